Background: an optimization exercise with open tools, aiming at small area. Do not read the settings as production practice.
At most, simulation tests tie the RTL to the original design; equivalence was not proved.
The runs stand in the order in which they began. Some may have run side by side, so a run need not build on the results above it, and the first need not be the original design.
Some runs may be left out. An edit can pass the tests and still lose a function that they never use.
For run 12, only the layout was checked, not whether the RTL still works.

<file path="flow/run.sh">
#!/bin/bash
# synth_recipe.tcl (not shown) runs the flow's synth.tcl, then flattens the netlist and writes it again
# the make line also repeats each setting of config.mk as NAME=value (left out here)
make -C /OpenROAD-flow-scripts/flow DESIGN_CONFIG=/design/flow/config.mk WORK_HOME=/design/flow/orfs CLKGATE_MAP_FILE= SYNTH_SCRIPT=/design/flow/synth_recipe.tcl finish
</file>
<file path="flow/config.mk">
export PLATFORM = sky130hd
export DESIGN_NAME = cordic_rotator
export DESIGN_NICKNAME = cordic_rotator
export VERILOG_FILES = /design/flow/design.v
export SDC_FILE = /design/flow/constraint.sdc
export NUM_CORES = 4
export LEC_CHECK = 0
export CAP_MARGIN = 20
export CORE_MARGIN = 2
export CORE_UTILIZATION = 40
export SLEW_MARGIN = 20
</file>
<file path="flow/constraint.sdc">
create_clock -name core_clock -period 11.0 [get_ports {clk}]
set_input_delay 2.2000 -clock core_clock [delete_from_list [all_inputs] [get_ports {clk}]]
set_output_delay 2.2000 -clock core_clock [all_outputs]
set_load 0.01 [all_outputs]
</file>
<file path="flow/design.v">
package cordic_pkg;
    typedef struct packed {
        logic                            valid;
        logic signed [9-1:0]  x;
        logic signed [9-1:0]  y;
        logic signed [9-1:0]  angle;
    } sample_t;
    typedef struct packed {
        logic                            valid;
        logic signed [32-1:0]     x;
        logic signed [32-1:0]     y;
        logic signed [32-1:0]     z;
        logic signed [9-1:0]  angle;
    } vec_t;
    typedef struct packed {
        logic                            valid;
        logic signed [32-1:0]     x;
        logic signed [32-1:0]     y;
    } result_t;
endpackage
`timescale 1ns/1ps
module cordic_quadrant_stage (
    input  logic                 clk,
    input  logic                 rst_n,
    input  cordic_pkg::sample_t  in_sample,
    output cordic_pkg::vec_t     out_vec
);
    logic signed [32-1:0] x_s;
    logic signed [32-1:0] y_s;
    logic signed [32-1:0] z_s;
    cordic_pkg::vec_t            next_vec;
    assign x_s = in_sample.x * 10000;
    assign y_s = in_sample.y * 10000;
    assign z_s = in_sample.angle * 10000;
    always_comb
    begin
        next_vec.valid = in_sample.valid;
        next_vec.angle = in_sample.angle;
        if (in_sample.angle < -135)
        begin
            next_vec.x = -x_s;
            next_vec.y = -y_s;
            next_vec.z = z_s + 1800000;
        end
        else if (in_sample.angle < -45)
        begin
            next_vec.x = -y_s;
            next_vec.y = x_s;
            next_vec.z = z_s + 900000;
        end
        else if (in_sample.angle < 45)
        begin
            next_vec.x = x_s;
            next_vec.y = y_s;
            next_vec.z = z_s;
        end
        else if (in_sample.angle < 135)
        begin
            next_vec.x = y_s;
            next_vec.y = -x_s;
            next_vec.z = z_s - 900000;
        end
        else
        begin
            next_vec.x = -x_s;
            next_vec.y = -y_s;
            next_vec.z = z_s - 1800000;
        end
    end
    always_ff @(posedge clk)
    begin
        if (!rst_n)
        begin
            out_vec <= '0;
        end
        else
        begin
            out_vec <= next_vec;
        end
    end
endmodule
`timescale 1ns/1ps
module cordic_friendly_stage (
    input  logic              clk,
    input  logic              rst_n,
    input  cordic_pkg::vec_t  in_vec,
    output cordic_pkg::vec_t  out_vec
);
    logic signed [32-1:0] coef_a;
    logic signed [32-1:0] coef_b;
    logic signed [32-1:0] atan;
    cordic_pkg::vec_t            next_vec;
    always_comb
    begin
        if (in_vec.z < -265650 || in_vec.z >= 265650)
        begin
            coef_a = 20;
            coef_b = 15;
            atan   = 368700;
        end
        else if (in_vec.z < -103050 || in_vec.z >= 103050)
        begin
            coef_a = 24;
            coef_b = 7;
            atan   = 162600;
        end
        else
        begin
            coef_a = 25;
            coef_b = 0;
            atan   = 0;
        end
    end
    always_comb
    begin
        next_vec.valid = in_vec.valid;
        next_vec.angle = in_vec.angle;
        if (in_vec.z < 0)
        begin
            next_vec.x = coef_a * in_vec.x - coef_b * in_vec.y;
            next_vec.y = coef_a * in_vec.y + coef_b * in_vec.x;
            next_vec.z = in_vec.z + atan;
        end
        else
        begin
            next_vec.x = coef_a * in_vec.x + coef_b * in_vec.y;
            next_vec.y = coef_a * in_vec.y - coef_b * in_vec.x;
            next_vec.z = in_vec.z - atan;
        end
    end
    always_ff @(posedge clk)
    begin
        if (!rst_n)
        begin
            out_vec <= '0;
        end
        else
        begin
            out_vec <= next_vec;
        end
    end
endmodule
`timescale 1ns/1ps
module cordic_usr_stage (
    input  logic              clk,
    input  logic              rst_n,
    input  cordic_pkg::vec_t  in_vec,
    output cordic_pkg::vec_t  out_vec
);
    function automatic logic signed [32-1:0] pre_trim(
        input logic signed [32-1:0] v
    );
        pre_trim = (v >>> 5) + (v >>> 6) - (v >>> 8) - (v >>> 9) - (v >>> 10);
    endfunction
    logic signed [32-1:0] x_t;
    logic signed [32-1:0] y_t;
    logic signed [32-1:0] x_r;
    logic signed [32-1:0] y_r;
    cordic_pkg::vec_t            next_vec;
    assign x_t = pre_trim(in_vec.x);
    assign y_t = pre_trim(in_vec.y);
    always_comb
    begin
        next_vec.valid = in_vec.valid;
        next_vec.angle = in_vec.angle;
        if (in_vec.z < -35630)
        begin
            x_r        = 128 * x_t - 16 * y_t;
            y_r        = 128 * y_t + 16 * x_t;
            next_vec.z = in_vec.z + 71250;
        end
        else if (in_vec.z > 35630)
        begin
            x_r        = 128 * x_t + 16 * y_t;
            y_r        = 128 * y_t - 16 * x_t;
            next_vec.z = in_vec.z - 71250;
        end
        else
        begin
            x_r        = 129 * x_t;
            y_r        = 129 * y_t;
            next_vec.z = in_vec.z;
        end
        next_vec.x = (x_r >>> 7) - (x_r >>> 14);
        next_vec.y = (y_r >>> 7) + (y_r >>> 14);
    end
    always_ff @(posedge clk)
    begin
        if (!rst_n)
        begin
            out_vec <= '0;
        end
        else
        begin
            out_vec <= next_vec;
        end
    end
endmodule
`timescale 1ns/1ps
module cordic_nominal_stage #(
    parameter int SHIFT = 5,
    parameter int ATAN  = 17900
) (
    input  logic              clk,
    input  logic              rst_n,
    input  cordic_pkg::vec_t  in_vec,
    output cordic_pkg::vec_t  out_vec
);
    cordic_pkg::vec_t next_vec;
    always_comb
    begin
        next_vec.valid = in_vec.valid;
        next_vec.angle = in_vec.angle;
        if (in_vec.z < 0)
        begin
            next_vec.x = in_vec.x - (in_vec.y >>> SHIFT);
            next_vec.y = in_vec.y + (in_vec.x >>> SHIFT);
            next_vec.z = in_vec.z + ATAN;
        end
        else
        begin
            next_vec.x = in_vec.x + (in_vec.y >>> SHIFT);
            next_vec.y = in_vec.y - (in_vec.x >>> SHIFT);
            next_vec.z = in_vec.z - ATAN;
        end
    end
    always_ff @(posedge clk)
    begin
        if (!rst_n)
        begin
            out_vec <= '0;
        end
        else
        begin
            out_vec <= next_vec;
        end
    end
endmodule
`timescale 1ns/1ps
module cordic_micro_stage #(
    parameter int SHIFT = 10,
    parameter int ATAN  = 560
) (
    input  logic              clk,
    input  logic              rst_n,
    input  cordic_pkg::vec_t  in_vec,
    output cordic_pkg::vec_t  out_vec
);
    logic [32:0] z_abs2;
    logic [3:0]         m_mag;
    logic signed [4:0]  m;
    cordic_pkg::vec_t   next_vec;
    always_comb
    begin
        z_abs2 = in_vec.z[32-1] ? {-in_vec.z, 1'b0} : {in_vec.z, 1'b0};
        m_mag  = '0;
        for (int k = 1; k <= 8; k++)
        begin
            if (z_abs2 >= (2 * k - 1) * ATAN)
            begin
                m_mag = 4'(k);
            end
        end
        m = in_vec.z[32-1] ? -$signed({1'b0, m_mag}) : $signed({1'b0, m_mag});
    end
    always_comb
    begin
        next_vec.valid = in_vec.valid;
        next_vec.angle = in_vec.angle;
        next_vec.x     = in_vec.x + m * (in_vec.y >>> SHIFT);
        next_vec.y     = in_vec.y - m * (in_vec.x >>> SHIFT);
        next_vec.z     = in_vec.z - m * ATAN;
    end
    always_ff @(posedge clk)
    begin
        if (!rst_n)
        begin
            out_vec <= '0;
        end
        else
        begin
            out_vec <= next_vec;
        end
    end
endmodule
`timescale 1ns/1ps
module cordic_sign_fix (
    input  logic                 clk,
    input  logic                 rst_n,
    input  cordic_pkg::vec_t     in_vec,
    output cordic_pkg::result_t  out_result
);
    logic signed [32-1:0] x_pos;
    logic signed [32-1:0] x_neg;
    logic signed [32-1:0] y_pos;
    logic signed [32-1:0] y_neg;
    cordic_pkg::result_t         next_result;
    assign x_pos = (in_vec.x < 0) ? -in_vec.x : in_vec.x;
    assign x_neg = (in_vec.x > 0) ? -in_vec.x : in_vec.x;
    assign y_pos = (in_vec.y < 0) ? -in_vec.y : in_vec.y;
    assign y_neg = (in_vec.y > 0) ? -in_vec.y : in_vec.y;
    always_comb
    begin
        next_result.valid = in_vec.valid;
        if (in_vec.angle <= -90)
        begin
            next_result.x = x_neg;
            next_result.y = y_neg;
        end
        else if (in_vec.angle <= 0)
        begin
            next_result.x = x_pos;
            next_result.y = y_neg;
        end
        else if (in_vec.angle <= 90)
        begin
            next_result.x = x_pos;
            next_result.y = y_pos;
        end
        else
        begin
            next_result.x = x_neg;
            next_result.y = y_pos;
        end
    end
    always_ff @(posedge clk)
    begin
        if (!rst_n)
        begin
            out_result <= '0;
        end
        else
        begin
            out_result <= next_result;
        end
    end
endmodule
`timescale 1ns/1ps
module cordic_rotator (
    input  logic                    clk,
    input  logic                    rst_n,
    input  logic                    in_valid,
    input  logic [9-1:0] in_x,
    input  logic [9-1:0] in_y,
    input  logic [9-1:0] in_angle,
    output logic                    out_valid,
    output logic [32-1:0]    out_x,
    output logic [32-1:0]    out_y
);
    cordic_pkg::sample_t in_sample;
    cordic_pkg::result_t out_result;
    assign in_sample.valid = in_valid;
    assign in_sample.x     = in_x;
    assign in_sample.y     = in_y;
    assign in_sample.angle = in_angle;
    assign out_valid       = out_result.valid;
    assign out_x           = out_result.x;
    assign out_y           = out_result.y;
    cordic_pkg::vec_t s_quad;
    cordic_pkg::vec_t s_friendly;
    cordic_pkg::vec_t s_usr;
    cordic_pkg::vec_t s_nom5;
    cordic_pkg::vec_t s_nom6;
    cordic_pkg::vec_t s_nom7;
    cordic_pkg::vec_t s_micro;
    cordic_quadrant_stage u_quadrant (
        .clk       (clk),
        .rst_n     (rst_n),
        .in_sample (in_sample),
        .out_vec   (s_quad)
    );
    cordic_friendly_stage u_friendly (
        .clk     (clk),
        .rst_n   (rst_n),
        .in_vec  (s_quad),
        .out_vec (s_friendly)
    );
    cordic_usr_stage u_usr (
        .clk     (clk),
        .rst_n   (rst_n),
        .in_vec  (s_friendly),
        .out_vec (s_usr)
    );
    cordic_nominal_stage #(.SHIFT(5), .ATAN(17900)) u_nom5 (
        .clk     (clk),
        .rst_n   (rst_n),
        .in_vec  (s_usr),
        .out_vec (s_nom5)
    );
    cordic_nominal_stage #(.SHIFT(6), .ATAN(8950)) u_nom6 (
        .clk     (clk),
        .rst_n   (rst_n),
        .in_vec  (s_nom5),
        .out_vec (s_nom6)
    );
    cordic_nominal_stage #(.SHIFT(7), .ATAN(4480)) u_nom7 (
        .clk     (clk),
        .rst_n   (rst_n),
        .in_vec  (s_nom6),
        .out_vec (s_nom7)
    );
    cordic_micro_stage #(
        .SHIFT (10),
        .ATAN  (560)
    ) u_micro (
        .clk     (clk),
        .rst_n   (rst_n),
        .in_vec  (s_nom7),
        .out_vec (s_micro)
    );
    cordic_sign_fix u_sign (
        .clk        (clk),
        .rst_n      (rst_n),
        .in_vec     (s_micro),
        .out_result (out_result)
    );
endmodule
</file>
==> results of run 1 <==
synthesized netlist by cell type (64+ instances only):
cell type,instances
sky130_fd_sc_hd__ha_1,1773
sky130_fd_sc_hd__inv_1,1328
sky130_fd_sc_hd__nor2_1,1231
sky130_fd_sc_hd__dfxtp_1,734
sky130_fd_sc_hd__a21oi_1,718
sky130_fd_sc_hd__nand2_1,589
sky130_fd_sc_hd__fa_1,556
sky130_fd_sc_hd__o21ai_0,525
sky130_fd_sc_hd__xnor2_1,511
sky130_fd_sc_hd__xor2_1,399
sky130_fd_sc_hd__nor3_1,285
sky130_fd_sc_hd__clkbuf_1,257
sky130_fd_sc_hd__and2_1,247
sky130_fd_sc_hd__a21o_1,238
sky130_fd_sc_hd__nor2b_1,179
sky130_fd_sc_hd__nand3_1,167
sky130_fd_sc_hd__o21a_1,161
sky130_fd_sc_hd__nand2b_1,145
sky130_fd_sc_hd__and3_1,122
sky130_fd_sc_hd__a31oi_1,116
sky130_fd_sc_hd__a211oi_1,112
sky130_fd_sc_hd__or3_1,87
sky130_fd_sc_hd__o21bai_1,77
sky130_fd_sc_hd__nor4_1,64
final cells by class:
type                    instances  area, um2
fillers                     23598     132800
clock inverters                43      753.2
inverters                    1333       5011
multi-input cells            9162      74290
flip-flops and latches        734      14700
clock buffers                 109       2307
repair buffers                211       1871
diodes                          2      5.005
well taps                    3150       3941
how the worst min path moves through the flow:
| stage | from | end | slack (ps) |
|---|---|---|---|
| after global routing | u_usr.out_vec[8]$_SDFF_PN0_ | u_nom5.out_vec[8]$_SDFF_PN0_ | 420 |
| after floorplan | u_nom7.out_vec[2]$_SDFF_PN0_ | u_micro.out_vec[2]$_SDFF_PN0_ | 410 |
| final | u_usr.out_vec[8]$_SDFF_PN0_ | u_nom5.out_vec[8]$_SDFF_PN0_ | 410 |
| after global placement | u_usr.out_vec[10]$_SDFF_PN0_ | u_nom5.out_vec[10]$_SDFF_PN0_ | 420 |
| after CTS | u_usr.out_vec[8]$_SDFF_PN0_ | u_nom5.out_vec[8]$_SDFF_PN0_ | 400 |
| after detailed placement | u_nom7.out_vec[0]$_SDFF_PN0_ | u_micro.out_vec[0]$_SDFF_PN0_ | 420 |
flip-flops by register name (all words and copies together) (netlist names):
register / count
u_friendly.out_vec: 94
u_micro.out_vec: 74
u_nom5.out_vec: 105
u_nom6.out_vec: 105
u_nom7.out_vec: 105
u_quadrant.out_vec: 93
u_sign.out_result: 65
u_usr.out_vec: 93
metal layers:
metal / wire length (um) / up-vias
li1: - / 39568
met5: 0 / -
met3: 10050 / 376
met4: 8258 / 0
met2: 121900 / 1673
met1: 117100 / 37554
critical path: cells and delay by family (launching register included):
family	cells	cell delay (ps)
adders and majority gates	8	2920
DFF	1	300
buffers and inverters	2	140
and+or+nand+nor	11	2150
AOI/OAI and AO/OA	23	4320
xor gates and xnor gates	2	330
cell families after synthesis:
family | Yosys count
AO/OA/AOI/OAI | 2496
XOR/XNOR | 914
adder cells (fa/ha/maj) | 2329
buffers and inverters | 1623
flip-flops | 734
multiplexers | 45
other | 2
AND/OR/NAND/NOR | 3361
stage by stage:
stage / cells / instance area [um2] / hold WS (ps) / utilization (%)
floorplan: 11519 / 94990 / 405.7 / -
global placement: 14589 / 99770 / 416.7 / 42.34
detailed placement: 14589 / 99770 / 420.6 / 42.34
CTS: 14741 / 102800 / 400.8 / 43.64
global route: 14743 / 102900 / 420.7 / 43.66
finish: 14744 / 102900 / 406.5 / 43.66
timing repair:
item                                    in CTS  in global routing
endpoints found under the setup margin       0                  9
gates resized for setup                      0                  8
setup buffers                                0                  1
==> flow_metrics.py, run 1 <==
metrics = {
    "global_route": {
        "antenna_violations_before_repair": 2,
        "gr-usage-met1_pct": 27.26,
        "via_count_of_the_first_global_routing_pass": 78664,
        "grt_start_max_net_pins": 175,
        "first_pass_grt_wire_length_um": 415700,
        "global_route.peak_usage_layer": "met2",
        "globalRouteTotalUtil_pct": 20.89,
        "grt_overflow_total": 0,
        "grt_use_met3_pct": 1.926,
        "grt_util_met2_pct": 36.25,
    },
    "worst_setup_path": {
        "cp_data_required_time_ps": 11650,
        "setup.worst_path.class": "flop to flop",
        "ff2ff_path_depth": 46,
        "crit_start": "u_friendly.out_vec[79]$_SDFF_PN0_",
        "setup.worst_path.start_class": "flop",
        "worst_path_max_delay_cell": "sky130_fd_sc_hd__or4_1",
        "endpoint": "u_usr.out_vec[96]$_SDFF_PN0_",
        "worst-r2r-setup-slack_ps": 760,
        "cp_max_fo": 5,
        "worst_reg2reg_path_startpoint": "u_friendly.out_vec[79]$_SDFF_PN0_",
        "crit_path_end_kind": "flop",
        "slowest_delay_ps": 550,
        "rr_endpoint": "u_usr.out_vec[96]$_SDFF_PN0_",
        "crit_arrival_ps": 10890,
    },
    "clock_tree": {
        "cts-buffers-inserted": 85,
        "htree_levels": 3,
        "cts_hold_repair.buffers": 0,
        "clkSlewWorstSetupHoldPaths_ps": 60,
        "clock_tree.buffer_depth": 3,
        "clock-root-buffer": "sky130_fd_sc_hd__clkbuf_16",
        "cts_tree": "built",
        "numClockSinks": 734,
        "clkLatencyLatePin_ps": 730,
    },
    "floorplanning": {
        "die_width_um": 491.2,
        "initial_core_util_pct": 40.29,
        "design.portCount": 95,
        "placement_rows": 178,
        "design.die.area_um2": 241200,
        "coreArea_um2": 235600,
        "die_height_um": 491.2,
    },
    "routing": {
        "wl_um": 257300,
        "post_drt_wl_per_cell_um": 17.45,
        "ant_nets": 0,
        "drc_errors": 0,
        "route.vias.total": 79171,
        "drt_first_pass_iters": 7,
        "drt_first_iter_violations": 4158,
        "vias_per_cell": 5.370,
    },
    "timing": {
        "finalHoldViolations": 0,
        "setup_slack_ps": 758.8,
        "max_freq_mhz": 97.65,
        "timing_worst_slew_pin_value_ps": 1177,
        "slew_headroom_pct": 21.52,
        "finalSetupViolCount": 0,
        "finalMaxSlewViolations": 0,
        "fin_skew_ps": 48.38,
        "tns_ps": 0,
        "period_share_pct": 93.10,
        "finalWorstPathRequiredPeriod_ps": 10240,
    },
    "status": {
        "result_of_the_run": "no timing/DRC/antenna violations",
    },
    "layout": {
        "design.final.nets": 13886,
        "area.growth.synth_to_final_pct": 8.367,
        "layout.cells.most_common": "sky130_fd_sc_hd__ha_1",
        "layout.cells.most_common_list": "sky130_fd_sc_hd__ha_1 (1,772), sky130_fd_sc_hd__inv_1 (1,327), sky130_fd_sc_hd__nor2_1 (1,230)",
        "drive_above_1_share_pct": 3.442,
    },
    "yosys": {
        "dominant_combinational_cell_family_by_area_after_synthesis": "adder cells",
        "synth_edf_count": 0,
        "netlist.area_leader.share_pct": 23.37,
        "synth_simple_gate_area_share_pct": 17.11,
        "total_of_flip_flops_plus_latches_after_synthesis": 734,
        "muxShareOfSynthArea_pct": 0.4877,
        "syn_area_per_cell_um2": 8.252,
        "syn_inst": 11504,
        "syn_area_um2": 94930,
        "synth-seq-area-share_pct": 15.48,
        "ys.warnings.count": 8,
        "post_synth_num_cell_types": 107,
        "synthAdderAreaFrac_pct": 35.09,
        "netlist_top_cells_area": "sky130_fd_sc_hd__ha_1 (23%), sky130_fd_sc_hd__dfxtp_1 (15%), sky130_fd_sc_hd__fa_1 (12%), sky130_fd_sc_hd__inv_1 (5.3%), sky130_fd_sc_hd__nor2_1 (4.9%)",
        "synthXorXnorAreaFrac_pct": 8.496,
        "synthArstFlopShare_pct": 0,
        "synth_flop_cell": "sky130_fd_sc_hd__dfxtp_1",
        "netlist.top_cell.by_area": "sky130_fd_sc_hd__ha_1",
        "area_fraction_in_compound_gates_after_synthesis_pct": 16.86,
    },
    "run": {
        "cap_violations": 0,
    },
    "placement": {
        "place.port_buffers": 94,
        "gpl.final_weighted_congestion": 0.9077,
        "place_ws_ps": 497.0,
        "dpl.hpwl_um": 212400,
    },
    "hold_path": {
        "worst_min_delay_path_category": "flop to flop",
        "hold_depth": 1,
    },
}
Power of run 1 is not shown: default switching activity piles up to over one toggle a cycle in this logic, so the estimate is an artifact.
==> run 2: too many edits to list; what changed since run 1 <==
flow/design.v: 417 -> 5744 lines; modules unchanged: 0
  cordic_fa: new, 10 lines
  cordic_ha: new, 9 lines
  cordic_rotator: edited, 79 -> 5704 lines, shown in part
  removed: cordic_quadrant_stage, cordic_friendly_stage, cordic_usr_stage, cordic_nominal_stage, cordic_micro_stage, cordic_sign_fix
  code outside the modules changed too, not shown
==> module cordic_fa as of run 2 <==
module cordic_fa (
    input  logic a,
    input  logic b,
    input  logic c,
    output logic s,
    output logic co
);
    assign s  = a ^ b ^ c;
    assign co = (a & b) | (a & c) | (b & c);
endmodule
==> module cordic_ha as of run 2 <==
module cordic_ha (
    input  logic a,
    input  logic b,
    output logic s,
    output logic co
);
    assign s  = a ^ b;
    assign co = a & b;
endmodule
==> module cordic_rotator, changes in run 2, first 55 of 5781 lines <==
@@ -1,79 +1,5704 @@
 module cordic_rotator (
-    input  logic                    clk,
-    input  logic                    rst_n,
-    input  logic                    in_valid,
-    input  logic [9-1:0] in_x,
-    input  logic [9-1:0] in_y,
-    input  logic [9-1:0] in_angle,
-    output logic                    out_valid,
-    output logic [32-1:0]    out_x,
-    output logic [32-1:0]    out_y
+    input  logic       clk,
+    input  logic       rst_n,
+    input  logic       in_valid,
+    input  logic [8:0] in_x,
+    input  logic [8:0] in_y,
+    input  logic [8:0] in_angle,
+    output logic       out_valid,
+    output logic [31:0] out_x,
+    output logic [31:0] out_y
 );
-    cordic_pkg::sample_t in_sample;
-    cordic_pkg::result_t out_result;
-    assign in_sample.valid = in_valid;
-    assign in_sample.x     = in_x;
-    assign in_sample.y     = in_y;
-    assign in_sample.angle = in_angle;
-    assign out_valid       = out_result.valid;
-    assign out_x           = out_result.x;
-    assign out_y           = out_result.y;
-    cordic_pkg::vec_t s_quad;
-    cordic_pkg::vec_t s_friendly;
-    cordic_pkg::vec_t s_usr;
-    cordic_pkg::vec_t s_nom5;
-    cordic_pkg::vec_t s_nom6;
-    cordic_pkg::vec_t s_nom7;
-    cordic_pkg::vec_t s_micro;
-    cordic_quadrant_stage u_quadrant (
-        .clk       (clk),
-        .rst_n     (rst_n),
-        .in_sample (in_sample),
-        .out_vec   (s_quad)
-    );
-    cordic_friendly_stage u_friendly (
-        .clk     (clk),
-        .rst_n   (rst_n),
-        .in_vec  (s_quad),
-        .out_vec (s_friendly)
-    );
-    cordic_usr_stage u_usr (
-        .clk     (clk),
-        .rst_n   (rst_n),
-        .in_vec  (s_friendly),
-        .out_vec (s_usr)
-    );
--- a/flow/config.mk
+++ b/flow/config.mk
@@ -6,6 +6,10 @@
 export NUM_CORES = 4
 export LEC_CHECK = 0
+export ABC_AREA = 1
+export ABC_CLOCK_PERIOD_IN_PS = 11000
 export CAP_MARGIN = 20
 export CORE_MARGIN = 2
 export CORE_UTILIZATION = 40
 export SLEW_MARGIN = 20
+export SYNTH_HIERARCHICAL = 1
+export SYNTH_MINIMUM_KEEP_SIZE = 0
==> flow_metrics.py, run 2 <==
metrics = {
    "clock_tree": {
        "cts_tree": "built",
        "number_of_setup_buffers_added_after_cts": 0,
        "cts_hold_repair.buffers": 0,
        "post_cts.resized_instances": 0,
        "numClockSinks": 271,
        "htree_levels": 2,
        "clkSlewWorstSetupHoldPaths_ps": 60,
        "cts-buffers-inserted": 35,
        "clkLatencyLatePin_ps": 570,
        "clock-root-buffer": "sky130_fd_sc_hd__clkbuf_16",
        "clock_tree.buffer_depth": 3,
    },
    "yosys": {
        "synthAdderAreaFrac_pct": 40.70,
        "netlist.top_cell.by_area": "sky130_fd_sc_hd__fa_1",
        "syn_area_um2": 27520,
        "total_of_flip_flops_plus_latches_after_synthesis": 271,
        "synth_flop_cell": "sky130_fd_sc_hd__dfxtp_1",
        "synth.top_cells.by_count": "sky130_fd_sc_hd__fa_1 (497), sky130_fd_sc_hd__nand2_1 (451), sky130_fd_sc_hd__inv_1 (324)",
        "post_synth_num_cell_types": 60,
        "netlist_top_cells_area": "sky130_fd_sc_hd__fa_1 (36%), sky130_fd_sc_hd__dfxtp_1 (20%), sky130_fd_sc_hd__nand2_1 (6.2%), sky130_fd_sc_hd__xor2_1 (6.1%), sky130_fd_sc_hd__ha_1 (4.5%)",
        "post-synth-top-count-cell": "sky130_fd_sc_hd__fa_1",
        "synthArstFlopShare_pct": 0,
        "netlist.area_leader.share_pct": 36.15,
        "dominant_combinational_cell_family_by_area_after_synthesis": "adder cells",
        "muxShareOfSynthArea_pct": 0.03637,
        "syn_area_per_cell_um2": 9.383,
        "synth_edf_count": 0,
        "ys.warnings.count": 7,
        "area_fraction_in_compound_gates_after_synthesis_pct": 10.80,
        "synth-seq-area-share_pct": 19.71,
        "syn_inst": 2933,
        "synthXorXnorAreaFrac_pct": 7.701,
        "synth_simple_gate_area_share_pct": 12.37,
    },
    "timing": {
        "finalSetupViolCount": 0,
        "finalHoldViolations": 0,
        "finalWorstPathRequiredPeriod_ps": 10340,
        "unrepaired_setup_endpoints_after_global_routing": "no",
        "timing_worst_slew_pin_value_ps": 960.7,
        "tns_ps": 0,
        "slew_headroom_pct": 35.87,
        "fin_skew_ps": 37.56,
        "max_freq_mhz": 96.68,
        "finalMaxSlewViolations": 0,
        "period_share_pct": 94.03,
    },
    "routing": {
        "post_drt_wl_per_cell_um": 19.49,
        "drc_errors": 0,
        "drt_first_iter_violations": 1579,
        "route.vias.total": 20171,
        "vias_per_cell": 5.275,
        "wl_um": 74530,
        "ant_nets": 0,
        "drt_first_pass_iters": 6,
    },
    "worst_setup_path": {
        "cp_max_fo": 23,
        "crit_path_end_kind": "primary output",
        "endpoint": "out_y[5]",
        "crit_arrival_ps": 8140,
        "worst-r2r-setup-slack_ps": 870,
        "cp_data_required_time_ps": 8800,
        "crit_start": "p4_n1690$_DFF_P_",
        "worst_reg2reg_path_startpoint": "p2_n36$_DFF_P_",
        "setup.worst_path.start_class": "flop",
        "setup.worst_path.class": "flop to primary output",
        "ff2ff_path_depth": 27,
        "rr_endpoint": "p3_n1740$_DFF_P_",
    },
    "global_route": {
        "grt_start_max_net_pins": 48,
        "globalRouteTotalUtil_pct": 21.47,
        "via_count_of_the_first_global_routing_pass": 21006,
        "grt_overflow_total": 0,
        "antenna_violations_before_repair": 0,
        "first_pass_grt_wire_length_um": 118400,
    },
    "layout": {
        "top_register": "vld",
        "drive_above_1_share_pct": 4.861,
        "design.final.nets": 3545,
        "diodes_inserted": 0,
        "area.growth.synth_to_final_pct": 8.915,
        "nFillCells": 6565,
        "layout.cells.most_common_list": "sky130_fd_sc_hd__fa_1 (497), sky130_fd_sc_hd__nand2_1 (451), sky130_fd_sc_hd__inv_1 (323)",
        "largest_register_ffs": 4,
        "layout.cells.most_common": "sky130_fd_sc_hd__fa_1",
    },
    "floorplanning": {
        "initial_core_util_pct": 40.27,
        "coreArea_um2": 68350,
        "die_width_um": 266.3,
        "die_height_um": 266.3,
        "design.die.area_um2": 70920,
        "design.portCount": 95,
        "placement_rows": 96,
    },
    "placement": {
        "place.port_buffers": 94,
        "gpl.final_weighted_congestion": 1.011,
        "dpl.hpwl_um": 59810,
    },
    "hold_path": {
        "worst_min_delay_path_category": "flop to flop",
        "min-delay-start": "p3_n49$_DFF_P_",
    },
    "status": {
        "result_of_the_run": "no timing/DRC/antenna violations",
    },
    "run": {
        "cap_violations": 0,
    },
}
==> run 2: critical path, stage by stage, from the launching register on <==
cell                              delay (ps)
sky130_fd_sc_hd__dfxtp_1                 420
sky130_fd_sc_hd__inv_1                    90
sky130_fd_sc_hd__o21ai_0                 150
sky130_fd_sc_hd__o21ai_0                 120
sky130_fd_sc_hd__xor2_1                  170
sky130_fd_sc_hd__fa_1                    420
sky130_fd_sc_hd__fa_1                    390
sky130_fd_sc_hd__fa_1                    390
sky130_fd_sc_hd__fa_1                    400
sky130_fd_sc_hd__fa_1                    390
sky130_fd_sc_hd__fa_1                    500
sky130_fd_sc_hd__xor2_1                  240
sky130_fd_sc_hd__fa_1                    510
sky130_fd_sc_hd__fa_1                    390
sky130_fd_sc_hd__fa_1                    380
sky130_fd_sc_hd__fa_1                    390
sky130_fd_sc_hd__fa_1                    390
sky130_fd_sc_hd__fa_1                    520
sky130_fd_sc_hd__xnor2_1                 120
sky130_fd_sc_hd__buf_4                   260
sky130_fd_sc_hd__o21ai_0                 140
sky130_fd_sc_hd__xor2_1                  220
sky130_fd_sc_hd__clkdlybuf4s50_1         580
==> run 2: final cells by class <==
type / instances / area (um2) / share of cell area (%)
Multi-Input combinational cell: 2132 / 19710 / 65.74
Clock buffer: 38 / 907.1 / 3.026
Clock inverter: 23 / 312.8 / 1.044
Tap cell: 882 / 1104 / 3.682
Sequential cell: 271 / 5428 / 18.11
Inverter: 349 / 1315 / 4.387
Timing Repair Buffer: 129 / 1204 / 4.016
==> run 2: per-stage QoR <==
stage          utilization [%]  setup WS [ps]  hold WS, ps  cells  area (um2)
2_1_floorplan                -          914.2        309.6   2933       27520
3_3_place_gp             42.07          950.5        310.6   3763       28760
3_5_place_dp             42.07          830.3        314.7   3763       28760
4_1_cts                  43.86          604.5        328.4   3824       29980
5_1_grt                  43.86          163.6        337.1   3824       29980
6_report                 43.86          656.3        326.7   3824       29980
==> run 2: kinds of logic after synthesis <==
kind of cell	after synthesis
flops	271
buf+inv	530
xor+xnor	242
simple gates	799
fa+ha+maj	597
compound gates	493
mux	1
==> run 2: routing by layer <==
layer  vias to the layer above  share of wire [%]  global-route usage (%)
li1                       9323                  -                       -
met1                      9773                 42                   27.73
met2                       844                 48                   36.12
met3                       231                6.0                   2.782
met4                         0                4.7                   9.429
met5                         -                  0                       0
==> run 2: worst min path at each step <==
stage | slack, ps | cells past startpoint | endpoint
6_report | 330 | 0 | p4_n49$_DFF_P_
5_1_grt | 340 | 0 | p4_n49$_DFF_P_
4_1_cts | 330 | 0 | p4_n49$_DFF_P_
3_5_place_dp | 310 | 0 | p4_n49$_DFF_P_
3_3_place_gp | 310 | 0 | p4_n48$_DFF_P_
2_1_floorplan | 310 | 0 | p4_n48$_DFF_P_
==> run 2: Yosys stat by module (local to each module, per instance) <==
| module | area [um2] | cells inside | flops+latches |
|---|---|---|---|
| cordic_rotator | 17040 | 2393 | 271 |
| cordic_fa | 20.02 | 1 | 0 |
| cordic_ha | 12.51 | 1 | 0 |
Power of run 2 is left out for the same reason.
## Run 3: large edit since run 2, in outline
flow/design.v: 5744 -> 4715 lines; modules unchanged: 2
  cordic_rotator: edited, 5704 -> 4675 lines, shown in part
==> module cordic_rotator as of run 3, first 97 of 4675 lines <==
module cordic_rotator (
    input  logic       clk,
    input  logic       rst_n,
    input  logic       in_valid,
    input  logic [8:0] in_x,
    input  logic [8:0] in_y,
    input  logic [8:0] in_angle,
    output logic       out_valid,
    output logic [31:0] out_x,
    output logic [31:0] out_y
);
    logic [4:1] vld;
    localparam logic [128*12-1:0] ROM0 = {
        12'h4a9,
        12'h99,
        12'h439,
        12'h4,
        12'h464,
        12'hd4,
        12'h4f4,
        12'h14c,
        12'h49c,
        12'h2bc,
        12'hb1a,
        12'h2ba,
        12'h401,
        12'h21,
        12'h251,
        12'haf1,
        12'h2c9,
        12'hb69,
        12'hb39,
        12'h284,
        12'haa4,
        12'h214,
        12'h274,
        12'hacc,
        12'h2ec,
        12'hb5c,
        12'hb42,
        12'hb12,
        12'h2b2,
        12'ha8a,
        12'h42a,
        12'h1a,
        12'h47a,
        12'h2c1,
        12'hb61,
        12'h131,
        12'h489,
        12'ha9,
        12'h419,
        12'h39,
        12'h444,
        12'he4,
        12'h4d4,
        12'h10c,
        12'h4ac,
        12'h4ac,
        12'h4ac,
        12'h4ac,
        12'h4ac,
        12'h4ac,
        12'h4ac,
        12'h4ac,
        12'h4ac,
        12'h4ac,
        12'h4ac,
        12'h4ac,
        12'h4ac,
        12'h4ac,
        12'h4ac,
        12'h4ac,
        12'h4ac,
        12'h4ac,
        12'h4ac,
        12'h4ac,
        12'h172,
        12'h172,
        12'h172,
        12'h172,
        12'h172,
        12'h172,
        12'h172,
        12'h172,
        12'h172,
        12'h172,
        12'h172,
        12'h172,
        12'h172,
        12'h172,
        12'h172,
        12'h172,
        12'h172,
        12'h172,
        12'h172,
        12'h172,
==> flow_metrics.py, run 3 <==
metrics = {
    "yosys": {
        "netlist.top_cell.by_area": "sky130_fd_sc_hd__fa_1",
        "synth_flop_cell": "sky130_fd_sc_hd__dfxtp_1",
        "area_fraction_in_compound_gates_after_synthesis_pct": 7.841,
        "post-synth-top-count-cell": "sky130_fd_sc_hd__fa_1",
        "synthArstFlopShare_pct": 0,
        "synth-seq-area-share_pct": 22.55,
        "synthAdderAreaFrac_pct": 44.16,
        "synth.top_cells.by_count": "sky130_fd_sc_hd__fa_1 (501), sky130_fd_sc_hd__dfxtp_1 (280), sky130_fd_sc_hd__inv_1 (277)",
        "dominant_combinational_cell_family_by_area_after_synthesis": "adder cells",
        "syn_inst": 2293,
        "muxShareOfSynthArea_pct": 0,
        "netlist.area_leader.share_pct": 40.34,
        "synth_edf_count": 0,
        "synthXorXnorAreaFrac_pct": 9.838,
        "total_of_flip_flops_plus_latches_after_synthesis": 280,
        "syn_area_per_cell_um2": 10.84,
        "ys.warnings.count": 7,
        "synth_simple_gate_area_share_pct": 7.443,
        "netlist_top_cells_area": "sky130_fd_sc_hd__fa_1 (40%), sky130_fd_sc_hd__dfxtp_1 (23%), sky130_fd_sc_hd__xor2_1 (7.3%), sky130_fd_sc_hd__inv_1 (4.2%), sky130_fd_sc_hd__ha_1 (3.8%)",
        "post_synth_num_cell_types": 60,
        "syn_area_um2": 24860,
    },
    "timing": {
        "max_freq_mhz": 95.86,
        "fin_skew_ps": 28.35,
        "finalMaxSlewViolations": 0,
        "finalHoldViolations": 0,
        "finalSetupViolCount": 0,
        "timing_worst_slew_pin_value_ps": 926.4,
        "slew_headroom_pct": 38.03,
        "finalWorstPathRequiredPeriod_ps": 10430,
        "tns_ps": 0,
        "unrepaired_setup_endpoints_after_global_routing": "no",
        "period_share_pct": 94.83,
    },
    "placement": {
        "place.port_buffers": 94,
        "place_inst": 3098,
        "dpl.hpwl_um": 46380,
        "gpl.final_weighted_congestion": 0.8991,
        "post_dp_cell_area_um2": 26080,
    },
    "worst_setup_path": {
        "cp_max_fo": 16,
        "setup.worst_path.class": "flop to primary output",
        "crit_path_end_kind": "primary output",
        "setup.worst_path.start_class": "flop",
        "cp_data_required_time_ps": 8800,
        "crit_arrival_ps": 8230,
    },
    "floorplanning": {
        "design.die.area_um2": 64170,
        "die_height_um": 253.3,
        "die_width_um": 253.3,
        "coreArea_um2": 61600,
        "design.portCount": 95,
        "initial_core_util_pct": 40.36,
        "placement_rows": 91,
    },
    "layout": {
        "layout.cells.most_common_list": "sky130_fd_sc_hd__fa_1 (501), sky130_fd_sc_hd__dfxtp_1 (279), sky130_fd_sc_hd__inv_1 (277)",
        "largest_register_ffs": 4,
        "layout.cells.most_common": "sky130_fd_sc_hd__fa_1",
        "design.final.nets": 2907,
        "nFillCells": 5769,
        "diodes_inserted": 0,
        "drive_above_1_share_pct": 7.785,
        "top_register": "vld",
        "area.growth.synth_to_final_pct": 10.24,
        "layout.cell_area.non_filler_um2": 27410,
        "fin_cells": 3162,
    },
    "routing": {
        "drt_first_pass_iters": 5,
        "drt_first_iter_violations": 848,
        "ant_nets": 0,
        "vias_per_cell": 4.828,
        "route.vias.total": 15266,
        "drc_errors": 0,
        "wl_um": 55080,
        "post_drt_wl_per_cell_um": 17.42,
    },
    "clock_tree": {
        "clkSlewWorstSetupHoldPaths_ps": 60,
        "post_cts.resized_instances": 0,
        "clock_tree.buffer_depth": 3,
        "htree_levels": 2,
        "cts_hold_repair.buffers": 0,
        "numClockSinks": 280,
        "clock-root-buffer": "sky130_fd_sc_hd__clkbuf_16",
        "number_of_setup_buffers_added_after_cts": 0,
        "cts_tree": "built",
        "cts-buffers-inserted": 37,
        "clkLatencyLatePin_ps": 560,
    },
    "global_route": {
        "globalRouteTotalUtil_pct": 18.18,
        "grt_overflow_total": 0,
        "via_count_of_the_first_global_routing_pass": 17069,
        "first_pass_grt_wire_length_um": 91200,
        "antenna_violations_before_repair": 0,
        "grt_start_max_net_pins": 51,
    },
    "status": {
        "result_of_the_run": "no timing/DRC/antenna violations",
    },
    "hold_path": {
        "worst_min_delay_path_category": "flop to flop",
    },
    "run": {
        "cap_violations": 0,
    },
}
==> run 3: changes by cell type after synthesis, sizes merged, moves of 18 or more <==
cell / previous run / this run
buf: 134 / 109
nand3: 92 / 38
o211ai: 27 / 9
inv: 344 / 290
ha: 100 / 76
xor2: 193 / 227
a21oi: 91 / 37
o21ai: 206 / 164
nand2: 458 / 228
nor2: 169 / 114
==> run 3: kinds of logic after synthesis <==
kind of cell    count (synthesis)
simple gates                  417
buf+inv                       436
flops                         280
xor+xnor                      263
compound gates                320
fa+ha+maj                     577
==> run 3: final timing paths <==
check / start / to / slack [ps] / cells past startpoint
worst max-delay path: p4_n1881$_DFF_P_ / out_y[10] / 570 / 22
worst min-delay path: p3_n93$_DFF_P_ / p4_n93$_DFF_P_ / 320 / 0
worst max register to register: p2_n229$_DFF_P_ / p3_n1927$_DFF_P_ / 720 / 26
worst min register to register: p3_n93$_DFF_P_ / p4_n93$_DFF_P_ / 320 / 0
==> run 3: worst max-delay path, cell delays in order (launching register included) <==
cell,delay (ps)
sky130_fd_sc_hd__dfxtp_1,400
sky130_fd_sc_hd__inv_1,100
sky130_fd_sc_hd__o21ai_0,150
sky130_fd_sc_hd__o21ai_0,110
sky130_fd_sc_hd__xor2_1,170
sky130_fd_sc_hd__fa_1,420
sky130_fd_sc_hd__fa_1,390
sky130_fd_sc_hd__fa_1,390
sky130_fd_sc_hd__fa_1,390
sky130_fd_sc_hd__fa_1,390
sky130_fd_sc_hd__fa_1,500
sky130_fd_sc_hd__xor2_1,240
sky130_fd_sc_hd__fa_1,510
sky130_fd_sc_hd__fa_1,390
sky130_fd_sc_hd__fa_1,390
sky130_fd_sc_hd__fa_1,390
sky130_fd_sc_hd__fa_1,390
sky130_fd_sc_hd__fa_1,500
sky130_fd_sc_hd__xnor2_2,370
sky130_fd_sc_hd__buf_4,270
sky130_fd_sc_hd__o21ai_0,130
sky130_fd_sc_hd__xor2_1,150
sky130_fd_sc_hd__clkdlybuf4s50_1,550
==> run 3: cell type report <==
| class | count | area, um2 | area share [%] |
|---|---|---|---|
| clock buffer | 46 | 1030 | 3.757 |
| clock inverter | 18 | 285.3 | 1.041 |
| inverter | 292 | 1125 | 4.104 |
| multi-input combinational | 1577 | 17240 | 62.89 |
| sequential | 280 | 5607 | 20.46 |
| tap | 837 | 1047 | 3.821 |
| timing repair buffer | 112 | 1076 | 3.926 |
==> run 3: layer usage <==
metal,GRT usage (%),part of all wire (%),vias up
met4,5.765,3.0,0
met1,21.34,40,7747
li1,-,-,7098
met5,0,0,-
met2,34.49,54,326
met3,1.891,3.1,95
==> run 3: per-stage QoR <==
stage	hold slack (ps)	setup WS [ps]	util (%)
after global placement	312.6	899.0	42.34
after global routing	331.2	56.22	44.49
final	325.0	568.3	44.49
after CTS	325.6	347.8	44.48
after floorplan	309.6	914.2	-
after detailed placement	313.5	792.2	42.34
==> run 3: Yosys stat by module, one instance, submodules excluded <==
module          times used  area (um2)  flops+latches
cordic_fa              501       20.02              0
cordic_ha               45       12.51              0
cordic_rotator           1       14270            280
Power of run 3 is left out for the same reason.
==> run 4: too many edits to list; what changed since run 3 <==
flow/design.v: 4715 -> 4621 lines; modules unchanged: 2
  cordic_rotator: edited, 4675 -> 4581 lines, shown in part
==> module cordic_rotator, changes in run 4, first 109 of 7190 lines <==
@@ -143,77 +143,30 @@
     logic [6:0] rom0_a;
     logic [11:0] rom0;
-    logic n20;
-    logic n21;
     logic n28;
-    logic n27;
-    logic n43;
-    logic n26;
-    logic n41;
-    logic n25;
-    logic n39;
-    logic n24;
-    logic n37;
-    logic n23;
-    logic n35;
-    logic n22;
-    logic n33;
+    logic n20;
     logic n30;
+    logic n21;
     logic n31;
-    logic n46;
-    logic n47;
-    logic n48;
-    logic n49;
-    logic n50;
-    logic n51;
-    logic n52;
-    logic n53;
     logic n32;
+    logic n22;
+    logic n33;
     logic n34;
+    logic n23;
+    logic n35;
     logic n36;
+    logic n24;
+    logic n37;
     logic n38;
+    logic n25;
+    logic n39;
     logic n40;
+    logic n26;
+    logic n41;
     logic n42;
+    logic n27;
+    logic n43;
     logic n44;
     logic n45;
     logic n68;
-    logic n69;
-    logic n61;
-    logic n62;
-    logic n63;
-    logic n64;
-    logic n65;
-    logic n66;
-    logic n67;
-    logic n54;
-    logic n55;
-    logic n56;
-    logic n57;
-    logic n58;
-    logic n59;
-    logic n60;
-    logic n70;
-    logic n71;
-    logic n73;
-    logic n99;
-    logic n72;
-    logic n94;
-    logic n95;
-    logic n100;
-    logic n101;
-    logic n96;
-    logic n102;
-    logic n103;
-    logic n97;
-    logic n104;
-    logic n105;
-    logic n98;
-    logic n106;
-    logic n107;
-    logic n108;
-    logic n109;
-    logic n235;
-    logic n234;
-    logic n233;
-    logic n232;
     logic n126;
     logic n127;
@@ -224,7 +177,23 @@
     logic n211;
     logic n212;
+    logic n46;
+    logic n47;
+    logic n48;
+    logic n49;
+    logic n50;
+    logic n51;
+    logic n52;
+    logic n53;
     logic n213;
     logic n214;
     logic n215;
+    logic n54;
+    logic n55;
+    logic n56;
==> flow_metrics.py, run 4 <==
metrics = {
    "status": {
        "result_of_the_run": "no timing/DRC/antenna violations",
    },
    "routing": {
        "drc_errors": 0,
        "post_drt_wl_per_cell_um": 17.77,
        "route.vias.total": 14725,
        "vias_per_cell": 4.915,
        "wl_um": 53230,
        "drt_first_pass_iters": 8,
        "drt_first_iter_violations": 791,
        "ant_nets": 0,
    },
    "yosys": {
        "post_synth_num_cell_types": 48,
        "synth_edf_count": 0,
        "total_of_flip_flops_plus_latches_after_synthesis": 254,
        "ys.warnings.count": 7,
        "post-synth-top-count-cell": "sky130_fd_sc_hd__fa_1",
        "synth.top_cells.by_count": "sky130_fd_sc_hd__fa_1 (501), sky130_fd_sc_hd__nand2_1 (258), sky130_fd_sc_hd__dfxtp_1 (254)",
        "netlist_top_cells_area": "sky130_fd_sc_hd__fa_1 (42%), sky130_fd_sc_hd__dfxtp_1 (21%), sky130_fd_sc_hd__xor2_1 (5.3%), sky130_fd_sc_hd__xnor2_1 (4.8%), sky130_fd_sc_hd__nand2_1 (4.1%)",
        "synthArstFlopShare_pct": 0,
        "syn_area_um2": 23710,
        "synth-seq-area-share_pct": 21.45,
        "syn_inst": 2191,
        "syn_area_per_cell_um2": 10.82,
        "netlist.area_leader.share_pct": 42.31,
        "netlist.top_cell.by_area": "sky130_fd_sc_hd__fa_1",
        "synth_flop_cell": "sky130_fd_sc_hd__dfxtp_1",
    },
    "global_route": {
        "grt_overflow_total": 0,
        "grt_start_max_net_pins": 38,
        "globalRouteTotalUtil_pct": 18.01,
        "via_count_of_the_first_global_routing_pass": 16183,
        "first_pass_grt_wire_length_um": 86340,
        "antenna_violations_before_repair": 0,
    },
    "worst_setup_path": {
        "setup.worst_path.class": "flop to primary output",
        "worst_path_max_delay_cell": "sky130_fd_sc_hd__fa_2",
        "worst-path-buf-inv": 3,
        "slowest_delay_ps": 740,
        "setup.worst_path.start_class": "flop",
        "crit_arrival_ps": 8440,
        "cp_max_fo": 12,
        "worstPathCellList": "inv_1, o21ai_2, xor2_1, fa_1, xnor2_1, fa_1, fa_1, fa_1, fa_1, fa_1, fa_1, fa_1, fa_1, fa_1, fa_1, fa_1, fa_2, xnor2_4, buf_12, o21ai_0, xor2_1, clkdlybuf4s50_1",
        "ff2ff_path_depth": 24,
        "crit_path_end_kind": "primary output",
        "worst-path-stages": 22,
        "cp_data_required_time_ps": 8800,
        "crit_path_frequent_cell": "sky130_fd_sc_hd__fa_1",
        "timing.critical_path.max_delay_family": "adder cells",
    },
    "timing": {
        "period_share_pct": 96.72,
        "slew_headroom_pct": 38.41,
        "finalSetupViolCount": 0,
        "finalHoldViolations": 0,
        "fin_skew_ps": 30.84,
        "max_freq_mhz": 93.99,
        "tns_ps": 0,
        "finalWorstPathRequiredPeriod_ps": 10640,
        "finalMaxSlewViolations": 0,
        "unrepaired_setup_endpoints_after_global_routing": "no",
        "timing_worst_slew_pin_value_ps": 921.3,
    },
    "hold_path": {
        "hold_depth": 0,
        "worst_min_delay_path_category": "flop to flop",
    },
    "layout": {
        "area.growth.synth_to_final_pct": 10.25,
        "drive_above_1_share_pct": 5.353,
        "top_register": "vld",
        "largest_register_ffs": 4,
        "design.final.nets": 2810,
        "nFillCells": 5526,
        "diodes_inserted": 0,
        "layout.cells.most_common_list": "sky130_fd_sc_hd__fa_1 (500), sky130_fd_sc_hd__nand2_1 (258), sky130_fd_sc_hd__dfxtp_1 (251)",
        "layout.cells.most_common": "sky130_fd_sc_hd__fa_1",
    },
    "placement": {
        "dpl.hpwl_um": 44970,
        "place.port_buffers": 94,
        "gpl.final_weighted_congestion": 0.9127,
    },
    "floorplanning": {
        "initial_core_util_pct": 40.32,
        "design.die.area_um2": 61230,
        "die_height_um": 247.4,
        "design.portCount": 95,
        "placement_rows": 89,
        "coreArea_um2": 58800,
        "die_width_um": 247.4,
    },
    "clock_tree": {
        "clkSlewWorstSetupHoldPaths_ps": 60,
        "cts_tree": "built",
        "clkLatencyLatePin_ps": 580,
        "cts-buffers-inserted": 29,
        "cts_hold_repair.buffers": 0,
        "htree_levels": 1,
        "clock-root-buffer": "sky130_fd_sc_hd__clkbuf_16",
        "clock_tree.buffer_depth": 3,
        "numClockSinks": 254,
    },
    "run": {
        "cap_violations": 0,
    },
}
[run 4: changes by cell type in the layout (fill, tap and decap cells not counted), moves of 8 or more]
cell / delta
sky130_fd_sc_hd__nor2_1: -21
sky130_fd_sc_hd__xor2_1: -64
sky130_fd_sc_hd__xor2_2: -19
sky130_fd_sc_hd__dfxtp_1: -28
sky130_fd_sc_hd__inv_1: -77
sky130_fd_sc_hd__xnor2_1: +92
sky130_fd_sc_hd__o21ai_0: +11
sky130_fd_sc_hd__nand2_1: +48
sky130_fd_sc_hd__nand2_2: -14
sky130_fd_sc_hd__clkbuf_16: -8
sky130_fd_sc_hd__o21ai_2: -15
[run 4: per-stage QoR]
step | cell area [um2] | setup slack (ps) | hold WS [ps] | cells | util (%)
after floorplan | 23710 | 333.0 | 309.6 | 2191 | -
after global placement | 24950 | 471.5 | 310.5 | 2940 | 42.44
after detailed placement | 24950 | 274.4 | 312.1 | 2940 | 42.44
after CTS | 26030 | 17.55 | 326.6 | 2992 | 44.28
after global routing | 26140 | 8.119 | 330.5 | 2996 | 44.45
final | 26140 | 360.9 | 326.0 | 2996 | 44.45
[run 4: final cells by class]
type	instances	area, um2	area share (%)
repair buffers	120	1175	4.495
multi-input cells	1585	17060	65.29
clock buffers	38	809.5	3.097
inverters	213	799.5	3.059
clock inverters	13	232.7	0.8905
flip-flops and latches	254	5089	19.47
well taps	773	967.2	3.701
[run 4: cells by family after synthesis]
| logic type | synth area share, % |
|---|---|
| AO/OA/AOI/OAI | 7.527 |
| flip-flops | 21.45 |
| buffers and inverters | 6.904 |
| AND/OR/NAND/NOR | 7.638 |
| adder cells (fa/ha/maj) | 46.32 |
| XOR/XNOR | 10.16 |
[run 4: Yosys stat by module, one instance, submodules excluded]
module / cells inside / times used / flops+latches / area (um2)
cordic_ha: 1 / 45 / 0 / 12.51
cordic_rotator: 1645 / 1 / 254 / 13110
cordic_fa: 1 / 501 / 0 / 20.02
[run 4: worst paths after layout]
kind	slack, ps	to	start
worst max-delay path	360	out_x[5]	p4_n1867$_DFF_P_
worst min-delay path	330	p3_n235$_DFF_P_	p2_n235$_DFF_P_
worst max register to register	460	p3_n1403$_DFF_P_	p2_n230$_DFF_P_
worst min register to register	330	p3_n235$_DFF_P_	p2_n235$_DFF_P_
[run 4: routing by layer]
layer / track usage, % / routed length [um] / up-vias
li1: - / - / 6881
met1: 22.06 / 22110 / 7471
met2: 34.05 / 28230 / 291
met3: 1.600 / 1513 / 82
met4: 4.227 / 1370 / 0
met5: 0 / 0 / -
[run 4: timing repair]
item | in CTS | in global routing
pin swaps | 1 | 3
cloned | 1 | 0
setup buffers | 0 | 3
setup endpoints to repair | 21 | 43
resized for setup | 2 | 15
Power of run 4 is left out for the same reason.
==> run 5: changes to the inputs <==
--- a/flow/config.mk
+++ b/flow/config.mk
@@ -11,4 +11,5 @@
 export CORE_MARGIN = 2
 export CORE_UTILIZATION = 40
+export CTS_BUF_LIST = sky130_fd_sc_hd__clkbuf_4 sky130_fd_sc_hd__clkbuf_8
 export SLEW_MARGIN = 20
 export SYNTH_HIERARCHICAL = 1
==> flow_metrics.py, run 5 <==
metrics = {
    "hold_path": {
        "worst_min_delay_path_category": "flop to flop",
        "hold_depth": 0,
        "min-delay-start": "p2_n240$_DFF_P_",
    },
    "clock_tree": {
        "clock_tree.buffer_depth": 3,
        "clkLatencyLatePin_ps": 630,
        "cts_tree": "built",
        "numClockSinks": 254,
        "cts-buffers-inserted": 45,
        "cts_hold_repair.buffers": 0,
        "clock-root-buffer": "sky130_fd_sc_hd__clkbuf_8",
        "htree_levels": 2,
        "clkSlewWorstSetupHoldPaths_ps": 60,
    },
    "yosys": {
        "synth_edf_count": 0,
        "syn_area_um2": 23710,
        "post-synth-top-count-cell": "sky130_fd_sc_hd__fa_1",
        "synth.top_cells.by_count": "sky130_fd_sc_hd__fa_1 (501), sky130_fd_sc_hd__nand2_1 (258), sky130_fd_sc_hd__dfxtp_1 (254)",
        "synth_flop_cell": "sky130_fd_sc_hd__dfxtp_1",
        "netlist.area_leader.share_pct": 42.31,
        "syn_area_per_cell_um2": 10.82,
        "syn_inst": 2191,
        "netlist_top_cells_area": "sky130_fd_sc_hd__fa_1 (42%), sky130_fd_sc_hd__dfxtp_1 (21%), sky130_fd_sc_hd__xor2_1 (5.3%), sky130_fd_sc_hd__xnor2_1 (4.8%), sky130_fd_sc_hd__nand2_1 (4.1%)",
        "synthArstFlopShare_pct": 0,
        "synth-seq-area-share_pct": 21.45,
        "netlist.top_cell.by_area": "sky130_fd_sc_hd__fa_1",
        "post_synth_num_cell_types": 48,
        "ys.warnings.count": 7,
        "total_of_flip_flops_plus_latches_after_synthesis": 254,
    },
    "timing": {
        "timing_worst_slew_pin_value_ps": 918.5,
        "finalMaxSlewViolations": 0,
        "finalWorstPathRequiredPeriod_ps": 10650,
        "period_share_pct": 96.83,
        "hold_slack_ps": 322.0,
        "slew_headroom_pct": 38.60,
        "max_freq_mhz": 93.89,
        "unrepaired_setup_endpoints_after_global_routing": "no",
        "finalSetupViolCount": 0,
        "fin_skew_ps": 36.22,
        "tns_ps": 0,
        "finalHoldViolations": 0,
    },
    "worst_setup_path": {
        "crit_start": "p4_n1867$_DFF_P_",
        "crit_path_end_kind": "primary output",
        "setup.worst_path.start_class": "flop",
        "cp_max_fo": 11,
        "ff2ff_path_depth": 25,
        "cp_data_required_time_ps": 8800,
        "crit_arrival_ps": 8450,
        "worst_reg2reg_path_startpoint": "p2_n1018$_DFF_P_",
        "setup.worst_path.class": "flop to primary output",
    },
    "status": {
        "result_of_the_run": "no timing/DRC/antenna violations",
    },
    "placement": {
        "place.port_buffers": 94,
        "post_dp_cell_area_um2": 24950,
        "dpl.hpwl_um": 44970,
        "gpl.final_weighted_congestion": 0.9127,
    },
    "layout": {
        "area.growth.synth_to_final_pct": 10.33,
        "design.final.nets": 2825,
        "diodes_inserted": 0,
        "top_register": "vld",
        "layout.cell_area.non_filler_um2": 26160,
        "layout.cells.most_common": "sky130_fd_sc_hd__fa_1",
        "layout.cells.most_common_list": "sky130_fd_sc_hd__fa_1 (500), sky130_fd_sc_hd__nand2_1 (258), sky130_fd_sc_hd__dfxtp_1 (250)",
        "drive_above_1_share_pct": 6.835,
        "largest_register_ffs": 4,
    },
    "routing": {
        "top_signal_layer_used": "met4",
        "drt_first_pass_iters": 5,
        "vias_per_cell": 4.898,
        "wl_um": 53630,
        "dr_wl_met3_um": 1812,
        "dr_wl_met2_um": 28240,
        "metal_1_wl_um": 22080,
        "route.vias.total": 14820,
        "drt_first_iter_violations": 843,
        "ant_nets": 0,
        "post_drt_wl_per_cell_um": 17.72,
        "drc_errors": 0,
    },
    "floorplanning": {
        "die_height_um": 247.4,
        "placement_rows": 89,
        "initial_core_util_pct": 40.32,
        "design.die.area_um2": 61230,
        "coreArea_um2": 58800,
        "design.portCount": 95,
        "die_width_um": 247.4,
    },
    "global_route": {
        "via_count_of_the_first_global_routing_pass": 16371,
        "antenna_violations_before_repair": 0,
        "globalRouteTotalUtil_pct": 18.28,
        "grt_start_max_net_pins": 38,
        "grt_overflow_total": 0,
        "first_pass_grt_wire_length_um": 87090,
    },
    "run": {
        "cap_violations": 0,
    },
}
-- run 5: changes by cell type in the layout (fill, tap and decap cells not counted), moves of 4 or more --
cell and change:
sky130_fd_sc_hd__clkbuf_8 +53, sky130_fd_sc_hd__clkbuf_16 -29, sky130_fd_sc_hd__clkbuf_4 +6, sky130_fd_sc_hd__clkbuf_1 -4, sky130_fd_sc_hd__clkinv_2 +4
-- run 5: what timing repair did --
item,CTS,global route
cloned,1,0
pin swaps,1,4
gates resized for setup,3,17
endpoints found under the setup margin,21,44
setup buffers,0,2
-- run 5: layout make-up --
type                    instances  area [um2]
repair buffers                119        1172
well taps                     773       967.2
clock buffers                  64       843.3
multi-input cells            1585       17060
clock inverters                18       220.2
fillers                      5527       32640
flip-flops and latches        254        5090
inverters                     213       799.5
-- run 5: worst paths after layout --
path | slack [ps] | end
worst max-delay path | 350 | out_x[11]
worst min-delay path | 320 | p3_n240$_DFF_P_
worst max register to register | 470 | p3_n1560$_DFF_P_
worst min register to register | 320 | p3_n240$_DFF_P_
-- run 5: critical path, stage by stage (launching register included) --
cell                              delay [ps]
sky130_fd_sc_hd__dfxtp_1                 370
sky130_fd_sc_hd__inv_1                   100
sky130_fd_sc_hd__o21ai_2                 170
sky130_fd_sc_hd__xor2_1                  190
sky130_fd_sc_hd__fa_1                    490
sky130_fd_sc_hd__xnor2_1                 160
sky130_fd_sc_hd__fa_1                    400
sky130_fd_sc_hd__fa_1                    430
sky130_fd_sc_hd__fa_1                    430
sky130_fd_sc_hd__fa_1                    420
sky130_fd_sc_hd__fa_1                    430
sky130_fd_sc_hd__fa_1                    420
sky130_fd_sc_hd__fa_1                    410
sky130_fd_sc_hd__fa_1                    380
sky130_fd_sc_hd__fa_1                    390
sky130_fd_sc_hd__fa_1                    390
sky130_fd_sc_hd__fa_1                    410
sky130_fd_sc_hd__fa_2                    740
sky130_fd_sc_hd__xnor2_4                 160
sky130_fd_sc_hd__buf_12                  160
sky130_fd_sc_hd__nand2_1                  70
sky130_fd_sc_hd__xor2_1                  150
sky130_fd_sc_hd__clkdlybuf4s50_1         550
-- run 5: per-module statistics from Yosys, one instance, submodules excluded --
| module | flip-flops and latches | area [um2] | cells inside |
|---|---|---|---|
| cordic_rotator | 254 | 13110 | 1645 |
| cordic_fa | 0 | 20.02 | 1 |
| cordic_ha | 0 | 12.51 | 1 |
-- run 5: stage by stage --
| step | utilization, % | cells | setup WS (ps) |
|---|---|---|---|
| 6_report | 44.48 | 3026 | 348.7 |
| 4_1_cts | 44.32 | 3023 | 80.22 |
| 3_3_place_gp | 42.44 | 2940 | 471.5 |
| 5_1_grt | 44.48 | 3026 | 2.918 |
| 2_1_floorplan | - | 2191 | 333.0 |
| 3_5_place_dp | 42.44 | 2940 | 274.4 |
-- run 5: kinds of logic after synthesis --
| group | synth area share [%] |
|---|---|
| flops | 21.45 |
| fa+ha+maj | 46.32 |
| xor+xnor | 10.16 |
| compound gates | 7.527 |
| simple gates | 7.638 |
| buf+inv | 6.904 |
-- run 5: per-layer routing --
metal,vias to the layer above,global-route usage [%]
met2,329,33.86
met5,-,0
met1,7489,22.08
li1,6917,-
met4,0,5.970
met3,85,2.000
Power of run 5 is left out for the same reason.
--- run 6: outline of the changes from run 5 ---
flow/design.v: 4621 -> 4510 lines; modules unchanged: 2
  cordic_rotator: edited, 4581 -> 4470 lines, shown in part
==> module cordic_rotator as of run 6, first 98 of 4470 lines <==
module cordic_rotator (
    input  logic       clk,
    input  logic       rst_n,
    input  logic       in_valid,
    input  logic [8:0] in_x,
    input  logic [8:0] in_y,
    input  logic [8:0] in_angle,
    output logic       out_valid,
    output logic [31:0] out_x,
    output logic [31:0] out_y
);
    logic [4:1] vld;
    localparam logic [128*10-1:0] ROM0 = {
        10'h194,
        10'h10c,
        10'h9c,
        10'h2,
        10'hb2,
        10'h12a,
        10'h1ba,
        10'h226,
        10'h18e,
        10'h15e,
        10'h1cd,
        10'h15d,
        10'h80,
        10'h10,
        10'h68,
        10'hf8,
        10'h164,
        10'h1f4,
        10'h1dc,
        10'h142,
        10'hd2,
        10'h4a,
        10'h7a,
        10'he6,
        10'h176,
        10'h1ee,
        10'h1e1,
        10'h1c9,
        10'h159,
        10'hc5,
        10'h95,
        10'hd,
        10'hbd,
        10'h160,
        10'h1f0,
        10'h218,
        10'h184,
        10'h114,
        10'h8c,
        10'h1c,
        10'ha2,
        10'h132,
        10'h1aa,
        10'h206,
        10'h196,
        10'h196,
        10'h196,
        10'h196,
        10'h196,
        10'h196,
        10'h196,
        10'h196,
        10'h196,
        10'h196,
        10'h196,
        10'h196,
        10'h196,
        10'h196,
        10'h196,
        10'h196,
        10'h196,
        10'h196,
        10'h196,
        10'h196,
        10'h239,
        10'h239,
        10'h239,
        10'h239,
        10'h239,
        10'h239,
        10'h239,
        10'h239,
        10'h239,
        10'h239,
        10'h239,
        10'h239,
        10'h239,
        10'h239,
        10'h239,
        10'h239,
        10'h239,
        10'h239,
        10'h239,
        10'h239,
        10'h195,
--- a/flow/config.mk
+++ b/flow/config.mk
@@ -11,5 +11,4 @@
 export CORE_MARGIN = 2
 export CORE_UTILIZATION = 40
-export CTS_BUF_LIST = sky130_fd_sc_hd__clkbuf_4 sky130_fd_sc_hd__clkbuf_8
 export SLEW_MARGIN = 20
 export SYNTH_HIERARCHICAL = 1
==> flow_metrics.py, run 6 <==
metrics = {
    "status": {
        "result_of_the_run": "no timing/DRC/antenna violations",
    },
    "worst_setup_path": {
        "crit_path_end_kind": "primary output",
        "worst_reg2reg_path_startpoint": "p2_n829$_DFF_P_",
        "crit_start": "p4_n1825$_DFF_P_",
        "cp_data_required_time_ps": 8800,
        "worst-r2r-setup-slack_ps": 460,
        "setup.worst_path.start_class": "flop",
        "rr_endpoint": "p3_n1361$_DFF_P_",
        "ff2ff_path_depth": 24,
        "cp_max_fo": 23,
        "crit_arrival_ps": 8370,
        "setup.worst_path.class": "flop to primary output",
    },
    "layout": {
        "design.final.nets": 2756,
        "top_register": "vld",
        "layout.cells.most_common": "sky130_fd_sc_hd__fa_1",
        "fin_cells": 2943,
        "diodes_inserted": 0,
        "finalCoreUtilization_pct": 44.73,
        "drive_above_1_share_pct": 5.005,
        "nFillCells": 5337,
        "area.growth.synth_to_final_pct": 10.80,
        "layout.cells.most_common_list": "sky130_fd_sc_hd__fa_1 (494), sky130_fd_sc_hd__nand2_1 (255), sky130_fd_sc_hd__dfxtp_1 (252)",
        "largest_register_ffs": 4,
    },
    "routing": {
        "drt_first_pass_iters": 5,
        "ant_nets": 0,
        "drc_errors": 0,
        "route.vias.total": 14343,
        "post_drt_wl_per_cell_um": 18.27,
        "vias_per_cell": 4.874,
        "drt_first_iter_violations": 832,
        "wl_um": 53780,
    },
    "run": {
        "cap_violations": 0,
    },
    "timing": {
        "setup_slack_ps": 429.5,
        "timing_worst_slew_pin_value_ps": 1147,
        "finalHoldViolations": 0,
        "tns_ps": 0,
        "finalWorstPathRequiredPeriod_ps": 10570,
        "finalMaxSlewViolations": 0,
        "finalSetupViolCount": 0,
        "max_freq_mhz": 94.60,
        "fin_skew_ps": 25.86,
        "slew_headroom_pct": 23.54,
        "period_share_pct": 96.10,
        "unrepaired_setup_endpoints_after_global_routing": "no",
    },
    "floorplanning": {
        "design.die.area_um2": 59950,
        "coreArea_um2": 57480,
        "design.portCount": 95,
        "die_height_um": 244.8,
        "placement_rows": 88,
        "die_width_um": 244.8,
        "initial_core_util_pct": 40.37,
    },
    "yosys": {
        "ys.warnings.count": 7,
        "total_of_flip_flops_plus_latches_after_synthesis": 255,
        "post_synth_num_cell_types": 48,
        "synthArstFlopShare_pct": 0,
        "syn_inst": 2128,
        "netlist.area_leader.share_pct": 42.88,
        "synth_flop_cell": "sky130_fd_sc_hd__dfxtp_1",
        "netlist.top_cell.by_area": "sky130_fd_sc_hd__fa_1",
        "synth-seq-area-share_pct": 22.00,
        "syn_area_um2": 23200,
        "synth_edf_count": 0,
        "netlist_top_cells_area": "sky130_fd_sc_hd__fa_1 (43%), sky130_fd_sc_hd__dfxtp_1 (22%), sky130_fd_sc_hd__xnor2_1 (5.0%), sky130_fd_sc_hd__xor2_1 (4.9%), sky130_fd_sc_hd__nand2_1 (4.1%)",
        "synth.top_cells.by_count": "sky130_fd_sc_hd__fa_1 (497), sky130_fd_sc_hd__dfxtp_1 (255), sky130_fd_sc_hd__nand2_1 (255)",
        "post-synth-top-count-cell": "sky130_fd_sc_hd__fa_1",
        "syn_area_per_cell_um2": 10.90,
    },
    "global_route": {
        "via_count_of_the_first_global_routing_pass": 15763,
        "grt_overflow_total": 0,
        "antenna_violations_before_repair": 0,
        "first_pass_grt_wire_length_um": 87140,
        "grt_start_max_net_pins": 38,
        "globalRouteTotalUtil_pct": 18.64,
    },
    "clock_tree": {
        "cts-buffers-inserted": 29,
        "number_of_setup_buffers_added_after_cts": 0,
        "clock-root-buffer": "sky130_fd_sc_hd__clkbuf_16",
        "clkLatencyLatePin_ps": 560,
        "htree_levels": 1,
        "numClockSinks": 255,
        "clock_tree.buffer_depth": 3,
        "cts_tree": "built",
        "clkSlewWorstSetupHoldPaths_ps": 70,
    },
    "placement": {
        "gpl.final_weighted_congestion": 0.9322,
        "place_inst": 2889,
        "place_ws_ps": 389.7,
        "place.port_buffers": 94,
        "dpl.hpwl_um": 45890,
    },
    "hold_path": {
        "worstHoldEndpoint": "p2_n87$_DFF_P_",
        "min-delay-start": "p1_n87$_DFF_P_",
        "hold_depth": 0,
        "worst_min_delay_path_category": "flop to flop",
    },
}
-- run 6: changes by cell type after synthesis, moves of 8 or more --
cell,previous run,this run
sky130_fd_sc_hd__xor2_1,144,129
sky130_fd_sc_hd__o22ai_1,54,43
sky130_fd_sc_hd__a21oi_1,32,41
sky130_fd_sc_hd__o21ai_1,26,16
sky130_fd_sc_hd__o211ai_1,9,19
sky130_fd_sc_hd__nand3_1,37,22
sky130_fd_sc_hd__clkbuf_1,46,54
sky130_fd_sc_hd__inv_1,202,192
sky130_fd_sc_hd__buf_4,73,65
sky130_fd_sc_hd__nor2_1,82,104
-- run 6: cell families (layout without fill, tap and decap cells) --
family / count (synthesis) / count (layout) / synth area share (%)
adders and majority gates: 570 / 570 / 46.82
and+or+nand+nor: 415 / 415 / 7.167
xor gates and xnor gates: 264 / 264 / 10.11
muxes: 1 / 1 / 0.04314
AOI/OAI and AO/OA: 292 / 292 / 7.345
buffers and inverters: 331 / 381 / 6.514
DFF: 255 / 255 / 22.00
-- run 6: layer usage --
metal	share of wire (%)	GRT usage [%]	up-vias
met5	0	0	-
met4	4.0	6.994	0
met3	4.0	1.913	101
met2	49	32.46	397
met1	43	24.00	7131
li1	-	-	6714
-- run 6: worst max-delay path by stage --
stage                       endpoint  slack, ps  depth (start not counted)
floorplan           p4_n1765$_DFF_P_        340                         26
global placement    p3_n1518$_DFF_P_        530                         25
detailed placement  p3_n1361$_DFF_P_        390                         24
CTS                         out_x[5]        140                         22
global route        p3_n1518$_DFF_P_          3                         25
finish                      out_x[5]        430                         22
-- run 6: what timing repair did --
| action | in CTS | in global routing |
|---|---|---|
| hold buffers | 0 | 0 |
| setup endpoints to repair | 0 | 41 |
| gates resized for setup | 0 | 15 |
-- run 6: critical path, cell delays in order (launching register included) --
cell and delay [ps]:
sky130_fd_sc_hd__dfxtp_1 380, sky130_fd_sc_hd__inv_1 90, sky130_fd_sc_hd__o21ai_0 200, sky130_fd_sc_hd__xor2_1 210
sky130_fd_sc_hd__fa_1 460, sky130_fd_sc_hd__xnor2_1 170, sky130_fd_sc_hd__fa_1 420, sky130_fd_sc_hd__fa_1 430
sky130_fd_sc_hd__fa_1 430, sky130_fd_sc_hd__fa_1 420, sky130_fd_sc_hd__fa_1 460, sky130_fd_sc_hd__fa_1 440
sky130_fd_sc_hd__fa_1 410, sky130_fd_sc_hd__fa_1 380, sky130_fd_sc_hd__fa_1 390, sky130_fd_sc_hd__fa_1 390
sky130_fd_sc_hd__fa_1 390, sky130_fd_sc_hd__fa_1 480, sky130_fd_sc_hd__xnor2_1 200, sky130_fd_sc_hd__buf_6 210
sky130_fd_sc_hd__o21ai_0 130, sky130_fd_sc_hd__xor2_1 150, sky130_fd_sc_hd__clkdlybuf4s50_1 550
-- run 6: final cells by class --
| class | count | area (um2) | share of cell area, % |
|---|---|---|---|
| inverters | 196 | 735.7 | 2.862 |
| flip-flops and latches | 255 | 5109 | 19.87 |
| multi-input cells | 1542 | 16640 | 64.74 |
| well taps | 765 | 957.2 | 3.723 |
| repair buffers | 132 | 1234 | 4.799 |
| clock inverters | 16 | 224.0 | 0.8712 |
| clock buffers | 37 | 805.8 | 3.134 |
-- run 6: through the flow --
stage               hold WS, ps  area (um2)
floorplan                 309.6       23200
global placement          312.5       24600
detailed placement        312.1       24600
CTS                       324.4       25630
global route              333.2       25710
finish                    319.4       25710
-- run 6: modules after synthesis, one instance, submodules excluded --
module	area, um2	times used	flops+latches
cordic_rotator	12720	1	255
cordic_ha	12.51	44	0
cordic_fa	20.02	496	0
Power of run 6 is left out for the same reason.
==> run 7: changes to the inputs <==
--- a/flow/config.mk
+++ b/flow/config.mk
@@ -11,4 +11,6 @@
 export CORE_MARGIN = 2
 export CORE_UTILIZATION = 40
+export CTS_CLUSTER_DIAMETER = 60
+export CTS_CLUSTER_SIZE = 30
 export SLEW_MARGIN = 20
 export SYNTH_HIERARCHICAL = 1
==> flow_metrics.py, run 7 <==
metrics = {
    "layout": {
        "drive_above_1_share_pct": 4.606,
        "top_register": "vld",
        "diodes_inserted": 0,
        "design.final.nets": 2752,
        "largest_register_ffs": 4,
        "layout.cells.most_common_list": "sky130_fd_sc_hd__fa_1 (496), sky130_fd_sc_hd__nand2_1 (255), sky130_fd_sc_hd__dfxtp_1 (252)",
        "layout.cells.most_common": "sky130_fd_sc_hd__fa_1",
        "nFillCells": 5372,
        "multiInputGateArea_um2": 16620,
        "area.growth.synth_to_final_pct": 10.21,
        "final-seq-area_um2": 5109,
    },
    "global_route": {
        "gr-usage-met1_pct": 23.97,
        "globalRouteTotalUtil_pct": 18.49,
        "grt_util_met2_pct": 32.27,
        "grt_overflow_total": 0,
        "antenna_violations_before_repair": 0,
        "global_route.peak_usage_layer": "met2",
        "via_count_of_the_first_global_routing_pass": 15671,
        "grt_start_max_net_pins": 38,
        "grt_use_met3_pct": 1.760,
        "first_pass_grt_wire_length_um": 86660,
    },
    "worst_setup_path": {
        "worst-path-buf-inv": 3,
        "timing.critical_path.max_delay_family": "adder cells",
        "worst_path_max_delay_cell": "sky130_fd_sc_hd__clkdlybuf4s50_1",
        "crit_path_end_kind": "primary output",
        "setup.worst_path.start_class": "flop",
        "crit_path_frequent_cell": "sky130_fd_sc_hd__fa_1",
        "slowest_delay_ps": 550,
        "crit_arrival_ps": 8370,
        "cp_max_fo": 23,
        "worstPathCellList": "inv_1, o21ai_0, xor2_1, fa_1, xnor2_1, fa_1, fa_1, fa_1, fa_1, fa_1, fa_1, fa_1, fa_1, fa_1, fa_1, fa_1, fa_1, xnor2_1, buf_6, o21ai_0, xor2_1, clkdlybuf4s50_1",
        "setup.worst_path.class": "flop to primary output",
        "cp_data_required_time_ps": 8800,
    },
    "timing": {
        "slew_headroom_pct": 24.17,
        "finalSetupViolCount": 0,
        "timing_worst_slew_pin_value_ps": 1138,
        "finalHoldViolations": 0,
        "fin_skew_ps": 20.17,
        "unrepaired_setup_endpoints_after_global_routing": "no",
        "tns_ps": 0,
        "max_freq_mhz": 94.64,
        "finalWorstPathRequiredPeriod_ps": 10570,
        "finalMaxSlewViolations": 0,
        "period_share_pct": 96.06,
    },
    "yosys": {
        "post_synth_num_cell_types": 48,
        "synth.top_cells.by_count": "sky130_fd_sc_hd__fa_1 (497), sky130_fd_sc_hd__dfxtp_1 (255), sky130_fd_sc_hd__nand2_1 (255)",
        "total_of_flip_flops_plus_latches_after_synthesis": 255,
        "ys.warnings.count": 7,
        "syn_area_per_cell_um2": 10.90,
        "netlist.area_leader.share_pct": 42.88,
        "post-synth-top-count-cell": "sky130_fd_sc_hd__fa_1",
        "synth_flop_cell": "sky130_fd_sc_hd__dfxtp_1",
        "syn_area_um2": 23200,
        "syn_inst": 2128,
        "synthArstFlopShare_pct": 0,
        "netlist.top_cell.by_area": "sky130_fd_sc_hd__fa_1",
        "synth_edf_count": 0,
        "synth-seq-area-share_pct": 22.00,
        "netlist_top_cells_area": "sky130_fd_sc_hd__fa_1 (43%), sky130_fd_sc_hd__dfxtp_1 (22%), sky130_fd_sc_hd__xnor2_1 (5.0%), sky130_fd_sc_hd__xor2_1 (4.9%), sky130_fd_sc_hd__nand2_1 (4.1%)",
    },
    "clock_tree": {
        "clkLatencyLatePin_ps": 560,
        "htree_levels": 1,
        "clkSlewWorstSetupHoldPaths_ps": 80,
        "cts_tree": "built",
        "clock_tree.buffer_depth": 3,
        "cts_hold_repair.buffers": 0,
        "numClockSinks": 255,
        "cts-buffers-inserted": 26,
        "clock-root-buffer": "sky130_fd_sc_hd__clkbuf_16",
    },
    "status": {
        "result_of_the_run": "no timing/DRC/antenna violations",
    },
    "routing": {
        "drt_first_iter_violations": 819,
        "ant_nets": 0,
        "drc_errors": 0,
        "wl_um": 53250,
        "post_drt_wl_per_cell_um": 18.14,
        "drt_first_pass_iters": 7,
        "vias_per_cell": 4.891,
        "route.vias.total": 14359,
    },
    "floorplanning": {
        "die_width_um": 244.8,
        "die_height_um": 244.8,
        "design.portCount": 95,
        "initial_core_util_pct": 40.37,
        "placement_rows": 88,
        "design.die.area_um2": 59950,
        "coreArea_um2": 57480,
    },
    "hold_path": {
        "worst_min_delay_path_category": "flop to flop",
    },
    "placement": {
        "gpl.final_weighted_congestion": 0.9322,
        "dpl.hpwl_um": 45890,
        "place.port_buffers": 94,
    },
    "run": {
        "cap_violations": 0,
    },
}
## run 7: Yosys stat by module (local to each module, per instance)
module          flip-flops and latches  cells inside  times used
cordic_fa                            0             1         496
cordic_rotator                     255          1588           1
cordic_ha                            0             1          44
## run 7: final timing paths
path	from	cells past startpoint	slack, ps	endpoint
max reg2reg	p3_n183$_DFF_P_	24	470	p4_n1765$_DFF_P_
max	p4_n1825$_DFF_P_	22	430	out_x[5]
min	p1_n93$_DFF_P_	0	320	p2_n93$_DFF_P_
min reg2reg	p1_n93$_DFF_P_	0	320	p2_n93$_DFF_P_
## run 7: area by class of cell
class | count | area share (%)
clock inverter | 17 | 0.8416
timing repair buffer | 131 | 4.795
clock buffer | 30 | 2.764
sequential | 255 | 19.98
multi-input combinational | 1542 | 65.00
inverter | 196 | 2.877
tap | 765 | 3.743
## run 7: kinds of logic after synthesis
| family | Yosys count | synth area share [%] |
|---|---|---|
| adders and majority gates | 570 | 46.82 |
| and+or+nand+nor | 415 | 7.167 |
| buffers and inverters | 331 | 6.514 |
| AOI/OAI and AO/OA | 292 | 7.345 |
| xor gates and xnor gates | 264 | 10.11 |
| DFF | 255 | 22.00 |
| muxes | 1 | 0.04314 |
## run 7: metrics by stage
| step | std cells | setup slack (ps) | area [um2] | hold WS, ps | util, % |
|---|---|---|---|---|---|
| floorplan | 2128 | 337.2 | 23200 | 309.6 | - |
| global placement | 2889 | 526.9 | 24600 | 312.5 | 42.81 |
| detailed placement | 2889 | 389.7 | 24600 | 312.1 | 42.81 |
| CTS | 2936 | 137.2 | 25530 | 325.2 | 44.41 |
| global route | 2936 | 3.519 | 25570 | 334.5 | 44.49 |
| finish | 2936 | 433.9 | 25570 | 322.7 | 44.49 |
## run 7: timing repair
action                                  in CTS  in global routing
setup buffers                                0                  0
endpoints found under the setup margin       0                 41
resized for setup                            0                  9
## run 7: per-layer routing
layer  vias up  wire length (um)
met2       402             26200
met1      7157             22860
li1       6712                 -
met3        88              2051
met4         0              2136
met5         -                 0
Power of run 7 is left out for the same reason.
==> run 8: changes to the inputs <==
--- a/flow/config.mk
+++ b/flow/config.mk
@@ -11,6 +11,6 @@
 export CORE_MARGIN = 2
 export CORE_UTILIZATION = 40
-export CTS_CLUSTER_DIAMETER = 60
-export CTS_CLUSTER_SIZE = 30
+export CTS_CLUSTER_DIAMETER = 80
+export CTS_CLUSTER_SIZE = 20
 export SLEW_MARGIN = 20
 export SYNTH_HIERARCHICAL = 1
==> flow_metrics.py, run 8 <==
metrics = {
    "worst_setup_path": {
        "ff2ff_path_depth": 24,
        "crit_path_frequent_cell": "sky130_fd_sc_hd__fa_1",
        "crit_path_end_kind": "flop",
        "worst-r2r-setup-slack_ps": 400,
        "worst_path_max_delay_cell": "sky130_fd_sc_hd__dfxtp_2",
        "worstPathCellList": "inv_1, fa_1, fa_1, fa_1, fa_1, fa_1, fa_1, fa_1, fa_1, fa_1, fa_1, fa_1, fa_1, fa_1, fa_1, fa_1, fa_1, fa_1, fa_1, fa_1, fa_1, fa_1, fa_1, fa_1",
        "endpoint": "p4_n1765$_DFF_P_",
        "rr_endpoint": "p4_n1765$_DFF_P_",
        "setup.worst_path.class": "flop to flop",
        "crit_arrival_ps": 11000,
        "slowest_delay_ps": 490,
        "cp_max_fo": 10,
        "worst_reg2reg_path_startpoint": "p3_n183$_DFF_P_",
        "setup.worst_path.start_class": "flop",
        "cp_data_required_time_ps": 11400,
        "crit_start": "p3_n183$_DFF_P_",
    },
    "timing": {
        "max_freq_mhz": 94.37,
        "slew_headroom_pct": 24.53,
        "fin_skew_ps": 13.65,
        "finalSetupViolCount": 0,
        "timing_worst_slew_pin_value_ps": 1132,
        "finalHoldViolations": 0,
        "period_share_pct": 96.33,
        "tns_ps": 0,
        "finalWorstPathRequiredPeriod_ps": 10600,
        "finalMaxSlewViolations": 0,
    },
    "layout": {
        "drive_above_1_share_pct": 3.941,
        "nFillCells": 5391,
        "layout.cell_area.non_filler_um2": 25340,
        "finalCoreUtilization_pct": 44.08,
        "final-seq-area_um2": 5107,
        "layout.cells.most_common_list": "sky130_fd_sc_hd__fa_1 (495), sky130_fd_sc_hd__nand2_1 (255), sky130_fd_sc_hd__dfxtp_1 (253)",
        "design.final.nets": 2746,
        "multiInputGateArea_um2": 16620,
        "top_register": "vld",
        "area.growth.synth_to_final_pct": 9.194,
        "layout.cells.most_common": "sky130_fd_sc_hd__fa_1",
        "largest_register_ffs": 4,
    },
    "global_route": {
        "grt_overflow_total": 0,
        "globalRouteTotalUtil_pct": 18.54,
        "first_pass_grt_wire_length_um": 86890,
        "antenna_violations_before_repair": 0,
        "via_count_of_the_first_global_routing_pass": 15615,
        "grt_start_max_net_pins": 38,
    },
    "clock_tree": {
        "cts_hold_repair.buffers": 0,
        "numClockSinks": 255,
        "post_cts.resized_instances": 0,
        "number_of_setup_buffers_added_after_cts": 0,
        "clkSlewWorstSetupHoldPaths_ps": 80,
        "htree_levels": 1,
        "clkLatencyLatePin_ps": 530,
        "clock-root-buffer": "sky130_fd_sc_hd__clkbuf_16",
        "cts-buffers-inserted": 20,
        "cts_tree": "built",
        "clock_tree.buffer_depth": 3,
    },
    "yosys": {
        "netlist.top_cell.by_area": "sky130_fd_sc_hd__fa_1",
        "post_synth_num_cell_types": 48,
        "netlist.area_leader.share_pct": 42.88,
        "syn_inst": 2128,
        "netlist_top_cells_area": "sky130_fd_sc_hd__fa_1 (43%), sky130_fd_sc_hd__dfxtp_1 (22%), sky130_fd_sc_hd__xnor2_1 (5.0%), sky130_fd_sc_hd__xor2_1 (4.9%), sky130_fd_sc_hd__nand2_1 (4.1%)",
        "synth_flop_cell": "sky130_fd_sc_hd__dfxtp_1",
        "synth.top_cells.by_count": "sky130_fd_sc_hd__fa_1 (497), sky130_fd_sc_hd__dfxtp_1 (255), sky130_fd_sc_hd__nand2_1 (255)",
        "syn_area_um2": 23200,
        "synth_edf_count": 0,
        "synth-seq-area-share_pct": 22.00,
        "total_of_flip_flops_plus_latches_after_synthesis": 255,
        "syn_area_per_cell_um2": 10.90,
        "synthArstFlopShare_pct": 0,
        "post-synth-top-count-cell": "sky130_fd_sc_hd__fa_1",
        "ys.warnings.count": 7,
    },
    "placement": {
        "post_dp_cell_area_um2": 24600,
        "gpl.final_weighted_congestion": 0.9322,
        "dpl.hpwl_um": 45890,
        "place.port_buffers": 94,
    },
    "routing": {
        "ant_nets": 0,
        "route.vias.total": 14290,
        "drc_errors": 0,
        "vias_per_cell": 4.889,
        "wl_um": 53430,
        "drt_first_pass_iters": 5,
        "post_drt_wl_per_cell_um": 18.28,
        "drt_first_iter_violations": 879,
    },
    "run": {
        "cap_violations": 0,
    },
    "floorplanning": {
        "die_height_um": 244.8,
        "coreArea_um2": 57480,
        "initial_core_util_pct": 40.37,
        "placement_rows": 88,
        "design.portCount": 95,
        "design.die.area_um2": 59950,
        "die_width_um": 244.8,
    },
    "hold_path": {
        "min-delay-start": "p2_n184$_DFF_P_",
        "worst_min_delay_path_category": "flop to flop",
        "hold_depth": 0,
    },
    "status": {
        "result_of_the_run": "no timing/DRC/antenna violations",
    },
}
[run 8: cell counts after synthesis]
No cell type changed its count.
[run 8: final cells by class]
class / count / share of cell area, %
Multi-Input combinational cell: 1542 / 65.62
Clock buffer: 23 / 2.104
Tap cell: 765 / 3.778
Timing Repair Buffer: 131 / 4.840
Clock inverter: 10 / 0.5877
Antenna cell: 1 / 0.009877
Inverter: 196 / 2.904
Sequential cell: 255 / 20.16
[run 8: per-stage QoR]
step / std cells / setup WS, ps / hold slack (ps)
floorplan: 2128 / 337.2 / 309.6
global placement: 2889 / 526.9 / 312.5
detailed placement: 2889 / 389.7 / 312.1
CTS: 2922 / 156.9 / 329.6
global route: 2922 / -0.6857 / 341.2
finish: 2923 / 403.8 / 328.7
[run 8: worst max-delay path: cells and delay by family (launching register included)]
kind / cells / cell delay [ps]
fa+ha+maj: 23 / 9830
buf+inv: 1 / 140
flops: 1 / 490
[run 8: per-module statistics from Yosys (local to each module, per instance)]
module | area (um2) | times used
cordic_fa | 20.02 | 496
cordic_rotator | 12720 | 1
cordic_ha | 12.51 | 44
[run 8: how the worst min path moves through the flow]
| stage | endpoint |
|---|---|
| floorplan | p2_n87$_DFF_P_ |
| global placement | p3_n187$_DFF_P_ |
| detailed placement | p3_n184$_DFF_P_ |
| CTS | p3_n184$_DFF_P_ |
| global route | p3_n187$_DFF_P_ |
| finish | p3_n184$_DFF_P_ |
[run 8: cells by family (layout without fill, tap and decap cells)]
kind of cell	count (synthesis)	in the layout	share of synthesized area, %
other	0	1	0
and+or+nand+nor	415	415	7.167
adders and majority gates	570	570	46.82
buffers and inverters	331	360	6.514
DFF	255	255	22.00
xor gates and xnor gates	264	264	10.11
AOI/OAI and AO/OA	292	292	7.345
muxes	1	1	0.04314
[run 8: routing by layer]
layer	global-route usage, %	wire length, um	up-vias	part of all wire [%]
met5	0	0	-	0
met2	32.97	26790	381	50
li1	-	-	6687	-
met4	5.308	1606	0	3.0
met1	24.08	23080	7147	43
met3	1.717	1957	75	3.7
Power of run 8 is left out for the same reason.
## Run 9: large edit since run 8, in outline
flow/design.v: 4510 -> 4454 lines; modules unchanged: 2
  cordic_rotator: edited, 4470 -> 4414 lines, shown in part
==> module cordic_rotator, changes in run 9, first 105 of 6802 lines <==
@@ -267,7 +267,7 @@
     logic n256;
     logic n404;
-    logic n463;
-    logic n520;
-    logic n534;
+    logic n461;
+    logic n516;
+    logic n529;
     logic n160;
     logic n162;
@@ -303,5 +303,5 @@
     logic n318;
     logic n415;
-    logic n473;
+    logic n471;
     logic n212;
     logic n250;
@@ -314,28 +314,28 @@
     logic n261;
     logic n262;
-    logic n466;
-    logic n487;
+    logic n464;
+    logic n485;
     logic n260;
-    logic n465;
-    logic n486;
+    logic n463;
     logic n484;
+    logic n482;
     logic n258;
-    logic n464;
-    logic n485;
+    logic n462;
+    logic n483;
+    logic n493;
     logic n495;
-    logic n497;
-    logic n498;
-    logic n523;
-    logic n316;
     logic n496;
-    logic n522;
-    logic n307;
+    logic n519;
+    logic n316;
     logic n494;
-    logic n521;
+    logic n518;
+    logic n307;
+    logic n492;
+    logic n517;
+    logic n530;
+    logic n532;
+    logic n534;
     logic n535;
-    logic n537;
-    logic n539;
-    logic n540;
-    logic n652;
+    logic n645;
     logic n10;
     logic n19;
@@ -431,31 +431,31 @@
     logic n273;
     logic n274;
-    logic n472;
-    logic n483;
-    logic n493;
-    logic n272;
-    logic n482;
-    logic n471;
-    logic n270;
-    logic n481;
     logic n470;
-    logic n268;
+    logic n272;
     logic n480;
+    logic n491;
     logic n469;
-    logic n266;
+    logic n270;
     logic n479;
     logic n468;
-    logic n264;
+    logic n268;
     logic n478;
-    logic n492;
     logic n467;
+    logic n266;
     logic n477;
-    logic n491;
+    logic n466;
+    logic n264;
     logic n476;
     logic n490;
+    logic n465;
     logic n475;
     logic n489;
     logic n474;
     logic n488;
+    logic n473;
+    logic n487;
+    logic n472;
==> flow_metrics.py, run 9 <==
metrics = {
    "hold_path": {
        "worst_min_delay_path_category": "flop to flop",
    },
    "clock_tree": {
        "cts-buffers-inserted": 23,
        "clkSlewWorstSetupHoldPaths_ps": 80,
        "clock_tree.buffer_depth": 3,
        "clkLatencyLatePin_ps": 540,
        "numClockSinks": 249,
        "htree_levels": 1,
        "clock-root-buffer": "sky130_fd_sc_hd__clkbuf_16",
        "cts_tree": "built",
    },
    "routing": {
        "route.vias.total": 14213,
        "drt_first_pass_iters": 5,
        "ant_nets": 0,
        "wl_um": 51130,
        "drc_errors": 0,
        "vias_per_cell": 4.915,
        "drt_first_iter_violations": 944,
        "post_drt_wl_per_cell_um": 17.68,
    },
    "timing": {
        "slew_headroom_pct": 37.42,
        "unrepaired_setup_endpoints_after_global_routing": "no",
        "fin_skew_ps": 33.01,
        "period_share_pct": 96.76,
        "finalWorstPathRequiredPeriod_ps": 10640,
        "timing_worst_slew_pin_value_ps": 937.4,
        "tns_ps": 0,
        "finalMaxSlewViolations": 0,
        "max_freq_mhz": 93.96,
        "finalHoldViolations": 0,
        "finalSetupViolCount": 0,
    },
    "layout": {
        "diodes_inserted": 0,
        "largest_register_ffs": 4,
        "layout.cells.most_common_list": "sky130_fd_sc_hd__fa_1 (480), sky130_fd_sc_hd__dfxtp_1 (244), sky130_fd_sc_hd__nand2_1 (229)",
        "area.growth.synth_to_final_pct": 9.528,
        "layout.cells.most_common": "sky130_fd_sc_hd__fa_1",
        "design.final.nets": 2716,
        "top_register": "vld",
        "drive_above_1_share_pct": 5.337,
        "finalCoreUtilization_pct": 44.45,
    },
    "placement": {
        "place.port_buffers": 94,
        "gpl.final_weighted_congestion": 0.9513,
        "dpl.hpwl_um": 44190,
    },
    "floorplanning": {
        "coreArea_um2": 56500,
        "die_width_um": 243.4,
        "initial_core_util_pct": 40.58,
        "placement_rows": 87,
        "die_height_um": 243.4,
        "design.portCount": 95,
        "design.die.area_um2": 59250,
    },
    "global_route": {
        "gr-usage-met1_pct": 21.44,
        "grt_overflow_total": 0,
        "grt_util_met2_pct": 33.44,
        "globalRouteTotalUtil_pct": 17.81,
        "grt_use_met3_pct": 1.399,
        "antenna_violations_before_repair": 0,
        "via_count_of_the_first_global_routing_pass": 15590,
        "global_route.peak_usage_layer": "met2",
        "grt_start_max_net_pins": 43,
        "first_pass_grt_wire_length_um": 83660,
    },
    "worst_setup_path": {
        "cp_data_required_time_ps": 11410,
        "crit_arrival_ps": 11050,
        "crit_path_end_kind": "flop",
        "cp_max_fo": 6,
        "setup.worst_path.start_class": "flop",
        "setup.worst_path.class": "flop to flop",
    },
    "yosys": {
        "syn_area_per_cell_um2": 10.89,
        "synth.top_cells.by_count": "sky130_fd_sc_hd__fa_1 (491), sky130_fd_sc_hd__dfxtp_1 (249), sky130_fd_sc_hd__nand2_1 (229)",
        "syn_area_um2": 22930,
        "synthArstFlopShare_pct": 0,
        "synth-seq-area-share_pct": 21.74,
        "dominant_combinational_cell_family_by_area_after_synthesis": "adder cells",
        "netlist_top_cells_area": "sky130_fd_sc_hd__fa_1 (43%), sky130_fd_sc_hd__dfxtp_1 (22%), sky130_fd_sc_hd__xor2_1 (4.9%), sky130_fd_sc_hd__xnor2_1 (4.9%), sky130_fd_sc_hd__ha_1 (4.0%)",
        "syn_inst": 2105,
        "synth_edf_count": 0,
        "synth_flop_cell": "sky130_fd_sc_hd__dfxtp_1",
        "synthXorXnorAreaFrac_pct": 9.817,
        "synthAdderAreaFrac_pct": 46.85,
        "total_of_flip_flops_plus_latches_after_synthesis": 249,
        "area_fraction_in_compound_gates_after_synthesis_pct": 7.722,
        "ys.warnings.count": 7,
        "synth_simple_gate_area_share_pct": 7.269,
        "post_synth_num_cell_types": 49,
        "muxShareOfSynthArea_pct": 0,
        "netlist.top_cell.by_area": "sky130_fd_sc_hd__fa_1",
        "post-synth-top-count-cell": "sky130_fd_sc_hd__fa_1",
        "netlist.area_leader.share_pct": 42.87,
    },
    "status": {
        "result_of_the_run": "no timing/DRC/antenna violations",
    },
    "run": {
        "cap_violations": 0,
    },
}
==> run 9: per-layer routing <==
layer / vias up / wire length, um / share of wire [%]
met5: - / 0 / 0
met4: 0 / 1761 / 3.4
met3: 100 / 1389 / 2.7
met2: 297 / 27090 / 53
met1: 7195 / 20890 / 41
li1: 6621 / - / -
==> run 9: timing repair <==
item                                    4_1_cts  5_1_grt
hold buffers                                  0        0
endpoints found under the setup margin        0       11
setup buffers                                 0        2
resized for setup                             0       20
==> run 9: worst max-delay path, stage by stage (launching register included) <==
cell and delay [ps]:
sky130_fd_sc_hd__dfxtp_4 390, sky130_fd_sc_hd__fa_1 430, sky130_fd_sc_hd__fa_1 420, sky130_fd_sc_hd__fa_2 600
sky130_fd_sc_hd__nand2_1 60, sky130_fd_sc_hd__o21ai_0 130, sky130_fd_sc_hd__fa_2 540, sky130_fd_sc_hd__fa_2 620
sky130_fd_sc_hd__xnor2_1 100, sky130_fd_sc_hd__fa_1 420, sky130_fd_sc_hd__fa_1 420, sky130_fd_sc_hd__fa_1 430
sky130_fd_sc_hd__fa_1 420, sky130_fd_sc_hd__fa_1 450, sky130_fd_sc_hd__fa_1 430, sky130_fd_sc_hd__fa_1 430
sky130_fd_sc_hd__fa_1 430, sky130_fd_sc_hd__fa_1 420, sky130_fd_sc_hd__fa_1 450, sky130_fd_sc_hd__fa_1 430
sky130_fd_sc_hd__fa_1 430, sky130_fd_sc_hd__fa_1 450, sky130_fd_sc_hd__fa_1 430, sky130_fd_sc_hd__fa_1 550
sky130_fd_sc_hd__xor2_1 200, sky130_fd_sc_hd__fa_1 450
==> run 9: per-module statistics from Yosys, one instance, submodules excluded <==
module	flops+latches	cell area, um2
cordic_fa	0	20.02
cordic_ha	0	12.51
cordic_rotator	249	12570
==> run 9: final timing paths <==
| path | from | to | slack [ps] | depth (start not counted) |
|---|---|---|---|---|
| worst max-delay path | p2_n822$_DFF_P_ | p3_n1609$_DFF_P_ | 360 | 25 |
| worst min-delay path | p2_n185$_DFF_P_ | p3_n185$_DFF_P_ | 320 | 0 |
| worst max register to register | p2_n822$_DFF_P_ | p3_n1609$_DFF_P_ | 360 | 25 |
| worst min register to register | p2_n185$_DFF_P_ | p3_n185$_DFF_P_ | 320 | 0 |
==> run 9: through the flow <==
step	cells	cell area [um2]	hold slack (ps)	setup slack, ps
finish	2892	25110	324.5	356.9
global route	2892	25110	328.9	4.708
CTS	2890	25050	327.9	116.0
detailed placement	2851	24270	312.1	119.4
global placement	2851	24270	313.4	181.6
floorplan	2105	22930	309.6	250.4
==> run 9: final cells by class <==
| type | count | area [um2] |
|---|---|---|
| Fill cell | 5240 | 31380 |
| Multi-Input combinational cell | 1526 | 16470 |
| Sequential cell | 249 | 4994 |
| Timing Repair Buffer | 125 | 1177 |
| Tap cell | 756 | 945.9 |
| Inverter | 197 | 744.5 |
| Clock buffer | 25 | 583.1 |
| Clock inverter | 14 | 202.7 |
==> run 9: cells by family after synthesis <==
| group | count (synthesis) |
|---|---|
| flip-flops | 249 |
| adder cells (fa/ha/maj) | 564 |
| XOR/XNOR | 257 |
| AO/OA/AOI/OAI | 302 |
| AND/OR/NAND/NOR | 403 |
| buffers and inverters | 330 |
Power of run 9 is left out for the same reason.
==> run 10: changes to the inputs <==
--- a/flow/config.mk
+++ b/flow/config.mk
@@ -11,6 +11,6 @@
 export CORE_MARGIN = 2
 export CORE_UTILIZATION = 40
-export CTS_CLUSTER_DIAMETER = 80
-export CTS_CLUSTER_SIZE = 20
+export CTS_CLUSTER_DIAMETER = 110
+export CTS_CLUSTER_SIZE = 25
 export SLEW_MARGIN = 20
 export SYNTH_HIERARCHICAL = 1
==> flow_metrics.py, run 10 <==
metrics = {
    "status": {
        "result_of_the_run": "no timing/DRC/antenna violations",
    },
    "yosys": {
        "synthArstFlopShare_pct": 0,
        "total_of_flip_flops_plus_latches_after_synthesis": 249,
        "synth_edf_count": 0,
        "netlist.area_leader.share_pct": 42.87,
        "syn_inst": 2105,
        "syn_area_per_cell_um2": 10.89,
        "post_synth_num_cell_types": 49,
        "ys.warnings.count": 7,
        "synth_flop_cell": "sky130_fd_sc_hd__dfxtp_1",
        "netlist.top_cell.by_area": "sky130_fd_sc_hd__fa_1",
        "synth-seq-area-share_pct": 21.74,
        "post-synth-top-count-cell": "sky130_fd_sc_hd__fa_1",
        "synth.top_cells.by_count": "sky130_fd_sc_hd__fa_1 (491), sky130_fd_sc_hd__dfxtp_1 (249), sky130_fd_sc_hd__nand2_1 (229)",
        "syn_area_um2": 22930,
        "netlist_top_cells_area": "sky130_fd_sc_hd__fa_1 (43%), sky130_fd_sc_hd__dfxtp_1 (22%), sky130_fd_sc_hd__xor2_1 (4.9%), sky130_fd_sc_hd__xnor2_1 (4.9%), sky130_fd_sc_hd__ha_1 (4.0%)",
    },
    "routing": {
        "route.vias.total": 14078,
        "vias_per_cell": 4.898,
        "post_drt_wl_per_cell_um": 17.79,
        "drc_errors": 0,
        "ant_nets": 0,
        "drt_first_pass_iters": 5,
        "drt_first_iter_violations": 924,
        "wl_um": 51120,
    },
    "timing": {
        "finalHoldViolations": 0,
        "finalMaxSlewViolations": 0,
        "period_share_pct": 96.57,
        "finalSetupViolCount": 0,
        "slew_headroom_pct": 36.00,
        "fin_skew_ps": 24.48,
        "finalWorstPathRequiredPeriod_ps": 10620,
        "max_freq_mhz": 94.13,
        "tns_ps": 0,
        "unrepaired_setup_endpoints_after_global_routing": "no",
        "timing_worst_slew_pin_value_ps": 958.7,
    },
    "run": {
        "cap_violations": 0,
    },
    "worst_setup_path": {
        "crit_arrival_ps": 11020,
        "cp_data_required_time_ps": 11390,
        "cp_max_fo": 2,
        "setup.worst_path.class": "flop to flop",
        "crit_path_end_kind": "flop",
        "setup.worst_path.start_class": "flop",
    },
    "floorplanning": {
        "die_height_um": 243.4,
        "initial_core_util_pct": 40.58,
        "placement_rows": 87,
        "design.die.area_um2": 59250,
        "design.portCount": 95,
        "coreArea_um2": 56500,
        "die_width_um": 243.4,
    },
    "clock_tree": {
        "clkLatencyLatePin_ps": 510,
        "clock_tree.buffer_depth": 3,
        "htree_levels": 1,
        "cts_hold_repair.buffers": 0,
        "cts_tree": "built",
        "clock-root-buffer": "sky130_fd_sc_hd__clkbuf_16",
        "clkSlewWorstSetupHoldPaths_ps": 100,
        "cts-buffers-inserted": 15,
        "numClockSinks": 249,
    },
    "global_route": {
        "globalRouteTotalUtil_pct": 17.76,
        "antenna_violations_before_repair": 0,
        "grt_overflow_total": 0,
        "grt_start_max_net_pins": 43,
        "via_count_of_the_first_global_routing_pass": 15470,
        "first_pass_grt_wire_length_um": 83440,
    },
    "layout": {
        "design.final.nets": 2709,
        "layout.cells.most_common_list": "sky130_fd_sc_hd__fa_1 (480), sky130_fd_sc_hd__dfxtp_1 (243), sky130_fd_sc_hd__nand2_1 (229)",
        "area.growth.synth_to_final_pct": 8.065,
        "top_register": "vld",
        "nFillCells": 5270,
        "diodes_inserted": 0,
        "largest_register_ffs": 4,
        "layout.cells.most_common": "sky130_fd_sc_hd__fa_1",
        "drive_above_1_share_pct": 4.627,
    },
    "placement": {
        "dpl.hpwl_um": 44190,
        "gpl.final_weighted_congestion": 0.9513,
        "place.port_buffers": 94,
    },
    "hold_path": {
        "worst_min_delay_path_category": "flop to flop",
    },
}
run 10: cell counts after synthesis:
Identical to the previous run, type by type.
run 10: area by class of cell:
type / instances / area (um2) / area share [%]
multi-input combinational: 1526 / 16470 / 66.45
sequential: 249 / 4997 / 20.17
timing repair buffer: 126 / 1185 / 4.782
tap: 756 / 945.9 / 3.818
inverter: 197 / 744.5 / 3.005
clock buffer: 16 / 379.1 / 1.530
clock inverter: 4 / 60.06 / 0.2424
run 10: cells by family after synthesis:
family | Yosys count | synth area share (%)
buf+inv | 330 | 6.597
simple gates | 403 | 7.269
xor+xnor | 257 | 9.817
flops | 249 | 21.74
compound gates | 302 | 7.722
fa+ha+maj | 564 | 46.85
run 10: worst paths after layout:
kind	start	to	slack (ps)	cells after the start
worst max-delay path	p2_n969$_DFF_P_	p3_n1511$_DFF_P_	380	25
worst min-delay path	p2_n183$_DFF_P_	p3_n183$_DFF_P_	330	0
worst max register to register	p2_n969$_DFF_P_	p3_n1511$_DFF_P_	380	25
worst min register to register	p2_n183$_DFF_P_	p3_n183$_DFF_P_	330	0
run 10: routing by layer:
| metal | global-route usage, % | wire [um] | up-vias |
|---|---|---|---|
| li1 | - | - | 6593 |
| met5 | 0 | 0 | - |
| met3 | 1.509 | 1300 | 90 |
| met1 | 21.55 | 21150 | 7124 |
| met4 | 4.818 | 1573 | 0 |
| met2 | 33.56 | 27100 | 271 |
run 10: per-module statistics from Yosys (local to each module, per instance):
module / copies in the design / cells inside / flip-flops and latches
cordic_rotator: 1 / 1571 / 249
cordic_fa: 490 / 1 / 0
cordic_ha: 44 / 1 / 0
run 10: per-stage QoR:
stage	setup slack [ps]	hold slack (ps)	utilization [%]	instance area, um2	instances
floorplan	250.4	309.6	-	22930	2105
global placement	181.6	313.4	42.95	24270	2851
detailed placement	119.4	312.1	42.95	24270	2851
CTS	97.08	333.3	43.73	24710	2871
global route	8.633	331.4	43.86	24780	2874
finish	376.9	326.6	43.86	24780	2874
run 10: critical path: stages, from the launching register on:
cell                      delay (ps)
sky130_fd_sc_hd__dfxtp_1         350
sky130_fd_sc_hd__ha_1            220
sky130_fd_sc_hd__fa_1            420
sky130_fd_sc_hd__fa_1            440
sky130_fd_sc_hd__fa_2            420
sky130_fd_sc_hd__fa_1            440
sky130_fd_sc_hd__fa_1            430
sky130_fd_sc_hd__fa_1            430
sky130_fd_sc_hd__fa_1            400
sky130_fd_sc_hd__fa_1            390
sky130_fd_sc_hd__fa_1            400
sky130_fd_sc_hd__fa_1            420
sky130_fd_sc_hd__fa_2            620
sky130_fd_sc_hd__xor2_2          200
sky130_fd_sc_hd__fa_1            500
sky130_fd_sc_hd__xnor2_1         170
sky130_fd_sc_hd__fa_1            400
sky130_fd_sc_hd__fa_1            420
sky130_fd_sc_hd__fa_1            420
sky130_fd_sc_hd__fa_1            430
sky130_fd_sc_hd__fa_1            430
sky130_fd_sc_hd__fa_1            430
sky130_fd_sc_hd__fa_1            420
sky130_fd_sc_hd__fa_1            420
sky130_fd_sc_hd__fa_1            420
sky130_fd_sc_hd__fa_1            450
run 10: repair_timing:
| action | in CTS | in global routing |
|---|---|---|
| setup buffers | 0 | 3 |
| gates resized for setup | 0 | 22 |
| setup endpoints to repair | 0 | 5 |
Power of run 10 is left out for the same reason.
==> run 11: changes to the inputs <==
==> flow/flow/run.sh (new file) <==
#!/bin/bash
# The standard layout, with the smallest buffer on every input and output port
# (the standard flow buffers every port too, with a larger cell).
set -euo pipefail
export BUFFER_PORTS_ARGS="-buffer_cell sky130_fd_sc_hd__buf_1"
bash standard.sh > standard.log 2>&1
==> flow/standard.sh (new file) <==
#!/bin/bash
# synth_recipe.tcl (not shown) runs the flow's synth.tcl, then flattens the netlist and writes it again
# the make line also repeats each setting of config.mk as NAME=value (left out here)
make -C /OpenROAD-flow-scripts/flow DESIGN_CONFIG=/design/flow/config.mk WORK_HOME=/design/flow/orfs CLKGATE_MAP_FILE= SYNTH_SCRIPT=/design/flow/synth_recipe.tcl "${@:-finish}"
removed: flow/run.sh
==> flow_metrics.py, run 11 <==
metrics = {
    "yosys": {
        "netlist_top_cells_area": "sky130_fd_sc_hd__fa_1 (43%), sky130_fd_sc_hd__dfxtp_1 (22%), sky130_fd_sc_hd__xor2_1 (4.9%), sky130_fd_sc_hd__xnor2_1 (4.9%), sky130_fd_sc_hd__ha_1 (4.0%)",
        "total_of_flip_flops_plus_latches_after_synthesis": 249,
        "syn_area_um2": 22930,
        "synth-seq-area-share_pct": 21.74,
        "synth_flop_cell": "sky130_fd_sc_hd__dfxtp_1",
        "syn_area_per_cell_um2": 10.89,
        "ys.warnings.count": 7,
        "synth_edf_count": 0,
        "netlist.top_cell.by_area": "sky130_fd_sc_hd__fa_1",
        "synth.top_cells.by_count": "sky130_fd_sc_hd__fa_1 (491), sky130_fd_sc_hd__dfxtp_1 (249), sky130_fd_sc_hd__nand2_1 (229)",
        "synthArstFlopShare_pct": 0,
        "post-synth-top-count-cell": "sky130_fd_sc_hd__fa_1",
        "syn_inst": 2105,
        "netlist.area_leader.share_pct": 42.87,
        "post_synth_num_cell_types": 49,
    },
    "timing": {
        "finalSetupViolCount": 0,
        "period_share_pct": 97.08,
        "timing_worst_slew_pin_value_ps": 914.5,
        "fin_skew_ps": 28.08,
        "finalWorstPathRequiredPeriod_ps": 10680,
        "finalMaxSlewViolations": 0,
        "max_freq_mhz": 93.65,
        "finalHoldViolations": 0,
        "unrepaired_setup_endpoints_after_global_routing": "no",
        "slew_headroom_pct": 38.89,
        "tns_ps": 0,
    },
    "clock_tree": {
        "numClockSinks": 249,
        "clkSlewWorstSetupHoldPaths_ps": 100,
        "cts-buffers-inserted": 15,
        "clock_tree.buffer_depth": 3,
        "clkLatencyLatePin_ps": 530,
        "cts_hold_repair.buffers": 0,
        "cts_tree": "built",
        "htree_levels": 1,
        "clock-root-buffer": "sky130_fd_sc_hd__clkbuf_16",
    },
    "global_route": {
        "via_count_of_the_first_global_routing_pass": 15441,
        "first_pass_grt_wire_length_um": 84160,
        "global_route.peak_usage_layer": "met2",
        "globalRouteTotalUtil_pct": 17.96,
        "grt_overflow_total": 0,
        "grt_start_max_net_pins": 43,
        "grt_use_met3_pct": 1.707,
        "grt_util_met2_pct": 33.77,
        "gr-usage-met1_pct": 22.02,
        "antenna_violations_before_repair": 0,
    },
    "routing": {
        "drt_first_pass_iters": 5,
        "drt_first_iter_violations": 801,
        "wl_um": 51730,
        "drc_errors": 0,
        "post_drt_wl_per_cell_um": 18.01,
        "route.vias.total": 14059,
        "ant_nets": 0,
        "vias_per_cell": 4.893,
    },
    "worst_setup_path": {
        "setup.worst_path.class": "flop to flop",
        "setup.worst_path.start_class": "flop",
        "crit_path_end_kind": "flop",
        "timing.critical_path.max_delay_family": "adder cells",
        "worst-path-buf-inv": 0,
        "slowest_delay_ps": 610,
        "cp_data_required_time_ps": 11420,
        "crit_path_frequent_cell": "sky130_fd_sc_hd__fa_1",
        "cp_max_fo": 6,
        "worst_path_max_delay_cell": "sky130_fd_sc_hd__fa_1",
        "crit_arrival_ps": 11100,
    },
    "layout": {
        "top_register": "vld",
        "layout.cells.most_common_list": "sky130_fd_sc_hd__fa_1 (484), sky130_fd_sc_hd__dfxtp_1 (245), sky130_fd_sc_hd__nand2_1 (229)",
        "layout.cell_area.non_filler_um2": 24180,
        "area.growth.synth_to_final_pct": 5.479,
        "drive_above_1_share_pct": 4.299,
        "largest_register_ffs": 4,
        "diodes_inserted": 0,
        "layout.cells.most_common": "sky130_fd_sc_hd__fa_1",
        "design.final.nets": 2706,
        "finalCoreUtilization_pct": 42.81,
    },
    "floorplanning": {
        "design.die.area_um2": 59250,
        "coreArea_um2": 56500,
        "placement_rows": 87,
        "die_height_um": 243.4,
        "design.portCount": 95,
        "initial_core_util_pct": 40.58,
        "die_width_um": 243.4,
    },
    "placement": {
        "place.port_buffers": 94,
        "gpl.final_weighted_congestion": 0.9611,
        "dpl.hpwl_um": 44350,
        "post_dp_cell_area_um2": 23670,
    },
    "hold_path": {
        "worst_min_delay_path_category": "flop to flop",
    },
    "status": {
        "result_of_the_run": "no timing/DRC/antenna violations",
    },
    "run": {
        "cap_violations": 0,
    },
}
==> run 11: cell counts after synthesis <==
No cell type changed its count.
==> run 11: repair_timing <==
item	4_1_cts	5_1_grt
setup buffers	0	1
resized for setup	0	11
endpoints found under the setup margin	0	3
==> run 11: cell type report <==
class	instances	area (um2)
fillers	5323	32310
multi-input cells	1526	16460
flip-flops and latches	249	4992
well taps	756	945.9
inverters	197	744.5
repair buffers	123	570.5
clock buffers	16	379.1
clock inverters	6	96.34
==> run 11: final timing paths <==
path | end | from | slack [ps] | depth (start not counted)
setup reg to reg | p3_n1609$_DFF_P_ | p2_n822$_DFF_P_ | 320 | 25
hold / removal | p3_n184$_DFF_P_ | p2_n184$_DFF_P_ | 320 | 0
hold reg to reg | p3_n184$_DFF_P_ | p2_n184$_DFF_P_ | 320 | 0
setup / recovery | p3_n1609$_DFF_P_ | p2_n822$_DFF_P_ | 320 | 25
==> run 11: cell families (layout without fill, tap and decap cells) <==
| logic type | Yosys count | in the layout | synth area share (%) |
|---|---|---|---|
| AO/OA/AOI/OAI | 302 | 302 | 7.722 |
| XOR/XNOR | 257 | 257 | 9.817 |
| adder cells (fa/ha/maj) | 564 | 564 | 46.85 |
| buffers and inverters | 330 | 342 | 6.597 |
| flip-flops | 249 | 249 | 21.74 |
| AND/OR/NAND/NOR | 403 | 403 | 7.269 |
==> run 11: routing by layer <==
metal / share of wire, % / vias up
li1: - / 6592
met3: 3.3 / 62
met5: 0 / -
met4: 2.3 / 0
met1: 41 / 7067
met2: 53 / 338
==> run 11: stage by stage <==
step / hold WS, ps / instances / setup WS (ps)
final: 323.9 / 2873 / 321.7
after CTS: 320.7 / 2872 / 99.24
after global routing: 341.0 / 2873 / 4.219
after global placement: 312.4 / 2850 / 166.6
after detailed placement: 312.1 / 2850 / 98.31
after floorplan: 309.6 / 2105 / 250.4
==> run 11: per-module statistics from Yosys (local to each module, per instance) <==
module / flip-flops and latches / times used
cordic_fa: 0 / 490
cordic_rotator: 249 / 1
cordic_ha: 0 / 44
Power of run 11 is left out for the same reason.
==> run 12: changes to the inputs <==
--- a/flow/design.v
+++ b/flow/design.v
@@ -2327,56 +2327,46 @@
     logic p1_n147;
     logic p1_n178;
+    logic p1_n227;
+    logic p1_n256;
     logic p1_n404;
-    logic p1_n529;
+    logic p1_n461;
     logic p1_n170;
-    logic p1_n535;
+    logic p1_n229;
+    logic p1_n233;
+    logic p1_n231;
+    logic p1_n262;
+    logic p1_n260;
+    logic p1_n258;
     logic p1_n245;
     logic p1_n243;
     logic p1_n241;
     logic p1_n239;
-    logic p1_n297;
-    logic p1_n296;
-    logic p1_n294;
-    logic p1_n292;
-    logic p1_n290;
-    logic p1_n323;
+    logic p1_n237;
+    logic p1_n235;
     logic p1_n274;
     logic p1_n272;
     logic p1_n270;
     logic p1_n268;
-    logic p1_n477;
-    logic p1_n476;
-    logic p1_n475;
-    logic p1_n503;
-    logic p1_n522;
-    logic p1_n540;
-    logic p1_n539;
-    logic p1_n537;
-    logic p1_n533;
-    logic p1_n531;
+    logic p1_n266;
+    logic p1_n264;
+    logic p2_n665;
+    logic p2_n663;
+    logic p2_n661;
+    logic p2_n730;
     logic p2_n179;
     logic p2_n180;
     logic p2_n199;
-    logic p1_n354;
-    logic p1_n387;
-    logic p1_n572;
-    logic p1_n596;
-    logic p1_n589;
-    logic p1_n591;
+    logic p1_n407;
+    logic p1_n417;
+    logic p1_n405;
+    logic p1_n438;
+    logic p1_n588;
     logic p1_n587;
     logic p1_n585;
-    logic p1_n595;
-    logic p1_n593;
-    logic p1_n361;
-    logic p1_n360;
-    logic p1_n358;
-    logic p1_n356;
-    logic p1_n422;
-    logic p1_n421;
-    logic p1_n420;
-    logic p1_n448;
     logic p2_n818;
     logic p2_n816;
     logic p2_n814;
+    logic p2_n812;
+    logic p2_n810;
     logic p2_n883;
     logic p2_n675;
@@ -2386,11 +2376,19 @@
     logic p2_n667;
     logic p2_n744;
+    logic p2_n728;
+    logic p2_n881;
     logic p2_n742;
+    logic p2_n935;
+    logic p2_n879;
     logic p2_n740;
+    logic p2_n877;
     logic p2_n738;
     logic p2_n736;
-    logic p2_n969;
+    logic p2_n734;
+    logic p2_n732;
+    logic p2_n966;
     logic p2_n1109;
     logic p2_n181;
+    logic p3_n181;
     logic p2_n822;
     logic p2_n820;
@@ -2398,38 +2396,29 @@
     logic p2_n885;
     logic p2_n1057;
-    logic p2_n746;
-    logic p2_n898;
-    logic p2_n897;
-    logic p2_n895;
+    logic p2_n745;
+    logic p2_n894;
     logic p2_n893;
     logic p2_n891;
+    logic p2_n1028;
     logic p2_n889;
-    logic p2_n1066;
+    logic p2_n1060;
     logic p2_n1055;
     logic p2_n1053;
     logic p2_n1051;
-    logic p2_n1065;
     logic p2_n1049;
-    logic p2_n1063;
     logic p2_n1047;
-    logic p2_n1061;
     logic p2_n182;
     logic p3_n182;
     logic p2_n1059;
-    logic p2_n748;
-    logic p2_n751;
-    logic p2_n750;
-    logic p2_n974;
-    logic p2_n973;
-    logic p2_n971;
     logic p2_n1114;
     logic p2_n1119;
     logic p2_n1124;
     logic p2_n1129;
-    logic p2_n1134;
-    logic p2_n1139;
+    logic p2_n965;
     logic p3_n1466;
     logic p2_n183;
     logic p3_n183;
+    logic p3_n1238;
+    logic p3_n1240;
     logic p3_n1242;
     logic p3_n1244;
@@ -2438,4 +2427,7 @@
     logic p3_n1329;
     logic p3_n1324;
+    logic p3_n1319;
+    logic p3_n1314;
+    logic p3_n1309;
     logic p3_n1605;
     logic p2_n184;
@@ -2448,32 +2440,29 @@
     logic p3_n186;
     logic p4_n189;
+    logic p3_n999;
     logic p3_n1421;
+    logic p3_n1180;
     logic p3_n1246;
     logic p3_n1248;
+    logic p3_n1350;
     logic p3_n1250;
-    logic p3_n1354;
+    logic p3_n1419;
     logic p3_n1349;
+    logic p3_n1417;
     logic p3_n1344;
-    logic p3_n1610;
+    logic p3_n1606;
     logic p3_n1184;
-    logic p3_n1355;
     logic p3_n1252;
-    logic p3_n1358;
-    logic p3_n1204;
-    logic p3_n1400;
+    logic p3_n1201;
     logic p3_n1200;
     logic p3_n1196;
     logic p3_n1192;
     logic p3_n1188;
-    logic p3_n1434;
+    logic p3_n1430;
     logic p3_n1423;
     logic p3_n1425;
+    logic p3_n1497;
     logic p3_n1427;
     logic p3_n1429;
-    logic p3_n1431;
-    logic p3_n1512;
-    logic p3_n1433;
-    logic p3_n1609;
-    logic p3_n1607;
     logic p3_n1603;
     logic p3_n1601;
@@ -2481,9 +2470,6 @@
     logic p3_n1597;
     logic p3_n1595;
-    logic p3_n1511;
     logic p3_n1593;
-    logic p3_n1506;
     logic p3_n1591;
-    logic p3_n1501;
     logic p4_n1798;
     logic p4_n196;
@@ -2496,4 +2482,5 @@
     logic p3_n87;
     logic p4_n87;
+    logic p4_n1635;
     logic p3_n1496;
     logic p3_n1491;
@@ -2508,5 +2495,6 @@
     logic p4_n191;
     logic p4_n194;
-    logic p4_n1822;
+    logic p4_n1777;
+    logic p4_n1821;
     logic p4_n1820;
     logic p4_n1818;
@@ -2515,9 +2503,11 @@
     logic p4_n1812;
     logic p4_n1810;
+    logic p4_n1844;
+    logic p4_n1888;
     logic p4_n1808;
     logic p4_n1806;
     logic p4_n1804;
     logic p4_n1802;
-    logic p4_n1914;
+    logic p4_n1910;
     logic p4_n1754;
     logic p4_n1750;
@@ -2533,7 +2523,9 @@
     logic p4_n1705;
     logic p4_n1700;
-    logic p4_n2084;
-    logic p4_n2087;
-    logic p4_n1913;
+    logic p4_n1695;
+    logic p4_n1690;
+    logic p4_n2074;
+    logic p4_n2077;
+    logic p4_n1909;
     logic p4_n2053;
     logic p4_n2058;
@@ -2541,6 +2533,4 @@
     logic p4_n2068;
     logic p4_n2073;
-    logic p4_n2078;
-    logic p4_n2083;
     logic p4_n2182;
     logic p4_n2184;
@@ -2549,12 +2539,13 @@
     logic p3_n93;
     logic p4_n93;
-    logic p4_n1752;
-    logic p4_n1948;
+    logic p4_n1748;
     logic p4_n1947;
-    logic p4_n2014;
-    logic p4_n2013;
+    logic p4_n1946;
+    logic p4_n2012;
     logic p4_n1796;
-    logic p4_n2169;
-    logic p4_n2199;
+    logic p4_n2011;
+    logic p4_n1794;
+    logic p4_n2167;
+    logic p4_n2197;
     logic p4_n2186;
     logic p4_n2188;
@@ -2563,5 +2554,4 @@
     logic p4_n2194;
     logic p4_n2196;
-    logic p4_n2198;
     assign rom0_a = {p1_n151, p1_n150, p1_n149, p1_n148, p1_n147, p1_n105, p1_n20};
     assign rom0 = ROM0[rom0_a * 10 +: 10];
@@ -2683,5 +2673,5 @@
     assign n200 = n73 ? n11 : n2;
     assign n218 = n74 ^ n200;
-    assign n306 = n178 & n227;
+    assign n306 = p1_n178 & p1_n227;
     assign n75 = n45 | n70;
     assign n209 = n73 ? n2 : n11;
@@ -2689,5 +2679,5 @@
     assign n404 = ~n178;
     assign n461 = n256 & n404;
-    assign n516 = n151 ^ n461;
+    assign n516 = p1_n151 ^ p1_n461;
     assign n160 = n158 | n159;
     assign n162 = n160 & n161;
@@ -2702,5 +2692,5 @@
     assign n201 = n73 ? n12 : n3;
     assign n219 = n74 ^ n201;
-    assign n277 = n170 ? n229 : n227;
+    assign n277 = p1_n170 ? p1_n229 : p1_n227;
     assign n5 = in_x[3];
     assign n14 = in_y[3];
@@ -2711,9 +2701,9 @@
     assign n202 = n73 ? n13 : n4;
     assign n220 = n74 ^ n202;
-    assign n309 = n178 & n233;
-    assign n276 = n170 & n227;
-    assign n308 = n178 & n231;
-    assign n415 = ~n170;
-    assign n471 = n415 & n461;
+    assign n309 = p1_n178 & p1_n233;
+    assign n276 = p1_n170 & p1_n227;
+    assign n308 = p1_n178 & p1_n231;
+    assign n415 = ~p1_n170;
+    assign n471 = n415 & p1_n461;
     assign n212 = n73 ? n5 : n14;
     assign n250 = n75 ^ n212;
@@ -2722,15 +2712,15 @@
     assign n210 = n73 ? n3 : n12;
     assign n248 = n75 ^ n210;
-    assign n464 = n262 & n404;
+    assign n464 = p1_n262 & p1_n404;
     assign n485 = ~n464;
-    assign n463 = n260 & n404;
+    assign n463 = p1_n260 & p1_n404;
     assign n484 = ~n463;
-    assign n482 = ~n461;
-    assign n462 = n258 & n404;
+    assign n482 = ~p1_n461;
+    assign n462 = p1_n258 & p1_n404;
     assign n483 = ~n462;
-    assign n519 = n151 ^ n496;
-    assign n518 = n151 ^ n494;
-    assign n307 = n178 & n229;
-    assign n517 = n151 ^ n492;
+    assign n519 = p1_n151 ^ n496;
+    assign n518 = p1_n151 ^ n494;
+    assign n307 = p1_n178 & p1_n229;
+    assign n517 = p1_n151 ^ n492;
     assign n10 = in_x[8];
     assign n19 = in_y[8];
@@ -2755,16 +2745,16 @@
     assign n285 = p1_n170 ? p1_n245 : p1_n243;
     assign n284 = p1_n170 ? p1_n243 : p1_n241;
-    assign n283 = n170 ? n241 : n239;
-    assign n282 = n170 ? n239 : n237;
-    assign n281 = n170 ? n237 : n235;
-    assign n280 = n170 ? n235 : n233;
-    assign n279 = n170 ? n233 : n231;
-    assign n278 = n170 ? n231 : n229;
+    assign n283 = p1_n170 ? p1_n241 : p1_n239;
+    assign n282 = p1_n170 ? p1_n239 : p1_n237;
+    assign n281 = p1_n170 ? p1_n237 : p1_n235;
+    assign n280 = p1_n170 ? p1_n235 : p1_n233;
+    assign n279 = p1_n170 ? p1_n233 : p1_n231;
+    assign n278 = p1_n170 ? p1_n231 : p1_n229;
     assign n315 = p1_n178 & p1_n245;
     assign n314 = p1_n178 & p1_n243;
     assign n313 = p1_n178 & p1_n241;
     assign n312 = p1_n178 & p1_n239;
-    assign n311 = n178 & n237;
-    assign n310 = n178 & n235;
+    assign n311 = p1_n178 & p1_n237;
+    assign n310 = p1_n178 & p1_n235;
     assign n217 = n73 ? n10 : n19;
     assign n255 = n75 ^ n217;
@@ -2784,17 +2774,17 @@
     assign n468 = p1_n270 & p1_n404;
     assign n478 = p1_n170 ? p1_n268 : n468;
-    assign n467 = n268 & n404;
-    assign n477 = n170 ? n266 : n467;
-    assign n466 = n266 & n404;
-    assign n476 = n170 ? n264 : n466;
+    assign n467 = p1_n268 & p1_n404;
+    assign n477 = p1_n170 ? p1_n266 : n467;
+    assign n466 = p1_n266 & p1_n404;
+    assign n476 = p1_n170 ? p1_n264 : n466;
     assign n490 = ~n469;
-    assign n465 = n264 & n404;
-    assign n475 = n170 ? n262 : n465;
+    assign n465 = p1_n264 & p1_n404;
+    assign n475 = p1_n170 ? p1_n262 : n465;
     assign n489 = ~n468;
-    assign n474 = n170 ? n260 : n464;
+    assign n474 = p1_n170 ? p1_n260 : n464;
     assign n488 = ~n467;
-    assign n473 = n170 ? n258 : n463;
+    assign n473 = p1_n170 ? p1_n258 : n463;
     assign n487 = ~n466;
-    assign n472 = n170 ? n256 : n462;
+    assign n472 = p1_n170 ? p1_n256 : n462;
     assign n486 = ~n465;
     assign n528 = p1_n151 ^ n514;
@@ -2804,46 +2794,46 @@
     assign n524 = p1_n151 ^ n506;
     assign n523 = p1_n151 ^ n504;
-    assign n522 = n151 ^ n502;
-    assign n521 = n151 ^ n500;
-    assign n520 = n151 ^ n498;
-    assign n690 = ~p1_n531;
-    assign n701 = p1_n529 & n690;
-    assign n702 = p1_n533 & n701;
-    assign n677 = ~p1_n529;
-    assign n678 = p1_n531 ? n677 : p1_n529;
-    assign n703 = p1_n533 | n678;
-    assign n704 = p1_n535 ? n703 : n702;
-    assign n705 = p1_n533 & n677;
-    assign n706 = p1_n535 ? n677 : n705;
-    assign n707 = p1_n537 ? n706 : n704;
-    assign n681 = p1_n531 ? p1_n529 : n677;
-    assign n708 = p1_n533 | n681;
-    assign n709 = p1_n535 & n708;
+    assign n522 = p1_n151 ^ n502;
+    assign n521 = p1_n151 ^ n500;
+    assign n520 = p1_n151 ^ n498;
+    assign n690 = ~n531;
+    assign n701 = n529 & n690;
+    assign n702 = n533 & n701;
+    assign n677 = ~n529;
+    assign n678 = n531 ? n677 : n529;
+    assign n703 = n533 | n678;
+    assign n704 = n535 ? n703 : n702;
+    assign n705 = n533 & n677;
+    assign n706 = n535 ? n677 : n705;
+    assign n707 = n537 ? n706 : n704;
+    assign n681 = n531 ? n529 : n677;
+    assign n708 = n533 | n681;
+    assign n709 = n535 & n708;
     assign n710 = n677 & n690;
     assign n711 = n677 | n690;
-    assign n712 = p1_n533 ? n711 : n677;
-    assign n713 = p1_n535 ? n712 : n710;
-    assign n714 = p1_n537 ? n713 : n709;
-    assign n715 = p1_n539 ? n714 : n707;
-    assign n679 = p1_n531 | n677;
-    assign n680 = p1_n533 ? n679 : n678;
-    assign n682 = ~p1_n533;
+    assign n712 = n533 ? n711 : n677;
+    assign n713 = n535 ? n712 : n710;
+    assign n714 = n537 ? n713 : n709;
+    assign n715 = n539 ? n714 : n707;
+    assign n679 = n531 | n677;
+    assign n680 = n533 ? n679 : n678;
+    assign n682 = ~n533;
     assign n683 = n681 & n682;
-    assign n684 = p1_n535 ? n683 : n680;
-    assign n685 = p1_n529 & p1_n531;
-    assign n686 = p1_n533 ? n685 : n677;
-    assign n687 = p1_n529 | p1_n533;
-    assign n688 = p1_n535 ? n687 : n686;
-    assign n689 = p1_n537 ? n688 : n684;
-    assign n691 = p1_n529 | n690;
-    assign n692 = p1_n533 | n691;
+    assign n684 = n535 ? n683 : n680;
+    assign n685 = n529 & n531;
+    assign n686 = n533 ? n685 : n677;
+    assign n687 = n529 | n533;
+    assign n688 = n535 ? n687 : n686;
+    assign n689 = n537 ? n688 : n684;
+    assign n691 = n529 | n690;
+    assign n692 = n533 | n691;
     assign n693 = n678 & n682;
-    assign n694 = p1_n535 ? n693 : n692;
-    assign n695 = p1_n531 & n677;
-    assign n696 = p1_n533 ? n678 : n695;
-    assign n697 = p1_n533 ? n681 : n690;
-    assign n698 = p1_n535 ? n697 : n696;
-    assign n699 = p1_n537 ? n698 : n694;
-    assign n700 = p1_n539 ? n699 : n689;
+    assign n694 = n535 ? n693 : n692;
+    assign n695 = n531 & n677;
+    assign n696 = n533 ? n678 : n695;
+    assign n697 = n533 ? n681 : n690;
+    assign n698 = n535 ? n697 : n696;
+    assign n699 = n537 ? n698 : n694;
+    assign n700 = n539 ? n699 : n689;
     assign n179 = rom0[0];
     assign n197 = ~n179;
@@ -2851,41 +2841,41 @@
     assign n198 = ~n180;
     assign n199 = n197 & n198;
-    assign n344 = n170 ? n264 : n262;
-    assign n343 = n170 ? n262 : n260;
-    assign n342 = n170 ? n260 : n258;
+    assign n344 = p1_n170 ? p1_n264 : p1_n262;
+    assign n343 = p1_n170 ? p1_n262 : p1_n260;
+    assign n342 = p1_n170 ? p1_n260 : p1_n258;
     assign n376 = p1_n178 & p1_n268;
-    assign n375 = n178 & n266;
-    assign n374 = n178 & n264;
-    assign n341 = n170 ? n258 : n256;
-    assign n373 = n178 & n262;
-    assign n340 = n170 & n256;
-    assign n372 = n178 & n260;
-    assign n408 = n233 & n404;
-    assign n419 = n170 ? n231 : n408;
-    assign n411 = n239 & n404;
+    assign n375 = p1_n178 & p1_n266;
+    assign n374 = p1_n178 & p1_n264;
+    assign n341 = p1_n170 ? p1_n258 : p1_n256;
+    assign n373 = p1_n178 & p1_n262;
+    assign n340 = p1_n170 & p1_n256;
+    assign n372 = p1_n178 & p1_n260;
+    assign n408 = p1_n233 & p1_n404;
+    assign n419 = p1_n170 ? p1_n231 : n408;
+    assign n411 = p1_n239 & p1_n404;
     assign n433 = ~n411;
     assign n407 = n231 & n404;
-    assign n418 = n170 ? n229 : n407;
-    assign n410 = n237 & n404;
+    assign n418 = p1_n170 ? p1_n229 : p1_n407;
+    assign n410 = p1_n237 & p1_n404;
     assign n432 = ~n410;
     assign n406 = n229 & n404;
     assign n417 = n170 ? n227 : n406;
-    assign n409 = n235 & n404;
+    assign n409 = p1_n235 & p1_n404;
     assign n431 = ~n409;
     assign n405 = n227 & n404;
-    assign n416 = n405 & n415;
+    assign n416 = p1_n405 & n415;
     assign n430 = ~n408;
-    assign n429 = ~n407;
+    assign n429 = ~p1_n407;
     assign n427 = ~n405;
     assign n428 = ~n406;
-    assign n571 = n151 ^ n447;
+    assign n571 = p1_n151 ^ n447;
     assign n572 = ~n571;
-    assign n569 = n151 ^ n445;
+    assign n569 = p1_n151 ^ n445;
     assign n570 = ~n569;
-    assign n567 = n151 ^ n443;
+    assign n567 = p1_n151 ^ n443;
     assign n568 = ~n567;
-    assign n565 = n151 ^ n441;
+    assign n565 = p1_n151 ^ n441;
     assign n566 = ~n565;
-    assign n563 = n151 ^ n439;
+    assign n563 = p1_n151 ^ n439;
     assign n564 = ~n563;
     assign n371 = n178 & n258;
@@ -2898,7 +2888,7 @@
     assign n349 = p1_n170 ? p1_n274 : p1_n272;
     assign n348 = p1_n170 ? p1_n272 : p1_n270;
-    assign n347 = n170 ? n270 : n268;
-    assign n346 = n170 ? n268 : n266;
-    assign n345 = n170 ? n266 : n264;
+    assign n347 = p1_n170 ? p1_n270 : p1_n268;
+    assign n346 = p1_n170 ? p1_n268 : p1_n266;
+    assign n345 = p1_n170 ? p1_n266 : p1_n264;
     assign n379 = p1_n178 & p1_n274;
     assign n378 = p1_n178 & p1_n272;
@@ -2911,8 +2901,8 @@
     assign n412 = p1_n241 & p1_n404;
     assign n423 = p1_n170 ? p1_n239 : n412;
-    assign n422 = n170 ? n237 : n411;
-    assign n421 = n170 ? n235 : n410;
+    assign n422 = p1_n170 ? p1_n237 : n411;
+    assign n421 = p1_n170 ? p1_n235 : n410;
     assign n435 = ~n413;
-    assign n420 = n170 ? n233 : n409;
+    assign n420 = p1_n170 ? p1_n233 : n409;
     assign n434 = ~n412;
     assign n583 = p1_n151 ^ n459;
@@ -2930,43 +2920,43 @@
     assign n837 = ~p1_n587;
     assign n848 = p1_n585 & n837;
-    assign n849 = p1_n589 & n848;
+    assign n849 = n589 & n848;
     assign n824 = ~p1_n585;
     assign n825 = p1_n587 ? n824 : p1_n585;
-    assign n850 = p1_n589 | n825;
-    assign n851 = p1_n591 ? n850 : n849;
-    assign n852 = p1_n589 & n824;
-    assign n853 = p1_n591 ? n824 : n852;
-    assign n854 = p1_n593 ? n853 : n851;
+    assign n850 = n589 | n825;
+    assign n851 = n591 ? n850 : n849;
+    assign n852 = n589 & n824;
+    assign n853 = n591 ? n824 : n852;
+    assign n854 = n593 ? n853 : n851;
     assign n828 = p1_n587 ? p1_n585 : n824;
-    assign n855 = p1_n589 | n828;
-    assign n856 = p1_n591 & n855;
+    assign n855 = n589 | n828;
+    assign n856 = n591 & n855;
     assign n857 = n824 & n837;
     assign n858 = n824 | n837;
-    assign n859 = p1_n589 ? n858 : n824;
-    assign n860 = p1_n591 ? n859 : n857;
-    assign n861 = p1_n593 ? n860 : n856;
-    assign n862 = p1_n595 ? n861 : n854;
+    assign n859 = n589 ? n858 : n824;
+    assign n860 = n591 ? n859 : n857;
+    assign n861 = n593 ? n860 : n856;
+    assign n862 = n595 ? n861 : n854;
     assign n826 = p1_n587 | n824;
-    assign n827 = p1_n589 ? n826 : n825;
-    assign n829 = ~p1_n589;
+    assign n827 = n589 ? n826 : n825;
+    assign n829 = ~n589;
     assign n830 = n828 & n829;
-    assign n831 = p1_n591 ? n830 : n827;
+    assign n831 = n591 ? n830 : n827;
     assign n832 = p1_n585 & p1_n587;
-    assign n833 = p1_n589 ? n832 : n824;
-    assign n834 = p1_n585 | p1_n589;
-    assign n835 = p1_n591 ? n834 : n833;
-    assign n836 = p1_n593 ? n835 : n831;
+    assign n833 = n589 ? n832 : n824;
+    assign n834 = p1_n585 | n589;
+    assign n835 = n591 ? n834 : n833;
+    assign n836 = n593 ? n835 : n831;
     assign n838 = p1_n585 | n837;
-    assign n839 = p1_n589 | n838;
+    assign n839 = n589 | n838;
     assign n840 = n825 & n829;
-    assign n841 = p1_n591 ? n840 : n839;
+    assign n841 = n591 ? n840 : n839;
     assign n842 = p1_n587 & n824;
-    assign n843 = p1_n589 ? n825 : n842;
-    assign n844 = p1_n589 ? n828 : n837;
-    assign n845 = p1_n591 ? n844 : n843;
-    assign n846 = p1_n593 ? n845 : n841;
-    assign n847 = p1_n595 ? n846 : n836;
-    assign n916 = n180 ^ n883;
-    assign n936 = n199 ? n744 : n916;
+    assign n843 = n589 ? n825 : n842;
+    assign n844 = n589 ? n828 : n837;
+    assign n845 = n591 ? n844 : n843;
+    assign n846 = n593 ? n845 : n841;
+    assign n847 = n595 ? n846 : n836;
+    assign n916 = p2_n180 ^ p2_n883;
+    assign n936 = p2_n199 ? p2_n744 : n916;
     assign n915 = n180 ^ n881;
     assign n935 = n199 ? n742 : n915;
@@ -3010,14 +3000,14 @@
     assign n1045 = n1043 & n1044;
     assign n1046 = n179 & n1045;
-    assign n1013 = p2_n179 ^ p2_n746;
+    assign n1013 = p2_n179 ^ n746;
     assign n1033 = p2_n199 ? n901 : n1013;
     assign n1012 = p2_n179 ^ p2_n744;
     assign n1032 = p2_n199 ? n899 : n1012;
     assign n1011 = p2_n179 ^ p2_n742;
-    assign n1031 = p2_n199 ? p2_n897 : n1011;
-    assign n1010 = n179 ^ n740;
-    assign n1030 = n199 ? n895 : n1010;
-    assign n1009 = n179 ^ n738;
-    assign n1029 = n199 ? n893 : n1009;
+    assign n1031 = p2_n199 ? n897 : n1011;
+    assign n1010 = p2_n179 ^ p2_n740;
+    assign n1030 = p2_n199 ? n895 : n1010;
+    assign n1009 = p2_n179 ^ p2_n738;
+    assign n1029 = p2_n199 ? p2_n893 : n1009;
     assign n1008 = n179 ^ n736;
     assign n1028 = n199 ? n891 : n1008;
@@ -3028,5 +3018,5 @@
     assign n182 = rom0[3];
     assign n1447 = ~p2_n182;
-    assign n1014 = p2_n179 ^ p2_n748;
+    assign n1014 = p2_n179 ^ n748;
     assign n1034 = p2_n199 ? n903 : n1014;
     assign n927 = p2_n180 ^ n905;
@@ -3038,7 +3028,7 @@
     assign n924 = p2_n180 ^ n899;
     assign n944 = p2_n199 ? n760 : n924;
-    assign n923 = p2_n180 ^ p2_n897;
+    assign n923 = p2_n180 ^ n897;
     assign n943 = p2_n199 ? n758 : n923;
-    assign n922 = p2_n180 ^ p2_n895;
+    assign n922 = p2_n180 ^ n895;
     assign n942 = p2_n199 ? n756 : n922;
     assign n921 = p2_n180 ^ p2_n893;
@@ -3047,19 +3037,19 @@
     assign n940 = p2_n199 ? n752 : n920;
     assign n919 = p2_n180 ^ p2_n889;
-    assign n939 = p2_n199 ? p2_n750 : n919;
-    assign n918 = n180 ^ n887;
-    assign n938 = n199 ? n748 : n918;
-    assign n917 = n180 ^ n885;
-    assign n937 = n199 ? n746 : n917;
+    assign n939 = p2_n199 ? n750 : n919;
+    assign n918 = p2_n180 ^ p2_n887;
+    assign n938 = p2_n199 ? n748 : n918;
+    assign n917 = p2_n180 ^ p2_n885;
+    assign n937 = p2_n199 ? n746 : n917;
     assign n1097 = ~n977;
     assign n1096 = ~n975;
-    assign n1095 = ~p2_n973;
-    assign n1094 = ~p2_n971;
-    assign n1093 = ~p2_n969;
+    assign n1095 = ~n973;
+    assign n1094 = ~n971;
+    assign n1093 = ~n969;
     assign n1114 = ~n957;
     assign n1119 = ~n959;
     assign n1124 = ~n961;
     assign n1129 = ~n963;
-    assign n1134 = ~n965;
+    assign n1134 = ~p2_n965;
     assign n1139 = ~n967;
     assign n1389 = p2_n181 ^ n1160;
@@ -3074,5 +3064,5 @@
     assign n183 = rom0[4];
     assign n1637 = ~p3_n183;
-    assign n1015 = p2_n179 ^ p2_n750;
+    assign n1015 = p2_n179 ^ n750;
     assign n1035 = p2_n199 ? n905 : n1015;
     assign n928 = p2_n180 ^ n907;
@@ -3142,20 +3132,20 @@
     assign n1270 = p2_n181 ^ n1248;
     assign n1348 = ~n1270;
-    assign n1271 = p2_n181 ^ n1250;
+    assign n1271 = p3_n181 ^ p3_n1250;
     assign n1353 = ~n1271;
-    assign n1584 = p3_n182 ^ p3_n1354;
-    assign n1583 = p2_n182 ^ n1349;
-    assign n1582 = p2_n182 ^ n1344;
+    assign n1584 = p3_n182 ^ n1354;
+    assign n1583 = p3_n182 ^ p3_n1349;
+    assign n1582 = p3_n182 ^ p3_n1344;
     assign n1103 = ~n989;
-    assign n1272 = p2_n181 ^ n1252;
+    assign n1272 = p3_n181 ^ p3_n1252;
     assign n1358 = ~n1272;
-    assign n1108 = ~n999;
+    assign n1108 = ~p3_n999;
     assign n1107 = ~n997;
     assign n1106 = ~n995;
     assign n1105 = ~n993;
     assign n1104 = ~n991;
-    assign n1400 = p2_n181 ^ n1204;
-    assign n1399 = p2_n181 ^ n1200;
-    assign n1398 = p2_n181 ^ n1196;
+    assign n1400 = p3_n181 ^ n1204;
+    assign n1399 = p3_n181 ^ p3_n1200;
+    assign n1398 = p3_n181 ^ p3_n1196;
     assign n1397 = p2_n181 ^ n1192;
     assign n1396 = p2_n181 ^ n1188;
@@ -3176,11 +3166,11 @@
     assign n1454 = p2_n182 ^ n1425;
     assign n1495 = ~n1454;
-    assign n1455 = p2_n182 ^ n1427;
+    assign n1455 = p3_n182 ^ p3_n1427;
     assign n1500 = ~n1455;
-    assign n1456 = p2_n182 ^ n1429;
+    assign n1456 = p3_n182 ^ p3_n1429;
     assign n1505 = ~n1456;
-    assign n1457 = p2_n182 ^ n1431;
+    assign n1457 = p3_n182 ^ n1431;
     assign n1510 = ~n1457;
-    assign n1458 = p3_n182 ^ p3_n1433;
+    assign n1458 = p3_n182 ^ n1433;
     assign n1515 = ~n1458;
     assign n1459 = p3_n182 ^ n1435;
@@ -3202,7 +3192,7 @@
     assign n1766 = p3_n183 ^ n1521;
     assign n1765 = p3_n183 ^ n1516;
-    assign n1764 = p3_n183 ^ p3_n1511;
-    assign n1763 = p3_n183 ^ p3_n1506;
-    assign n1762 = p3_n183 ^ p3_n1501;
+    assign n1764 = p3_n183 ^ n1511;
+    assign n1763 = p3_n183 ^ n1506;
+    assign n1762 = p3_n183 ^ n1501;
     assign n1851 = p3_n185 & n1798;
     assign n195 = ~p3_n185;
@@ -3214,5 +3204,5 @@
     assign n2042 = ~n2026;
     assign n2045 = ~n2043;
-    assign n1639 = p3_n183 ^ p3_n1607;
+    assign n1639 = p3_n183 ^ n1607;
     assign n1659 = ~n1639;
     assign n1585 = p3_n182 ^ n1359;
@@ -3242,5 +3232,5 @@
     assign n1653 = p3_n183 ^ n1635;
     assign n1729 = ~n1653;
-    assign n1640 = p3_n183 ^ p3_n1609;
+    assign n1640 = p3_n183 ^ n1609;
     assign n1664 = ~n1640;
     assign n1641 = p3_n183 ^ n1611;
@@ -3279,8 +3269,8 @@
     assign n1775 = p3_n183 ^ n1562;
     assign n1774 = p3_n183 ^ n1558;
-    assign n1836 = p4_n194 & p4_n1822;
-    assign n1850 = p4_n191 ? p4_n1822 : n1836;
-    assign n1863 = p4_n185 & p4_n1822;
-    assign n1878 = p4_n196 ? p4_n1822 : n1863;
+    assign n1836 = p4_n194 & n1822;
+    assign n1850 = p4_n191 ? n1822 : n1836;
+    assign n1863 = p4_n185 & n1822;
+    assign n1878 = p4_n196 ? n1822 : n1863;
     assign n1892 = p4_n189 ^ n1878;
     assign n1849 = p4_n191 ? p4_n1820 : n1836;
@@ -3296,9 +3286,9 @@
     assign n1876 = p4_n196 ? p4_n1818 : n1862;
     assign n1890 = p4_n189 ^ n1876;
-    assign n1832 = n194 & n1814;
-    assign n1845 = n191 ? n1812 : n1832;
-    assign n1861 = p3_n185 & n1818;
-    assign n1875 = n196 ? n1816 : n1861;
-    assign n1889 = n189 ^ n1875;
+    assign n1832 = p4_n194 & p4_n1814;
+    assign n1845 = p4_n191 ? p4_n1812 : n1832;
+    assign n1861 = p4_n185 & p4_n1818;
+    assign n1875 = p4_n196 ? p4_n1816 : n1861;
+    assign n1889 = p4_n189 ^ n1875;
     assign n1831 = n194 & n1812;
     assign n1844 = n191 ? n1810 : n1831;
@@ -3355,9 +3345,9 @@
     assign n2033 = p3_n184 ^ n1907;
     assign n2077 = ~n2033;
-    assign n2034 = p3_n184 ^ n1909;
+    assign n2034 = p4_n184 ^ p4_n1909;
     assign n2082 = ~n2034;
-    assign n2035 = p3_n184 ^ n1911;
+    assign n2035 = p4_n184 ^ n1911;
     assign n2087 = ~n2035;
-    assign n2036 = p4_n184 ^ p4_n1913;
+    assign n2036 = p4_n184 ^ n1913;
     assign n2092 = ~n2036;
     assign n2037 = p4_n184 ^ n1915;
@@ -3402,12 +3392,12 @@
     assign n2253 = n2075 | n2249;
     assign n2254 = n2229 & n2253;
-    assign n2255 = p4_n2078 ^ n2254;
+    assign n2255 = n2078 ^ n2254;
     assign n2256 = ~n2255;
-    assign n2080 = ~p4_n2078;
+    assign n2080 = ~n2078;
     assign n2257 = n2080 | n2253;
     assign n2258 = n2229 & n2257;
-    assign n2259 = p4_n2083 ^ n2258;
+    assign n2259 = n2083 ^ n2258;
     assign n2260 = ~n2259;
-    assign n2085 = ~p4_n2083;
+    assign n2085 = ~n2083;
     assign n2261 = n2085 | n2257;
     assign n2262 = n2229 & n2261;
@@ -3506,9 +3496,9 @@
     assign n1950 = p4_n191 ? n1756 : n1937;
     assign n1936 = p4_n194 & n1756;
-    assign n1752 = ~n1750;
-    assign n1949 = p4_n191 ? p4_n1752 : n1936;
-    assign n1935 = n194 & n1752;
+    assign n1752 = ~p4_n1750;
+    assign n1949 = p4_n191 ? n1752 : n1936;
+    assign n1935 = p4_n194 & n1752;
     assign n1748 = ~n1746;
-    assign n1948 = n191 ? n1748 : n1935;
+    assign n1948 = p4_n191 ? p4_n1748 : n1935;
     assign n1977 = p4_n196 ? n1756 : n1964;
     assign n1991 = p4_n189 ^ n1977;
@@ -3517,12 +3507,12 @@
     assign n1947 = n191 ? n1744 : n1934;
     assign n1963 = p4_n185 & n1756;
-    assign n1976 = p4_n196 ? p4_n1752 : n1963;
+    assign n1976 = p4_n196 ? n1752 : n1963;
     assign n1990 = p4_n189 ^ n1976;
     assign n1933 = n194 & n1744;
     assign n1740 = ~n1738;
     assign n1946 = n191 ? n1740 : n1933;
-    assign n1962 = p3_n185 & n1752;
-    assign n1975 = n196 ? n1748 : n1962;
-    assign n1989 = n189 ^ n1975;
+    assign n1962 = p4_n185 & n1752;
+    assign n1975 = p4_n196 ? p4_n1748 : n1962;
+    assign n1989 = p4_n189 ^ n1975;
     assign n1932 = n194 & n1740;
     assign n1736 = ~n1734;
@@ -3580,7 +3570,7 @@
     assign n2172 = p4_n184 ^ n2015;
     assign n2173 = ~n2172;
-    assign n2170 = p4_n184 ^ p4_n2013;
+    assign n2170 = p4_n184 ^ n2013;
     assign n2171 = ~n2170;
-    assign n2168 = p3_n184 ^ n2011;
+    assign n2168 = p4_n184 ^ p4_n2011;
     assign n2169 = ~n2168;
     assign n2166 = p3_n184 ^ n2009;
@@ -3621,6 +3611,6 @@
     assign n2339 = p4_n2196 | n2336;
     assign n2340 = n2318 & n2339;
-    assign n2341 = p4_n2198 ^ n2340;
-    assign n2342 = p4_n2198 | n2339;
+    assign n2341 = n2198 ^ n2340;
+    assign n2342 = n2198 | n2339;
     assign n2343 = n2318 & n2342;
     assign n2344 = n2200 ^ n2343;
@@ -3671,8 +3661,8 @@
     cordic_fa u5 (.a(n873), .b(n1026), .c(n1056), .s(n1057), .co(n1058));
     cordic_fa u6 (.a(n875), .b(n1027), .c(n1058), .s(n1059), .co(n1060));
-    cordic_fa u7 (.a(n877), .b(n1028), .c(n1060), .s(n1061), .co(n1062));
-    cordic_fa u8 (.a(n879), .b(n1029), .c(n1062), .s(n1063), .co(n1064));
-    cordic_fa u9 (.a(n881), .b(n1030), .c(n1064), .s(n1065), .co(n1066));
-    cordic_fa u10 (.a(p2_n883), .b(n1031), .c(p2_n1066), .s(n1067), .co(n1068));
+    cordic_fa u7 (.a(p2_n877), .b(p2_n1028), .c(p2_n1060), .s(n1061), .co(n1062));
+    cordic_fa u8 (.a(p2_n879), .b(n1029), .c(n1062), .s(n1063), .co(n1064));
+    cordic_fa u9 (.a(p2_n881), .b(n1030), .c(n1064), .s(n1065), .co(n1066));
+    cordic_fa u10 (.a(p2_n883), .b(n1031), .c(n1066), .s(n1067), .co(n1068));
     cordic_fa u11 (.a(p2_n885), .b(n1032), .c(n1068), .s(n1069), .co(n1070));
     cordic_fa u12 (.a(p2_n887), .b(n1033), .c(n1070), .s(n1071), .co(n1072));
@@ -3680,6 +3670,6 @@
     cordic_fa u14 (.a(p2_n891), .b(n1035), .c(n1074), .s(n1075), .co(n1076));
     cordic_fa u15 (.a(p2_n893), .b(n1036), .c(n1076), .s(n1077), .co(n1078));
-    cordic_fa u16 (.a(p2_n895), .b(n1037), .c(n1078), .s(n1079), .co(n1080));
-    cordic_fa u17 (.a(p2_n897), .b(n1038), .c(n1080), .s(n1081), .co(n1082));
+    cordic_fa u16 (.a(n895), .b(n1037), .c(n1078), .s(n1079), .co(n1080));
+    cordic_fa u17 (.a(n897), .b(n1038), .c(n1080), .s(n1081), .co(n1082));
     cordic_fa u18 (.a(n899), .b(n1039), .c(n1082), .s(n1083), .co(n1084));
     cordic_fa u19 (.a(n901), .b(n1040), .c(n1084), .s(n1085), .co(n1086));
@@ -3687,11 +3677,11 @@
     cordic_fa u21 (.a(n905), .b(n1040), .c(n1088), .s(n1089), .co(n1090));
     cordic_fa u22 (.a(n907), .b(n1040), .c(n1090), .s(n1091), .co());
-    cordic_ha u23 (.a(p2_n969), .b(p2_n1109), .s(n1110), .co(n1111));
-    cordic_fa u24 (.a(p2_n971), .b(n1111), .c(p2_n1114), .s(n1115), .co(n1116));
-    cordic_fa u25 (.a(p2_n973), .b(n1116), .c(p2_n1119), .s(n1120), .co(n1121));
+    cordic_ha u23 (.a(n969), .b(p2_n1109), .s(n1110), .co(n1111));
+    cordic_fa u24 (.a(n971), .b(n1111), .c(p2_n1114), .s(n1115), .co(n1116));
+    cordic_fa u25 (.a(n973), .b(n1116), .c(p2_n1119), .s(n1120), .co(n1121));
     cordic_fa u26 (.a(n975), .b(n1121), .c(p2_n1124), .s(n1125), .co(n1126));
     cordic_fa u27 (.a(n977), .b(n1126), .c(p2_n1129), .s(n1130), .co(n1131));
-    cordic_fa u28 (.a(n979), .b(n1131), .c(p2_n1134), .s(n1135), .co(n1136));
-    cordic_fa u29 (.a(n981), .b(n1136), .c(p2_n1139), .s(n1140), .co(n1141));
+    cordic_fa u28 (.a(n979), .b(n1131), .c(n1134), .s(n1135), .co(n1136));
+    cordic_fa u29 (.a(n981), .b(n1136), .c(n1139), .s(n1140), .co(n1141));
     cordic_fa u30 (.a(n983), .b(n1093), .c(n1141), .s(n1144), .co(n1145));
     cordic_fa u31 (.a(n985), .b(n1094), .c(n1145), .s(n1148), .co(n1149));
@@ -3709,15 +3699,15 @@
     cordic_fa u43 (.a(n999), .b(n1106), .c(n1193), .s(n1196), .co(n1197));
     cordic_fa u44 (.a(n999), .b(n1107), .c(n1197), .s(n1200), .co(n1201));
-    cordic_fa u45 (.a(n999), .b(n1108), .c(n1201), .s(n1204), .co());
-    cordic_ha u46 (.a(p2_n1047), .b(p2_n1061), .s(n1208), .co(n1209));
-    cordic_fa u47 (.a(p2_n1049), .b(p2_n1063), .c(n1209), .s(n1210), .co(n1211));
-    cordic_fa u48 (.a(p2_n1051), .b(p2_n1065), .c(n1211), .s(n1212), .co(n1213));
+    cordic_fa u45 (.a(p3_n999), .b(n1108), .c(p3_n1201), .s(n1204), .co());
+    cordic_ha u46 (.a(p2_n1047), .b(n1061), .s(n1208), .co(n1209));
+    cordic_fa u47 (.a(p2_n1049), .b(n1063), .c(n1209), .s(n1210), .co(n1211));
+    cordic_fa u48 (.a(p2_n1051), .b(n1065), .c(n1211), .s(n1212), .co(n1213));
     cordic_fa u49 (.a(p2_n1053), .b(n1067), .c(n1213), .s(n1214), .co(n1215));
     cordic_fa u50 (.a(p2_n1055), .b(n1069), .c(n1215), .s(n1216), .co(n1217));
     cordic_fa u51 (.a(p2_n1057), .b(n1071), .c(n1217), .s(n1218), .co(n1219));
     cordic_fa u52 (.a(p2_n1059), .b(n1073), .c(n1219), .s(n1220), .co(n1221));
-    cordic_fa u53 (.a(p2_n1061), .b(n1075), .c(n1221), .s(n1222), .co(n1223));
-    cordic_fa u54 (.a(p2_n1063), .b(n1077), .c(n1223), .s(n1224), .co(n1225));
-    cordic_fa u55 (.a(p2_n1065), .b(n1079), .c(n1225), .s(n1226), .co(n1227));
+    cordic_fa u53 (.a(n1061), .b(n1075), .c(n1221), .s(n1222), .co(n1223));
+    cordic_fa u54 (.a(n1063), .b(n1077), .c(n1223), .s(n1224), .co(n1225));
+    cordic_fa u55 (.a(n1065), .b(n1079), .c(n1225), .s(n1226), .co(n1227));
     cordic_fa u56 (.a(n1067), .b(n1081), .c(n1227), .s(n1228), .co(n1229));
     cordic_fa u57 (.a(n1069), .b(n1083), .c(n1229), .s(n1230), .co(n1231));
@@ -3749,11 +3739,11 @@
     cordic_fa u83 (.a(n1172), .b(n1340), .c(n1343), .s(n1344), .co(n1345));
     cordic_fa u84 (.a(n1176), .b(n1345), .c(n1348), .s(n1349), .co(n1350));
-    cordic_fa u85 (.a(n1180), .b(n1350), .c(n1353), .s(n1354), .co(n1355));
-    cordic_fa u86 (.a(p3_n1184), .b(p3_n1355), .c(p3_n1358), .s(n1359), .co(n1360));
-    cordic_fa u87 (.a(p3_n1188), .b(p3_n1358), .c(n1360), .s(n1363), .co(n1364));
-    cordic_fa u88 (.a(p3_n1192), .b(p3_n1358), .c(n1364), .s(n1367), .co(n1368));
-    cordic_fa u89 (.a(p3_n1196), .b(p3_n1358), .c(n1368), .s(n1371), .co(n1372));
-    cordic_fa u90 (.a(p3_n1200), .b(p3_n1358), .c(n1372), .s(n1375), .co(n1376));
-    cordic_fa u91 (.a(p3_n1204), .b(p3_n1358), .c(n1376), .s(n1379), .co());
+    cordic_fa u85 (.a(p3_n1180), .b(p3_n1350), .c(n1353), .s(n1354), .co(n1355));
+    cordic_fa u86 (.a(p3_n1184), .b(n1355), .c(n1358), .s(n1359), .co(n1360));
+    cordic_fa u87 (.a(p3_n1188), .b(n1358), .c(n1360), .s(n1363), .co(n1364));
+    cordic_fa u88 (.a(p3_n1192), .b(n1358), .c(n1364), .s(n1367), .co(n1368));
+    cordic_fa u89 (.a(p3_n1196), .b(n1358), .c(n1368), .s(n1371), .co(n1372));
+    cordic_fa u90 (.a(p3_n1200), .b(n1358), .c(n1372), .s(n1375), .co(n1376));
+    cordic_fa u91 (.a(n1204), .b(n1358), .c(n1376), .s(n1379), .co());
     cordic_fa u92 (.a(n1208), .b(n1254), .c(n1383), .s(n1401), .co(n1402));
     cordic_fa u93 (.a(n1210), .b(n1384), .c(n1402), .s(n1403), .co(n1404));
@@ -3771,12 +3761,12 @@
     cordic_fa u105 (.a(n1234), .b(n1396), .c(n1426), .s(n1427), .co(n1428));
     cordic_fa u106 (.a(n1236), .b(n1397), .c(n1428), .s(n1429), .co(n1430));
-    cordic_fa u107 (.a(n1238), .b(n1398), .c(n1430), .s(n1431), .co(n1432));
-    cordic_fa u108 (.a(n1240), .b(n1399), .c(n1432), .s(n1433), .co(n1434));
-    cordic_fa u109 (.a(p3_n1242), .b(p3_n1400), .c(p3_n1434), .s(n1435), .co(n1436));
-    cordic_fa u110 (.a(p3_n1244), .b(p3_n1400), .c(n1436), .s(n1437), .co(n1438));
-    cordic_fa u111 (.a(p3_n1246), .b(p3_n1400), .c(n1438), .s(n1439), .co(n1440));
-    cordic_fa u112 (.a(p3_n1248), .b(p3_n1400), .c(n1440), .s(n1441), .co(n1442));
-    cordic_fa u113 (.a(p3_n1250), .b(p3_n1400), .c(n1442), .s(n1443), .co(n1444));
-    cordic_fa u114 (.a(p3_n1252), .b(p3_n1400), .c(n1444), .s(n1445), .co());
+    cordic_fa u107 (.a(p3_n1238), .b(n1398), .c(p3_n1430), .s(n1431), .co(n1432));
+    cordic_fa u108 (.a(p3_n1240), .b(n1399), .c(n1432), .s(n1433), .co(n1434));
+    cordic_fa u109 (.a(p3_n1242), .b(n1400), .c(n1434), .s(n1435), .co(n1436));
+    cordic_fa u110 (.a(p3_n1244), .b(n1400), .c(n1436), .s(n1437), .co(n1438));
+    cordic_fa u111 (.a(p3_n1246), .b(n1400), .c(n1438), .s(n1439), .co(n1440));
+    cordic_fa u112 (.a(p3_n1248), .b(n1400), .c(n1440), .s(n1441), .co(n1442));
+    cordic_fa u113 (.a(p3_n1250), .b(n1400), .c(n1442), .s(n1443), .co(n1444));
+    cordic_fa u114 (.a(p3_n1252), .b(n1400), .c(n1444), .s(n1445), .co());
     cordic_fa u115 (.a(n1274), .b(n1447), .c(n1465), .s(n1466), .co(n1467));
     cordic_fa u116 (.a(n1279), .b(n1467), .c(n1470), .s(n1471), .co(n1472));
@@ -3786,8 +3776,8 @@
     cordic_fa u120 (.a(n1299), .b(n1487), .c(n1490), .s(n1491), .co(n1492));
     cordic_fa u121 (.a(n1304), .b(n1492), .c(n1495), .s(n1496), .co(n1497));
-    cordic_fa u122 (.a(n1309), .b(n1497), .c(n1500), .s(n1501), .co(n1502));
-    cordic_fa u123 (.a(n1314), .b(n1502), .c(n1505), .s(n1506), .co(n1507));
-    cordic_fa u124 (.a(n1319), .b(n1507), .c(n1510), .s(n1511), .co(n1512));
-    cordic_fa u125 (.a(p3_n1324), .b(p3_n1512), .c(n1515), .s(n1516), .co(n1517));
+    cordic_fa u122 (.a(p3_n1309), .b(p3_n1497), .c(n1500), .s(n1501), .co(n1502));
+    cordic_fa u123 (.a(p3_n1314), .b(n1502), .c(n1505), .s(n1506), .co(n1507));
+    cordic_fa u124 (.a(p3_n1319), .b(n1507), .c(n1510), .s(n1511), .co(n1512));
+    cordic_fa u125 (.a(p3_n1324), .b(n1512), .c(n1515), .s(n1516), .co(n1517));
     cordic_fa u126 (.a(p3_n1329), .b(n1517), .c(n1520), .s(n1521), .co(n1522));
     cordic_fa u127 (.a(p3_n1334), .b(n1522), .c(n1525), .s(n1526), .co(n1527));
@@ -3795,5 +3785,5 @@
     cordic_fa u129 (.a(p3_n1344), .b(n1532), .c(n1535), .s(n1536), .co(n1537));
     cordic_fa u130 (.a(p3_n1349), .b(n1537), .c(n1540), .s(n1541), .co(n1542));
-    cordic_fa u131 (.a(p3_n1354), .b(n1542), .c(n1545), .s(n1546), .co(n1547));
+    cordic_fa u131 (.a(n1354), .b(n1542), .c(n1545), .s(n1546), .co(n1547));
     cordic_fa u132 (.a(n1359), .b(n1545), .c(n1547), .s(n1550), .co(n1551));
     cordic_fa u133 (.a(n1363), .b(n1545), .c(n1551), .s(n1554), .co(n1555));
@@ -3810,13 +3800,13 @@
     cordic_fa u144 (.a(n1413), .b(n1580), .c(n1602), .s(n1603), .co(n1604));
     cordic_fa u145 (.a(n1415), .b(n1581), .c(n1604), .s(n1605), .co(n1606));
-    cordic_fa u146 (.a(n1417), .b(n1582), .c(n1606), .s(n1607), .co(n1608));
-    cordic_fa u147 (.a(n1419), .b(n1583), .c(n1608), .s(n1609), .co(n1610));
-    cordic_fa u148 (.a(p3_n1421), .b(n1584), .c(p3_n1610), .s(n1611), .co(n1612));
+    cordic_fa u146 (.a(p3_n1417), .b(n1582), .c(p3_n1606), .s(n1607), .co(n1608));
+    cordic_fa u147 (.a(p3_n1419), .b(n1583), .c(n1608), .s(n1609), .co(n1610));
+    cordic_fa u148 (.a(p3_n1421), .b(n1584), .c(n1610), .s(n1611), .co(n1612));
     cordic_fa u149 (.a(p3_n1423), .b(n1585), .c(n1612), .s(n1613), .co(n1614));
     cordic_fa u150 (.a(p3_n1425), .b(n1586), .c(n1614), .s(n1615), .co(n1616));
     cordic_fa u151 (.a(p3_n1427), .b(n1587), .c(n1616), .s(n1617), .co(n1618));
     cordic_fa u152 (.a(p3_n1429), .b(n1588), .c(n1618), .s(n1619), .co(n1620));
-    cordic_fa u153 (.a(p3_n1431), .b(n1589), .c(n1620), .s(n1621), .co(n1622));
-    cordic_fa u154 (.a(p3_n1433), .b(n1590), .c(n1622), .s(n1623), .co(n1624));
+    cordic_fa u153 (.a(n1431), .b(n1589), .c(n1620), .s(n1621), .co(n1622));
+    cordic_fa u154 (.a(n1433), .b(n1590), .c(n1622), .s(n1623), .co(n1624));
     cordic_fa u155 (.a(n1435), .b(n1590), .c(n1624), .s(n1625), .co(n1626));
     cordic_fa u156 (.a(n1437), .b(n1590), .c(n1626), .s(n1627), .co(n1628));
@@ -3832,7 +3822,7 @@
     cordic_fa u166 (.a(p3_n1491), .b(n1676), .c(n1679), .s(n1680), .co(n1681));
     cordic_fa u167 (.a(p3_n1496), .b(n1681), .c(n1684), .s(n1685), .co(n1686));
-    cordic_fa u168 (.a(p3_n1501), .b(n1686), .c(n1689), .s(n1690), .co(n1691));
-    cordic_fa u169 (.a(p3_n1506), .b(n1691), .c(n1694), .s(n1695), .co(n1696));
-    cordic_fa u170 (.a(p3_n1511), .b(n1696), .c(n1699), .s(n1700), .co(n1701));
+    cordic_fa u168 (.a(n1501), .b(n1686), .c(n1689), .s(n1690), .co(n1691));
+    cordic_fa u169 (.a(n1506), .b(n1691), .c(n1694), .s(n1695), .co(n1696));
+    cordic_fa u170 (.a(n1511), .b(n1696), .c(n1699), .s(n1700), .co(n1701));
     cordic_fa u171 (.a(n1516), .b(n1701), .c(n1704), .s(n1705), .co(n1706));
     cordic_fa u172 (.a(n1521), .b(n1706), .c(n1709), .s(n1710), .co(n1711));
@@ -3856,6 +3846,6 @@
     cordic_fa u190 (.a(p3_n1603), .b(n1768), .c(n1789), .s(n1790), .co(n1791));
     cordic_fa u191 (.a(p3_n1605), .b(n1769), .c(n1791), .s(n1792), .co(n1793));
-    cordic_fa u192 (.a(p3_n1607), .b(n1770), .c(n1793), .s(n1794), .co(n1795));
-    cordic_fa u193 (.a(p3_n1609), .b(n1771), .c(n1795), .s(n1796), .co(n1797));
+    cordic_fa u192 (.a(n1607), .b(n1770), .c(n1793), .s(n1794), .co(n1795));
+    cordic_fa u193 (.a(n1609), .b(n1771), .c(n1795), .s(n1796), .co(n1797));
     cordic_fa u194 (.a(n1611), .b(n1772), .c(n1797), .s(n1798), .co(n1799));
     cordic_fa u195 (.a(n1613), .b(n1773), .c(n1799), .s(n1800), .co(n1801));
@@ -3870,5 +3860,5 @@
     cordic_fa u204 (.a(n1631), .b(n1777), .c(n1817), .s(n1818), .co(n1819));
     cordic_fa u205 (.a(n1633), .b(n1777), .c(n1819), .s(n1820), .co(n1821));
-    cordic_fa u206 (.a(n1635), .b(n1777), .c(n1821), .s(n1822), .co());
+    cordic_fa u206 (.a(p4_n1635), .b(p4_n1777), .c(p4_n1821), .s(n1822), .co());
     cordic_ha u207 (.a(n189), .b(n1879), .s(n1893), .co(n1894));
     cordic_ha u208 (.a(n1880), .b(n1894), .s(n1895), .co(n1896));
@@ -3880,7 +3870,7 @@
     cordic_fa u214 (.a(n1842), .b(n1886), .c(n1906), .s(n1907), .co(n1908));
     cordic_fa u215 (.a(n1843), .b(n1887), .c(n1908), .s(n1909), .co(n1910));
-    cordic_fa u216 (.a(n1844), .b(n1888), .c(n1910), .s(n1911), .co(n1912));
+    cordic_fa u216 (.a(p4_n1844), .b(p4_n1888), .c(p4_n1910), .s(n1911), .co(n1912));
     cordic_fa u217 (.a(n1845), .b(n1889), .c(n1912), .s(n1913), .co(n1914));
-    cordic_fa u218 (.a(n1846), .b(n1890), .c(p4_n1914), .s(n1915), .co(n1916));
+    cordic_fa u218 (.a(n1846), .b(n1890), .c(n1914), .s(n1915), .co(n1916));
     cordic_fa u219 (.a(n1847), .b(n1891), .c(n1916), .s(n1917), .co(n1918));
     cordic_fa u220 (.a(n1848), .b(n1892), .c(n1918), .s(n1919), .co(n1920));
@@ -3897,7 +3887,7 @@
     cordic_fa u231 (.a(n1944), .b(n1987), .c(n2008), .s(n2009), .co(n2010));
     cordic_fa u232 (.a(n1945), .b(n1988), .c(n2010), .s(n2011), .co(n2012));
-    cordic_fa u233 (.a(n1946), .b(n1989), .c(n2012), .s(n2013), .co(n2014));
-    cordic_fa u234 (.a(p4_n1947), .b(n1990), .c(p4_n2014), .s(n2015), .co(n2016));
-    cordic_fa u235 (.a(p4_n1948), .b(n1991), .c(n2016), .s(n2017), .co(n2018));
+    cordic_fa u233 (.a(p4_n1946), .b(n1989), .c(p4_n2012), .s(n2013), .co(n2014));
+    cordic_fa u234 (.a(p4_n1947), .b(n1990), .c(n2014), .s(n2015), .co(n2016));
+    cordic_fa u235 (.a(n1948), .b(n1991), .c(n2016), .s(n2017), .co(n2018));
     cordic_fa u236 (.a(n1949), .b(n1992), .c(n2018), .s(n2019), .co(n2020));
     cordic_fa u237 (.a(n1950), .b(n1992), .c(n2020), .s(n2021), .co(n2022));
@@ -3910,7 +3900,7 @@
     cordic_fa u244 (.a(n1680), .b(n2064), .c(n2067), .s(n2068), .co(n2069));
     cordic_fa u245 (.a(n1685), .b(n2069), .c(n2072), .s(n2073), .co(n2074));
-    cordic_fa u246 (.a(n1690), .b(n2074), .c(n2077), .s(n2078), .co(n2079));
-    cordic_fa u247 (.a(n1695), .b(n2079), .c(n2082), .s(n2083), .co(n2084));
-    cordic_fa u248 (.a(p4_n1700), .b(p4_n2084), .c(p4_n2087), .s(n2088), .co(n2089));
+    cordic_fa u246 (.a(p4_n1690), .b(p4_n2074), .c(p4_n2077), .s(n2078), .co(n2079));
+    cordic_fa u247 (.a(p4_n1695), .b(n2079), .c(n2082), .s(n2083), .co(n2084));
+    cordic_fa u248 (.a(p4_n1700), .b(n2084), .c(n2087), .s(n2088), .co(n2089));
     cordic_fa u249 (.a(p4_n1705), .b(n2089), .c(n2092), .s(n2093), .co(n2094));
     cordic_fa u250 (.a(p4_n1710), .b(n2094), .c(n2097), .s(n2098), .co(n2099));
@@ -3934,6 +3924,6 @@
     cordic_fa u268 (.a(n1790), .b(n2163), .c(n2193), .s(n2194), .co(n2195));
     cordic_fa u269 (.a(n1792), .b(n2165), .c(n2195), .s(n2196), .co(n2197));
-    cordic_fa u270 (.a(n1794), .b(n2167), .c(n2197), .s(n2198), .co(n2199));
-    cordic_fa u271 (.a(p4_n1796), .b(p4_n2169), .c(p4_n2199), .s(n2200), .co(n2201));
+    cordic_fa u270 (.a(p4_n1794), .b(p4_n2167), .c(p4_n2197), .s(n2198), .co(n2199));
+    cordic_fa u271 (.a(p4_n1796), .b(n2169), .c(n2199), .s(n2200), .co(n2201));
     cordic_fa u272 (.a(p4_n1798), .b(n2171), .c(n2201), .s(n2202), .co(n2203));
     cordic_fa u273 (.a(p4_n1800), .b(n2173), .c(n2203), .s(n2204), .co(n2205));
@@ -3948,5 +3938,5 @@
     cordic_fa u282 (.a(p4_n1818), .b(n2181), .c(n2221), .s(n2222), .co(n2223));
     cordic_fa u283 (.a(p4_n1820), .b(n2181), .c(n2223), .s(n2224), .co(n2225));
-    cordic_fa u284 (.a(p4_n1822), .b(n2181), .c(n2225), .s(n2226), .co());
+    cordic_fa u284 (.a(n1822), .b(n2181), .c(n2225), .s(n2226), .co());
     cordic_ha u285 (.a(n74), .b(n218), .s(n227), .co(n228));
     cordic_ha u286 (.a(n219), .b(n228), .s(n229), .co(n230));
@@ -3969,11 +3959,11 @@
     cordic_ha u303 (.a(n255), .b(n271), .s(n272), .co(n273));
     cordic_ha u304 (.a(n255), .b(n273), .s(n274), .co());
-    cordic_ha u305 (.a(n227), .b(n278), .s(n286), .co(n287));
-    cordic_fa u306 (.a(n229), .b(n279), .c(n287), .s(n288), .co(n289));
-    cordic_fa u307 (.a(n231), .b(n280), .c(n289), .s(n290), .co(n291));
-    cordic_fa u308 (.a(n233), .b(n281), .c(n291), .s(n292), .co(n293));
-    cordic_fa u309 (.a(n235), .b(n282), .c(n293), .s(n294), .co(n295));
-    cordic_fa u310 (.a(n237), .b(n283), .c(n295), .s(n296), .co(n297));
-    cordic_fa u311 (.a(p1_n239), .b(n284), .c(p1_n297), .s(n298), .co(n299));
+    cordic_ha u305 (.a(p1_n227), .b(n278), .s(n286), .co(n287));
+    cordic_fa u306 (.a(p1_n229), .b(n279), .c(n287), .s(n288), .co(n289));
+    cordic_fa u307 (.a(p1_n231), .b(n280), .c(n289), .s(n290), .co(n291));
+    cordic_fa u308 (.a(p1_n233), .b(n281), .c(n291), .s(n292), .co(n293));
+    cordic_fa u309 (.a(p1_n235), .b(n282), .c(n293), .s(n294), .co(n295));
+    cordic_fa u310 (.a(p1_n237), .b(n283), .c(n295), .s(n296), .co(n297));
+    cordic_fa u311 (.a(p1_n239), .b(n284), .c(n297), .s(n298), .co(n299));
     cordic_fa u312 (.a(p1_n241), .b(n285), .c(n299), .s(n300), .co(n301));
     cordic_fa u313 (.a(p1_n243), .b(p1_n245), .c(n301), .s(n302), .co(n303));
@@ -3983,19 +3973,19 @@
     cordic_fa u317 (.a(n286), .b(n310), .c(n319), .s(n320), .co(n321));
     cordic_fa u318 (.a(n288), .b(n311), .c(n321), .s(n322), .co(n323));
-    cordic_fa u319 (.a(p1_n290), .b(n312), .c(p1_n323), .s(n324), .co(n325));
-    cordic_fa u320 (.a(p1_n292), .b(n313), .c(n325), .s(n326), .co(n327));
-    cordic_fa u321 (.a(p1_n294), .b(n314), .c(n327), .s(n328), .co(n329));
-    cordic_fa u322 (.a(p1_n296), .b(n315), .c(n329), .s(n330), .co(n331));
+    cordic_fa u319 (.a(n290), .b(n312), .c(n323), .s(n324), .co(n325));
+    cordic_fa u320 (.a(n292), .b(n313), .c(n325), .s(n326), .co(n327));
+    cordic_fa u321 (.a(n294), .b(n314), .c(n327), .s(n328), .co(n329));
+    cordic_fa u322 (.a(n296), .b(n315), .c(n329), .s(n330), .co(n331));
     cordic_fa u323 (.a(n298), .b(n315), .c(n331), .s(n332), .co(n333));
     cordic_fa u324 (.a(n300), .b(n315), .c(n333), .s(n334), .co(n335));
     cordic_fa u325 (.a(n302), .b(n315), .c(n335), .s(n336), .co(n337));
     cordic_fa u326 (.a(n304), .b(n315), .c(n337), .s(n338), .co());
-    cordic_ha u327 (.a(n256), .b(n342), .s(n350), .co(n351));
-    cordic_fa u328 (.a(n258), .b(n343), .c(n351), .s(n352), .co(n353));
-    cordic_fa u329 (.a(n260), .b(n344), .c(n353), .s(n354), .co(n355));
-    cordic_fa u330 (.a(n262), .b(n345), .c(n355), .s(n356), .co(n357));
-    cordic_fa u331 (.a(n264), .b(n346), .c(n357), .s(n358), .co(n359));
-    cordic_fa u332 (.a(n266), .b(n347), .c(n359), .s(n360), .co(n361));
-    cordic_fa u333 (.a(p1_n268), .b(n348), .c(p1_n361), .s(n362), .co(n363));
+    cordic_ha u327 (.a(p1_n256), .b(n342), .s(n350), .co(n351));
+    cordic_fa u328 (.a(p1_n258), .b(n343), .c(n351), .s(n352), .co(n353));
+    cordic_fa u329 (.a(p1_n260), .b(n344), .c(n353), .s(n354), .co(n355));
+    cordic_fa u330 (.a(p1_n262), .b(n345), .c(n355), .s(n356), .co(n357));
+    cordic_fa u331 (.a(p1_n264), .b(n346), .c(n357), .s(n358), .co(n359));
+    cordic_fa u332 (.a(p1_n266), .b(n347), .c(n359), .s(n360), .co(n361));
+    cordic_fa u333 (.a(p1_n268), .b(n348), .c(n361), .s(n362), .co(n363));
     cordic_fa u334 (.a(p1_n270), .b(n349), .c(n363), .s(n364), .co(n365));
     cordic_fa u335 (.a(p1_n272), .b(p1_n274), .c(n365), .s(n366), .co(n367));
@@ -4005,8 +3995,8 @@
     cordic_fa u339 (.a(n350), .b(n374), .c(n383), .s(n384), .co(n385));
     cordic_fa u340 (.a(n352), .b(n375), .c(n385), .s(n386), .co(n387));
-    cordic_fa u341 (.a(p1_n354), .b(n376), .c(p1_n387), .s(n388), .co(n389));
-    cordic_fa u342 (.a(p1_n356), .b(n377), .c(n389), .s(n390), .co(n391));
-    cordic_fa u343 (.a(p1_n358), .b(n378), .c(n391), .s(n392), .co(n393));
-    cordic_fa u344 (.a(p1_n360), .b(n379), .c(n393), .s(n394), .co(n395));
+    cordic_fa u341 (.a(n354), .b(n376), .c(n387), .s(n388), .co(n389));
+    cordic_fa u342 (.a(n356), .b(n377), .c(n389), .s(n390), .co(n391));
+    cordic_fa u343 (.a(n358), .b(n378), .c(n391), .s(n392), .co(n393));
+    cordic_fa u344 (.a(n360), .b(n379), .c(n393), .s(n394), .co(n395));
     cordic_fa u345 (.a(n362), .b(n379), .c(n395), .s(n396), .co(n397));
     cordic_fa u346 (.a(n364), .b(n379), .c(n397), .s(n398), .co(n399));
@@ -4014,12 +4004,12 @@
     cordic_fa u348 (.a(n368), .b(n379), .c(n401), .s(n402), .co());
     cordic_ha u349 (.a(n427), .b(n428), .s(n437), .co(n438));
-    cordic_ha u350 (.a(n429), .b(n438), .s(n439), .co(n440));
+    cordic_ha u350 (.a(n429), .b(p1_n438), .s(n439), .co(n440));
     cordic_fa u351 (.a(n416), .b(n430), .c(n440), .s(n441), .co(n442));
-    cordic_fa u352 (.a(n417), .b(n431), .c(n442), .s(n443), .co(n444));
+    cordic_fa u352 (.a(p1_n417), .b(n431), .c(n442), .s(n443), .co(n444));
     cordic_fa u353 (.a(n418), .b(n432), .c(n444), .s(n445), .co(n446));
     cordic_fa u354 (.a(n419), .b(n433), .c(n446), .s(n447), .co(n448));
-    cordic_fa u355 (.a(p1_n420), .b(n434), .c(p1_n448), .s(n449), .co(n450));
-    cordic_fa u356 (.a(p1_n421), .b(n435), .c(n450), .s(n451), .co(n452));
-    cordic_fa u357 (.a(p1_n422), .b(n436), .c(n452), .s(n453), .co(n454));
+    cordic_fa u355 (.a(n420), .b(n434), .c(n448), .s(n449), .co(n450));
+    cordic_fa u356 (.a(n421), .b(n435), .c(n450), .s(n451), .co(n452));
+    cordic_fa u357 (.a(n422), .b(n436), .c(n452), .s(n453), .co(n454));
     cordic_fa u358 (.a(n423), .b(n436), .c(n454), .s(n455), .co(n456));
     cordic_fa u359 (.a(n424), .b(n436), .c(n456), .s(n457), .co(n458));
@@ -4031,11 +4021,11 @@
     cordic_fa u365 (.a(n473), .b(n487), .c(n499), .s(n500), .co(n501));
     cordic_fa u366 (.a(n474), .b(n488), .c(n501), .s(n502), .co(n503));
-    cordic_fa u367 (.a(p1_n475), .b(n489), .c(p1_n503), .s(n504), .co(n505));
-    cordic_fa u368 (.a(p1_n476), .b(n490), .c(n505), .s(n506), .co(n507));
-    cordic_fa u369 (.a(p1_n477), .b(n491), .c(n507), .s(n508), .co(n509));
+    cordic_fa u367 (.a(n475), .b(n489), .c(n503), .s(n504), .co(n505));
+    cordic_fa u368 (.a(n476), .b(n490), .c(n505), .s(n506), .co(n507));
+    cordic_fa u369 (.a(n477), .b(n491), .c(n507), .s(n508), .co(n509));
     cordic_fa u370 (.a(n478), .b(n491), .c(n509), .s(n510), .co(n511));
     cordic_fa u371 (.a(n479), .b(n491), .c(n511), .s(n512), .co(n513));
     cordic_fa u372 (.a(n480), .b(n491), .c(n513), .s(n514), .co());
-    cordic_fa u373 (.a(n151), .b(n306), .c(n516), .s(n529), .co(n530));
+    cordic_fa u373 (.a(p1_n151), .b(n306), .c(n516), .s(n529), .co(n530));
     cordic_fa u374 (.a(n307), .b(n517), .c(n530), .s(n531), .co(n532));
     cordic_fa u375 (.a(n316), .b(n518), .c(n532), .s(n533), .co(n534));
@@ -4043,5 +4033,5 @@
     cordic_fa u377 (.a(n320), .b(n520), .c(n536), .s(n537), .co(n538));
     cordic_fa u378 (.a(n322), .b(n521), .c(n538), .s(n539), .co(n540));
-    cordic_fa u379 (.a(n324), .b(p1_n522), .c(p1_n540), .s(n541), .co(n542));
+    cordic_fa u379 (.a(n324), .b(n522), .c(n540), .s(n541), .co(n542));
     cordic_fa u380 (.a(n326), .b(n523), .c(n542), .s(n543), .co(n544));
     cordic_fa u381 (.a(n328), .b(n524), .c(n544), .s(n545), .co(n546));
@@ -4054,9 +4044,9 @@
     cordic_fa u388 (.a(n152), .b(n370), .c(n560), .s(n585), .co(n586));
     cordic_fa u389 (.a(n371), .b(n562), .c(n586), .s(n587), .co(n588));
-    cordic_fa u390 (.a(n380), .b(n564), .c(n588), .s(n589), .co(n590));
+    cordic_fa u390 (.a(n380), .b(n564), .c(p1_n588), .s(n589), .co(n590));
     cordic_fa u391 (.a(n382), .b(n566), .c(n590), .s(n591), .co(n592));
     cordic_fa u392 (.a(n384), .b(n568), .c(n592), .s(n593), .co(n594));
     cordic_fa u393 (.a(n386), .b(n570), .c(n594), .s(n595), .co(n596));
-    cordic_fa u394 (.a(n388), .b(p1_n572), .c(p1_n596), .s(n597), .co(n598));
+    cordic_fa u394 (.a(n388), .b(n572), .c(n596), .s(n597), .co(n598));
     cordic_fa u395 (.a(n390), .b(n574), .c(n598), .s(n599), .co(n600));
     cordic_fa u396 (.a(n392), .b(n576), .c(n600), .s(n601), .co(n602));
@@ -4067,10 +4057,10 @@
     cordic_fa u401 (.a(n402), .b(n584), .c(n610), .s(n611), .co(n612));
     cordic_fa u402 (.a(n402), .b(n584), .c(n612), .s(n613), .co());
-    cordic_ha u403 (.a(p1_n529), .b(p1_n531), .s(n615), .co(n616));
-    cordic_fa u404 (.a(p1_n531), .b(p1_n533), .c(n616), .s(n617), .co(n618));
-    cordic_fa u405 (.a(p1_n533), .b(p1_n535), .c(n618), .s(n619), .co(n620));
-    cordic_fa u406 (.a(p1_n535), .b(p1_n537), .c(n620), .s(n621), .co(n622));
-    cordic_fa u407 (.a(p1_n537), .b(p1_n539), .c(n622), .s(n623), .co(n624));
-    cordic_fa u408 (.a(p1_n539), .b(n541), .c(n624), .s(n625), .co(n626));
+    cordic_ha u403 (.a(n529), .b(n531), .s(n615), .co(n616));
+    cordic_fa u404 (.a(n531), .b(n533), .c(n616), .s(n617), .co(n618));
+    cordic_fa u405 (.a(n533), .b(n535), .c(n618), .s(n619), .co(n620));
+    cordic_fa u406 (.a(n535), .b(n537), .c(n620), .s(n621), .co(n622));
+    cordic_fa u407 (.a(n537), .b(n539), .c(n622), .s(n623), .co(n624));
+    cordic_fa u408 (.a(n539), .b(n541), .c(n624), .s(n625), .co(n626));
     cordic_fa u409 (.a(n541), .b(n543), .c(n626), .s(n627), .co(n628));
     cordic_fa u410 (.a(n543), .b(n545), .c(n628), .s(n629), .co(n630));
@@ -4082,7 +4072,7 @@
     cordic_fa u416 (.a(n555), .b(n557), .c(n640), .s(n641), .co(n642));
     cordic_fa u417 (.a(n557), .b(n557), .c(n642), .s(n643), .co());
-    cordic_ha u418 (.a(p1_n529), .b(p1_n535), .s(n645), .co(n646));
-    cordic_fa u419 (.a(p1_n537), .b(n615), .c(n646), .s(n647), .co(n648));
-    cordic_fa u420 (.a(p1_n539), .b(n617), .c(n648), .s(n649), .co(n650));
+    cordic_ha u418 (.a(n529), .b(n535), .s(n645), .co(n646));
+    cordic_fa u419 (.a(n537), .b(n615), .c(n646), .s(n647), .co(n648));
+    cordic_fa u420 (.a(n539), .b(n617), .c(n648), .s(n649), .co(n650));
     cordic_fa u421 (.a(n541), .b(n619), .c(n650), .s(n651), .co(n652));
     cordic_fa u422 (.a(n543), .b(n621), .c(n652), .s(n653), .co(n654));
@@ -4102,7 +4092,7 @@
     cordic_ha u436 (.a(n655), .b(n719), .s(n720), .co(n721));
     cordic_ha u437 (.a(n657), .b(n721), .s(n722), .co(n723));
-    cordic_fa u438 (.a(p1_n529), .b(n659), .c(n723), .s(n724), .co(n725));
-    cordic_fa u439 (.a(p1_n531), .b(n661), .c(n725), .s(n726), .co(n727));
-    cordic_fa u440 (.a(p1_n533), .b(n663), .c(n727), .s(n728), .co(n729));
+    cordic_fa u438 (.a(n529), .b(n659), .c(n723), .s(n724), .co(n725));
+    cordic_fa u439 (.a(n531), .b(n661), .c(n725), .s(n726), .co(n727));
+    cordic_fa u440 (.a(n533), .b(n663), .c(n727), .s(n728), .co(n729));
     cordic_fa u441 (.a(n645), .b(n665), .c(n729), .s(n730), .co(n731));
     cordic_fa u442 (.a(n647), .b(n667), .c(n731), .s(n732), .co(n733));
@@ -4113,8 +4103,8 @@
     cordic_fa u447 (.a(n657), .b(n675), .c(n741), .s(n742), .co(n743));
     cordic_fa u448 (.a(n659), .b(n675), .c(n743), .s(n744), .co(n745));
-    cordic_fa u449 (.a(n661), .b(n675), .c(n745), .s(n746), .co(n747));
-    cordic_fa u450 (.a(n663), .b(n675), .c(n747), .s(n748), .co(n749));
-    cordic_fa u451 (.a(n665), .b(n675), .c(n749), .s(n750), .co(n751));
-    cordic_fa u452 (.a(p2_n667), .b(p2_n675), .c(p2_n751), .s(n752), .co(n753));
+    cordic_fa u449 (.a(p2_n661), .b(p2_n675), .c(p2_n745), .s(n746), .co(n747));
+    cordic_fa u450 (.a(p2_n663), .b(p2_n675), .c(n747), .s(n748), .co(n749));
+    cordic_fa u451 (.a(p2_n665), .b(p2_n675), .c(n749), .s(n750), .co(n751));
+    cordic_fa u452 (.a(p2_n667), .b(p2_n675), .c(n751), .s(n752), .co(n753));
     cordic_fa u453 (.a(p2_n669), .b(p2_n675), .c(n753), .s(n754), .co(n755));
     cordic_fa u454 (.a(p2_n671), .b(p2_n675), .c(n755), .s(n756), .co(n757));
@@ -4122,9 +4112,9 @@
     cordic_fa u456 (.a(p2_n675), .b(p2_n675), .c(n759), .s(n760), .co());
     cordic_ha u457 (.a(p1_n585), .b(p1_n587), .s(n762), .co(n763));
-    cordic_fa u458 (.a(p1_n587), .b(p1_n589), .c(n763), .s(n764), .co(n765));
-    cordic_fa u459 (.a(p1_n589), .b(p1_n591), .c(n765), .s(n766), .co(n767));
-    cordic_fa u460 (.a(p1_n591), .b(p1_n593), .c(n767), .s(n768), .co(n769));
-    cordic_fa u461 (.a(p1_n593), .b(p1_n595), .c(n769), .s(n770), .co(n771));
-    cordic_fa u462 (.a(p1_n595), .b(n597), .c(n771), .s(n772), .co(n773));
+    cordic_fa u458 (.a(p1_n587), .b(n589), .c(n763), .s(n764), .co(n765));
+    cordic_fa u459 (.a(n589), .b(n591), .c(n765), .s(n766), .co(n767));
+    cordic_fa u460 (.a(n591), .b(n593), .c(n767), .s(n768), .co(n769));
+    cordic_fa u461 (.a(n593), .b(n595), .c(n769), .s(n770), .co(n771));
+    cordic_fa u462 (.a(n595), .b(n597), .c(n771), .s(n772), .co(n773));
     cordic_fa u463 (.a(n597), .b(n599), .c(n773), .s(n774), .co(n775));
     cordic_fa u464 (.a(n599), .b(n601), .c(n775), .s(n776), .co(n777));
@@ -4136,7 +4126,7 @@
     cordic_fa u470 (.a(n611), .b(n613), .c(n787), .s(n788), .co(n789));
     cordic_fa u471 (.a(n613), .b(n613), .c(n789), .s(n790), .co());
-    cordic_ha u472 (.a(p1_n585), .b(p1_n591), .s(n792), .co(n793));
-    cordic_fa u473 (.a(p1_n593), .b(n762), .c(n793), .s(n794), .co(n795));
-    cordic_fa u474 (.a(p1_n595), .b(n764), .c(n795), .s(n796), .co(n797));
+    cordic_ha u472 (.a(p1_n585), .b(n591), .s(n792), .co(n793));
+    cordic_fa u473 (.a(n593), .b(n762), .c(n793), .s(n794), .co(n795));
+    cordic_fa u474 (.a(n595), .b(n764), .c(n795), .s(n796), .co(n797));
     cordic_fa u475 (.a(n597), .b(n766), .c(n797), .s(n798), .co(n799));
     cordic_fa u476 (.a(n599), .b(n768), .c(n799), .s(n800), .co(n801));
@@ -4158,5 +4148,5 @@
     cordic_fa u492 (.a(p1_n585), .b(n806), .c(n870), .s(n871), .co(n872));
     cordic_fa u493 (.a(p1_n587), .b(n808), .c(n872), .s(n873), .co(n874));
-    cordic_fa u494 (.a(p1_n589), .b(n810), .c(n874), .s(n875), .co(n876));
+    cordic_fa u494 (.a(n589), .b(n810), .c(n874), .s(n875), .co(n876));
     cordic_fa u495 (.a(n792), .b(n812), .c(n876), .s(n877), .co(n878));
     cordic_fa u496 (.a(n794), .b(n814), .c(n878), .s(n879), .co(n880));
@@ -4168,7 +4158,7 @@
     cordic_fa u502 (.a(n806), .b(n822), .c(n890), .s(n891), .co(n892));
     cordic_fa u503 (.a(n808), .b(n822), .c(n892), .s(n893), .co(n894));
-    cordic_fa u504 (.a(n810), .b(n822), .c(n894), .s(n895), .co(n896));
-    cordic_fa u505 (.a(n812), .b(n822), .c(n896), .s(n897), .co(n898));
-    cordic_fa u506 (.a(p2_n814), .b(p2_n822), .c(p2_n898), .s(n899), .co(n900));
+    cordic_fa u504 (.a(p2_n810), .b(p2_n822), .c(p2_n894), .s(n895), .co(n896));
+    cordic_fa u505 (.a(p2_n812), .b(p2_n822), .c(n896), .s(n897), .co(n898));
+    cordic_fa u506 (.a(p2_n814), .b(p2_n822), .c(n898), .s(n899), .co(n900));
     cordic_fa u507 (.a(p2_n816), .b(p2_n822), .c(n900), .s(n901), .co(n902));
     cordic_fa u508 (.a(p2_n818), .b(p2_n822), .c(n902), .s(n903), .co(n904));
@@ -4181,16 +4171,16 @@
     cordic_fa u515 (.a(n724), .b(n933), .c(n962), .s(n963), .co(n964));
     cordic_fa u516 (.a(n726), .b(n934), .c(n964), .s(n965), .co(n966));
-    cordic_fa u517 (.a(n728), .b(n935), .c(n966), .s(n967), .co(n968));
-    cordic_fa u518 (.a(n730), .b(n936), .c(n968), .s(n969), .co(n970));
-    cordic_fa u519 (.a(n732), .b(n937), .c(n970), .s(n971), .co(n972));
-    cordic_fa u520 (.a(n734), .b(n938), .c(n972), .s(n973), .co(n974));
-    cordic_fa u521 (.a(p2_n736), .b(n939), .c(p2_n974), .s(n975), .co(n976));
+    cordic_fa u517 (.a(p2_n728), .b(p2_n935), .c(p2_n966), .s(n967), .co(n968));
+    cordic_fa u518 (.a(p2_n730), .b(n936), .c(n968), .s(n969), .co(n970));
+    cordic_fa u519 (.a(p2_n732), .b(n937), .c(n970), .s(n971), .co(n972));
+    cordic_fa u520 (.a(p2_n734), .b(n938), .c(n972), .s(n973), .co(n974));
+    cordic_fa u521 (.a(p2_n736), .b(n939), .c(n974), .s(n975), .co(n976));
     cordic_fa u522 (.a(p2_n738), .b(n940), .c(n976), .s(n977), .co(n978));
     cordic_fa u523 (.a(p2_n740), .b(n941), .c(n978), .s(n979), .co(n980));
     cordic_fa u524 (.a(p2_n742), .b(n942), .c(n980), .s(n981), .co(n982));
     cordic_fa u525 (.a(p2_n744), .b(n943), .c(n982), .s(n983), .co(n984));
-    cordic_fa u526 (.a(p2_n746), .b(n944), .c(n984), .s(n985), .co(n986));
-    cordic_fa u527 (.a(p2_n748), .b(n945), .c(n986), .s(n987), .co(n988));
-    cordic_fa u528 (.a(p2_n750), .b(n946), .c(n988), .s(n989), .co(n990));
+    cordic_fa u526 (.a(n746), .b(n944), .c(n984), .s(n985), .co(n986));
+    cordic_fa u527 (.a(n748), .b(n945), .c(n986), .s(n987), .co(n988));
+    cordic_fa u528 (.a(n750), .b(n946), .c(n988), .s(n989), .co(n990));
     cordic_fa u529 (.a(n752), .b(n947), .c(n990), .s(n991), .co(n992));
     cordic_fa u530 (.a(n754), .b(n948), .c(n992), .s(n993), .co(n994));
@@ -4211,56 +4201,46 @@
         p1_n147 <= n147;
         p1_n178 <= n178;
+        p1_n227 <= n227;
+        p1_n256 <= n256;
         p1_n404 <= n404;
-        p1_n529 <= n529;
+        p1_n461 <= n461;
         p1_n170 <= n170;
-        p1_n535 <= n535;
+        p1_n229 <= n229;
+        p1_n233 <= n233;
+        p1_n231 <= n231;
+        p1_n262 <= n262;
+        p1_n260 <= n260;
+        p1_n258 <= n258;
         p1_n245 <= n245;
         p1_n243 <= n243;
         p1_n241 <= n241;
         p1_n239 <= n239;
-        p1_n297 <= n297;
-        p1_n296 <= n296;
-        p1_n294 <= n294;
-        p1_n292 <= n292;
-        p1_n290 <= n290;
-        p1_n323 <= n323;
+        p1_n237 <= n237;
+        p1_n235 <= n235;
         p1_n274 <= n274;
         p1_n272 <= n272;
         p1_n270 <= n270;
         p1_n268 <= n268;
-        p1_n477 <= n477;
-        p1_n476 <= n476;
-        p1_n475 <= n475;
-        p1_n503 <= n503;
-        p1_n522 <= n522;
-        p1_n540 <= n540;
-        p1_n539 <= n539;
-        p1_n537 <= n537;
-        p1_n533 <= n533;
-        p1_n531 <= n531;
+        p1_n266 <= n266;
+        p1_n264 <= n264;
+        p2_n665 <= n665;
+        p2_n663 <= n663;
+        p2_n661 <= n661;
+        p2_n730 <= n730;
         p2_n179 <= n179;
         p2_n180 <= n180;
         p2_n199 <= n199;
-        p1_n354 <= n354;
-        p1_n387 <= n387;
-        p1_n572 <= n572;
-        p1_n596 <= n596;
-        p1_n589 <= n589;
-        p1_n591 <= n591;
+        p1_n407 <= n407;
+        p1_n417 <= n417;
+        p1_n405 <= n405;
+        p1_n438 <= n438;
+        p1_n588 <= n588;
         p1_n587 <= n587;
         p1_n585 <= n585;
-        p1_n595 <= n595;
-        p1_n593 <= n593;
-        p1_n361 <= n361;
-        p1_n360 <= n360;
-        p1_n358 <= n358;
-        p1_n356 <= n356;
-        p1_n422 <= n422;
-        p1_n421 <= n421;
-        p1_n420 <= n420;
-        p1_n448 <= n448;
         p2_n818 <= n818;
         p2_n816 <= n816;
         p2_n814 <= n814;
+        p2_n812 <= n812;
+        p2_n810 <= n810;
         p2_n883 <= n883;
         p2_n675 <= n675;
@@ -4270,11 +4250,19 @@
         p2_n667 <= n667;
         p2_n744 <= n744;
+        p2_n728 <= n728;
+        p2_n881 <= n881;
         p2_n742 <= n742;
+        p2_n935 <= n935;
+        p2_n879 <= n879;
         p2_n740 <= n740;
+        p2_n877 <= n877;
         p2_n738 <= n738;
         p2_n736 <= n736;
-        p2_n969 <= n969;
+        p2_n734 <= n734;
+        p2_n732 <= n732;
+        p2_n966 <= n966;
         p2_n1109 <= n1109;
         p2_n181 <= n181;
+        p3_n181 <= p2_n181;
         p2_n822 <= n822;
         p2_n820 <= n820;
@@ -4282,38 +4270,29 @@
         p2_n885 <= n885;
         p2_n1057 <= n1057;
-        p2_n746 <= n746;
-        p2_n898 <= n898;
-        p2_n897 <= n897;
-        p2_n895 <= n895;
+        p2_n745 <= n745;
+        p2_n894 <= n894;
         p2_n893 <= n893;
         p2_n891 <= n891;
+        p2_n1028 <= n1028;
         p2_n889 <= n889;
-        p2_n1066 <= n1066;
+        p2_n1060 <= n1060;
         p2_n1055 <= n1055;
         p2_n1053 <= n1053;
         p2_n1051 <= n1051;
-        p2_n1065 <= n1065;
         p2_n1049 <= n1049;
-        p2_n1063 <= n1063;
         p2_n1047 <= n1047;
-        p2_n1061 <= n1061;
         p2_n182 <= n182;
         p3_n182 <= p2_n182;
         p2_n1059 <= n1059;
-        p2_n748 <= n748;
-        p2_n751 <= n751;
-        p2_n750 <= n750;
-        p2_n974 <= n974;
-        p2_n973 <= n973;
-        p2_n971 <= n971;
         p2_n1114 <= n1114;
         p2_n1119 <= n1119;
         p2_n1124 <= n1124;
         p2_n1129 <= n1129;
-        p2_n1134 <= n1134;
-        p2_n1139 <= n1139;
+        p2_n965 <= n965;
         p3_n1466 <= n1466;
         p2_n183 <= n183;
         p3_n183 <= p2_n183;
+        p3_n1238 <= n1238;
+        p3_n1240 <= n1240;
         p3_n1242 <= n1242;
         p3_n1244 <= n1244;
@@ -4322,4 +4301,7 @@
         p3_n1329 <= n1329;
         p3_n1324 <= n1324;
+        p3_n1319 <= n1319;
+        p3_n1314 <= n1314;
+        p3_n1309 <= n1309;
         p3_n1605 <= n1605;
         p2_n184 <= n184;
@@ -4332,32 +4314,29 @@
         p3_n186 <= p2_n186;
         p4_n189 <= n189;
+        p3_n999 <= n999;
         p3_n1421 <= n1421;
+        p3_n1180 <= n1180;
         p3_n1246 <= n1246;
         p3_n1248 <= n1248;
+        p3_n1350 <= n1350;
         p3_n1250 <= n1250;
-        p3_n1354 <= n1354;
+        p3_n1419 <= n1419;
         p3_n1349 <= n1349;
+        p3_n1417 <= n1417;
         p3_n1344 <= n1344;
-        p3_n1610 <= n1610;
+        p3_n1606 <= n1606;
         p3_n1184 <= n1184;
-        p3_n1355 <= n1355;
         p3_n1252 <= n1252;
-        p3_n1358 <= n1358;
-        p3_n1204 <= n1204;
-        p3_n1400 <= n1400;
+        p3_n1201 <= n1201;
         p3_n1200 <= n1200;
         p3_n1196 <= n1196;
         p3_n1192 <= n1192;
         p3_n1188 <= n1188;
-        p3_n1434 <= n1434;
+        p3_n1430 <= n1430;
         p3_n1423 <= n1423;
         p3_n1425 <= n1425;
+        p3_n1497 <= n1497;
         p3_n1427 <= n1427;
         p3_n1429 <= n1429;
-        p3_n1431 <= n1431;
-        p3_n1512 <= n1512;
-        p3_n1433 <= n1433;
-        p3_n1609 <= n1609;
-        p3_n1607 <= n1607;
         p3_n1603 <= n1603;
         p3_n1601 <= n1601;
@@ -4365,9 +4344,6 @@
         p3_n1597 <= n1597;
         p3_n1595 <= n1595;
-        p3_n1511 <= n1511;
         p3_n1593 <= n1593;
-        p3_n1506 <= n1506;
         p3_n1591 <= n1591;
-        p3_n1501 <= n1501;
         p4_n1798 <= n1798;
         p4_n196 <= n196;
@@ -4380,4 +4356,5 @@
         p3_n87 <= p2_n87;
         p4_n87 <= p3_n87;
+        p4_n1635 <= n1635;
         p3_n1496 <= n1496;
         p3_n1491 <= n1491;
@@ -4392,5 +4369,6 @@
         p4_n191 <= n191;
         p4_n194 <= n194;
-        p4_n1822 <= n1822;
+        p4_n1777 <= n1777;
+        p4_n1821 <= n1821;
         p4_n1820 <= n1820;
         p4_n1818 <= n1818;
@@ -4399,9 +4377,11 @@
         p4_n1812 <= n1812;
         p4_n1810 <= n1810;
+        p4_n1844 <= n1844;
+        p4_n1888 <= n1888;
         p4_n1808 <= n1808;
         p4_n1806 <= n1806;
         p4_n1804 <= n1804;
         p4_n1802 <= n1802;
-        p4_n1914 <= n1914;
+        p4_n1910 <= n1910;
         p4_n1754 <= n1754;
         p4_n1750 <= n1750;
@@ -4417,7 +4397,9 @@
         p4_n1705 <= n1705;
         p4_n1700 <= n1700;
-        p4_n2084 <= n2084;
-        p4_n2087 <= n2087;
-        p4_n1913 <= n1913;
+        p4_n1695 <= n1695;
+        p4_n1690 <= n1690;
+        p4_n2074 <= n2074;
+        p4_n2077 <= n2077;
+        p4_n1909 <= n1909;
         p4_n2053 <= n2053;
         p4_n2058 <= n2058;
@@ -4425,6 +4407,4 @@
         p4_n2068 <= n2068;
         p4_n2073 <= n2073;
-        p4_n2078 <= n2078;
-        p4_n2083 <= n2083;
         p4_n2182 <= n2182;
         p4_n2184 <= n2184;
@@ -4433,12 +4413,13 @@
         p3_n93 <= p2_n93;
         p4_n93 <= p3_n93;
-        p4_n1752 <= n1752;
-        p4_n1948 <= n1948;
+        p4_n1748 <= n1748;
         p4_n1947 <= n1947;
-        p4_n2014 <= n2014;
-        p4_n2013 <= n2013;
+        p4_n1946 <= n1946;
+        p4_n2012 <= n2012;
         p4_n1796 <= n1796;
-        p4_n2169 <= n2169;
-        p4_n2199 <= n2199;
+        p4_n2011 <= n2011;
+        p4_n1794 <= n1794;
+        p4_n2167 <= n2167;
+        p4_n2197 <= n2197;
         p4_n2186 <= n2186;
         p4_n2188 <= n2188;
@@ -4447,5 +4428,4 @@
         p4_n2194 <= n2194;
         p4_n2196 <= n2196;
-        p4_n2198 <= n2198;
     end
     assign out_valid = vld[4];
==> flow_metrics.py, run 12 <==
metrics = {
    "status": {
        "result_of_the_run": "no timing/DRC/antenna violations",
    },
    "yosys": {
        "synthAdderAreaFrac_pct": 47.13,
        "netlist_top_cells_area": "sky130_fd_sc_hd__fa_1 (43%), sky130_fd_sc_hd__dfxtp_1 (21%), sky130_fd_sc_hd__xnor2_1 (5.1%), sky130_fd_sc_hd__xor2_1 (5.0%), sky130_fd_sc_hd__nand2_1 (4.7%)",
        "muxShareOfSynthArea_pct": 0,
        "area_fraction_in_compound_gates_after_synthesis_pct": 7.185,
        "netlist.top_cell.by_area": "sky130_fd_sc_hd__fa_1",
        "synth-seq-area-share_pct": 20.99,
        "synthArstFlopShare_pct": 0,
        "ys.warnings.count": 7,
        "total_of_flip_flops_plus_latches_after_synthesis": 239,
        "syn_area_per_cell_um2": 10.75,
        "syn_inst": 2121,
        "synthXorXnorAreaFrac_pct": 10.14,
        "synth_simple_gate_area_share_pct": 7.723,
        "post-synth-top-count-cell": "sky130_fd_sc_hd__fa_1",
        "synth.top_cells.by_count": "sky130_fd_sc_hd__fa_1 (491), sky130_fd_sc_hd__nand2_1 (287), sky130_fd_sc_hd__dfxtp_1 (239)",
        "synth_edf_count": 0,
        "synth_flop_cell": "sky130_fd_sc_hd__dfxtp_1",
        "netlist.area_leader.share_pct": 43.12,
        "syn_area_um2": 22790,
        "post_synth_num_cell_types": 48,
        "dominant_combinational_cell_family_by_area_after_synthesis": "adder cells",
    },
    "timing": {
        "finalHoldViolations": 0,
        "finalMaxSlewViolations": 0,
        "fin_skew_ps": 37.75,
        "finalSetupViolCount": 0,
        "finalWorstPathRequiredPeriod_ps": 10650,
        "period_share_pct": 96.81,
        "max_freq_mhz": 93.90,
        "setup_slack_ps": 350.8,
        "tns_ps": 0,
        "timing_worst_slew_pin_value_ps": 899.7,
        "slew_headroom_pct": 39.94,
    },
    "floorplanning": {
        "coreArea_um2": 56390,
        "placement_rows": 87,
        "design.portCount": 95,
        "initial_core_util_pct": 40.43,
        "die_width_um": 242.7,
        "design.die.area_um2": 58910,
        "die_height_um": 242.7,
    },
    "placement": {
        "place.port_buffers": 94,
        "dpl.hpwl_um": 45010,
        "gpl.final_weighted_congestion": 0.9174,
        "place_ws_ps": 178.0,
    },
    "layout": {
        "finalCoreUtilization_pct": 43.14,
        "nFillCells": 5413,
        "top_register": "vld",
        "largest_register_ffs": 4,
        "multiInputGateArea_um2": 16540,
        "layout.cells.most_common": "sky130_fd_sc_hd__fa_1",
        "diodes_inserted": 0,
        "design.final.nets": 2744,
        "drive_above_1_share_pct": 5.527,
        "layout.cells.most_common_list": "sky130_fd_sc_hd__fa_1 (480), sky130_fd_sc_hd__nand2_1 (287), sky130_fd_sc_hd__dfxtp_1 (232)",
        "final-seq-area_um2": 4793,
        "area.growth.synth_to_final_pct": 6.718,
    },
    "clock_tree": {
        "htree_levels": 1,
        "clock-root-buffer": "sky130_fd_sc_hd__clkbuf_16",
        "cts_hold_repair.buffers": 0,
        "clkSlewWorstSetupHoldPaths_ps": 100,
        "cts-buffers-inserted": 15,
        "clock_tree.buffer_depth": 3,
        "clkLatencyLatePin_ps": 520,
        "cts_tree": "built",
        "numClockSinks": 239,
    },
    "worst_setup_path": {
        "cp_max_fo": 40,
        "cp_data_required_time_ps": 11390,
        "worst-path-buf-inv": 1,
        "slowest_delay_ps": 600,
        "timing.critical_path.max_delay_family": "adder cells",
        "crit_path_frequent_cell": "sky130_fd_sc_hd__fa_1",
        "crit_path_end_kind": "flop",
        "setup.worst_path.start_class": "flop",
        "worst_path_max_delay_cell": "sky130_fd_sc_hd__fa_2",
        "crit_arrival_ps": 11040,
        "setup.worst_path.class": "flop to flop",
    },
    "routing": {
        "wl_um": 52480,
        "drc_errors": 0,
        "vias_per_cell": 4.926,
        "ant_nets": 0,
        "drt_first_iter_violations": 881,
        "route.vias.total": 14329,
        "drt_first_pass_iters": 5,
        "post_drt_wl_per_cell_um": 18.04,
    },
    "global_route": {
        "globalRouteTotalUtil_pct": 18.53,
        "antenna_violations_before_repair": 0,
        "grt_overflow_total": 0,
        "first_pass_grt_wire_length_um": 86260,
        "grt_start_max_net_pins": 41,
        "via_count_of_the_first_global_routing_pass": 15907,
    },
    "hold_path": {
        "worst_min_delay_path_category": "flop to flop",
    },
    "run": {
        "cap_violations": 0,
    },
}
[run 12: cells by family (layout without fill, tap and decap cells)]
family                     count (synthesis)  after routing
AOI/OAI and AO/OA                        279            279
buffers and inverters                    345            377
adders and majority gates                564            564
DFF                                      239            239
and+or+nand+nor                          430            430
xor gates and xnor gates                 264            264
[run 12: repair_timing]
item / CTS / global route
setup endpoints to repair: 16 / 48
setup buffers: 0 / 2
gates cloned: 0 / 1
pin swaps: 0 / 6
resized for setup: 1 / 32
[run 12: final timing paths]
| check | endpoint | startpoint | slack [ps] | cells after the start |
|---|---|---|---|---|
| max | p3_n1496$_DFF_P_ | p2_n199$_DFF_P_ | 350 | 25 |
| min | p3_n188$_DFF_P_ | p2_n188$_DFF_P_ | 340 | 0 |
| max reg2reg | p3_n1496$_DFF_P_ | p2_n199$_DFF_P_ | 350 | 25 |
| min reg2reg | p3_n188$_DFF_P_ | p2_n188$_DFF_P_ | 340 | 0 |
[run 12: area by class of cell]
type,instances,area share [%]
clock buffer,15,1.543
clock inverter,5,0.4321
inverter,209,3.225
multi-input combinational,1537,67.98
sequential,239,19.70
tap,756,3.888
timing repair buffer,148,3.225
[run 12: per-layer routing]
| layer | vias up | wire length (um) | GRT usage (%) |
|---|---|---|---|
| met1 | 7314 | 21290 | 22.56 |
| met4 | 0 | 1800 | 5.558 |
| li1 | 6630 | - | - |
| met2 | 295 | 27960 | 34.79 |
| met5 | - | 0 | 0 |
| met3 | 90 | 1426 | 1.504 |
[run 12: through the flow]
step / hold slack, ps / instance area (um2) / cells
after floorplan: 309.6 / 22800 / 2121
after global placement: 312.4 / 23690 / 2884
after detailed placement: 312.1 / 23700 / 2885
after CTS: 336.5 / 24190 / 2905
after global routing: 344.6 / 24330 / 2909
final: 335.4 / 24330 / 2909
[run 12: modules after synthesis (local to each module, per instance)]
module          cells inside  flops+latches  cell area (um2)
cordic_fa                  1              0            20.02
cordic_ha                  1              0            12.51
cordic_rotator          1587            239            12430
Power of run 12 is left out for the same reason.
==> run 13: changes to the inputs <==
==> flow/design.v: back to that of run 9 <==
--- a/flow/config.mk
+++ b/flow/config.mk
@@ -12,5 +12,5 @@
 export CORE_UTILIZATION = 40
 export CTS_CLUSTER_DIAMETER = 110
-export CTS_CLUSTER_SIZE = 25
+export CTS_CLUSTER_SIZE = 30
 export SLEW_MARGIN = 20
 export SYNTH_HIERARCHICAL = 1
==> flow_metrics.py, run 13 <==
metrics = {
    "routing": {
        "wl_um": 51590,
        "route.vias.total": 14085,
        "drc_errors": 0,
        "post_drt_wl_per_cell_um": 17.96,
        "ant_nets": 0,
        "drt_first_pass_iters": 5,
        "vias_per_cell": 4.903,
        "drt_first_iter_violations": 754,
    },
    "global_route": {
        "globalRouteTotalUtil_pct": 17.94,
        "antenna_violations_before_repair": 0,
        "via_count_of_the_first_global_routing_pass": 15452,
        "first_pass_grt_wire_length_um": 84080,
        "grt_start_max_net_pins": 43,
        "grt_overflow_total": 0,
    },
    "layout": {
        "diodes_inserted": 0,
        "nFillCells": 5321,
        "layout.cells.most_common": "sky130_fd_sc_hd__fa_1",
        "fin_cells": 2873,
        "layout.cells.most_common_list": "sky130_fd_sc_hd__fa_1 (484), sky130_fd_sc_hd__dfxtp_1 (245), sky130_fd_sc_hd__nand2_1 (229)",
        "design.final.nets": 2705,
        "area.growth.synth_to_final_pct": 5.490,
        "top_register": "vld",
        "largest_register_ffs": 4,
        "drive_above_1_share_pct": 4.346,
    },
    "worst_setup_path": {
        "worst-path-buf-inv": 0,
        "cp_data_required_time_ps": 11410,
        "crit_arrival_ps": 11100,
        "worst_path_max_delay_cell": "sky130_fd_sc_hd__fa_2",
        "worst-path-stages": 25,
        "slowest_delay_ps": 610,
        "worst-r2r-setup-slack_ps": 320,
        "timing.critical_path.max_delay_family": "adder cells",
        "crit_start": "p2_n822$_DFF_P_",
        "worst_reg2reg_path_startpoint": "p2_n822$_DFF_P_",
        "endpoint": "p3_n1609$_DFF_P_",
        "ff2ff_path_depth": 25,
        "rr_endpoint": "p3_n1609$_DFF_P_",
        "cp_max_fo": 6,
        "setup.worst_path.class": "flop to flop",
        "setup.worst_path.start_class": "flop",
        "crit_path_frequent_cell": "sky130_fd_sc_hd__fa_1",
        "crit_path_end_kind": "flop",
    },
    "yosys": {
        "ys.warnings.count": 7,
        "syn_area_per_cell_um2": 10.89,
        "area_fraction_in_compound_gates_after_synthesis_pct": 7.722,
        "post-synth-top-count-cell": "sky130_fd_sc_hd__fa_1",
        "syn_area_um2": 22930,
        "netlist.top_cell.by_area": "sky130_fd_sc_hd__fa_1",
        "netlist_top_cells_area": "sky130_fd_sc_hd__fa_1 (43%), sky130_fd_sc_hd__dfxtp_1 (22%), sky130_fd_sc_hd__xor2_1 (4.9%), sky130_fd_sc_hd__xnor2_1 (4.9%), sky130_fd_sc_hd__ha_1 (4.0%)",
        "synth.top_cells.by_count": "sky130_fd_sc_hd__fa_1 (491), sky130_fd_sc_hd__dfxtp_1 (249), sky130_fd_sc_hd__nand2_1 (229)",
        "synthXorXnorAreaFrac_pct": 9.817,
        "syn_inst": 2105,
        "dominant_combinational_cell_family_by_area_after_synthesis": "adder cells",
        "muxShareOfSynthArea_pct": 0,
        "synth_simple_gate_area_share_pct": 7.269,
        "synthAdderAreaFrac_pct": 46.85,
        "synth_flop_cell": "sky130_fd_sc_hd__dfxtp_1",
        "total_of_flip_flops_plus_latches_after_synthesis": 249,
        "synthArstFlopShare_pct": 0,
        "synth-seq-area-share_pct": 21.74,
        "synth_edf_count": 0,
        "netlist.area_leader.share_pct": 42.87,
        "post_synth_num_cell_types": 49,
    },
    "run": {
        "cap_violations": 0,
    },
    "floorplanning": {
        "die_height_um": 243.4,
        "coreArea_um2": 56500,
        "die_width_um": 243.4,
        "design.portCount": 95,
        "design.die.area_um2": 59250,
        "initial_core_util_pct": 40.58,
        "placement_rows": 87,
    },
    "hold_path": {
        "worst_min_delay_path_category": "flop to flop",
    },
    "timing": {
        "max_freq_mhz": 93.62,
        "timing_worst_slew_pin_value_ps": 893.3,
        "finalMaxSlewViolations": 0,
        "finalWorstPathRequiredPeriod_ps": 10680,
        "slew_headroom_pct": 40.30,
        "fin_skew_ps": 24.73,
        "finalSetupViolCount": 0,
        "finalHoldViolations": 0,
        "tns_ps": 0,
        "period_share_pct": 97.10,
        "unrepaired_setup_endpoints_after_global_routing": "no",
    },
    "clock_tree": {
        "cts-buffers-inserted": 14,
        "cts_tree": "built",
        "clkSlewWorstSetupHoldPaths_ps": 110,
        "numClockSinks": 249,
        "clock-root-buffer": "sky130_fd_sc_hd__clkbuf_16",
        "clock_tree.buffer_depth": 3,
        "clkLatencyLatePin_ps": 530,
        "htree_levels": 1,
    },
    "status": {
        "result_of_the_run": "no timing/DRC/antenna violations",
    },
    "placement": {
        "place_inst": 2850,
        "dpl.hpwl_um": 44350,
        "place.port_buffers": 94,
        "gpl.final_weighted_congestion": 0.9611,
    },
}
==> run 13: Yosys stat by module, one instance, submodules excluded <==
module / cells inside / area (um2) / copies in the design
cordic_fa: 1 / 20.02 / 490
cordic_ha: 1 / 12.51 / 44
cordic_rotator: 1571 / 12570 / 1
==> run 13: per-stage QoR <==
step	instance area, um2	setup WS [ps]	util (%)	hold slack, ps
2_1_floorplan	22930	250.4	-	309.6
3_3_place_gp	23670	166.6	41.90	312.4
3_5_place_dp	23670	98.31	41.90	312.1
4_1_cts	24150	90.60	42.75	340.7
5_1_grt	24190	21.65	42.81	346.1
6_report	24190	318.9	42.81	338.4
==> run 13: routing by layer <==
layer / routed length (um) / track usage [%]
met4: 1260 / 4.168
met5: 0 / 0
met1: 21140 / 21.83
met3: 1607 / 1.751
met2: 27590 / 33.95
==> run 13: area by class of cell <==
type / instances / area, um2 / area share (%)
Clock inverter: 7 / 102.6 / 0.4242
Sequential cell: 249 / 4992 / 20.64
Clock buffer: 15 / 375.4 / 1.552
Timing Repair Buffer: 123 / 570.5 / 2.359
Inverter: 197 / 744.5 / 3.078
Tap cell: 756 / 945.9 / 3.911
Multi-Input combinational cell: 1526 / 16460 / 68.04
==> run 13: worst min path at each step <==
stage,startpoint,endpoint,slack [ps],depth (start not counted)
after detailed placement,p2_n185$_DFF_P_,p3_n185$_DFF_P_,310,0
after global placement,p2_n188$_DFF_P_,p3_n188$_DFF_P_,310,0
after global routing,p2_n185$_DFF_P_,p3_n185$_DFF_P_,350,0
final,p2_n188$_DFF_P_,p3_n188$_DFF_P_,340,0
after CTS,p2_n188$_DFF_P_,p3_n188$_DFF_P_,340,0
after floorplan,p1_n87$_DFF_P_,p2_n87$_DFF_P_,310,0
==> run 13: logic make-up after synthesis <==
logic type,Yosys count
compound gates,302
xor+xnor,257
fa+ha+maj,564
buf+inv,330
flops,249
simple gates,403
==> run 13: worst reg2reg max path, cell delays in order, from the launching register on <==
cell                      delay (ps)
sky130_fd_sc_hd__dfxtp_4         400
sky130_fd_sc_hd__fa_1            430
sky130_fd_sc_hd__fa_2            610
sky130_fd_sc_hd__nand2_1          60
sky130_fd_sc_hd__o21ai_0         130
sky130_fd_sc_hd__fa_2            550
sky130_fd_sc_hd__fa_2            610
sky130_fd_sc_hd__xnor2_1          90
sky130_fd_sc_hd__fa_1            420
sky130_fd_sc_hd__fa_1            450
sky130_fd_sc_hd__fa_1            430
sky130_fd_sc_hd__fa_1            430
sky130_fd_sc_hd__fa_1            430
sky130_fd_sc_hd__fa_1            420
sky130_fd_sc_hd__fa_1            430
sky130_fd_sc_hd__fa_1            440
sky130_fd_sc_hd__fa_1            430
sky130_fd_sc_hd__fa_1            430
sky130_fd_sc_hd__fa_1            440
sky130_fd_sc_hd__fa_1            440
sky130_fd_sc_hd__fa_1            440
sky130_fd_sc_hd__fa_1            450
sky130_fd_sc_hd__fa_1            430
sky130_fd_sc_hd__fa_1            550
sky130_fd_sc_hd__xor2_1          220
sky130_fd_sc_hd__fa_1            440
==> run 13: what timing repair did <==
item,CTS,global route
hold buffers,0,0
setup buffers,0,1
setup endpoints to repair,0,3
gates resized for setup,0,11
Power of run 13 is left out for the same reason.
==> run 14: changes to the inputs <==
--- a/flow/config.mk
+++ b/flow/config.mk
@@ -10,7 +10,7 @@
 export CAP_MARGIN = 20
 export CORE_MARGIN = 2
-export CORE_UTILIZATION = 40
+export CORE_UTILIZATION = 60
 export CTS_CLUSTER_DIAMETER = 110
-export CTS_CLUSTER_SIZE = 30
+export CTS_CLUSTER_SIZE = 25
 export SLEW_MARGIN = 20
 export SYNTH_HIERARCHICAL = 1
==> flow_metrics.py, run 14 <==
metrics = {
    "hold_path": {
        "worstHoldEndpoint": "p3_n188$_DFF_P_",
        "worst_min_delay_path_category": "flop to flop",
        "min-delay-start": "p2_n188$_DFF_P_",
        "hold_depth": 0,
    },
    "yosys": {
        "syn_area_per_cell_um2": 10.89,
        "synthArstFlopShare_pct": 0,
        "post_synth_num_cell_types": 49,
        "post-synth-top-count-cell": "sky130_fd_sc_hd__fa_1",
        "syn_inst": 2105,
        "synth.top_cells.by_count": "sky130_fd_sc_hd__fa_1 (491), sky130_fd_sc_hd__dfxtp_1 (249), sky130_fd_sc_hd__nand2_1 (229)",
        "synth-seq-area-share_pct": 21.74,
        "synth_flop_cell": "sky130_fd_sc_hd__dfxtp_1",
        "total_of_flip_flops_plus_latches_after_synthesis": 249,
        "netlist.area_leader.share_pct": 42.87,
        "synth_edf_count": 0,
        "netlist.top_cell.by_area": "sky130_fd_sc_hd__fa_1",
        "syn_area_um2": 22930,
        "netlist_top_cells_area": "sky130_fd_sc_hd__fa_1 (43%), sky130_fd_sc_hd__dfxtp_1 (22%), sky130_fd_sc_hd__xor2_1 (4.9%), sky130_fd_sc_hd__xnor2_1 (4.9%), sky130_fd_sc_hd__ha_1 (4.0%)",
        "ys.warnings.count": 7,
    },
    "timing": {
        "finalHoldViolations": 0,
        "period_share_pct": 96.79,
        "finalWorstPathRequiredPeriod_ps": 10650,
        "unrepaired_setup_endpoints_after_global_routing": "no",
        "timing_worst_slew_pin_value_ps": 921.9,
        "finalMaxSlewViolations": 0,
        "fin_skew_ps": 15.20,
        "finalSetupViolCount": 0,
        "slew_headroom_pct": 38.39,
        "max_freq_mhz": 93.93,
        "tns_ps": 0,
    },
    "placement": {
        "place.port_buffers": 94,
        "gpl.final_weighted_congestion": 0.9163,
        "dpl.hpwl_um": 43840,
    },
    "floorplanning": {
        "die_height_um": 199.5,
        "design.portCount": 95,
        "initial_core_util_pct": 60.87,
        "coreArea_um2": 37670,
        "die_width_um": 199.5,
        "placement_rows": 71,
        "design.die.area_um2": 39790,
    },
    "routing": {
        "wl_um": 50870,
        "vias_per_cell": 5.347,
        "ant_nets": 0,
        "drt_first_iter_violations": 868,
        "route.vias.total": 14053,
        "post_drt_wl_per_cell_um": 19.36,
        "drt_first_pass_iters": 6,
        "drc_errors": 0,
    },
    "layout": {
        "drive_above_1_share_pct": 4.204,
        "diodes_inserted": 0,
        "layout.cells.most_common": "sky130_fd_sc_hd__fa_1",
        "area.growth.synth_to_final_pct": 3.962,
        "layout.cells.most_common_list": "sky130_fd_sc_hd__fa_1 (487), sky130_fd_sc_hd__dfxtp_1 (245), sky130_fd_sc_hd__nand2_1 (228)",
        "design.final.nets": 2706,
        "multiInputGateArea_um2": 16450,
        "nFillCells": 3151,
        "largest_register_ffs": 4,
        "final-seq-area_um2": 4992,
        "top_register": "vld",
    },
    "worst_setup_path": {
        "ff2ff_path_depth": 25,
        "cp_max_fo": 2,
        "cp_data_required_time_ps": 11390,
        "setup.worst_path.class": "flop to flop",
        "worst-r2r-setup-slack_ps": 350,
        "rr_endpoint": "p3_n1511$_DFF_P_",
        "worst_reg2reg_path_startpoint": "p2_n969$_DFF_P_",
        "setup.worst_path.start_class": "flop",
        "crit_arrival_ps": 11030,
        "crit_path_end_kind": "flop",
    },
    "clock_tree": {
        "htree_levels": 1,
        "cts-buffers-inserted": 14,
        "clkSlewWorstSetupHoldPaths_ps": 100,
        "cts_tree": "built",
        "cts_hold_repair.buffers": 0,
        "clock_tree.buffer_depth": 3,
        "numClockSinks": 249,
        "clkLatencyLatePin_ps": 500,
        "clock-root-buffer": "sky130_fd_sc_hd__clkbuf_16",
    },
    "global_route": {
        "via_count_of_the_first_global_routing_pass": 15081,
        "grt_start_max_net_pins": 43,
        "first_pass_grt_wire_length_um": 81680,
        "antenna_violations_before_repair": 0,
        "grt_overflow_total": 0,
        "globalRouteTotalUtil_pct": 27.27,
    },
    "run": {
        "cap_violations": 0,
    },
    "status": {
        "result_of_the_run": "no timing/DRC/antenna violations",
    },
}
## run 14: metrics by stage
stage	instance area, um2	hold slack (ps)	std cells	util (%)	worst slack (ps)
after floorplan	22930	309.6	2105	-	250.4
after global placement	23360	310.1	2604	62.01	211.6
after detailed placement	23360	312.1	2605	62.03	83.65
after CTS	23800	334.6	2626	63.18	76.28
after global routing	23840	342.8	2628	63.28	0.5453
final	23840	333.5	2628	63.28	353.6
## run 14: metal layers
layer  global-route usage, %  up-vias  part of all wire, %
li1                        -     6585                    -
met1                   34.24     7088                   40
met2                   49.45      306                   52
met3                   2.262       74                  3.3
met4                   9.877        0                  4.0
met5                       0        -                    0
## run 14: kinds of logic after synthesis
group                    Yosys count  share of synthesized area, %
flip-flops                       249                         21.74
AO/OA/AOI/OAI                    302                         7.722
XOR/XNOR                         257                         9.817
buffers and inverters            330                         6.597
adder cells (fa/ha/maj)          564                         46.85
AND/OR/NAND/NOR                  403                         7.269
## run 14: final cells by class
cell class                 count  area share, %
clock buffer                  18          1.706
clock inverter                 3         0.1050
inverter                     197          3.123
multi-input combinational   1526          69.01
sequential                   249          20.94
tap                          511          2.682
timing repair buffer         124          2.425
## run 14: Yosys stat by module, one instance, submodules excluded
module	times used	area [um2]	flip-flops and latches	cells
cordic_ha	44	12.51	0	1
cordic_rotator	1	12570	249	1571
cordic_fa	490	20.02	0	1
## run 14: critical path, cell delays in order, from the launching register on
cell	delay (ps)
sky130_fd_sc_hd__dfxtp_1	350
sky130_fd_sc_hd__ha_1	220
sky130_fd_sc_hd__fa_1	410
sky130_fd_sc_hd__fa_1	420
sky130_fd_sc_hd__fa_1	450
sky130_fd_sc_hd__fa_1	430
sky130_fd_sc_hd__fa_1	430
sky130_fd_sc_hd__fa_1	440
sky130_fd_sc_hd__fa_1	520
sky130_fd_sc_hd__xor2_1	190
sky130_fd_sc_hd__fa_1	420
sky130_fd_sc_hd__fa_1	390
sky130_fd_sc_hd__fa_1	410
sky130_fd_sc_hd__fa_1	420
sky130_fd_sc_hd__fa_2	590
sky130_fd_sc_hd__xnor2_1	90
sky130_fd_sc_hd__fa_1	410
sky130_fd_sc_hd__fa_1	440
sky130_fd_sc_hd__fa_1	450
sky130_fd_sc_hd__fa_1	440
sky130_fd_sc_hd__fa_1	430
sky130_fd_sc_hd__fa_1	440
sky130_fd_sc_hd__fa_1	430
sky130_fd_sc_hd__fa_1	440
sky130_fd_sc_hd__fa_1	430
sky130_fd_sc_hd__fa_1	450
## run 14: timing repair
action,CTS,global route
setup buffers,0,2
endpoints found under the setup margin,0,4
gates resized for setup,0,10
## run 14: how the worst max path moves through the flow
stage	startpoint	endpoint	slack, ps	cells past startpoint
6_report	p2_n969$_DFF_P_	p3_n1511$_DFF_P_	350	25
3_5_place_dp	p2_n675$_DFF_P_	p3_n1511$_DFF_P_	80	25
3_3_place_gp	p2_n822$_DFF_P_	p3_n1609$_DFF_P_	210	25
2_1_floorplan	p3_n183$_DFF_P_	p4_n2013$_DFF_P_	250	27
4_1_cts	p2_n675$_DFF_P_	p3_n1511$_DFF_P_	80	25
5_1_grt	p2_n822$_DFF_P_	p3_n1609$_DFF_P_	0.5	25
Power of run 14 is left out for the same reason.
==> run 15: changes to the inputs <==
--- a/flow/config.mk
+++ b/flow/config.mk
@@ -10,5 +10,5 @@
 export CAP_MARGIN = 20
 export CORE_MARGIN = 2
-export CORE_UTILIZATION = 60
+export CORE_UTILIZATION = 75
 export CTS_CLUSTER_DIAMETER = 110
 export CTS_CLUSTER_SIZE = 25
==> flow_metrics.py, run 15 <==
metrics = {
    "global_route": {
        "first_pass_grt_wire_length_um": 84930,
        "grt_overflow_total": 0,
        "globalRouteTotalUtil_pct": 35.33,
        "gr-usage-met1_pct": 42.81,
        "grt_start_max_net_pins": 43,
        "global_route.peak_usage_layer": "met2",
        "grt_util_met2_pct": 63.25,
        "antenna_violations_before_repair": 0,
        "grt_use_met3_pct": 3.986,
        "via_count_of_the_first_global_routing_pass": 16094,
    },
    "worst_setup_path": {
        "slowest_delay_ps": 630,
        "cp_max_fo": 5,
        "worst-r2r-setup-slack_ps": 300,
        "rr_endpoint": "p4_n2013$_DFF_P_",
        "setup.worst_path.class": "flop to flop",
        "crit_path_end_kind": "flop",
        "ff2ff_path_depth": 25,
        "crit_arrival_ps": 11080,
        "worst_reg2reg_path_startpoint": "p3_n183$_DFF_P_",
        "crit_start": "p3_n183$_DFF_P_",
        "endpoint": "p4_n2013$_DFF_P_",
        "setup.worst_path.start_class": "flop",
        "worst-path-stages": 25,
        "timing.critical_path.max_delay_family": "adder cells",
        "crit_path_frequent_cell": "sky130_fd_sc_hd__fa_1",
        "worst_path_max_delay_cell": "sky130_fd_sc_hd__fa_2",
        "cp_data_required_time_ps": 11380,
        "worst-path-buf-inv": 1,
    },
    "yosys": {
        "ys.warnings.count": 7,
        "synth-seq-area-share_pct": 21.74,
        "netlist_top_cells_area": "sky130_fd_sc_hd__fa_1 (43%), sky130_fd_sc_hd__dfxtp_1 (22%), sky130_fd_sc_hd__xor2_1 (4.9%), sky130_fd_sc_hd__xnor2_1 (4.9%), sky130_fd_sc_hd__ha_1 (4.0%)",
        "total_of_flip_flops_plus_latches_after_synthesis": 249,
        "synth_flop_cell": "sky130_fd_sc_hd__dfxtp_1",
        "netlist.area_leader.share_pct": 42.87,
        "syn_inst": 2105,
        "post-synth-top-count-cell": "sky130_fd_sc_hd__fa_1",
        "synth_edf_count": 0,
        "synthArstFlopShare_pct": 0,
        "netlist.top_cell.by_area": "sky130_fd_sc_hd__fa_1",
        "syn_area_per_cell_um2": 10.89,
        "synth.top_cells.by_count": "sky130_fd_sc_hd__fa_1 (491), sky130_fd_sc_hd__dfxtp_1 (249), sky130_fd_sc_hd__nand2_1 (229)",
        "syn_area_um2": 22930,
        "post_synth_num_cell_types": 49,
    },
    "routing": {
        "ant_nets": 0,
        "post_drt_wl_per_cell_um": 21.17,
        "route.vias.total": 14799,
        "wl_um": 53050,
        "drt_first_pass_iters": 5,
        "drc_errors": 0,
        "vias_per_cell": 5.905,
        "drt_first_iter_violations": 1408,
    },
    "timing": {
        "fin_skew_ps": 18.01,
        "period_share_pct": 97.23,
        "finalHoldViolations": 0,
        "finalSetupViolCount": 0,
        "unrepaired_setup_endpoints_after_global_routing": "no",
        "tns_ps": 0,
        "hold_slack_ps": 334.6,
        "timing_worst_slew_pin_value_ps": 944.2,
        "finalWorstPathRequiredPeriod_ps": 10700,
        "slew_headroom_pct": 36.97,
        "max_freq_mhz": 93.50,
        "finalMaxSlewViolations": 0,
    },
    "placement": {
        "dpl.hpwl_um": 44260,
        "gpl.final_weighted_congestion": 0.9717,
        "place.port_buffers": 94,
        "place_inst": 2490,
    },
    "floorplanning": {
        "design.portCount": 95,
        "design.die.area_um2": 31990,
        "placement_rows": 64,
        "initial_core_util_pct": 75.55,
        "die_height_um": 178.8,
        "coreArea_um2": 30350,
        "die_width_um": 178.8,
    },
    "layout": {
        "fin_cells": 2506,
        "largest_register_ffs": 4,
        "design.final.nets": 2704,
        "top_register": "vld",
        "layout.cells.most_common": "sky130_fd_sc_hd__fa_1",
        "area.growth.synth_to_final_pct": 3.029,
        "layout.cells.most_common_list": "sky130_fd_sc_hd__fa_1 (482), sky130_fd_sc_hd__dfxtp_1 (242), sky130_fd_sc_hd__nand2_1 (228)",
        "drive_above_1_share_pct": 4.360,
        "diodes_inserted": 0,
    },
    "clock_tree": {
        "clkLatencyLatePin_ps": 500,
        "clock_tree.buffer_depth": 3,
        "cts_tree": "built",
        "cts-buffers-inserted": 13,
        "cts_hold_repair.buffers": 0,
        "numClockSinks": 249,
        "htree_levels": 1,
        "clkSlewWorstSetupHoldPaths_ps": 110,
        "clock-root-buffer": "sky130_fd_sc_hd__clkbuf_16",
    },
    "status": {
        "result_of_the_run": "no timing/DRC/antenna violations",
    },
    "hold_path": {
        "worst_min_delay_path_category": "flop to flop",
        "hold_depth": 0,
    },
    "run": {
        "cap_violations": 0,
    },
}
## run 15: how the worst min path moves through the flow
stage | start | to
finish | p2_n187$_DFF_P_ | p3_n187$_DFF_P_
global route | p2_n184$_DFF_P_ | p3_n184$_DFF_P_
CTS | p2_n184$_DFF_P_ | p3_n184$_DFF_P_
detailed placement | p2_n184$_DFF_P_ | p3_n184$_DFF_P_
floorplan | p1_n87$_DFF_P_ | p2_n87$_DFF_P_
global placement | p2_n186$_DFF_P_ | p3_n186$_DFF_P_
## run 15: through the flow
stage / cell area [um2] / worst slack, ps / util (%)
2_1_floorplan: 22930 / 250.4 / -
3_5_place_dp: 23220 / 119.8 / 76.51
6_report: 23620 / 304.5 / 77.84
4_1_cts: 23560 / 100.0 / 77.63
5_1_grt: 23620 / 12.01 / 77.84
3_3_place_gp: 23220 / 224.4 / 76.51
## run 15: what timing repair did
item	4_1_cts	5_1_grt
resized for setup	1	17
pin swaps	0	3
setup buffers	0	1
endpoints found under the setup margin	1	6
hold endpoints to repair	0	0
## run 15: final cells by class
class,instances,area (um2)
Clock buffer,14,329.1
Clock inverter,1,8.758
Fill cell,1941,6726
Inverter,197,744.5
Multi-Input combinational cell,1526,16480
Sequential cell,249,4996
Tap cell,396,495.5
Timing Repair Buffer,123,570.5
## run 15: per-layer routing
layer,up-vias,wire (um)
li1,6574,-
met1,7458,19540
met2,600,27820
met3,167,2639
met4,0,3051
met5,-,0
## run 15: cell families after synthesis
group | after synthesis | synth area share (%)
adder cells (fa/ha/maj) | 564 | 46.85
AND/OR/NAND/NOR | 403 | 7.269
buffers and inverters | 330 | 6.597
XOR/XNOR | 257 | 9.817
flip-flops | 249 | 21.74
AO/OA/AOI/OAI | 302 | 7.722
## run 15: Yosys stat by module (local to each module, per instance)
module,copies in the design,flops+latches
cordic_rotator,1,249
cordic_ha,44,0
cordic_fa,490,0
Power of run 15 is left out for the same reason.

-- re-timing with driven ports --
No port has a modelled driver above. Below, the same layouts with a new extraction and two added sets of constraints.
Step 1: set_driving_cell puts a clkbuf_16 on clk and a buf_2 on each other input, an assumption about the parent block.
Step 2, shift: input delay + t, output delay - t, t = (earliest + latest rising clock arrival at the registers) / 2. This alone moves slack from input paths to output paths.
a / b / c = ideal / step 1 / step 2; a / b = the first two.
run | t (ns) | setup slack, ns | clock arrival spread, ns | worst slew at a driven data input, ns | pins driven straight from the clock port
run 1 | 0.793 | 0.759 / 0.759 / 0.759 | 0.052 / 0.053 | 0.06 | 1
run 2 | 0.606 | 0.656 / 0.600 / 0.868 | 0.039 / 0.040 | 0.04 | 1
run 3 | 0.598 | 0.568 / 0.512 / 0.723 | 0.028 / 0.028 | 0.03 | 1
run 4 | 0.623 | 0.361 / 0.303 / 0.457 | 0.031 / 0.032 | 0.03 | 1
run 5 | 0.665 | 0.349 / 0.297 / 0.469 | 0.036 / 0.036 | 0.03 | 1
run 6 | 0.607 | 0.430 / 0.375 / 0.462 | 0.026 / 0.026 | 0.04 | 1
run 7 | 0.605 | 0.434 / 0.378 / 0.468 | 0.020 / 0.020 | 0.04 | 1
run 8 | 0.583 | 0.404 / 0.360 / 0.404 | 0.013 / 0.014 | 0.04 | 1
run 9 | 0.581 | 0.357 / 0.357 / 0.357 | 0.033 / 0.033 | 0.04 | 1
run 10 | 0.551 | 0.377 / 0.377 / 0.377 | 0.027 / 0.026 | 0.04 | 1
run 11 | 0.572 | 0.322 / 0.322 / 0.322 | 0.028 / 0.028 | 0.03 | 1
run 12 | 0.554 | 0.351 / 0.336 / 0.351 | 0.038 / 0.037 | 0.03 | 1
run 13 | 0.569 | 0.319 / 0.319 / 0.319 | 0.024 / 0.024 | 0.03 | 1
run 14 | 0.552 | 0.354 / 0.354 / 0.354 | 0.016 / 0.015 | 0.03 | 1
run 15 | 0.548 | 0.304 / 0.304 / 0.304 | 0.018 / 0.018 | 0.03 | 1
After both steps every run listed still meets setup and hold.
